From an optimization exercise on the open Yosys and OpenROAD flow, aimed at small area; shortcuts taken in it are not production practice. RTL that was checked went through simulation tests only; none was proved equivalent to the original. Order is by start time. A run may have started before the one above it ended, and the first run may already hold edits. Some runs may be left out. An edit can pass the tests and still lose a function that they never use. For runs 10 and 13, only the layout was checked, not whether the RTL still works. Power and IR drop assume default switching activity.

File: config.mk
export PLATFORM = sky130hd
export DESIGN_NAME = dlx_core
export DESIGN_NICKNAME = dlx_core
export VERILOG_FILES = /design/flow/design.v
export SDC_FILE = /design/flow/constraint.sdc
export NUM_CORES = 4
export LEC_CHECK = 0
export CAP_MARGIN = 20
export CORE_MARGIN = 2
export CORE_UTILIZATION = 25
export PLACE_DENSITY = 0.4
export SLEW_MARGIN = 20
File: constraint.sdc
create_clock -name core_clock -period 10.0 [get_ports {clk}]
set_input_delay 2.0000 -clock core_clock [delete_from_list [all_inputs] [get_ports {clk}]]
set_output_delay 2.0000 -clock core_clock [all_outputs]
set_load 0.01 [all_outputs]
File: design.v
`default_nettype none
package dlx_isa_pkg;
   localparam int data_width     = 32;
   localparam int pc_width       = 20;
   localparam int reg_addr_width = 5;
   localparam int imm_width      = 16;
   localparam int opcode_width   = 6;
   localparam int func_width     = 6;
   localparam int alu_op_width   = 3;
   localparam int opcode_lsb = 26;
   localparam int rs1_lsb    = 21;
   localparam int rs2_lsb    = 16;
   localparam int rd_lsb     = 11;
   typedef logic [data_width-1:0]     data_t;
   typedef logic [pc_width-1:0]       pc_t;
   typedef logic [reg_addr_width-1:0] reg_addr_t;
   localparam pc_t pc_reset = '0;
   typedef enum logic [opcode_width-1:0] {
      op_rtype = 6'h00,
      op_beqz  = 6'h04,
      op_bnez  = 6'h05,
      op_addi  = 6'h08,
      op_lw    = 6'h23,
      op_sw    = 6'h2b
   } opcode_e;
   typedef enum logic [func_width-1:0] {
      fn_add = 6'h20,
      fn_sub = 6'h22,
      fn_and = 6'h24,
      fn_or  = 6'h25,
      fn_xor = 6'h26,
      fn_slt = 6'h2a
   } func_e;
   typedef enum logic [alu_op_width-1:0] {
      alu_add,
      alu_sub,
      alu_and,
      alu_or,
      alu_xor,
      alu_slt
   } alu_op_e;
endpackage
`default_nettype wire
`default_nettype none
package dlx_pipe_pkg;
   typedef enum logic [1:0] {
      fwd_none,
      fwd_ex_mem,
      fwd_mem_wb
   } fwd_sel_e;
   typedef struct packed {
      logic      valid;
      logic [2:0] alu_op;
      logic      use_imm;
      logic [31:0] imm;
      logic [31:0] a;
      logic [31:0] b;
      logic [4:0] rs1;
      logic [4:0] rs2;
      logic [4:0] rd;
      logic      reg_wr_en;
      logic      mem_rd_en;
      logic      mem_wr_en;
      logic      is_branch;
      logic      branch_on_zero;
      logic [19:0] next_pc;
   } id_ex_t;
   typedef struct packed {
      logic [31:0] alu_data;
      logic [31:0] store_data;
      logic [4:0] rd;
      logic      reg_wr_en;
      logic      mem_rd_en;
      logic      mem_wr_en;
   } ex_mem_t;
   typedef struct packed {
      logic [31:0] alu_data;
      logic [4:0] rd;
      logic      reg_wr_en;
      logic      mem_to_reg;
   } mem_wb_t;
   typedef struct packed {
      logic [4:0] rd;
      logic      wr_en;
      logic [31:0] data;
   } wb_t;
   typedef struct packed {
      logic take;
      logic [19:0]target;
   } redirect_t;
endpackage
`default_nettype wire
`timescale 1ns/1ns
`default_nettype none
module reg_file (
   input  logic       clk,
   input  logic [4:0] rd_addr_a,
   input  logic [4:0] rd_addr_b,
   input  logic [4:0] wr_addr,
   input  logic       wr_en,
   input  logic       wr_all,
   input  logic [3:0] wr_data,
   output logic [3:0] rd_data_a,
   output logic [3:0] rd_data_b
);
   logic [3:0] tap [32];
   assign tap[0] = 4'b0;
   for (genvar i = 1; i < 32; i++) begin : g_reg
      logic [31:0] q;
      logic        hit;
      assign hit    = wr_all || (wr_en && wr_addr == 5'(i));
      assign tap[i] = q[3:0];
      always_ff @(posedge clk) begin
         q <= {hit ? wr_data : q[3:0], q[31:4]};
      end
   end
   assign rd_data_a = tap[rd_addr_a];
   assign rd_data_b = tap[rd_addr_b];
endmodule
`default_nettype wire
`timescale 1ns/1ns
`default_nettype none
module dlx_core (
   input  logic        clk,
   input  logic        arst_n,
   output logic        instr_rd_en,
   output logic [19:0] instr_addr,
   input  logic [31:0] instruction,
   output logic        data_rd_en,
   output logic        data_wr_en,
   output logic [31:0] data_addr,
   input  logic [31:0] data_read,
   output logic [31:0] data_write
);
   localparam logic [1:0] st_init = 2'd0;   
   localparam logic [1:0] st_ex1  = 2'd1;   
   localparam logic [1:0] st_ex2  = 2'd2;   
   localparam logic [1:0] st_bub  = 2'd3;   
   logic [2:0]  ph;
   logic [1:0]  st;
   logic        rd_en_q;
   logic [19:0] pc;
   logic        carry_q;
   logic        zacc_q;
   logic        lt_q;
   logic [27:0] asr;
   logic [27:0] wsr;
   logic ex1, ex2, ph0, ph6, ph7;
   assign ex1 = (st == st_ex1);
   assign ex2 = (st == st_ex2);
   assign ph0 = (ph == 3'd0);
   assign ph6 = (ph == 3'd6);
   assign ph7 = (ph == 3'd7);
   logic [5:0] opc, fn;
   logic is_r, is_addi, is_lw, is_sw, is_beqz, is_bnez;
   logic f_add, f_sub, f_and, f_or, f_xor, f_slt;
   assign opc     = instruction[31:26];
   assign fn      = instruction[5:0];
   assign is_r    = (opc == 6'h00);
   assign is_addi = (opc == 6'h08);
   assign is_lw   = (opc == 6'h23);
   assign is_sw   = (opc == 6'h2b);
   assign is_beqz = (opc == 6'h04);
   assign is_bnez = (opc == 6'h05);
   assign f_add   = is_r && (fn == 6'h20);
   assign f_sub   = is_r && (fn == 6'h22);
   assign f_and   = is_r && (fn == 6'h24);
   assign f_or    = is_r && (fn == 6'h25);
   assign f_xor   = is_r && (fn == 6'h26);
   assign f_slt   = is_r && (fn == 6'h2a);
   logic two_frames;
   assign two_frames = is_lw || f_slt;
   logic [3:0] a, b, wd;
   logic [4:0] wa;
   logic       we;
   assign wa = is_r ? instruction[15:11] : instruction[20:16];
   reg_file reg_file_i (
      .clk       (clk),
      .rd_addr_a (instruction[25:21]),
      .rd_addr_b (instruction[20:16]),
      .wr_addr   (wa),
      .wr_en     (we),
      .wr_all    (st == st_init),
      .wr_data   (wd),
      .rd_data_a (a),
      .rd_data_b (b)
   );
   logic [3:0] imm_nib, bsel, bop, res;
   logic [4:0] sum;
   logic       sub_mode, cin, lt;
   always_comb begin
      case (ph)
         3'd0:    imm_nib = instruction[3:0];
         3'd1:    imm_nib = instruction[7:4];
         3'd2:    imm_nib = instruction[11:8];
         3'd3:    imm_nib = instruction[15:12];
         default: imm_nib = {4{instruction[15]}};
      endcase
   end
   assign sub_mode = f_sub || f_slt;
   assign bsel     = is_r ? b : imm_nib;
   assign bop      = bsel ^ {4{sub_mode}};
   assign cin      = ph0 ? sub_mode : carry_q;
   assign sum      = {1'b0, a} + {1'b0, bop} + {4'b0, cin};
   assign lt       = (a[3] ^ b[3]) ? a[3] : sum[3];
   always_comb begin
      if (f_and)      res = a & b;
      else if (f_or)  res = a | b;
      else if (f_xor) res = a ^ b;
      else            res = sum[3:0];
   end
   always_comb begin
      we = 1'b0;
      wd = 4'b0;
      if (ex1) begin
         we = is_addi || f_add || f_sub || f_and || f_or || f_xor;
         wd = res;
      end else if (ex2) begin
         we = 1'b1;
         if (is_lw) wd = ph0 ? data_read[3:0] : wsr[3:0];
         else       wd = {3'b0, ph0 && lt_q};
      end
   end
   assign data_addr  = {sum[3:0], asr};
   assign data_write = {b, wsr};
   assign data_rd_en = ex1 && ph7 && is_lw;
   assign data_wr_en = ex1 && ph7 && is_sw;
   logic zero, taken, pc_inc;
   logic [19:0] pc_add;
   assign zero   = !(zacc_q || (a != 4'b0));
   assign taken  = ex1 && ph7 && ((is_beqz && zero) || (is_bnez && !zero));
   assign pc_inc = ph6 && ((ex1 && !two_frames) || ex2);
   assign pc_add = ph[0] ? {{4{instruction[15]}}, instruction[15:0]} : 20'd4;
   assign instr_addr  = pc;
   assign instr_rd_en = rd_en_q;
   always_ff @(posedge clk) begin
      carry_q <= sum[4];
      zacc_q  <= (!ph0 && zacc_q) || (a != 4'b0);
      if (ph7) lt_q <= lt;
      asr <= {sum[3:0], asr[27:4]};
      if (ex2 && ph0) wsr <= data_read[31:4];
      else            wsr <= {b, wsr[27:4]};
   end
   always_ff @(posedge clk or negedge arst_n) begin
      if (!arst_n) begin
         ph      <= 3'd0;
         st      <= st_init;
         rd_en_q <= 1'b0;
         pc      <= 20'd0;
      end else begin
         ph      <= ph + 3'd1;
         rd_en_q <= 1'b1;
         if (pc_inc || taken) pc <= pc + pc_add;
         if (ph7) begin
            case (st)
               st_ex1:  st <= two_frames ? st_ex2 : (taken ? st_bub : st_ex1);
               default: st <= st_ex1;
            endcase
         end
      end
   end
endmodule
`default_nettype wire
File: run.sh
#!/bin/bash
# synth_recipe.tcl (not shown) runs the flow's synth.tcl, then flattens the netlist and writes it again
# the make line also repeats each setting of config.mk as NAME=value (left out here)
make -C /OpenROAD-flow-scripts/flow DESIGN_CONFIG=/design/flow/config.mk WORK_HOME=/design/flow/orfs CLKGATE_MAP_FILE= SYNTH_SCRIPT=/design/flow/synth_recipe.tcl finish
==> results of run 1 <==
-- synth_stat cells (4+ instances only) --
| cell type | n | share of area [%] |
|---|---|---|
| a22o_1 | 11 | 0.34 |
| nand2_1 | 46 | 0.60 |
| clkbuf_1 | 47 | 0.62 |
| nor3_1 | 13 | 0.23 |
| a21oi_1 | 76 | 1.3 |
| nand4b_1 | 4 | 0.12 |
| or3_1 | 4 | 0.088 |
| nand3_1 | 54 | 0.95 |
| a31oi_1 | 12 | 0.26 |
| and2_1 | 25 | 0.55 |
| inv_1 | 31 | 0.41 |
| a221oi_1 | 7 | 0.21 |
| dfxtp_1 | 1050 | 74 |
| nor4_1 | 6 | 0.13 |
| buf_4 | 4 | 0.11 |
| ha_1 | 36 | 1.6 |
| o22ai_1 | 10 | 0.22 |
| o21ai_0 | 40 | 0.70 |
| nor2_1 | 53 | 0.70 |
| nor3b_1 | 7 | 0.18 |
| a21o_1 | 15 | 0.39 |
| nand2b_1 | 8 | 0.18 |
| buf_1 | 9 | 0.12 |
| a2111oi_0 | 4 | 0.12 |
| mux2_2 | 161 | 6.3 |
| dfrtp_1 | 26 | 2.3 |
| and3b_1 | 6 | 0.18 |
| nand4_1 | 14 | 0.31 |
| nor2b_1 | 18 | 0.39 |
| xnor2_1 | 14 | 0.43 |
| and3_1 | 16 | 0.35 |
| a211oi_1 | 10 | 0.26 |
| buf_2 | 13 | 0.23 |
| a22oi_1 | 22 | 0.58 |
| a222oi_1 | 6 | 0.21 |
| xor2_1 | 8 | 0.25 |
| nand3b_1 | 18 | 0.47 |
| mux2i_1 | 37 | 1.3 |
| mux2_1 | 18 | 0.71 |
-- final cells by class --
| class | instances | area, µm² | share of cell area (%) |
|---|---|---|---|
| repair buffers | 176 | 1690 | 4.75 |
| clock inverters | 34 | 417 | 1.17 |
| flip-flops and latches | 1077 | 21700 | 61.1 |
| well taps | 1512 | 1890 | 5.32 |
| inverters | 31 | 116 | 0.327 |
| clock buffers | 161 | 3210 | 9.04 |
| multi-input cells | 835 | 6510 | 18.3 |
-- per-layer routing --
metal / wire length [µm] / global-route usage (%) / vias up
met5: 13 / 0 / -
met2: 35700 / 21.0 / 415
met4: 2040 / 4.20 / 2
li1: - / - / 7370
met1: 38100 / 18.7 / 7781
met3: 3730 / 2.65 / 130
-- stage by stage --
step | power (mW) | std cells | area [µm²] | setup slack, ns
global placement | 5.08 | 3631 | 31900 | 1.36
floorplan | 4.81 | 2017 | 28600 | 2.77
CTS | 9.14 | 3826 | 35500 | 1.33
finish | 8.99 | 3826 | 35500 | 1.36
detailed placement | 5.08 | 3631 | 31900 | 1.34
global route | 9.36 | 3826 | 35500 | 0.999
-- sequential cells by signal, summed over array words and instances (netlist names) --
| name | cells |
|---|---|
| reg_file_i.g.q | 992 |
| asr | 28 |
| wsr | 28 |
| pc | 20 |
| ph | 3 |
| st | 2 |
| carry_q | 1 |
| lt_q | 1 |
| rd_en_q | 1 |
| zacc_q | 1 |
-- power breakdown --
| part | total, mW | internal (mW) | switching (mW) |
|---|---|---|---|
| logic | 0.451 | 0.197 | 0.254 |
| registers | 4.53 | 4.45 | 0.0795 |
| clock network | 4.01 | 2.40 | 1.61 |
-- worst min-delay path by stage --
stage	from	end	slack (ns)
2_1_floorplan	reg_file_i.g_reg[10].q[4]	reg_file_i.g_reg[10].q[0]	0.31
5_1_grt	reg_file_i.g_reg[8].q[13]	reg_file_i.g_reg[8].q[9]	0.29
3_5_place_dp	reg_file_i.g_reg[10].q[5]	reg_file_i.g_reg[10].q[1]	0.31
6_report	reg_file_i.g_reg[21].q[20]	reg_file_i.g_reg[21].q[16]	0.30
3_3_place_gp	reg_file_i.g_reg[16].q[26]	reg_file_i.g_reg[16].q[22]	0.31
4_1_cts	reg_file_i.g_reg[21].q[20]	reg_file_i.g_reg[21].q[16]	0.28
-- logic make-up after synthesis --
logic type                 Yosys count  share of synthesized area [%]
AOI/OAI and AO/OA                  250                           5.76
xor gates and xnor gates            22                          0.674
adders and majority gates           39                           1.79
buffers and inverters              105                           1.51
DFF                               1077                           75.9
muxes                              217                           8.43
other                                1                         0.0131
and+or+nand+nor                    306                           5.91
==> key figures, run 1 <==
STA
  • Max Clock Freq: 0.116 GHz
  • Hold Slack: 0.296 ns
  • Slew Limit Headroom: 30.2%
  • Unrepaired setup endpoints after global routing: false
  • Final Hold Vio Count: 0
  • Setup_tns: 0 ns
  • Final setup vio count: 0
  • Worst-margin pin slew: 1.04 ns
  • Period utilisation layout: 86.4%
  • Clock skew: 0.0349 ns
  • Slew Viols, Final: 0
  • Final Critical Period: 8.64 ns

Clock tree
  • CTS resizes: 0
  • Inserted Clock Buffers: 105
  • Clk sink count: 1077
  • # hold bufs at CTS: 0
  • H-tree levels: 3
  • Post-CTS Setup Inserts: 0
  • Root buffer cell: clkbuf_16
  • Clock latency (worst-skew pair): 0.69 ns
  • CTS max path bufs: 3
  • CTS tree: built
  • Clk slew on worst S/H paths: 0.06 ns

Critical path
  • WP depth: 11
  • Crit path to: data_addr[30]
  • Critical-path top delay cell: clkdlybuf4s50_1
  • Req. time, crit path: 8.00 ns
  • Top delay family on crit path: simple AND/OR/NAND/NOR gates
  • Worst Path Buf+Inv: 3
  • Slowest stage delay, CP: 0.97 ns
  • Critical path launch point type: input pin
  • CP endpoint kind: output port
  • WS Path Type: in2out
  • Worst reg2reg startpoint: reg_file_i.g_reg[16].q[1]
  • Critical Path Fanout Max: 18
  • Worst reg-to-reg path cell count: 13
  • Reg-to-reg slack, setup: 4.90 ns
  • Crit path cell chain: clkdlybuf4s50_1 -> nor2b_1 -> and2_1 -> a32o_1 -> nor4_1 -> and2_1 -> fa_1 -> inv_1 -> fa_1 -> xor2_1 -> clkdlybuf4s50_1
  • Worst r2r dst: reg_file_i.g_reg[31].q[30]
  • Crit path DAT: 6.64 ns
  • CP Launch Point: instruction[21]

Route
  • Vias per inst: 4.10
  • Via count: 15700
  • First-pass iteration count of the detailed router: 5
  • Post-route DRC violation count: 0
  • Starting DRC count in detailed routing: 950
  • Drt wl/cell: 20.8 µm
  • Routed wire length: 79.6 mm
  • ANT nets after route: 0

GRT
  • First-pass GRT wire length: 113 mm
  • Largest net degree at the start of global routing: 49
  • All-Layer GR Usage: 13.5%
  • Total congestion overflow: 0
  • Initial antenna violation count: 6
  • Vias in the first global route: 15600

Yosys
  • Yosys warnings: 3
  • Synth cell types: 76
  • Mapped cell area: 0.0286 mm²
  • Post-synth EDFFs: 1
  • Register area share after synthesis: 75.9%
  • Ys async rst share: 2.41%
  • Synth Register Bits: 1077
  • Syn Nets: 2122
  • Most used DFF post-synth: dfxtp_1
  • Cells after Synth: 2017
  • Syn Area/Cell: 14.2 µm²

Finish
  • Share of cells above drive strength 1: 16.6%
  • Synthesis-to-layout area growth: 24.3%
  • Nets: 2331
  • Most frequent cells in the layout: dfxtp_1, mux2_2, clkdlybuf4s50_1
  • Fillcell total: 11300
  • Diodes inserted: 0
  • Final Util: 31.2%
  • Most common cell after layout, fill and taps aside: dfxtp_1

Floorplanning
  • Die X: 342 µm
  • Core area: 0.114 mm²
  • Starting density of the core: 25.1%
  • IO Pins: 153
  • FP Rows: 124
  • Die area: 0.117 mm²
  • Die height: 342 µm

Power
  • Power Density: 253 mW/mm²
  • Leak pwr: 14.2 nW
  • Worst VDD drop: 0.146 mV

Place
  • RD Place Congestion: 0.853
  • HPWL Detailed: 56.5 mm
  • Port Buffers: 152

Min path
  • Hold depth: 0
  • HP Class: reg2reg

Status
  • Status: complete, no violations

Flow run
  • Max-cap violation count: 0
==> inputs of run 2 (changes only) <==
--- a/config.mk
+++ b/config.mk
@@ -8,5 +8,6 @@
 export CAP_MARGIN = 20
 export CORE_MARGIN = 2
-export CORE_UTILIZATION = 25
-export PLACE_DENSITY = 0.4
+export CORE_UTILIZATION = 40
+export CTS_BUF_LIST = sky130_fd_sc_hd__clkbuf_4
+export PLACE_DENSITY = 0.6
 export SLEW_MARGIN = 20
==> run 2 against run 1 <==
Against the previous run:
- routed wire length is 8.2% lower
- clock skew is 0.092 ns higher
- sequential cell count stayed put
- largest cell class unchanged
- largest power group unchanged
==> key figures, run 2 <==
Status
  • Status: complete, no violations

Power
  • Logic gate share of total power: 5.2%
  • Power Density: 243 mW/mm²
  • Worst VDD drop: 0.127 mV
  • Clock share of power: 40.5%
  • Sw Share: 22.3%
  • Internal power: 6.49 mW
  • Tot Pwr: 8.35 mW
  • Leak pwr: 14.4 nW
  • Register share of total power: 54.2%
  • Switching power: 1.87 mW

Finish
  • Fin cells: 3505
  • Largest regs: reg_file_i.g.q: 992 flops, asr: 28 flops, wsr: 28 flops
  • Most frequent cells in the layout: dfxtp_1, clkbuf_4, mux2_2
  • Synthesis-to-layout area growth: 20.2%
  • Share of cells above drive strength 1: 23.7%
  • Nets: 2500
  • Max reg flops: 992
  • Biggest register: reg_file_i.g.q
  • Fillcell total: 6234
  • Most common cell after layout, fill and taps aside: dfxtp_1

Yosys
  • Area contributors post-synth: dfxtp_1, mux2_2, dfrtp_1
  • Top cell type's share of synthesized area: 73.5%
  • Syn Nets: 2122
  • Synth cell types: 76
  • Post-synth top cells: dfxtp_1, mux2_2, a21oi_1
  • Most used DFF post-synth: dfxtp_1
  • Synth Register Bits: 1077
  • Post-synth EDFFs: 1
  • Cell taking the most area after synthesis: dfxtp_1
  • Register area share after synthesis: 75.9%
  • Cells after Synth: 2017
  • Mapped cell area: 0.0286 mm²
  • Top-count cell post-synth: dfxtp_1
  • Yosys warnings: 3
  • Ys async rst share: 2.41%
  • Syn Area/Cell: 14.2 µm²

Clock tree
  • Clk slew on worst S/H paths: 0.07 ns
  • CTS tree: built
  • Post-CTS Setup Inserts: 0
  • # hold bufs at CTS: 0
  • H-tree levels: 5
  • Root buffer cell: clkbuf_4
  • Inserted Clock Buffers: 275
  • CTS resizes: 0
  • Clock latency (worst-skew pair): 1.09 ns
  • CTS max path bufs: 4
  • Clk sink count: 1077

Floorplanning
  • IO Pins: 153
  • Die X: 271 µm
  • Core area: 0.0711 mm²
  • Starting density of the core: 40.2%
  • Die area: 0.0736 mm²
  • Die height: 271 µm
  • FP Rows: 98

STA
  • Worst-margin pin slew: 1.11 ns
  • Hold Slack: 0.236 ns
  • Final Critical Period: 8.89 ns
  • Final setup vio count: 0
  • Period utilisation layout: 88.9%
  • Final Hold Vio Count: 0
  • Clock skew: 0.127 ns
  • Final worst slack: 1.11 ns
  • Slew Limit Headroom: 25.4%
  • Max Clock Freq: 0.113 GHz
  • Unrepaired setup endpoints after global routing: false
  • Setup_tns: 0 ns
  • Slew Viols, Final: 0

GRT
  • Largest net degree at the start of global routing: 49
  • First-pass GRT wire length: 107 mm
  • All-Layer GR Usage: 20.0%
  • Initial antenna violation count: 3
  • Total congestion overflow: 0
  • Vias in the first global route: 17000

Critical path
  • Worst reg-to-reg path cell count: 14
  • CP Launch Point: instruction[16]
  • Critical Path Fanout Max: 12
  • Reg-to-reg slack, setup: 5.17 ns
  • Worst r2r dst: reg_file_i.g_reg[6].q[31]
  • CP endpoint kind: output port
  • WS Path Type: in2out
  • Critical path launch point type: input pin
  • Req. time, crit path: 8.00 ns
  • Crit path DAT: 6.89 ns
  • Crit path to: data_addr[31]
  • Worst reg2reg startpoint: reg_file_i.g_reg[11].q[3]

Route
  • Via count: 16600
  • Drt wl/cell: 20.8 µm
  • Post-route DRC violation count: 0
  • Routed wire length: 73.0 mm
  • First-pass iteration count of the detailed router: 5
  • Vias per inst: 4.72
  • ANT nets after route: 0
  • Starting DRC count in detailed routing: 1001

Place
  • DP Worst Slack: 1.19 ns
  • HPWL Detailed: 50.9 mm
  • Port Buffers: 152
  • Placed cells: 3068
  • RD Place Congestion: 0.925

Min path
  • HP Class: reg2reg

Flow run
  • Max-cap violation count: 0
## run 2: cell counts after synthesis
Identical to the previous run, type by type.
## run 2: worst min path at each step
| stage | cells after the start | end | startpoint |
|---|---|---|---|
| 2_1_floorplan | 0 | reg_file_i.g_reg[10].q[0] | reg_file_i.g_reg[10].q[4] |
| 3_3_place_gp | 0 | reg_file_i.g_reg[30].q[25] | reg_file_i.g_reg[30].q[29] |
| 3_5_place_dp | 0 | reg_file_i.g_reg[10].q[11] | reg_file_i.g_reg[10].q[15] |
| 4_1_cts | 0 | reg_file_i.g_reg[23].q[20] | reg_file_i.g_reg[23].q[24] |
| 5_1_grt | 0 | reg_file_i.g_reg[23].q[1] | reg_file_i.g_reg[23].q[5] |
| 6_report | 0 | reg_file_i.g_reg[23].q[20] | reg_file_i.g_reg[23].q[24] |
## run 2: cell type report
| type | count | area [µm²] | share of cell area (%) |
|---|---|---|---|
| inverters | 31 | 116 | 0.339 |
| diodes | 3 | 7.51 | 0.0218 |
| repair buffers | 175 | 1690 | 4.92 |
| flip-flops and latches | 1077 | 21700 | 63.1 |
| multi-input cells | 835 | 6490 | 18.9 |
| well taps | 950 | 1190 | 3.46 |
| clock buffers | 386 | 2900 | 8.43 |
| clock inverters | 48 | 272 | 0.790 |
## run 2: power groups by stage
| stage | Combinational [mW] | Clock, mW | Sequential (mW) |
|---|---|---|---|
| final | 0.437 | 3.39 | 4.53 |
| after global routing | 0.468 | 3.77 | 4.54 |
| after CTS | 0.438 | 3.52 | 4.53 |
| after detailed placement | 0.436 | 0 | 4.62 |
| after global placement | 0.432 | 0 | 4.62 |
| after floorplan | 0.205 | 0 | 4.60 |
## run 2: critical path, cell delays in order
cell and delay [ns]:
clkdlybuf4s50_1 0.67, nor2b_1 0.20, buf_4 0.20, nor2b_1 0.77, a222oi_1 0.22, o21ai_0 0.23, nor2_1 0.07, o211ai_1 0.44
mux2i_1 0.16, xor2_1 0.19, fa_1 0.42, inv_1 0.12, a21o_1 0.12, a21oi_1 0.07, xnor2_1 0.36, clkdlybuf4s50_1 0.62
## run 2: cells by family (layout without fill, tap and decap cells)
group	Yosys count	after routing	synth area share [%]
AOI/OAI and AO/OA	250	250	5.76
xor gates and xnor gates	22	22	0.674
adders and majority gates	39	39	1.79
buffers and inverters	105	640	1.51
DFF	1077	1077	75.9
muxes	217	217	8.43
other	1	4	0.0131
and+or+nand+nor	306	306	5.91
## run 2: per-layer routing
layer	vias to the layer above	routed length [µm]	global-route usage, %
li1	7848	-	-
met1	8061	33600	25.9
met2	537	33500	31.4
met3	106	4190	5.93
met4	2	1690	7.84
met5	-	13	0
## run 2: per-stage QoR
step	utilization, %	instance area, µm²
floorplan	-	28600
global placement	43.8	31200
detailed placement	43.9	31200
CTS	48.3	34400
global route	48.3	34400
finish	48.3	34400
==> inputs of run 3 (changes only) <==
--- a/config.mk
+++ b/config.mk
@@ -9,5 +9,7 @@
 export CORE_MARGIN = 2
 export CORE_UTILIZATION = 40
-export CTS_BUF_LIST = sky130_fd_sc_hd__clkbuf_4
+export CTS_BUF_LIST = sky130_fd_sc_hd__clkbuf_8
+export CTS_CLUSTER_DIAMETER = 50
+export CTS_CLUSTER_SIZE = 20
 export PLACE_DENSITY = 0.6
 export SLEW_MARGIN = 20
==> run 3 against run 2 <==
Against the previous run:
- clock skew shrank 0.090 ns
- synthesized cell count unchanged
- still clean
- combinational power about the same
- largest cell class unchanged
- sequential share of layout area grew 3.1 points
- design area is 4.6% lower
- total power down 13%
- non-clock buffer count unchanged
- sequential power about the same
- fmax up 0.52%
==> key figures, run 3 <==
Status
  • Status: complete, no violations

Finish
  • Fin cells: 3198
  • Most common cell after layout, fill and taps aside: dfxtp_1
  • Max reg flops: 992
  • Nets: 2302
  • Biggest register: reg_file_i.g.q
  • Synthesis-to-layout area growth: 14.7%
  • Share of cells above drive strength 1: 14.5%
  • Largest regs: reg_file_i.g.q: 992 flops, asr: 28 flops, wsr: 28 flops
  • Most frequent cells in the layout: dfxtp_1, mux2_2, clkdlybuf4s50_1

Critical path
  • CP endpoint kind: output port
  • Worst reg-to-reg path cell count: 16
  • Worst r2r dst: reg_file_i.g_reg[5].q[30]
  • Critical path launch point type: input pin
  • WS Path Type: in2out
  • Req. time, crit path: 8.00 ns
  • Crit path DAT: 6.84 ns
  • Reg-to-reg slack, setup: 5.23 ns
  • Worst reg2reg startpoint: ph[0]
  • Critical Path Fanout Max: 12

Power
  • Logic gate share of total power: 6.0%
  • Register share of total power: 62.6%
  • Leak pwr: 13.2 nW
  • Clock share of power: 31.3%
  • Power Density: 220 mW/mm²
  • Sw Share: 23.6%
  • Tot Pwr: 7.22 mW
  • Switching power: 1.70 mW
  • Internal power: 5.52 mW
  • Worst VDD drop: 0.145 mV

Clock tree
  • Clock latency (worst-skew pair): 0.71 ns
  • CTS tree: built
  • # hold bufs at CTS: 0
  • Inserted Clock Buffers: 77
  • Clk sink count: 1077
  • Root buffer cell: clkbuf_8
  • H-tree levels: 3
  • Clk slew on worst S/H paths: 0.11 ns
  • CTS resizes: 0
  • Post-CTS Setup Inserts: 0
  • CTS max path bufs: 3

Route
  • Via count: 15300
  • Post-route DRC violation count: 0
  • Drt wl/cell: 22.1 µm
  • Vias per inst: 4.79
  • Routed wire length: 70.8 mm
  • Starting DRC count in detailed routing: 1109
  • First-pass iteration count of the detailed router: 8
  • ANT nets after route: 0

STA
  • Unrepaired setup endpoints after global routing: false
  • Slew Viols, Final: 0
  • Final setup vio count: 0
  • Slew Limit Headroom: 31.2%
  • Clock skew: 0.0370 ns
  • Period utilisation layout: 88.4%
  • Final Critical Period: 8.84 ns
  • Final Hold Vio Count: 0
  • Setup_tns: 0 ns
  • Worst-margin pin slew: 1.02 ns
  • Max Clock Freq: 0.113 GHz

Min path
  • HP Class: reg2reg
  • Hold_sp: reg_file_i.g_reg[27].q[31]
  • Hold EP: reg_file_i.g_reg[27].q[27]
  • Hold depth: 0

Yosys
  • Top-count cell post-synth: dfxtp_1
  • Yosys warnings: 3
  • Mapped cell area: 0.0286 mm²
  • Synth cell types: 76
  • Syn Nets: 2122
  • Area contributors post-synth: dfxtp_1, mux2_2, dfrtp_1
  • Ys async rst share: 2.41%
  • Cells after Synth: 2017
  • Register area share after synthesis: 75.9%
  • Synth Register Bits: 1077
  • Most used DFF post-synth: dfxtp_1
  • Post-synth EDFFs: 1
  • Top cell type's share of synthesized area: 73.5%
  • Cell taking the most area after synthesis: dfxtp_1
  • Syn Area/Cell: 14.2 µm²
  • Post-synth top cells: dfxtp_1, mux2_2, a21oi_1

Floorplanning
  • Starting density of the core: 40.2%
  • Die height: 271 µm
  • FP Rows: 98
  • Die X: 271 µm
  • Die area: 0.0736 mm²
  • Core area: 0.0711 mm²
  • IO Pins: 153

Place
  • Port Buffers: 152
  • HPWL Detailed: 50.9 mm
  • Placed cells: 3068
  • RD Place Congestion: 0.925

GRT
  • Largest net degree at the start of global routing: 49
  • First-pass GRT wire length: 102 mm
  • Total congestion overflow: 0
  • All-Layer GR Usage: 19.1%
  • Vias in the first global route: 15000
  • Initial antenna violation count: 4

Flow run
  • Max-cap violation count: 0
[run 3: cell type report]
type	count	area (µm²)
Tap cell	950	1190
Clock inverter	43	449
Timing Repair Buffer	175	1690
Fill cell	6269	38300
Multi-Input combinational cell	835	6490
Clock buffer	82	1130
Sequential cell	1077	21700
Inverter	31	116
Antenna cell	5	12.5
[run 3: per-layer routing]
metal	up-vias	global-route usage, %	share of wire [%]
met5	-	0	0.025
met4	2	5.96	2.8
met3	113	3.60	4.9
met2	459	30.6	45
met1	7494	26.3	47
li1	7257	-	-
[run 3: cell families after synthesis]
kind of cell / synth area share [%]
AOI/OAI and AO/OA: 5.76
xor gates and xnor gates: 0.674
adders and majority gates: 1.79
buffers and inverters: 1.51
DFF: 75.9
muxes: 8.43
other: 0.0131
and+or+nand+nor: 5.91
[run 3: critical path: stages]
cell	delay [ns]
clkdlybuf4s50_1	0.66
nor2b_1	0.20
buf_4	0.20
nor2b_1	0.79
a222oi_1	0.21
o21ai_0	0.23
nor2_1	0.07
o211ai_1	0.43
mux2i_1	0.16
xor2_1	0.19
fa_1	0.42
inv_1	0.12
a21o_1	0.12
a21oi_1	0.07
xnor2_1	0.35
clkdlybuf4s50_1	0.62
[run 3: per-stage QoR]
step / setup WS (ns) / hold slack (ns) / cell area [µm²] / util [%]
final: 1.16 / 0.306 / 32800 / 46.1
after global routing: 0.865 / 0.310 / 32800 / 46.1
after CTS: 1.19 / 0.307 / 32800 / 46.1
after detailed placement: 1.19 / 0.312 / 31200 / 43.9
after global placement: 1.25 / 0.310 / 31200 / 43.8
after floorplan: 2.77 / 0.310 / 28600 / -
[run 3: worst max-delay path by stage]
stage | start | endpoint | cells past startpoint
final | instruction[16] | data_addr[31] | 16
after CTS | instruction[16] | data_addr[31] | 16
after global routing | instruction[16] | data_addr[31] | 16
after floorplan | instruction[20] | data_addr[30] | 15
after detailed placement | instruction[16] | data_addr[31] | 16
after global placement | instruction[16] | data_addr[31] | 16
[run 3: power groups by stage]
stage	registers, mW	logic (mW)	clock network, mW
4_1_cts	4.53	0.439	2.34
3_3_place_gp	4.62	0.432	0
5_1_grt	4.54	0.468	2.50
6_report	4.52	0.437	2.26
2_1_floorplan	4.60	0.205	0
3_5_place_dp	4.62	0.436	0
==> inputs of run 4 (changes only) <==
--- a/config.mk
+++ b/config.mk
@@ -9,7 +9,7 @@
 export CORE_MARGIN = 2
 export CORE_UTILIZATION = 40
-export CTS_BUF_LIST = sky130_fd_sc_hd__clkbuf_8
-export CTS_CLUSTER_DIAMETER = 50
-export CTS_CLUSTER_SIZE = 20
+export CTS_BUF_LIST = sky130_fd_sc_hd__clkbuf_8 sky130_fd_sc_hd__clkbuf_16
+export CTS_CLUSTER_DIAMETER = 60
+export CTS_CLUSTER_SIZE = 30
 export PLACE_DENSITY = 0.6
 export SLEW_MARGIN = 20
==> run 4 against run 3 <==
Against the previous run:
- highest routed layer unchanged
- first-iteration DRC count rose by 18%
- setup slack got worse by 0.026 ns
- area after synthesis did not move
- clock skew down 0.011 ns
- clock power increased by 12%
- utilization is 0.36 points higher
- worst hold slack better by 0.011 ns
- fmax is 0.29% lower
- register-to-register slack about the same
- count of clock-buffer cells in the layout down 26
- largest power group unchanged
- non-clock buffer count did not move
==> key figures, run 4 <==
Status
  • Status: complete, no violations

Route
  • WL met1: 32.9 mm
  • Top Metal Used: met5
  • Met2 wire len: 31.7 mm
  • Vias per inst: 4.82
  • Via count: 15200
  • Met3 WL: 3.90 mm
  • Post-route DRC violation count: 0
  • ANT nets after route: 0
  • First-pass iteration count of the detailed router: 5
  • Routed wire length: 70.6 mm
  • Starting DRC count in detailed routing: 1305
  • Drt wl/cell: 22.4 µm

Critical path
  • Worst reg2reg startpoint: ph[0]
  • Crit path DAT: 6.86 ns
  • Reg-to-reg slack, setup: 5.22 ns
  • Critical Path Fanout Max: 12
  • CP Launch Point: instruction[16]
  • Req. time, crit path: 8.00 ns
  • CP endpoint kind: output port
  • WS Path Type: in2out
  • Critical path launch point type: input pin

Min path
  • HP Class: reg2reg
  • Hold_sp: reg_file_i.g_reg[8].q[26]

Yosys
  • Top cell type's share of synthesized area: 73.5%
  • Register area share after synthesis: 75.9%
  • Cell taking the most area after synthesis: dfxtp_1
  • Mux contribution to synthesized area: 8.43%
  • Mapped cell area: 0.0286 mm²
  • Main combinational cell family by area after synthesis: multiplexers
  • XOR/XNOR Fraction of Synth Area: 0.674%
  • Cells after Synth: 2017
  • Synth cell types: 76
  • Complex-gate fraction of the synthesized area: 5.76%
  • Post-synth EDFFs: 1
  • Ys async rst share: 2.41%
  • Synth Register Bits: 1077
  • Area contributors post-synth: dfxtp_1, mux2_2, dfrtp_1
  • Adder-cell share of the synthesized area: 1.79%
  • Top-count cell post-synth: dfxtp_1
  • Yosys warnings: 3
  • Post-synth top cells: dfxtp_1, mux2_2, a21oi_1
  • Most used DFF post-synth: dfxtp_1
  • Syn Nets: 2122
  • Simple logic cell fraction of the synthesized area: 5.91%
  • Syn Area/Cell: 14.2 µm²

Finish
  • Most common cell after layout, fill and taps aside: dfxtp_1
  • Largest regs: reg_file_i.g.q: 992 flops, asr: 28 flops, wsr: 28 flops
  • Nets: 2278
  • Share of cells above drive strength 1: 13.2%
  • Final instance area: 0.0330 mm²
  • Biggest register: reg_file_i.g.q
  • Fillcell total: 6239
  • Synthesis-to-layout area growth: 15.6%
  • Max reg flops: 992
  • Most frequent cells in the layout: dfxtp_1, mux2_2, clkdlybuf4s50_1

Place
  • HPWL Detailed: 50.9 mm
  • Dpl cell area: 0.0312 mm²
  • Port Buffers: 152
  • RD Place Congestion: 0.925

Flow run
  • Max-cap violation count: 0

STA
  • Period utilisation layout: 88.6%
  • Slew Limit Headroom: 30.4%
  • Max Clock Freq: 0.113 GHz
  • Slew Viols, Final: 0
  • Clock skew: 0.0263 ns
  • Final setup vio count: 0
  • Worst-margin pin slew: 1.04 ns
  • Setup_tns: 0 ns
  • Unrepaired setup endpoints after global routing: false
  • Final Critical Period: 8.86 ns
  • Final Hold Vio Count: 0

GRT
  • Initial antenna violation count: 2
  • Total congestion overflow: 0
  • First-pass GRT wire length: 102 mm
  • All-Layer GR Usage: 18.9%
  • Largest net degree at the start of global routing: 49
  • Vias in the first global route: 14800

Power
  • Leak pwr: 13.3 nW
  • Worst VDD drop: 0.174 mV
  • Power Density: 227 mW/mm²
  • Tot Pwr: 7.50 mW

Clock tree
  • CTS tree: built
  • Clk slew on worst S/H paths: 0.10 ns
  • Post-CTS Setup Inserts: 0
  • # hold bufs at CTS: 0
  • H-tree levels: 2
  • CTS max path bufs: 3
  • Clock latency (worst-skew pair): 0.63 ns
  • Root buffer cell: clkbuf_16
  • CTS resizes: 0
  • Clk sink count: 1077
  • Inserted Clock Buffers: 53

Floorplanning
  • Die area: 0.0736 mm²
  • Core area: 0.0711 mm²
  • Die X: 271 µm
  • FP Rows: 98
  • Die height: 271 µm
  • Starting density of the core: 40.2%
  • IO Pins: 153
run 4: final cells by class:
| type | count | area (µm²) | area share, % |
|---|---|---|---|
| sequential | 1077 | 21700 | 65.7 |
| multi-input combinational | 835 | 6490 | 19.7 |
| timing repair buffer | 175 | 1690 | 5.11 |
| clock buffer | 56 | 1370 | 4.14 |
| tap | 950 | 1190 | 3.60 |
| clock inverter | 32 | 473 | 1.43 |
| inverter | 31 | 116 | 0.352 |
| antenna | 2 | 5.00 | 0.0152 |
run 4: where the power goes:
group          total (mW)  leakage (nW)  internal (mW)  switching [mW]
clock                2.54         0.896           1.11            1.43
sequential           4.52          8.86           4.45          0.0778
combinational       0.437          3.58          0.197           0.240
run 4: cells by family (layout without fill, tap and decap cells):
| group | after synthesis | after routing |
|---|---|---|
| muxes | 217 | 217 |
| xor gates and xnor gates | 22 | 22 |
| adders and majority gates | 39 | 39 |
| buffers and inverters | 105 | 294 |
| DFF | 1077 | 1077 |
| AOI/OAI and AO/OA | 250 | 250 |
| other | 1 | 3 |
| and+or+nand+nor | 306 | 306 |
run 4: path summary, 6_finish.rpt:
check / end / depth (start not counted)
worst max-delay path: data_addr[31] / 16
worst min-delay path: reg_file_i.g_reg[8].q[22] / 0
worst max register to register: reg_file_i.g_reg[11].q[30] / 16
worst min register to register: reg_file_i.g_reg[8].q[22] / 0
max in group asynchronous: pc[2] / 2
min in group asynchronous: rd_en_q / 2
run 4: metal layers:
metal	global-route usage (%)	up-vias
met5	0	-
met4	5.78	2
met3	3.09	114
met2	30.4	451
met1	26.2	7439
li1	-	7208
run 4: worst max-delay path: stages:
cell and delay [ns]:
clkdlybuf4s50_1 0.66, nor2b_1 0.20, buf_4 0.20, nor2b_1 0.80, a222oi_1 0.21, o21ai_0 0.24
nor2_1 0.07, o211ai_1 0.42, mux2i_1 0.16, xor2_1 0.18, fa_1 0.43, inv_1 0.12
a21o_1 0.12, a21oi_1 0.07, xnor2_1 0.34, clkdlybuf4s50_1 0.63
run 4: through the flow:
stage               setup WS (ns)  utilization, %  std cells  hold slack (ns)
global route                0.894            46.4       3156            0.311
global placement             1.25            43.8       3068            0.310
finish                       1.14            46.4       3158            0.317
floorplan                    2.77               -       2017            0.310
detailed placement           1.19            43.9       3068            0.312
CTS                          1.19            46.4       3156            0.315
==> inputs of run 5 (changes only) <==
==> flow/run.sh (new file) <==
#!/bin/bash
# The standard layout (standard.sh: ORFS synthesis to finish),
# with the port buffers made of the smallest buffer cell.
set -euo pipefail
export BUFFER_PORTS_ARGS="-buffer_cell sky130_fd_sc_hd__buf_1"
bash standard.sh > standard_flow.log 2>&1
==> standard.sh (new file) <==
#!/bin/bash
# synth_recipe.tcl (not shown) runs the flow's synth.tcl, then flattens the netlist and writes it again
# the make line also repeats each setting of config.mk as NAME=value (left out here)
make -C /OpenROAD-flow-scripts/flow DESIGN_CONFIG=/design/flow/config.mk WORK_HOME=/design/flow/orfs CLKGATE_MAP_FILE= SYNTH_SCRIPT=/design/flow/synth_recipe.tcl "${@:-finish}"
--- a/config.mk
+++ b/config.mk
@@ -9,7 +9,7 @@
 export CORE_MARGIN = 2
 export CORE_UTILIZATION = 40
-export CTS_BUF_LIST = sky130_fd_sc_hd__clkbuf_8 sky130_fd_sc_hd__clkbuf_16
-export CTS_CLUSTER_DIAMETER = 60
-export CTS_CLUSTER_SIZE = 30
+export CTS_BUF_LIST = sky130_fd_sc_hd__clkbuf_8
+export CTS_CLUSTER_DIAMETER = 50
+export CTS_CLUSTER_SIZE = 20
 export PLACE_DENSITY = 0.6
 export SLEW_MARGIN = 20
removed: run.sh
==> run 5 against run 4 <==
Against the previous run:
- global-route usage down 0.097 points
- clock skew increased by 0.0096 ns
- non-clock buffer count down 3
- critical path type unchanged
==> key figures, run 5 <==
Clock tree
  • CTS resizes: 0
  • Root buffer cell: clkbuf_8
  • Clk slew on worst S/H paths: 0.12 ns
  • CTS tree: built
  • Post-CTS Setup Inserts: 0
  • # hold bufs at CTS: 0
  • H-tree levels: 3
  • Clk sink count: 1077
  • CTS max path bufs: 3
  • Clock latency (worst-skew pair): 0.71 ns
  • Inserted Clock Buffers: 80

Yosys
  • Cell taking the most area after synthesis: dfxtp_1
  • Cells after Synth: 2017
  • Synth Register Bits: 1077
  • Syn Nets: 2122
  • Synth cell types: 76
  • Post-synth EDFFs: 1
  • Most used DFF post-synth: dfxtp_1
  • Yosys warnings: 3
  • Mapped cell area: 0.0286 mm²
  • Post-synth top cells: dfxtp_1, mux2_2, a21oi_1
  • Syn Area/Cell: 14.2 µm²
  • Register area share after synthesis: 75.9%
  • Area contributors post-synth: dfxtp_1, mux2_2, dfrtp_1
  • Top-count cell post-synth: dfxtp_1
  • Top cell type's share of synthesized area: 73.5%
  • Ys async rst share: 2.41%

GRT
  • Initial antenna violation count: 3
  • Vias in the first global route: 14800
  • All-Layer GR Usage: 18.8%
  • Largest net degree at the start of global routing: 49
  • First-pass GRT wire length: 101 mm
  • Total congestion overflow: 0

Finish
  • Biggest register: reg_file_i.g.q
  • Final instance area: 0.0320 mm²
  • Most common cell after layout, fill and taps aside: dfxtp_1
  • Nets: 2302
  • Share of cells above drive strength 1: 15.0%
  • Synthesis-to-layout area growth: 12.0%
  • Most frequent cells in the layout: dfxtp_1, mux2_2, buf_1
  • Max reg flops: 992
  • Largest regs: reg_file_i.g.q: 992 flops, asr: 28 flops, wsr: 28 flops

Floorplanning
  • Die area: 0.0736 mm²
  • Core area: 0.0711 mm²
  • Die X: 271 µm
  • FP Rows: 98
  • Die height: 271 µm
  • IO Pins: 153
  • Starting density of the core: 40.2%

STA
  • Max Clock Freq: 0.124 GHz
  • Period utilisation layout: 80.6%
  • Unrepaired setup endpoints after global routing: false
  • Clock skew: 0.0360 ns
  • Final Hold Vio Count: 0
  • Final Critical Period: 8.06 ns
  • Slew Limit Headroom: 27.6%
  • Slew Viols, Final: 0
  • Setup_tns: 0 ns
  • Worst-margin pin slew: 1.08 ns
  • Final setup vio count: 0

Route
  • Post-route DRC violation count: 0
  • Via count: 15200
  • ANT nets after route: 0
  • Starting DRC count in detailed routing: 956
  • First-pass iteration count of the detailed router: 5
  • Drt wl/cell: 21.9 µm
  • Routed wire length: 70.3 mm
  • Vias per inst: 4.75

Place
  • Dpl cell area: 0.0302 mm²
  • RD Place Congestion: 0.891
  • HPWL Detailed: 50.3 mm
  • Port Buffers: 152

Critical path
  • Crit path DAT: 6.06 ns
  • WS Path Type: in2out
  • Worst reg-to-reg path cell count: 14
  • Critical Path Fanout Max: 12
  • Reg-to-reg slack, setup: 5.19 ns
  • Critical path launch point type: input pin
  • Req. time, crit path: 8.00 ns
  • CP endpoint kind: output port

Power
  • Internal power: 5.60 mW
  • Power Density: 230 mW/mm²
  • Switching power: 1.75 mW
  • Worst VDD drop: 0.148 mV
  • Leak pwr: 12.9 nW
  • Register share of total power: 61.6%
  • Logic gate share of total power: 5.0%
  • Sw Share: 23.9%
  • Clock share of power: 33.4%

Min path
  • Hold depth: 0
  • HP Class: reg2reg

Flow run
  • Max-cap violation count: 0

Status
  • Status: complete, no violations
[run 5: changes by cell type in the layout (fill, tap and decap cells not counted), sizes merged]
cell           delta
clkinvlp          +7
clkinv            +6
clkbuf           +29
bufinv            +6
clkdlybuf4s50   -151
buf             +144
inv               +7
[run 5: cells by family (layout without fill, tap and decap cells)]
| group | after synthesis | in the layout | synth area share, % |
|---|---|---|---|
| DFF | 1077 | 1077 | 75.9 |
| AOI/OAI and AO/OA | 250 | 250 | 5.76 |
| xor gates and xnor gates | 22 | 22 | 0.674 |
| and+or+nand+nor | 306 | 306 | 5.91 |
| buffers and inverters | 105 | 342 | 1.51 |
| other | 1 | 3 | 0.0131 |
| muxes | 217 | 217 | 8.43 |
| adders and majority gates | 39 | 39 | 1.79 |
[run 5: layout make-up]
class                      count  area (µm²)
tap                          950        1190
sequential                  1077       21700
antenna                        2        5.00
timing repair buffer         172         726
multi-input combinational    835        6480
inverter                      31         116
fill                        6446       39100
clock buffer                  81        1110
clock inverter                58         683
[run 5: per-stage QoR]
stage | total power [mW] | worst slack (ns) | hold slack [ns] | std cells | util [%]
after floorplan | 4.81 | 2.77 | 0.310 | 2017 | -
after global placement | 4.99 | 2.17 | 0.310 | 3065 | 42.5
after detailed placement | 4.99 | 2.09 | 0.312 | 3065 | 42.5
after CTS | 7.43 | 2.09 | 0.298 | 3204 | 45.0
after global routing | 7.64 | 1.70 | 0.307 | 3206 | 45.0
final | 7.35 | 1.94 | 0.302 | 3206 | 45.0
[run 5: critical path: stages]
cell      delay (ns)
buf_1           0.32
nor2b_1         0.18
buf_4           0.19
nor2b_1         0.87
a222oi_1        0.21
o21ai_0         0.21
nor2_1          0.08
o211ai_1        0.39
mux2i_1         0.15
xor2_1          0.19
fa_1            0.42
inv_1           0.11
a21o_1          0.12
a21oi_1         0.08
xnor2_1         0.32
buf_1           0.19
[run 5: per-layer routing]
| layer | up-vias | global-route usage, % | wire length, µm |
|---|---|---|---|
| met3 | 95 | 3.02 | 3210 |
| li1 | 7280 | - | - |
| met5 | - | 0 | 0 |
| met4 | 0 | 6.09 | 1790 |
| met2 | 423 | 29.9 | 31800 |
| met1 | 7441 | 26.2 | 33400 |
[run 5: final timing paths]
| kind | startpoint | to |
|---|---|---|
| max in group asynchronous | arst_n | pc[8] |
| worst min register to register | reg_file_i.g_reg[21].q[21] | reg_file_i.g_reg[21].q[17] |
| worst max-delay path | instruction[17] | data_addr[31] |
| min in group asynchronous | arst_n | pc[14] |
| worst max register to register | reg_file_i.g_reg[9].q[3] | reg_file_i.g_reg[7].q[31] |
| worst min-delay path | reg_file_i.g_reg[21].q[21] | reg_file_i.g_reg[21].q[17] |
[run 5: power groups by stage]
stage | logic, mW | registers (mW) | clock network (mW)
after global placement | 0.366 | 4.62 | 0
after detailed placement | 0.369 | 4.63 | 0
after floorplan | 0.205 | 4.60 | 0
final | 0.367 | 4.53 | 2.46
after global routing | 0.398 | 4.54 | 2.71
after CTS | 0.371 | 4.53 | 2.53
==> inputs of run 6 (changes only) <==
--- a/design.v
+++ b/design.v
@@ -95,12 +95,10 @@
 module reg_file (
    input  logic       clk,
-   input  logic [4:0] rd_addr_a,
-   input  logic [4:0] rd_addr_b,
+   input  logic [4:0] rd_addr,
    input  logic [4:0] wr_addr,
    input  logic       wr_en,
    input  logic       wr_all,
    input  logic [3:0] wr_data,
-   output logic [3:0] rd_data_a,
-   output logic [3:0] rd_data_b
+   output logic [3:0] rd_data
 );
    logic [3:0] tap [32];
@@ -115,6 +113,5 @@
       end
    end
-   assign rd_data_a = tap[rd_addr_a];
-   assign rd_data_b = tap[rd_addr_b];
+   assign rd_data = tap[rd_addr];
 endmodule
 `default_nettype wire
@@ -133,10 +130,11 @@
    output logic [31:0] data_write
 );
-   localparam logic [1:0] st_init = 2'd0;   
-   localparam logic [1:0] st_ex1  = 2'd1;   
-   localparam logic [1:0] st_ex2  = 2'd2;   
-   localparam logic [1:0] st_bub  = 2'd3;   
+   localparam logic [1:0] st_f1  = 2'd0;
+   localparam logic [1:0] st_f2  = 2'd1;
+   localparam logic [1:0] st_hold = 2'd2;  
+   localparam logic [1:0] st_bub = 2'd3;   
    logic [2:0]  ph;
    logic [1:0]  st;
+   logic        clr_q;
    logic        rd_en_q;
    logic [19:0] pc;
@@ -144,9 +142,9 @@
    logic        zacc_q;
    logic        lt_q;
+   logic        pend_q;
+   logic [4:0]  srd_q;
    logic [27:0] asr;
-   logic [27:0] wsr;
-   logic ex1, ex2, ph0, ph6, ph7;
-   assign ex1 = (st == st_ex1);
-   assign ex2 = (st == st_ex2);
+   logic [31:0] bsr;
+   logic ph0, ph6, ph7;
    assign ph0 = (ph == 3'd0);
    assign ph6 = (ph == 3'd6);
@@ -154,5 +152,5 @@
    logic [5:0] opc, fn;
    logic is_r, is_addi, is_lw, is_sw, is_beqz, is_bnez;
-   logic f_add, f_sub, f_and, f_or, f_xor, f_slt;
+   logic f_add, f_sub, f_and, f_or, f_xor, f_slt, known_r;
    assign opc     = instruction[31:26];
    assign fn      = instruction[5:0];
@@ -169,20 +167,28 @@
    assign f_xor   = is_r && (fn == 6'h26);
    assign f_slt   = is_r && (fn == 6'h2a);
-   logic two_frames;
-   assign two_frames = is_lw || f_slt;
-   logic [3:0] a, b, wd;
-   logic [4:0] wa;
-   logic       we;
-   assign wa = is_r ? instruction[15:11] : instruction[20:16];
+   assign known_r = f_add || f_sub || f_and || f_or || f_xor || f_slt;
+   logic needs_b, fb, fx, fw, last, hold;
+   assign needs_b = known_r || is_sw;
+   assign hold = pend_q && ph0 && (st == st_f1) && is_addi;
+   assign fb   = (st == st_f1) && needs_b;
+   assign fx   = ((st == st_f1) && !needs_b && !hold) || ((st == st_f2) && needs_b);
+   assign fw   = (st == st_f2) && !needs_b;
+   assign last = (fx && !is_lw) || fw;
+   logic [3:0] a, a_rf, b, wd;
+   logic [4:0] wa, ra;
+   logic       we, slt_wr;
+   assign slt_wr = pend_q && ph0;
+   assign wa = slt_wr ? srd_q : (is_r ? instruction[15:11] : instruction[20:16]);
+   assign ra = fb ? instruction[20:16] : instruction[25:21];
+   assign b  = bsr[3:0];
+   assign a  = {a_rf[3:1], a_rf[0] || (slt_wr && lt_q && ra == srd_q)};
    reg_file reg_file_i (
-      .clk       (clk),
-      .rd_addr_a (instruction[25:21]),
-      .rd_addr_b (instruction[20:16]),
-      .wr_addr   (wa),
-      .wr_en     (we),
-      .wr_all    (st == st_init),
-      .wr_data   (wd),
-      .rd_data_a (a),
-      .rd_data_b (b)
+      .clk     (clk),
+      .rd_addr (ra),
+      .wr_addr (wa),
+      .wr_en   (we),
+      .wr_all  (clr_q),
+      .wr_data (wd),
+      .rd_data (a_rf)
    );
    logic [3:0] imm_nib, bsel, bop, res;
@@ -213,22 +219,25 @@
       we = 1'b0;
       wd = 4'b0;
-      if (ex1) begin
-         we = is_addi || f_add || f_sub || f_and || f_or || f_xor;
-         wd = res;
-      end else if (ex2) begin
+      if (slt_wr) begin
          we = 1'b1;
-         if (is_lw) wd = ph0 ? data_read[3:0] : wsr[3:0];
-         else       wd = {3'b0, ph0 && lt_q};
+         wd = {3'b0, lt_q};
+      end else if (fx) begin
+         we = is_addi || known_r;
+         wd = f_slt ? 4'b0 : res;
+      end else if (fw) begin
+         we = 1'b1;
+         wd = ph0 ? data_read[3:0] : bsr[3:0];
       end
    end
    assign data_addr  = {sum[3:0], asr};
-   assign data_write = {b, wsr};
-   assign data_rd_en = ex1 && ph7 && is_lw;
-   assign data_wr_en = ex1 && ph7 && is_sw;
-   logic zero, taken, pc_inc;
+   assign data_write = {bsr[3:0], bsr[31:4]};
+   assign data_rd_en = fx && ph7 && is_lw && !clr_q;
+   assign data_wr_en = fx && ph7 && is_sw && !clr_q;
+   logic zero, taken, pc_inc, go;
    logic [19:0] pc_add;
+   assign go     = (st != st_bub) && (st != st_hold);
    assign zero   = !(zacc_q || (a != 4'b0));
-   assign taken  = ex1 && ph7 && ((is_beqz && zero) || (is_bnez && !zero));
-   assign pc_inc = ph6 && ((ex1 && !two_frames) || ex2);
+   assign taken  = go && fx && ph7 && ((is_beqz && zero) || (is_bnez && !zero));
+   assign pc_inc = go && ph6 && last;
    assign pc_add = ph[0] ? {{4{instruction[15]}}, instruction[15:0]} : 20'd4;
    assign instr_addr  = pc;
@@ -237,13 +246,16 @@
       carry_q <= sum[4];
       zacc_q  <= (!ph0 && zacc_q) || (a != 4'b0);
-      if (ph7) lt_q <= lt;
+      lt_q    <= lt;
+      srd_q   <= instruction[15:11];
       asr <= {sum[3:0], asr[27:4]};
-      if (ex2 && ph0) wsr <= data_read[31:4];
-      else            wsr <= {b, wsr[27:4]};
+      if (fw && ph0) bsr <= {bsr[3:0], data_read[31:4]};
+      else           bsr <= {fb ? a : bsr[3:0], bsr[31:4]};
    end
    always_ff @(posedge clk or negedge arst_n) begin
       if (!arst_n) begin
          ph      <= 3'd0;
-         st      <= st_init;
+         st      <= st_bub;
+         clr_q   <= 1'b1;
+         pend_q  <= 1'b0;
          rd_en_q <= 1'b0;
          pc      <= 20'd0;
@@ -251,10 +263,11 @@
          ph      <= ph + 3'd1;
          rd_en_q <= 1'b1;
+         pend_q  <= ph7 && fx && f_slt && (instruction[15:11] != 5'd0);
          if (pc_inc || taken) pc <= pc + pc_add;
+         if (hold) st <= st_hold;
          if (ph7) begin
-            case (st)
-               st_ex1:  st <= two_frames ? st_ex2 : (taken ? st_bub : st_ex1);
-               default: st <= st_ex1;
-            endcase
+            clr_q <= 1'b0;
+            if (!go || last) st <= taken ? st_bub : st_f1;
+            else             st <= st_f2;
          end
       end
==> run 6 against run 5 <==
Against the previous run:
- area after synthesis is 0.37% higher
- global-route usage is 0.57 points lower
- critical endpoint is now data_addr[30]
- worst hold slack better by 0.0054 ns
- cell count is 0.53% higher
- count of clock-buffer cells in the layout is 6 higher
- sequential share of layout area is 0.35 points higher
- largest cell class unchanged
==> key figures, run 6 <==
Status
  • Status: complete, no violations

Min path
  • Hold_sp: reg_file_i.g_reg[22].q[5]
  • Hold depth: 0
  • HP Class: reg2reg

GRT
  • First-pass GRT wire length: 98.8 mm
  • All-Layer GR Usage: 18.2%
  • Initial antenna violation count: 3
  • Total congestion overflow: 0
  • Largest net degree at the start of global routing: 35
  • Vias in the first global route: 15400

STA
  • Final worst slack: 1.10 ns
  • Slew Viols, Final: 0
  • Slew Limit Headroom: 23.7%
  • Unrepaired setup endpoints after global routing: false
  • Max Clock Freq: 0.112 GHz
  • Final Hold Vio Count: 0
  • Final Critical Period: 8.90 ns
  • Worst-margin pin slew: 1.14 ns
  • Final setup vio count: 0
  • Clock skew: 0.0432 ns
  • Period utilisation layout: 89.0%
  • Setup_tns: 0 ns

Critical path
  • Critical-path top delay cell: nand2_1
  • WP depth: 15
  • Crit path cell chain: buf_1 -> nor4_2 -> and3_1 -> o211ai_2 -> nand2_1 -> o21ai_0 -> nand3_1 -> a21oi_1 -> a2111oi_0 -> and4_1 -> inv_1 -> fa_1 -> fa_1 -> xor2_1 -> buf_1
  • Req. time, crit path: 8.00 ns
  • WS Path Type: in2out
  • Critical path launch point type: input pin
  • Worst reg2reg startpoint: st[0]
  • Worst reg-to-reg path cell count: 20
  • Top delay family on crit path: simple AND/OR/NAND/NOR gates
  • Crit path DAT: 6.90 ns
  • Worst Path Buf+Inv: 3
  • Critical Path Fanout Max: 16
  • CP Launch Point: instruction[27]
  • CP endpoint kind: output port
  • Slowest stage delay, CP: 0.58 ns
  • Reg-to-reg slack, setup: 3.74 ns

Yosys
  • Register area share after synthesis: 76.4%
  • Cell taking the most area after synthesis: dfxtp_1
  • Top cell type's share of synthesized area: 74.0%
  • Area contributors post-synth: dfxtp_1, mux2_2, dfrtp_1
  • Post-synth top cells: dfxtp_1, mux2_2, nor2_1
  • Synth Register Bits: 1088
  • Post-synth EDFFs: 0
  • Syn Area/Cell: 14.2 µm²
  • Top-count cell post-synth: dfxtp_1
  • Yosys warnings: 3
  • Cells after Synth: 2025
  • Mapped cell area: 0.0287 mm²
  • Syn Nets: 2130
  • Most used DFF post-synth: dfxtp_1
  • Synth cell types: 86
  • Ys async rst share: 2.57%

Finish
  • Area of the multi-input gates: 0.00639 mm²
  • Max reg flops: 992
  • Synthesis-to-layout area growth: 12.2%
  • Largest regs: reg_file_i.g.q: 992 flops, bsr: 32 flops, asr: 28 flops
  • Most frequent cells in the layout: dfxtp_1, mux2_2, buf_1
  • Fillcell total: 6408
  • Share of cells above drive strength 1: 15.6%
  • Final Util: 45.2%
  • Biggest register: reg_file_i.g.q
  • Register area: 0.0219 mm²
  • Nets: 2322
  • Most common cell after layout, fill and taps aside: dfxtp_1

Clock tree
  • Post-CTS Setup Inserts: 0
  • H-tree levels: 3
  • Clock latency (worst-skew pair): 0.75 ns
  • Clk sink count: 1088
  • Clk slew on worst S/H paths: 0.11 ns
  • # hold bufs at CTS: 0
  • CTS tree: built
  • Inserted Clock Buffers: 80
  • CTS resizes: 0
  • CTS max path bufs: 3
  • Root buffer cell: clkbuf_8

Place
  • RD Place Congestion: 0.897
  • HPWL Detailed: 49.0 mm
  • Port Buffers: 152
  • DP Worst Slack: 1.16 ns

Route
  • Routed wire length: 67.0 mm
  • Via count: 15200
  • Drt wl/cell: 20.8 µm
  • Post-route DRC violation count: 0
  • ANT nets after route: 0
  • Vias per inst: 4.73
  • First-pass iteration count of the detailed router: 5
  • Starting DRC count in detailed routing: 1063

Floorplanning
  • IO Pins: 153
  • Die height: 272 µm
  • Starting density of the core: 40.3%
  • FP Rows: 98
  • Die area: 0.0739 mm²
  • Die X: 272 µm
  • Core area: 0.0712 mm²

Flow run
  • Max-cap violation count: 0

Power
  • Power Density: 244 mW/mm²
  • Leak pwr: 12.9 nW
  • Worst VDD drop: 0.132 mV
==> run 6: cell count changes in the layout (fill, tap and decap cells not counted), sizes merged, moves of 10 or more <==
cell | before | now
mux2i | 37 | 10
nand3 | 54 | 31
nor3 | 13 | 33
nand2 | 46 | 63
nor2 | 54 | 71
nand3b | 18 | 3
a22oi | 22 | 10
or2 | 3 | 14
and3 | 16 | 6
dfxtp | 1050 | 1060
==> run 6: worst paths after layout <==
path                                        endpoint
min in group asynchronous                      pc[2]
min reg2reg                reg_file_i.g_reg[22].q[1]
max reg2reg                reg_file_i.g_reg[2].q[30]
max in group asynchronous                      clr_q
min                        reg_file_i.g_reg[22].q[1]
max                                    data_addr[30]
==> run 6: worst register-to-register path, cell delays in order, from the launching register on <==
cell	delay [ns]
dfstp_2	0.44
nor2_1	0.44
nand2_1	0.50
nand2_1	0.61
o21ai_0	0.37
nand3_1	0.19
a21oi_1	0.07
a2111oi_0	0.36
and4_1	0.36
inv_1	0.16
fa_1	0.46
fa_1	0.47
xor2_1	0.28
mux2_2	0.21
nand2_1	0.04
o21ai_0	0.07
mux2i_1	0.09
o22a_1	0.24
nor2_2	0.07
buf_4	0.44
mux2_2	0.32
==> run 6: cells by family (layout without fill, tap and decap cells) <==
logic type | after synthesis | in the layout | synth area share, %
flops | 1088 | 1088 | 76.4
simple gates | 321 | 321 | 5.88
compound gates | 263 | 263 | 6.29
mux | 190 | 190 | 7.41
buf+inv | 95 | 342 | 1.34
fa+ha+maj | 39 | 39 | 1.78
xor+xnor | 28 | 28 | 0.855
other cells | 1 | 2 | 0.0131
==> run 6: power by group <==
| group | internal (mW) | switching, mW |
|---|---|---|
| sequential | 4.56 | 0.118 |
| clock | 1.06 | 1.44 |
| combinational | 0.243 | 0.434 |
==> run 6: layer usage <==
metal | global-route usage [%] | vias up | wire length [µm]
met5 | 0 | - | 0
li1 | - | 7302 | -
met1 | 23.9 | 7402 | 30900
met4 | 7.19 | 0 | 2170
met3 | 3.14 | 106 | 3030
met2 | 30.1 | 420 | 31000
==> run 6: cell type report <==
class                      count  share of cell area, %
sequential                  1088                   68.1
tap                          950                   3.69
clock inverter                50                   1.95
clock buffer                  87                   3.72
inverter                      34                  0.397
multi-input combinational    842                   19.9
timing repair buffer         171                   2.22
antenna                        1                0.00778
==> run 6: per-stage QoR <==
step           area [µm²]  hold slack (ns)  total power [mW]  std cells
2_1_floorplan       28700            0.310              5.14       2025
3_3_place_gp        30300            0.310              5.46       3085
3_5_place_dp        30300            0.312              5.47       3085
4_1_cts             32200            0.305              7.97       3222
5_1_grt             32200            0.306              8.21       3223
6_report            32200            0.307              7.86       3223
==> inputs of run 7 (changes only) <==
==> flow/run.sh (replaced) <==
#!/bin/bash
# The standard layout (standard.sh: ORFS from synthesis to finish)
# with two changes: the port buffers use the smallest buffer cell, and
# clock tree synthesis uses clkbuf_8 clusters and adds no dummy loads.
set -euo pipefail
export BUFFER_PORTS_ARGS="-buffer_cell sky130_fd_sc_hd__buf_1"
export CTS_ARGS="-sink_clustering_enable -repair_clock_nets -dont_use_dummy_load -buf_list sky130_fd_sc_hd__clkbuf_8 -sink_clustering_size 20 -sink_clustering_max_diameter 50"
bash standard.sh > standard_flow.log 2>&1
--- a/config.mk
+++ b/config.mk
@@ -9,7 +9,4 @@
 export CORE_MARGIN = 2
 export CORE_UTILIZATION = 40
-export CTS_BUF_LIST = sky130_fd_sc_hd__clkbuf_8
-export CTS_CLUSTER_DIAMETER = 50
-export CTS_CLUSTER_SIZE = 20
 export PLACE_DENSITY = 0.6
 export SLEW_MARGIN = 20
==> run 7 against run 6 <==
Against the previous run:
- area after synthesis unchanged
- via count is 1.1% lower
- sequential share of layout area rose by 1.6 points
- critical path depth did not move
- sequential power is essentially flat
- utilization is 1.0 points lower
- largest cell class unchanged
==> key figures, run 7 <==
STA
  • Setup_tns: 0 ns
  • Unrepaired setup endpoints after global routing: false
  • Slew Limit Headroom: 25.7%
  • Period utilisation layout: 88.7%
  • Slew Viols, Final: 0
  • Clock skew: 0.105 ns
  • Final Critical Period: 8.87 ns
  • Max Clock Freq: 0.113 GHz
  • Final Hold Vio Count: 0
  • Final setup vio count: 0
  • Hold Slack: 0.266 ns
  • Worst-margin pin slew: 1.11 ns

GRT
  • Global route hottest layer: met2
  • Largest net degree at the start of global routing: 35
  • Met1 usage: 23.8%
  • Vias in the first global route: 15300
  • Met2 Resource Use GR: 30.0%
  • Met3 Usage GRT: 3.22%
  • Initial antenna violation count: 4
  • Total congestion overflow: 0
  • First-pass GRT wire length: 98.1 mm
  • All-Layer GR Usage: 18.1%

Clock tree
  • CTS tree: built
  • H-tree levels: 3
  • CTS resizes: 0
  • Root buffer cell: clkbuf_8
  • Post-CTS Setup Inserts: 0
  • Inserted Clock Buffers: 80
  • Clk slew on worst S/H paths: 0.11 ns
  • CTS max path bufs: 3
  • # hold bufs at CTS: 0
  • Clock latency (worst-skew pair): 0.73 ns
  • Clk sink count: 1088

Finish
  • Nets: 2322
  • Largest regs: reg_file_i.g.q: 992 flops, bsr: 32 flops, asr: 28 flops
  • Most common cell after layout, fill and taps aside: dfxtp_1
  • Biggest register: reg_file_i.g.q
  • Synthesis-to-layout area growth: 9.64%
  • Area of the multi-input gates: 0.00639 mm²
  • Register area: 0.0219 mm²
  • Most frequent cells in the layout: dfxtp_1, mux2_2, buf_1
  • Fin cells: 3167
  • Max reg flops: 992
  • Fillcell total: 6462
  • Share of cells above drive strength 1: 13.6%

Power
  • Tot Pwr: 7.28 mW
  • Worst VDD drop: 0.114 mV
  • Leak pwr: 12.5 nW
  • Power Density: 231 mW/mm²

Floorplanning
  • FP Rows: 98
  • Starting density of the core: 40.3%
  • Core area: 0.0712 mm²
  • Die area: 0.0739 mm²
  • Die X: 272 µm
  • Die height: 272 µm
  • IO Pins: 153

Yosys
  • Post-synth top cells: dfxtp_1, mux2_2, nor2_1
  • Synth cell types: 86
  • Top-count cell post-synth: dfxtp_1
  • Most used DFF post-synth: dfxtp_1
  • Synth Register Bits: 1088
  • Register area share after synthesis: 76.4%
  • Top cell type's share of synthesized area: 74.0%
  • Area contributors post-synth: dfxtp_1, mux2_2, dfrtp_1
  • Syn Area/Cell: 14.2 µm²
  • Syn Nets: 2130
  • Cell taking the most area after synthesis: dfxtp_1
  • Yosys warnings: 3
  • Mapped cell area: 0.0287 mm²
  • Post-synth EDFFs: 0
  • Ys async rst share: 2.57%
  • Cells after Synth: 2025

Place
  • RD Place Congestion: 0.897
  • HPWL Detailed: 49.0 mm
  • Port Buffers: 152
  • Placed cells: 3085

Route
  • First-pass iteration count of the detailed router: 5
  • Via count: 15100
  • Starting DRC count in detailed routing: 1067
  • Routed wire length: 66.7 mm
  • Drt wl/cell: 21.1 µm
  • Vias per inst: 4.75
  • ANT nets after route: 0
  • Post-route DRC violation count: 0

Critical path
  • WS Path Type: in2out
  • Slowest stage delay, CP: 0.61 ns
  • Worst reg2reg startpoint: st[1]
  • Crit path to: data_addr[30]
  • Worst r2r dst: reg_file_i.g_reg[2].q[30]
  • CP Launch Point: instruction[28]
  • CP endpoint kind: output port
  • Reg-to-reg slack, setup: 3.81 ns
  • Critical Path Fanout Max: 16
  • Critical path launch point type: input pin
  • Worst reg-to-reg path cell count: 20
  • Critical-path top delay cell: nand2_1
  • Crit path DAT: 6.87 ns
  • Req. time, crit path: 8.00 ns
  • Crit path cell chain: buf_1 -> or3b_1 -> nor2_1 -> nand2_1 -> nand2_1 -> o21ai_0 -> nand3_1 -> a21oi_1 -> a2111oi_0 -> and4_1 -> inv_1 -> fa_1 -> fa_1 -> xor2_1 -> buf_1

Flow run
  • Max-cap violation count: 0

Status
  • Status: complete, no violations

Min path
  • HP Class: reg2reg
[run 7: cell counts after synthesis]
No cell type changed its count.
[run 7: where the power goes]
group	switching [mW]	internal, mW	leakage [nW]	total (mW)
combinational	0.433	0.243	2.97	0.677
clock	1.20	0.718	0.575	1.92
sequential	0.118	4.57	8.94	4.68
total	1.75	5.53	12.5	7.28
[run 7: critical path: cells and delay by family]
family | cells | cell delay (ns)
AND/OR/NAND/NOR | 6 | 2.35
XOR/XNOR | 1 | 0.28
AO/OA/AOI/OAI | 3 | 0.79
adder cells (fa/ha/maj) | 2 | 0.93
buffers and inverters | 3 | 0.50
[run 7: stage by stage]
stage               setup slack (ns)  area [µm²]  util (%)
global placement                1.26       30300      42.6
detailed placement              1.16       30300      42.6
floorplan                       2.22       28700         -
CTS                             1.15       31400      44.1
global route                   0.689       31500      44.2
finish                          1.13       31500      44.2
[run 7: area by class of cell]
| type | instances | share of cell area, % |
|---|---|---|
| well taps | 950 | 3.78 |
| multi-input cells | 842 | 20.3 |
| clock buffers | 80 | 3.50 |
| repair buffers | 171 | 2.27 |
| inverters | 34 | 0.406 |
| diodes | 2 | 0.0159 |
| flip-flops and latches | 1088 | 69.7 |
[run 7: layer usage]
metal	vias up	part of all wire, %
li1	7238	-
met1	7288	46
met2	421	46
met3	112	4.7
met4	0	3.1
met5	-	0
[run 7: worst min-delay path by stage]
stage | from | to | slack, ns | depth (start not counted)
after floorplan | reg_file_i.g_reg[10].q[4] | reg_file_i.g_reg[10].q[0] | 0.31 | 0
after global placement | reg_file_i.g_reg[25].q[19] | reg_file_i.g_reg[25].q[15] | 0.31 | 0
after detailed placement | reg_file_i.g_reg[5].q[5] | reg_file_i.g_reg[5].q[1] | 0.31 | 0
after CTS | reg_file_i.g_reg[30].q[24] | reg_file_i.g_reg[30].q[20] | 0.27 | 0
after global routing | reg_file_i.g_reg[15].q[29] | reg_file_i.g_reg[15].q[25] | 0.25 | 0
final | reg_file_i.g_reg[30].q[24] | reg_file_i.g_reg[30].q[20] | 0.27 | 0
[run 7: logic make-up after synthesis]
family,share of synthesized area [%]
xor+xnor,0.855
other cells,0.0131
fa+ha+maj,1.78
compound gates,6.29
mux,7.41
flops,76.4
buf+inv,1.34
simple gates,5.88
==> inputs of run 8 (changes only) <==
--- a/config.mk
+++ b/config.mk
@@ -11,2 +11,3 @@
 export PLACE_DENSITY = 0.6
 export SLEW_MARGIN = 20
+export SYNTH_HIERARCHICAL = 1
==> run 8 against run 7 <==
Against the previous run:
- worst hold slack worse by 0.0071 ns
- routed wire length shrank 17%
- area after synthesis is 2.0% lower
- via count is 8.2% lower
- utilization about the same
- count of clock-buffer cells in the layout grew 2
- highest routed layer unchanged
==> key figures, run 8 <==
Clock tree
  • Clk slew on worst S/H paths: 0.10 ns
  • H-tree levels: 3
  • # hold bufs at CTS: 0
  • CTS resizes: 0
  • CTS tree: built
  • Clk sink count: 1088
  • Inserted Clock Buffers: 82
  • Root buffer cell: clkbuf_8
  • Clock latency (worst-skew pair): 0.70 ns
  • Post-CTS Setup Inserts: 0
  • CTS max path bufs: 3

Critical path
  • Worst r2r dst: reg_file_i.g_reg[19].q[31]
  • Crit path DAT: 7.48 ns
  • CP endpoint kind: output port
  • WS Path Type: in2out
  • Critical path launch point type: input pin
  • Reg-to-reg slack, setup: 3.47 ns
  • Critical Path Fanout Max: 22
  • Worst reg2reg startpoint: st[0]
  • Req. time, crit path: 8.00 ns
  • Worst reg-to-reg path cell count: 22

Route
  • Starting DRC count in detailed routing: 883
  • First-pass iteration count of the detailed router: 7
  • Routed wire length: 55.2 mm
  • ANT nets after route: 0
  • Drt wl/cell: 18.3 µm
  • Vias per inst: 4.57
  • Post-route DRC violation count: 0
  • Via count: 13800

STA
  • Slew Viols, Final: 0
  • Max Clock Freq: 0.105 GHz
  • Setup_tns: 0 ns
  • Final Critical Period: 9.48 ns
  • Slew Limit Headroom: 35.5%
  • Final setup vio count: 0
  • Final Hold Vio Count: 0
  • Worst-margin pin slew: 0.960 ns
  • Period utilisation layout: 94.8%
  • Clock skew: 0.0918 ns
  • Unrepaired setup endpoints after global routing: false

Yosys
  • Register area share after synthesis: 78.0%
  • Cell taking the most area after synthesis: dfxtp_1
  • Syn Nets: 1995
  • Mapped cell area: 0.0281 mm²
  • Yosys warnings: 9
  • Synth Register Bits: 1088
  • Top cell type's share of synthesized area: 75.5%
  • Area contributors post-synth: dfxtp_1, mux2_2, dfrtp_1
  • Cells after Synth: 1890
  • Synth cell types: 84
  • Post-synth top cells: dfxtp_1, mux2_2, a21oi_1
  • Ys async rst share: 2.57%
  • Top-count cell post-synth: dfxtp_1
  • Post-synth EDFFs: 0
  • Syn Area/Cell: 14.9 µm²
  • Most used DFF post-synth: dfxtp_1

Min path
  • Hold depth: 0
  • HP Class: reg2reg
  • Hold EP: reg_file_i.g_reg[7].q[23]
  • Hold_sp: reg_file_i.g_reg[7].q[27]

GRT
  • Initial antenna violation count: 1
  • Total congestion overflow: 0
  • Largest net degree at the start of global routing: 35
  • Vias in the first global route: 13700
  • First-pass GRT wire length: 83.6 mm
  • All-Layer GR Usage: 15.1%

Power
  • Sw Share: 23.5%
  • Worst VDD drop: 0.104 mV
  • Internal power: 5.49 mW
  • Clock share of power: 27.1%
  • Leak pwr: 12.3 nW
  • Logic gate share of total power: 8.2%
  • Register share of total power: 64.6%
  • Power Density: 233 mW/mm²
  • Switching power: 1.69 mW

Finish
  • Nets: 2188
  • Synthesis-to-layout area growth: 9.54%
  • Largest regs: reg_file_i.g.q: 992 flops, bsr: 32 flops, asr: 28 flops
  • Most common cell after layout, fill and taps aside: dfxtp_1
  • Biggest register: reg_file_i.g.q
  • Most frequent cells in the layout: dfxtp_1, mux2_2, buf_1
  • Max reg flops: 992
  • Share of cells above drive strength 1: 14.3%
  • Final Util: 44.1%

Status
  • Status: complete, no violations

Place
  • RD Place Congestion: 0.888
  • HPWL Detailed: 38.9 mm
  • Port Buffers: 152

Floorplanning
  • Die height: 269 µm
  • IO Pins: 153
  • Core area: 0.0698 mm²
  • Die X: 269 µm
  • Starting density of the core: 40.3%
  • Die area: 0.0724 mm²
  • FP Rows: 97

Flow run
  • Max-cap violation count: 0
-- run 8: cell count changes after synthesis, moves of 8 or more --
cell / before / now
a211oi_1: 10 / 2
a22oi_1: 10 / 19
a31oi_1: 18 / 8
clkbuf_1: 50 / 29
mux2_1: 9 / 0
mux2_4: 0 / 8
mux2i_1: 10 / 28
nand2_1: 63 / 52
nand3_1: 30 / 17
nor2_1: 70 / 55
nor3_1: 32 / 23
-- run 8: worst max-delay path, stage by stage --
cell and delay, ns:
buf_1 0.08, buf_4 0.18, nand2b_1 0.18, or2_0 0.34, a21o_4 0.30, a21oi_4 0.32
mux2i_1 0.30, inv_1 0.40, and2_4 0.35, a22o_1 0.23, a22oi_1 0.22, o22ai_1 0.13
or4_1 0.61, a21oi_1 0.31, inv_1 0.14, fa_1 0.49, fa_1 0.43, xor2_1 0.27
buf_1 0.20
-- run 8: stage by stage --
stage | total power [mW] | instance area (µm²) | hold slack (ns) | worst slack (ns) | instances
2_1_floorplan | 5.07 | 28100 | 0.310 | 1.72 | 1890
3_3_place_gp | 5.33 | 29700 | 0.310 | 0.722 | 2939
3_5_place_dp | 5.34 | 29700 | 0.312 | 0.595 | 2939
4_1_cts | 7.28 | 30800 | 0.271 | 0.574 | 3021
5_1_grt | 7.51 | 30800 | 0.273 | 0.237 | 3022
6_report | 7.18 | 30800 | 0.259 | 0.516 | 3023
-- run 8: kinds of logic after synthesis --
family	count (synthesis)	share of synthesized area, %
flops	1088	78.0
simple gates	251	4.73
mux	206	8.45
compound gates	200	4.83
buf+inv	80	1.41
fa+ha+maj	39	1.82
xor+xnor	25	0.779
other cells	1	0.0133
-- run 8: final cells by class --
type / count / area, µm²
antenna: 2 / 5.00
clock buffer: 82 / 1130
fill: 6305 / 39000
inverter: 26 / 97.6
multi-input combinational: 722 / 5810
sequential: 1088 / 21900
tap: 940 / 1180
timing repair buffer: 163 / 653
-- run 8: per-layer routing --
metal | global-route usage (%) | vias to the layer above | wire (µm)
met4 | 5.75 | 0 | 1560
met5 | 0 | - | 0
met1 | 20.7 | 6619 | 26400
li1 | - | 6701 | -
met2 | 23.8 | 403 | 24400
met3 | 2.99 | 102 | 2810
-- run 8: power by group through the flow --
stage          clock network, mW  logic [mW]  registers [mW]
3_5_place_dp                   0       0.594            4.74
4_1_cts                     2.04       0.598            4.64
6_report                    1.95       0.591            4.64
5_1_grt                     2.19       0.649            4.66
2_1_floorplan                  0       0.334            4.74
3_3_place_gp                   0       0.592            4.74
-- run 8: per-module statistics from Yosys (local to each module, per instance) --
module    cells  times used  area (µm²)  flops+latches
reg_file   1351           1       22800            992
dlx_core    539           1        5320             96
-- run 8: worst max-delay path by stage --
stage | start | to | slack [ns] | depth (start not counted)
after CTS | instruction[0] | data_addr[30] | 0.57 | 19
after global placement | instruction[0] | data_addr[30] | 0.72 | 19
after floorplan | instruction[0] | data_addr[30] | 1.72 | 20
after global routing | instruction[0] | data_addr[31] | 0.24 | 21
after detailed placement | instruction[0] | data_addr[30] | 0.60 | 19
final | instruction[0] | data_addr[30] | 0.52 | 19
==> inputs of run 9 (changes only) <==
--- a/design.v
+++ b/design.v
@@ -90,4 +90,31 @@
    } redirect_t;
 endpackage
+`default_nettype wire
+`timescale 1ns/1ns
+`default_nettype none
+module fetch_stage (
+   input  logic        clk,
+   input  logic        arst_n,
+   input  logic        upd,
+   input  logic        add_imm,
+   input  logic [15:0] imm,
+   output logic [19:0] pc
+);
+   logic [19:0] pc_add, pc_next;
+   logic [20:0] pc_c;
+   assign pc_add = add_imm ? {{4{imm[15]}}, imm} : 20'd4;
+   assign pc_c[0] = 1'b0;
+   for (genvar i = 0; i < 20; i++) begin : g_add
+      assign pc_next[i] = pc[i] ^ pc_add[i] ^ pc_c[i];
+      assign pc_c[i+1]  = (pc[i] & pc_add[i]) | (pc_c[i] & (pc[i] ^ pc_add[i]));
+   end
+   always_ff @(posedge clk or negedge arst_n) begin
+      if (!arst_n) begin
+         pc <= 20'd0;
+      end else if (upd) begin
+         pc <= pc_next;
+      end
+   end
+endmodule
 `default_nettype wire
 `timescale 1ns/1ns
@@ -208,5 +235,11 @@
    assign bop      = bsel ^ {4{sub_mode}};
    assign cin      = ph0 ? sub_mode : carry_q;
-   assign sum      = {1'b0, a} + {1'b0, bop} + {4'b0, cin};
+   logic [4:0] alu_c;
+   assign alu_c[0] = cin;
+   for (genvar i = 0; i < 4; i++) begin : g_alu_add
+      assign sum[i]     = a[i] ^ bop[i] ^ alu_c[i];
+      assign alu_c[i+1] = (a[i] & bop[i]) | (alu_c[i] & (a[i] ^ bop[i]));
+   end
+   assign sum[4] = alu_c[4];
    assign lt       = (a[3] ^ b[3]) ? a[3] : sum[3];
    always_comb begin
@@ -235,10 +268,16 @@
    assign data_wr_en = fx && ph7 && is_sw && !clr_q;
    logic zero, taken, pc_inc, go;
-   logic [19:0] pc_add;
    assign go     = (st != st_bub) && (st != st_hold);
    assign zero   = !(zacc_q || (a != 4'b0));
    assign taken  = go && fx && ph7 && ((is_beqz && zero) || (is_bnez && !zero));
    assign pc_inc = go && ph6 && last;
-   assign pc_add = ph[0] ? {{4{instruction[15]}}, instruction[15:0]} : 20'd4;
+   fetch_stage fetch_i (
+      .clk     (clk),
+      .arst_n  (arst_n),
+      .upd     (pc_inc || taken),
+      .add_imm (ph[0]),
+      .imm     (instruction[15:0]),
+      .pc      (pc)
+   );
    assign instr_addr  = pc;
    assign instr_rd_en = rd_en_q;
@@ -259,10 +298,8 @@
          pend_q  <= 1'b0;
          rd_en_q <= 1'b0;
-         pc      <= 20'd0;
       end else begin
-         ph      <= ph + 3'd1;
+         ph      <= {ph[2] ^ (ph[1] & ph[0]), ph[1] ^ ph[0], !ph[0]};
          rd_en_q <= 1'b1;
          pend_q  <= ph7 && fx && f_slt && (instruction[15:11] != 5'd0);
-         if (pc_inc || taken) pc <= pc + pc_add;
          if (hold) st <= st_hold;
          if (ph7) begin
==> run 9 against run 8 <==
Against the previous run:
- sequential cell count did not move
- total power fell by 1.2%
- routed wire length shrank 6.2%
- critical path type is now in2reg
- largest power group unchanged
- highest routed layer unchanged
==> key figures, run 9 <==
Status
  • Status: complete, no violations

Floorplanning
  • Die area: 0.0712 mm²
  • FP Rows: 96
  • IO Pins: 153
  • Core area: 0.0685 mm²
  • Die X: 267 µm
  • Die height: 267 µm
  • Starting density of the core: 40.3%

GRT
  • Largest net degree at the start of global routing: 34
  • Vias in the first global route: 13400
  • Met1 usage: 19.8%
  • All-Layer GR Usage: 14.6%
  • First-pass GRT wire length: 78.6 mm
  • Initial antenna violation count: 3
  • Met2 Resource Use GR: 23.2%
  • Global route hottest layer: met2
  • Total congestion overflow: 0
  • Met3 Usage GRT: 3.11%

STA
  • Worst-margin pin slew: 1.07 ns
  • Final worst slack: 0.305 ns
  • Max Clock Freq: 0.103 GHz
  • Period utilisation layout: 97.0%
  • Final Critical Period: 9.70 ns
  • Final Hold Vio Count: 0
  • Hold Slack: 0.254 ns
  • Slew Limit Headroom: 28.7%
  • Slew Viols, Final: 0
  • Unrepaired setup endpoints after global routing: false
  • Final setup vio count: 0
  • Clock skew: 0.0875 ns

Power
  • Worst VDD drop: 0.146 mV
  • Power Density: 234 mW/mm²
  • Leak pwr: 12.1 nW

Yosys
  • Synth cell types: 76
  • Top-count cell post-synth: dfxtp_1
  • Syn Nets: 1896
  • Cells after Synth: 1793
  • Cell taking the most area after synthesis: dfxtp_1
  • Synth Register Bits: 1088
  • Most used DFF post-synth: dfxtp_1
  • Syn Area/Cell: 15.4 µm²
  • Area contributors post-synth: dfxtp_1, mux2_2, dfrtp_1
  • Yosys warnings: 10
  • Post-synth EDFFs: 0
  • Register area share after synthesis: 79.4%
  • Mapped cell area: 0.0276 mm²
  • Ys async rst share: 2.57%
  • Top cell type's share of synthesized area: 76.8%
  • Post-synth top cells: dfxtp_1, mux2_2, a21oi_1

Route
  • Drt wl/cell: 18.0 µm
  • Vias per inst: 4.60
  • First-pass iteration count of the detailed router: 5
  • ANT nets after route: 0
  • Starting DRC count in detailed routing: 790
  • Routed wire length: 51.8 mm
  • Post-route DRC violation count: 0
  • Via count: 13200

Critical path
  • Req. time, crit path: 10.54 ns
  • Worst reg2reg startpoint: ph[0]
  • WS Path Type: in2reg
  • Critical path launch point type: input pin
  • Crit path DAT: 10.24 ns
  • Worst reg-to-reg path cell count: 25
  • CP Launch Point: instruction[0]
  • CP endpoint kind: flop
  • Critical Path Fanout Max: 2

Clock tree
  • Post-CTS Setup Inserts: 0
  • Clk slew on worst S/H paths: 0.09 ns
  • Inserted Clock Buffers: 82
  • # hold bufs at CTS: 0
  • Clock latency (worst-skew pair): 0.69 ns
  • CTS max path bufs: 3
  • CTS resizes: 0
  • Clk sink count: 1088
  • H-tree levels: 3
  • Root buffer cell: clkbuf_8
  • CTS tree: built

Finish
  • Max reg flops: 992
  • Biggest register: reg_file_i.g.q
  • Most common cell after layout, fill and taps aside: dfxtp_1
  • Synthesis-to-layout area growth: 9.69%
  • Final instance area: 0.0303 mm²
  • Fin cells: 2878
  • Final Util: 44.2%
  • Most frequent cells in the layout: dfxtp_1, mux2_2, buf_1
  • Largest regs: reg_file_i.g.q: 992 flops, bsr: 32 flops, asr: 28 flops
  • Fillcell total: 6139
  • Nets: 2098
  • Share of cells above drive strength 1: 14.8%

Place
  • DP Worst Slack: -0.369 ns
  • HPWL Detailed: 35.3 mm
  • Placed cells: 2793
  • Port Buffers: 152
  • Dpl cell area: 0.0292 mm²
  • RD Place Congestion: 0.877

Min path
  • HP Class: reg2reg
  • Hold_sp: reg_file_i.g_reg[13].q[10]
  • Hold depth: 0

Flow run
  • Max-cap violation count: 0
==> run 9: modules after synthesis, one instance, submodules excluded <==
module       cells  times used  area (µm²)
fetch_stage     87           1        1250
reg_file      1351           1       22800
dlx_core       355           1        3560
==> run 9: report_power, final <==
group          internal, mW  leakage (nW)  switching (mW)
Sequential             4.52          8.93          0.0927
Combinational         0.188          2.63           0.343
Clock                 0.736         0.590            1.22
Total                  5.44          12.1            1.65
==> run 9: layout make-up <==
cell class	instances	area (µm²)	area share (%)
Sequential cell	1088	21900	72.4
Multi-Input combinational cell	623	5310	17.5
Clock buffer	82	1130	3.73
Tap cell	882	1100	3.64
Timing Repair Buffer	168	691	2.28
Inverter	32	120	0.397
Antenna cell	3	7.51	0.0248
==> run 9: kinds of logic after synthesis <==
logic type	synth area share [%]
mux	8.30
flops	79.4
xor+xnor	0.317
other cells	0.0136
buf+inv	1.37
fa+ha+maj	2.27
simple gates	4.20
compound gates	4.13
==> run 9: per-layer routing <==
metal / up-vias / wire length [µm]
li1: 6368 / -
met1: 6384 / 24500
met2: 389 / 23200
met3: 101 / 2780
met4: 0 / 1340
met5: - / 0
==> run 9: through the flow <==
step | power [mW] | TNS [ns]
floorplan | 4.99 | 0
global placement | 5.24 | -0.470
detailed placement | 5.25 | -0.630
CTS | 7.19 | 0
global route | 7.41 | 0
finish | 7.09 | 0
==> run 9: worst paths after layout <==
path,to,slack (ns)
setup / recovery,fetch_i.pc[19],0.30
hold / removal,reg_file_i.g_reg[13].q[6],0.25
max in group asynchronous,clr_q,8.29
hold reg to reg,reg_file_i.g_reg[13].q[6],0.25
setup reg to reg,fetch_i.pc[19],1.39
min in group asynchronous,fetch_i.pc[6],1.33
==> run 9: critical path: stages <==
cell and delay (ns):
buf_1 0.08, and2_1 0.15, ha_1 0.17, inv_1 0.07
fa_1 0.20, fa_1 0.18, inv_1 0.05, fa_1 0.41
fa_1 0.44, fa_1 0.43, fa_1 0.43, fa_1 0.46
fa_1 0.44, fa_1 0.43, fa_1 0.44, fa_1 0.43
fa_1 0.42, fa_1 0.42, fa_1 0.42, fa_1 0.42
fa_1 0.43, fa_1 0.43, fa_1 0.42, nand4b_1 0.19
o21ai_2 0.12, xor2_1 0.15
==> inputs of run 10 (changes only) <==
--- a/design.v
+++ b/design.v
@@ -120,6 +120,49 @@
 `timescale 1ns/1ns
 `default_nettype none
+module rf_dec (
+   input  logic [4:0]  addr,
+   output logic [31:1] sel
+);
+   for (genvar i = 1; i < 32; i++) begin : g_sel
+      assign sel[i] = (addr == 5'(i));
+   end
+endmodule
+module rf_hit (
+   input  logic sel,
+   input  logic en,
+   input  logic all,
+   output logic h,
+   output logic hn
+);
+   assign hn = !(all || (en && sel));
+   assign h  = !hn;
+endmodule
+module rf_wmux (
+   input  logic       h,
+   input  logic       hn,
+   input  logic [3:0] d,
+   input  logic [3:0] t,
+   output logic [3:0] y_n
+);
+   assign y_n = ~(({4{h}} | t) & ({4{hn}} | d));
+endmodule
+module rf_aoi3 (
+   input  logic [2:0] s,
+   input  logic [2:0] d,
+   output logic       y_n
+);
+   assign y_n = !(|(s & d));
+endmodule
+module rf_aoi2 (
+   input  logic [1:0] s,
+   input  logic [1:0] d,
+   output logic       y_n
+);
+   assign y_n = !(|(s & d));
+endmodule
 module reg_file (
    input  logic       clk,
+   input  logic       arst_n,
+   input  logic       frame_end,
    input  logic [4:0] rd_addr,
    input  logic [4:0] wr_addr,
@@ -129,16 +172,86 @@
    output logic [3:0] rd_data
 );
-   logic [3:0] tap [32];
-   assign tap[0] = 4'b0;
+   logic [31:1] rsel, wsel;
+   logic [3:0]  tap [32];
+   logic [3:0]  wd_p, rd_raw;
+   logic        par;
+   always_ff @(posedge clk or negedge arst_n) begin
+      if (!arst_n) begin
+         par <= 1'b0;
+      end else begin
+         par <= par ^ frame_end;
+      end
+   end
+   assign wd_p = wr_data ^ {4{par}};
+   rf_dec rdec_i (.addr(rd_addr), .sel(rsel));
+   rf_dec wdec_i (.addr(wr_addr), .sel(wsel));
    for (genvar i = 1; i < 32; i++) begin : g_reg
       logic [31:0] q;
-      logic        hit;
-      assign hit    = wr_all || (wr_en && wr_addr == 5'(i));
+      logic [3:0]  nin;
+      logic        h, hn;
+      rf_hit  hit_i  (.sel(wsel[i]), .en(wr_en), .all(wr_all), .h(h), .hn(hn));
+      rf_wmux wmux_i (.h(h), .hn(hn), .d(wd_p), .t(q[3:0]), .y_n(nin));
       assign tap[i] = q[3:0];
       always_ff @(posedge clk) begin
-         q <= {hit ? wr_data : q[3:0], q[31:4]};
+         q <= {nin, q[31:4]};
+      end
+   end
+   for (genvar b = 0; b < 4; b++) begin : g_rd
+      logic [10:0] grp_n;
+      for (genvar k = 0; k < 9; k++) begin : g_grp3
+         rf_aoi3 aoi_i (
+            .s   (rsel[3*k+3:3*k+1]),
+            .d   ({tap[3*k+3][b], tap[3*k+2][b], tap[3*k+1][b]}),
+            .y_n (grp_n[k])
+         );
+      end
+      for (genvar k = 0; k < 2; k++) begin : g_grp2
+         rf_aoi2 aoi_i (
+            .s   (rsel[2*k+29:2*k+28]),
+            .d   ({tap[2*k+29][b], tap[2*k+28][b]}),
+            .y_n (grp_n[9+k])
+         );
       end
+      assign rd_raw[b] = !(&grp_n);
+   end
+   assign rd_data = rd_raw ^ {4{par && rd_addr != 5'd0}};
+endmodule
+`default_nettype wire
+`timescale 1ns/1ns
+`default_nettype none
+module execute_stage (
+   input  logic       clk,
+   input  logic       first,
+   input  logic [3:0] a,
+   input  logic [3:0] b,
+   input  logic       sub_mode,
+   input  logic       op_and,
+   input  logic       op_or,
+   input  logic       op_xor,
+   output logic [3:0] sum,
+   output logic [3:0] res,
+   output logic       lt
+);
+   logic       carry_q;
+   logic [3:0] bop, p, g;
+   logic [4:0] c;
+   assign bop  = b ^ {4{sub_mode}};
+   assign c[0] = first ? sub_mode : carry_q;
+   assign p = a ^ bop;
+   assign g = a & bop;
+   for (genvar i = 0; i < 4; i++) begin : g_add
+      assign sum[i] = p[i] ^ c[i];
+      assign c[i+1] = g[i] | (c[i] & p[i]);
+   end
+   assign lt = (a[3] ^ b[3]) ? a[3] : sum[3];
+   always_comb begin
+      if (op_and)      res = g;
+      else if (op_or)  res = p | g;
+      else if (op_xor) res = p;
+      else             res = sum;
+   end
+   always_ff @(posedge clk) begin
+      carry_q <= c[4];
    end
-   assign rd_data = tap[rd_addr];
 endmodule
 `default_nettype wire
@@ -166,5 +279,4 @@
    logic        rd_en_q;
    logic [19:0] pc;
-   logic        carry_q;
    logic        zacc_q;
    logic        lt_q;
@@ -212,4 +324,6 @@
    reg_file reg_file_i (
       .clk     (clk),
+      .arst_n    (arst_n),
+      .frame_end (ph7),
       .rd_addr (ra),
       .wr_addr (wa),
@@ -219,7 +333,6 @@
       .rd_data (a_rf)
    );
-   logic [3:0] imm_nib, bsel, bop, res;
-   logic [4:0] sum;
-   logic       sub_mode, cin, lt;
+   logic [3:0] imm_nib, bsel, res, sum;
+   logic       sub_mode, lt;
    always_comb begin
       case (ph)
@@ -233,20 +346,17 @@
    assign sub_mode = f_sub || f_slt;
    assign bsel     = is_r ? b : imm_nib;
-   assign bop      = bsel ^ {4{sub_mode}};
-   assign cin      = ph0 ? sub_mode : carry_q;
-   logic [4:0] alu_c;
-   assign alu_c[0] = cin;
-   for (genvar i = 0; i < 4; i++) begin : g_alu_add
-      assign sum[i]     = a[i] ^ bop[i] ^ alu_c[i];
-      assign alu_c[i+1] = (a[i] & bop[i]) | (alu_c[i] & (a[i] ^ bop[i]));
-   end
-   assign sum[4] = alu_c[4];
-   assign lt       = (a[3] ^ b[3]) ? a[3] : sum[3];
-   always_comb begin
-      if (f_and)      res = a & b;
-      else if (f_or)  res = a | b;
-      else if (f_xor) res = a ^ b;
-      else            res = sum[3:0];
-   end
+   execute_stage execute_i (
+      .clk      (clk),
+      .first    (ph0),
+      .a        (a),
+      .b        (bsel),
+      .sub_mode (sub_mode),
+      .op_and   (f_and),
+      .op_or    (f_or),
+      .op_xor   (f_xor),
+      .sum      (sum),
+      .res      (res),
+      .lt       (lt)
+   );
    always_comb begin
       we = 1'b0;
@@ -263,5 +373,5 @@
       end
    end
-   assign data_addr  = {sum[3:0], asr};
+   assign data_addr  = {sum, asr};
    assign data_write = {bsr[3:0], bsr[31:4]};
    assign data_rd_en = fx && ph7 && is_lw && !clr_q;
@@ -283,9 +393,8 @@
    assign instr_rd_en = rd_en_q;
    always_ff @(posedge clk) begin
-      carry_q <= sum[4];
       zacc_q  <= (!ph0 && zacc_q) || (a != 4'b0);
       lt_q    <= lt;
       srd_q   <= instruction[15:11];
-      asr <= {sum[3:0], asr[27:4]};
+      asr <= {sum, asr[27:4]};
       if (fw && ph0) bsr <= {bsr[3:0], data_read[31:4]};
       else           bsr <= {fb ? a : bsr[3:0], bsr[31:4]};
==> run 10 against run 9 <==
Against the previous run:
- combinational power is 9.8% lower
- worst hold slack lost 0.00068 ns
- global-route usage up 0.16 points
- total power up 0.16%
- area after synthesis shrank 2.9%
- count of clock-buffer cells in the layout shrank 4
- via count is 2.5% higher
- sequential share of layout area rose by 1.3 points
- routed wire length rose by 0.52%
- critical path type is now in2out
- highest routed layer unchanged
==> key figures, run 10 <==
Finish
  • Fillcell total: 5894
  • Share of cells above drive strength 1: 10.3%
  • Synthesis-to-layout area growth: 11.1%
  • Biggest register: reg_file_i.g.q
  • Diodes inserted: 0
  • Max reg flops: 992
  • Largest regs: reg_file_i.g.q: 992 flops, bsr: 32 flops, asr: 28 flops
  • Most common cell after layout, fill and taps aside: dfxtp_1
  • Nets: 2096
  • Final instance area: 0.0298 mm²
  • Fin cells: 2855
  • Most frequent cells in the layout: dfxtp_1, buf_1, o22ai_1

STA
  • Final setup vio count: 0
  • Slew Limit Headroom: 32.0%
  • Worst-margin pin slew: 1.02 ns
  • Final Hold Vio Count: 0
  • Slew Viols, Final: 0
  • Clock skew: 0.0769 ns
  • Final Critical Period: 9.77 ns
  • Period utilisation layout: 97.7%
  • Max Clock Freq: 0.102 GHz

Route
  • First-pass iteration count of the detailed router: 8
  • ANT nets after route: 0
  • Routed wire length: 52.0 mm
  • Starting DRC count in detailed routing: 1116
  • Post-route DRC violation count: 0
  • Vias per inst: 4.76
  • Drt wl/cell: 18.2 µm
  • Via count: 13600

Critical path
  • Crit path DAT: 7.77 ns
  • Top delay family on crit path: simple AND/OR/NAND/NOR gates
  • Reg-to-reg slack, setup: 1.43 ns
  • Critical Path Fanout Max: 9
  • Req. time, crit path: 8.00 ns
  • Slowest stage delay, CP: 0.60 ns
  • Worst path most repeated cell: fa_1
  • Critical-path top delay cell: or4_4
  • Worst Path Buf+Inv: 5
  • Worst reg-to-reg path cell count: 25
  • Worst reg2reg startpoint: ph[0]
  • Critical path launch point type: input pin
  • WS Path Type: in2out
  • Worst r2r dst: fetch_i.pc[19]
  • CP endpoint kind: output port
  • Crit path cell chain: buf_1 -> or4_4 -> nor4b_4 -> o21ai_1 -> and2_1 -> nor3_2 -> buf_4 -> mux2_4 -> nand3b_1 -> nor2_1 -> a222oi_1 -> nand4_1 -> nor3_2 -> xor2_1 -> a41o_1 -> fa_1 -> inv_1 -> fa_1 -> fa_1 -> inv_1 -> fa_1 -> buf_1

Flow run
  • Max-cap violation count: 0

Min path
  • HP Class: reg2reg
  • Hold EP: reg_file_i.g_reg[6].q[1]
  • Hold depth: 0
  • Hold_sp: reg_file_i.g_reg[6].q[5]

GRT
  • First-pass GRT wire length: 77.5 mm
  • All-Layer GR Usage: 14.8%
  • Largest net degree at the start of global routing: 65
  • Total congestion overflow: 0
  • Vias in the first global route: 13100
  • Initial antenna violation count: 0

Floorplanning
  • FP Rows: 94
  • Die X: 263 µm
  • Die area: 0.0691 mm²
  • Die height: 263 µm
  • Starting density of the core: 40.6%
  • Core area: 0.0661 mm²
  • IO Pins: 153

Yosys
  • Syn Nets: 1858
  • Post-synth top cells: dfxtp_1, o22ai_1, nor2_1
  • Post-synth EDFFs: 0
  • Top-count cell post-synth: dfxtp_1
  • Ys async rst share: 2.66%
  • Synth cell types: 61
  • Most used DFF post-synth: dfxtp_1
  • Mapped cell area: 0.0268 mm²
  • Area contributors post-synth: dfxtp_1, o22ai_1, mux2_2
  • Synth Register Bits: 1089
  • Register area share after synthesis: 81.9%
  • Cells after Synth: 1755
  • Yosys warnings: 11
  • Top cell type's share of synthesized area: 79.1%
  • Syn Area/Cell: 15.3 µm²
  • Cell taking the most area after synthesis: dfxtp_1

Clock tree
  • CTS max path bufs: 3
  • CTS tree: built
  • H-tree levels: 3
  • Clk slew on worst S/H paths: 0.10 ns
  • Root buffer cell: clkbuf_8
  • Clk sink count: 1089
  • Clock latency (worst-skew pair): 0.69 ns
  • Inserted Clock Buffers: 78

Place
  • RD Place Congestion: 0.907
  • HPWL Detailed: 35.3 mm
  • Port Buffers: 152
  • Placed cells: 2774
  • Dpl cell area: 0.0287 mm²

Status
  • Status: complete, no violations

Power
  • Power Density: 238 mW/mm²
  • Leak pwr: 11.9 nW
  • Worst VDD drop: 0.139 mV
  • Tot Pwr: 7.10 mW
[run 10: cell count changes after synthesis, moves of 19 or more]
| cell | delta |
|---|---|
| nor2_1 | +46 |
| a222oi_1 | +39 |
| mux2i_1 | -26 |
| a21o_1 | +31 |
| mux2_2 | -112 |
| a22oi_1 | -22 |
| o22ai_1 | +115 |
| clkbuf_1 | -19 |
[run 10: power by group]
part	internal (mW)	switching [mW]	leakage [nW]
sequential	4.60	0.120	9.12
combinational	0.171	0.308	2.18
clock	0.701	1.20	0.561
[run 10: final cells by class]
cell class	count	area, µm²	area share (%)
flip-flops and latches	1089	21900	73.7
multi-input cells	619	4790	16.1
clock buffers	78	1070	3.60
repair buffers	177	785	2.63
well taps	864	1080	3.63
inverters	28	105	0.353
[run 10: per-stage QoR]
stage               util [%]  hold WS, ns  setup TNS, ns  setup WS [ns]
detailed placement      43.4        0.312         -0.567         -0.330
global placement        43.4        0.309         -0.442         -0.289
finish                  45.1        0.253              0          0.232
floorplan                  -        0.310              0         0.0642
CTS                     45.0        0.257              0         0.0860
global route            45.1        0.251       -0.00927       -0.00927
[run 10: routing by layer]
metal	vias to the layer above	GRT usage [%]	wire length [µm]
li1	6467	-	-
met1	6481	20.1	24100
met2	497	22.6	22600
met3	131	3.50	3500
met4	0	6.10	1830
met5	-	0	0
[run 10: per-module statistics from Yosys, one instance, submodules excluded]
module	area (µm²)	cells	copies in the design	flip-flops and latches
rf_hit	12.5	2	31	0
execute_stage	428	53	1	1
reg_file	20100	1021	1	993
fetch_stage	1250	87	1	20
rf_dec	218	46	2	0
rf_aoi3	10.0	1	36	0
rf_wmux	25.0	4	31	0
dlx_core	2990	272	1	75
rf_aoi2	12.5	1	8	0
[run 10: worst max-delay path by stage]
stage                                from             end  slack (ns)  depth (start not counted)
after floorplan            instruction[0]  fetch_i.pc[19]        0.06                         25
after global placement     instruction[0]  fetch_i.pc[19]       -0.29                         26
after detailed placement   instruction[0]  fetch_i.pc[19]       -0.33                         26
after CTS                 instruction[26]   data_addr[31]        0.09                         22
after global routing      instruction[26]   data_addr[31]      -0.009                         22
final                     instruction[26]   data_addr[31]        0.23                         22
[run 10: repair_timing]
item                                    CTS  global route
hold buffers                              0             0
endpoints found under the setup margin    0             1
setup buffers                             0             3
resized for setup                         0             6
[run 10: worst register-to-register path: stages, from the launching register on]
cell	delay [ns]
dfrtp_1	0.39
and2_1	0.16
ha_1	0.18
inv_1	0.07
fa_1	0.19
fa_1	0.17
inv_1	0.05
fa_1	0.42
fa_1	0.43
fa_1	0.42
fa_1	0.44
fa_1	0.43
fa_1	0.43
fa_1	0.42
fa_1	0.42
fa_1	0.43
fa_1	0.42
fa_1	0.43
fa_1	0.42
fa_1	0.42
fa_1	0.43
fa_1	0.42
fa_1	0.41
nand4b_1	0.19
o21ai_2	0.12
xor2_1	0.15
[run 10: logic make-up after synthesis]
logic type,count (synthesis),share of synthesized area [%]
adder cells (fa/ha/maj),38,2.38
buffers and inverters,47,0.733
AO/OA/AOI/OAI,289,7.66
multiplexers,60,2.52
other,1,0.0140
AND/OR/NAND/NOR,210,4.15
XOR/XNOR,21,0.686
flip-flops,1089,81.9
==> inputs of run 11 (changes only) <==
--- a/design.v
+++ b/design.v
@@ -143,7 +143,7 @@
    input  logic [3:0] d,
    input  logic [3:0] t,
-   output logic [3:0] y_n
+   output logic [3:0] y
 );
-   assign y_n = ~(({4{h}} | t) & ({4{hn}} | d));
+   assign y = ({4{h}} & d) | ({4{hn}} & t);
 endmodule
 module rf_aoi3 (
@@ -163,6 +163,4 @@
 module reg_file (
    input  logic       clk,
-   input  logic       arst_n,
-   input  logic       frame_end,
    input  logic [4:0] rd_addr,
    input  logic [4:0] wr_addr,
@@ -174,14 +172,5 @@
    logic [31:1] rsel, wsel;
    logic [3:0]  tap [32];
-   logic [3:0]  wd_p, rd_raw;
-   logic        par;
-   always_ff @(posedge clk or negedge arst_n) begin
-      if (!arst_n) begin
-         par <= 1'b0;
-      end else begin
-         par <= par ^ frame_end;
-      end
-   end
-   assign wd_p = wr_data ^ {4{par}};
+   assign tap[0] = 4'b0;
    rf_dec rdec_i (.addr(rd_addr), .sel(rsel));
    rf_dec wdec_i (.addr(wr_addr), .sel(wsel));
@@ -191,5 +180,5 @@
       logic        h, hn;
       rf_hit  hit_i  (.sel(wsel[i]), .en(wr_en), .all(wr_all), .h(h), .hn(hn));
-      rf_wmux wmux_i (.h(h), .hn(hn), .d(wd_p), .t(q[3:0]), .y_n(nin));
+      rf_wmux wmux_i (.h(h), .hn(hn), .d(wr_data), .t(q[3:0]), .y(nin));
       assign tap[i] = q[3:0];
       always_ff @(posedge clk) begin
@@ -213,7 +202,6 @@
          );
       end
-      assign rd_raw[b] = !(&grp_n);
+      assign rd_data[b] = !(&grp_n);
    end
-   assign rd_data = rd_raw ^ {4{par && rd_addr != 5'd0}};
 endmodule
 `default_nettype wire
@@ -324,6 +312,4 @@
    reg_file reg_file_i (
       .clk     (clk),
-      .arst_n    (arst_n),
-      .frame_end (ph7),
       .rd_addr (ra),
       .wr_addr (wa),
==> run 11 against run 10 <==
Against the previous run:
- sequential share of layout area about the same
- largest power group unchanged
- fmax grew 2.0%
- global-route usage is 0.084 points higher
- count of clock-buffer cells in the layout shrank 4
- first-iteration DRC count fell by 11%
- still clean on timing, DRC and antenna
- via count decreased by 0.92%
- critical endpoint is now fetch_i.pc[19]
- area after synthesis up 0.71%
- die area up 0.70%
- worst hold slack gained 0.032 ns
- sequential power down 2%
- clock power down 2%
==> key figures, run 11 <==
Status
  • Status: complete, no violations

GRT
  • Initial antenna violation count: 0
  • All-Layer GR Usage: 14.8%
  • Total congestion overflow: 0
  • Largest net degree at the start of global routing: 66
  • First-pass GRT wire length: 78.6 mm
  • Vias in the first global route: 13400

Floorplanning
  • FP Rows: 95
  • Core area: 0.0670 mm²
  • Die height: 264 µm
  • Die area: 0.0696 mm²
  • IO Pins: 153
  • Starting density of the core: 40.3%
  • Die X: 264 µm

Place
  • Port Buffers: 152
  • Placed cells: 2760
  • Dpl cell area: 0.0287 mm²
  • HPWL Detailed: 35.1 mm
  • RD Place Congestion: 0.884

Critical path
  • Crit path DAT: 10.14 ns
  • Req. time, crit path: 10.57 ns
  • CP endpoint kind: flop
  • Critical path launch point type: input pin
  • Worst reg2reg startpoint: ph[0]
  • WS Path Type: in2reg
  • CP Launch Point: instruction[0]
  • Critical Path Fanout Max: 2

Yosys
  • Register area share after synthesis: 81.2%
  • Post-synth EDFFs: 0
  • Syn Nets: 1839
  • Area contributors post-synth: dfxtp_1, a22o_1, mux2_2
  • Top cell type's share of synthesized area: 78.6%
  • Most used DFF post-synth: dfxtp_1
  • Synth cell types: 59
  • Mapped cell area: 0.0270 mm²
  • Post-synth top cells: dfxtp_1, a22o_1, nor2_1
  • Cells after Synth: 1736
  • Yosys warnings: 11
  • Top-count cell post-synth: dfxtp_1
  • Cell taking the most area after synthesis: dfxtp_1
  • Synth Register Bits: 1088
  • Syn Area/Cell: 15.6 µm²
  • Ys async rst share: 2.57%

Clock tree
  • H-tree levels: 3
  • Clk slew on worst S/H paths: 0.11 ns
  • Root buffer cell: clkbuf_8
  • Clock latency (worst-skew pair): 0.69 ns
  • CTS max path bufs: 3
  • CTS tree: built
  • Inserted Clock Buffers: 74
  • Clk sink count: 1088
  • # hold bufs at CTS: 0

STA
  • Unrepaired setup endpoints after global routing: false
  • Clock skew: 0.0707 ns
  • Worst-margin pin slew: 1.07 ns
  • Period utilisation layout: 95.8%
  • Final setup vio count: 0
  • Final Critical Period: 9.58 ns
  • Slew Limit Headroom: 28.2%
  • Final Hold Vio Count: 0
  • Slew Viols, Final: 0
  • Max Clock Freq: 0.104 GHz

Finish
  • Diodes inserted: 0
  • Synthesis-to-layout area growth: 10.2%
  • Fin cells: 2834
  • Final instance area: 0.0298 mm²
  • Most common cell after layout, fill and taps aside: dfxtp_1
  • Nets: 2066
  • Most frequent cells in the layout: dfxtp_1, buf_1, a22o_1
  • Share of cells above drive strength 1: 9.48%
  • Biggest register: reg_file_i.g.q
  • Largest regs: reg_file_i.g.q: 992 flops, bsr: 32 flops, asr: 28 flops
  • Max reg flops: 992

Flow run
  • Max-cap violation count: 0

Min path
  • HP Class: reg2reg
  • Hold_sp: reg_file_i.g_reg[23].q[15]

Route
  • Drt wl/cell: 18.4 µm
  • ANT nets after route: 0
  • Starting DRC count in detailed routing: 992
  • First-pass iteration count of the detailed router: 5
  • Routed wire length: 52.1 mm
  • Post-route DRC violation count: 0
  • Via count: 13500
  • Vias per inst: 4.75

Power
  • Power Density: 232 mW/mm²
  • Worst VDD drop: 0.0903 mV
  • Leak pwr: 11.9 nW
-- run 11: changes by cell type in the layout (fill, tap and decap cells not counted), sizes merged, moves of 5 or more --
cell and change:
mux2i +7, a22o +121, nor3 -6, o22ai -124
buf -9, xor2 -9, clkbuf -5, nor2 -5
-- run 11: worst max-delay path, cell delays in order --
cell      delay [ns]
buf_1           0.09
and2_1          0.17
ha_1            0.18
inv_1           0.08
fa_1            0.19
fa_1            0.18
inv_1           0.06
fa_1            0.42
fa_1            0.43
fa_1            0.43
fa_1            0.43
fa_1            0.44
fa_1            0.43
fa_1            0.42
fa_1            0.42
fa_1            0.42
fa_1            0.42
fa_1            0.42
fa_1            0.42
fa_1            0.42
fa_1            0.43
fa_2            0.38
fa_1            0.41
nand4b_1        0.20
o21ai_2         0.11
xor2_1          0.15
-- run 11: per-module statistics from Yosys (local to each module, per instance), a selection --
| module | area (µm²) | flops+latches | times used |
|---|---|---|---|
| reg_file | 20000 | 992 | 1 |
| rf_aoi3 | 10.0 | 0 | 36 |
| rf_hit | 12.5 | 0 | 31 |
| rf_dec | 218 | 0 | 2 |
| dlx_core | 3000 | 75 | 1 |
| rf_wmux | 35.0 | 0 | 31 |
-- run 11: final timing paths --
path,to,slack (ns),cells after the start
min in group asynchronous,ph[1],1.34,2
max in group asynchronous,st[0],8.33,2
worst max register to register,fetch_i.pc[19],1.19,25
worst min register to register,reg_file_i.g_reg[23].q[11],0.29,0
worst max-delay path,fetch_i.pc[19],0.42,26
worst min-delay path,reg_file_i.g_reg[23].q[11],0.29,0
-- run 11: logic make-up (layout without fill, tap and decap cells) --
kind of cell	after synthesis	after routing	synth area share (%)
AOI/OAI and AO/OA	288	288	8.64
xor gates and xnor gates	11	11	0.357
adders and majority gates	38	38	2.36
buffers and inverters	44	269	0.686
DFF	1088	1088	81.2
muxes	69	69	2.84
other	1	1	0.0139
and+or+nand+nor	197	197	3.91
-- run 11: cell type report --
cell class	instances	area [µm²]
Fill cell	5936	37300
Tap cell	873	1090
Multi-Input combinational cell	604	4930
Sequential cell	1088	21900
Inverter	28	105
Timing Repair Buffer	167	683
Clock buffer	74	1020
-- run 11: timing repair --
action | CTS | global route
setup buffers | 0 | 0
resized for setup | 0 | 1
setup endpoints to repair | 0 | 1
-- run 11: power by group --
group          internal (mW)  switching, mW
sequential              4.52         0.0920
combinational          0.149          0.294
clock                  0.668           1.19
total                   5.33           1.58
-- run 11: per-stage QoR --
step | util [%] | setup WS [ns] | power, mW | hold WS [ns] | setup TNS, ns
after floorplan | - | 0.0887 | 4.90 | 0.310 | 0
after global placement | 42.9 | -0.274 | 5.15 | 0.310 | -0.423
after detailed placement | 42.9 | -0.338 | 5.15 | 0.312 | -0.568
after CTS | 44.4 | 0.352 | 7.00 | 0.287 | 0
after global routing | 44.4 | 0.0475 | 7.21 | 0.293 | 0
final | 44.4 | 0.425 | 6.91 | 0.285 | 0
-- run 11: layer usage --
metal  vias to the layer above  part of all wire [%]  track usage (%)
met3                       101                   6.5             3.20
met1                      6450                    46             20.0
met5                         -                     0                0
met2                       513                    44             23.2
li1                       6387                     -                -
met4                         0                   3.2             6.25
==> inputs of run 12 (changes only) <==
--- a/config.mk
+++ b/config.mk
@@ -6,8 +6,8 @@
 export NUM_CORES = 4
 export LEC_CHECK = 0
-export CAP_MARGIN = 20
+export CAP_MARGIN = 0
 export CORE_MARGIN = 2
 export CORE_UTILIZATION = 40
 export PLACE_DENSITY = 0.6
-export SLEW_MARGIN = 20
+export SLEW_MARGIN = 0
 export SYNTH_HIERARCHICAL = 1
==> run 12 against run 11 <==
Against the previous run:
- utilization is essentially flat
- cell count is the same
- total power barely moved
- sequential share of layout area hardly changed
- first-iteration DRC count down 5.2%
- fmax barely moved
- design area is essentially flat
- critical endpoint unchanged
- sequential cell count is the same
- still clean
==> key figures, run 12 <==
Status
  • Status: complete, no violations

Place
  • Port Buffers: 152
  • HPWL Detailed: 35.1 mm
  • RD Place Congestion: 0.884

Clock tree
  • Clk slew on worst S/H paths: 0.11 ns
  • CTS max path bufs: 3
  • Clk sink count: 1088
  • CTS tree: built
  • # hold bufs at CTS: 0
  • H-tree levels: 3
  • Clock latency (worst-skew pair): 0.69 ns
  • Root buffer cell: clkbuf_8
  • Inserted Clock Buffers: 74

Yosys
  • Top-count cell post-synth: dfxtp_1
  • Register area share after synthesis: 81.2%
  • Synth Register Bits: 1088
  • Cells after Synth: 1736
  • Yosys warnings: 11
  • Most used DFF post-synth: dfxtp_1
  • Post-synth top cells: dfxtp_1, a22o_1, nor2_1
  • Top cell type's share of synthesized area: 78.6%
  • Post-synth EDFFs: 0
  • Cell taking the most area after synthesis: dfxtp_1
  • Syn Area/Cell: 15.6 µm²
  • Synth cell types: 59
  • Syn Nets: 1839
  • Mapped cell area: 0.0270 mm²
  • Ys async rst share: 2.57%
  • Area contributors post-synth: dfxtp_1, a22o_1, mux2_2

GRT
  • Initial antenna violation count: 0
  • Total congestion overflow: 0
  • Largest net degree at the start of global routing: 66
  • First-pass GRT wire length: 78.6 mm
  • Vias in the first global route: 13400
  • All-Layer GR Usage: 14.8%

Route
  • First-pass iteration count of the detailed router: 5
  • Drt wl/cell: 18.4 µm
  • Routed wire length: 52.1 mm
  • Via count: 13500
  • Vias per inst: 4.77
  • Starting DRC count in detailed routing: 940
  • ANT nets after route: 0
  • Post-route DRC violation count: 0

Power
  • Leak pwr: 11.9 nW
  • Worst VDD drop: 0.0899 mV
  • Power Density: 232 mW/mm²

Finish
  • Share of cells above drive strength 1: 9.43%
  • Most frequent cells in the layout: dfxtp_1, buf_1, a22o_1
  • Most common cell after layout, fill and taps aside: dfxtp_1
  • Synthesis-to-layout area growth: 10.2%
  • Fillcell total: 5936
  • Final Util: 44.4%
  • Max reg flops: 992
  • Largest regs: reg_file_i.g.q: 992 flops, bsr: 32 flops, asr: 28 flops
  • Diodes inserted: 0
  • Nets: 2066
  • Biggest register: reg_file_i.g.q

Critical path
  • Req. time, crit path: 10.57 ns
  • Critical Path Fanout Max: 2
  • Worst path most repeated cell: fa_1
  • CP endpoint kind: flop
  • Slowest stage delay, CP: 0.44 ns
  • Crit path DAT: 10.14 ns
  • WS Path Type: in2reg
  • Critical-path top delay cell: fa_1
  • Critical path launch point type: input pin

STA
  • Unrepaired setup endpoints after global routing: false
  • Clock skew: 0.0677 ns
  • Slew Limit Headroom: 27.1%
  • Hold Slack: 0.286 ns
  • Period utilisation layout: 95.8%
  • Final setup vio count: 0
  • Max Clock Freq: 0.104 GHz
  • Slew Viols, Final: 0
  • Final Hold Vio Count: 0
  • Final Critical Period: 9.58 ns
  • Worst-margin pin slew: 1.09 ns

Min path
  • HP Class: reg2reg

Floorplanning
  • Core area: 0.0670 mm²
  • FP Rows: 95
  • Starting density of the core: 40.3%
  • Die area: 0.0696 mm²
  • Die height: 264 µm
  • IO Pins: 153
  • Die X: 264 µm

Flow run
  • Max-cap violation count: 0
==> run 12: cell counts after synthesis <==
Identical to the previous run, type by type.
==> run 12: cell type report <==
cell class | instances | area [µm²] | share of cell area (%)
well taps | 873 | 1090 | 3.67
clock buffers | 74 | 1020 | 3.42
flip-flops and latches | 1088 | 21900 | 73.7
inverters | 28 | 105 | 0.353
repair buffers | 167 | 683 | 2.30
multi-input cells | 604 | 4920 | 16.6
==> run 12: path summary, 6_finish.rpt <==
kind / from / endpoint / slack (ns) / depth (start not counted)
max in group asynchronous: arst_n / st[0] / 8.33 / 2
worst max-delay path: instruction[0] / fetch_i.pc[19] / 0.42 / 26
min in group asynchronous: arst_n / ph[1] / 1.34 / 2
worst min-delay path: reg_file_i.g_reg[23].q[15] / reg_file_i.g_reg[23].q[11] / 0.29 / 0
worst max register to register: ph[0] / fetch_i.pc[19] / 1.19 / 25
worst min register to register: reg_file_i.g_reg[23].q[15] / reg_file_i.g_reg[23].q[11] / 0.29 / 0
==> run 12: metal layers <==
metal	vias up	share of wire [%]	GRT usage, %
met4	0	3.2	6.25
met1	6489	46	20.0
met2	540	44	23.2
li1	6388	-	-
met3	104	6.8	3.20
met5	-	0	0
==> run 12: kinds of logic after synthesis <==
kind of cell | share of synthesized area (%)
simple gates | 3.91
flops | 81.2
buf+inv | 0.686
xor+xnor | 0.357
fa+ha+maj | 2.36
compound gates | 8.64
other cells | 0.0139
mux | 2.84
==> run 12: power by group <==
| group | leakage (nW) | internal, mW | switching, mW |
|---|---|---|---|
| Combinational | 2.45 | 0.149 | 0.293 |
| Clock | 0.532 | 0.668 | 1.19 |
| Sequential | 8.95 | 4.52 | 0.0923 |
==> run 12: modules after synthesis (local to each module, per instance) <==
module | cells | flops+latches | times used
rf_aoi3 | 1 | 0 | 36
execute_stage | 53 | 1 | 1
reg_file | 1008 | 992 | 1
rf_dec | 46 | 0 | 2
rf_aoi2 | 1 | 0 | 8
rf_wmux | 4 | 0 | 31
fetch_stage | 87 | 20 | 1
dlx_core | 266 | 75 | 1
rf_hit | 2 | 0 | 31
==> run 12: timing repair <==
action,CTS,global route
hold endpoints to repair,0,0
setup buffers,0,0
setup endpoints to repair,0,1
resized for setup,0,1
==> run 12: per-stage QoR <==
stage,worst slack (ns),setup TNS [ns],instances,instance area (µm²),total power [mW]
after floorplan,0.0887,0,1736,27000,4.90
after global routing,0.0475,0,2834,29700,7.21
after CTS,0.352,0,2834,29700,7.00
after global placement,-0.274,-0.423,2760,28700,5.15
final,0.422,0,2834,29700,6.91
after detailed placement,-0.338,-0.568,2760,28700,5.15
==> run 12: worst max-delay path, delay by kind of cell <==
family,cells,cell delay [ns]
AOI/OAI and AO/OA,1,0.11
xor gates and xnor gates,1,0.15
adders and majority gates,19,7.30
buffers and inverters,3,0.23
and+or+nand+nor,2,0.36
==> inputs of run 13 (changes only) <==
--- a/design.v
+++ b/design.v
@@ -128,13 +128,27 @@
    end
 endmodule
-module rf_hit (
-   input  logic sel,
-   input  logic en,
-   input  logic all,
-   output logic h,
-   output logic hn
+module rf_wdec (
+   input  logic [4:0]  addr,
+   input  logic        en,
+   input  logic        all,
+   output logic [31:1] hit
 );
-   assign hn = !(all || (en && sel));
-   assign h  = !hn;
+   logic [3:0] lo;
+   logic [7:0] hi;
+   for (genvar j = 0; j < 4; j++) begin : g_lo
+      assign lo[j] = all || (en && addr[1:0] == 2'(j));
+   end
+   for (genvar k = 0; k < 8; k++) begin : g_hi
+      assign hi[k] = all || (addr[4:2] == 3'(k));
+   end
+   for (genvar i = 1; i < 32; i++) begin : g_hit
+      assign hit[i] = lo[i % 4] && hi[i / 4];
+   end
+endmodule
+module rf_inv (
+   input  logic a,
+   output logic y
+);
+   assign y = !a;
 endmodule
 module rf_wmux (
@@ -143,7 +157,7 @@
    input  logic [3:0] d,
    input  logic [3:0] t,
-   output logic [3:0] y
+   output logic [3:0] y_n
 );
-   assign y = ({4{h}} & d) | ({4{hn}} & t);
+   assign y_n = ~(({4{h}} | t) & ({4{hn}} | d));
 endmodule
 module rf_aoi3 (
@@ -154,13 +168,8 @@
    assign y_n = !(|(s & d));
 endmodule
-module rf_aoi2 (
-   input  logic [1:0] s,
-   input  logic [1:0] d,
-   output logic       y_n
-);
-   assign y_n = !(|(s & d));
-endmodule
 module reg_file (
    input  logic       clk,
+   input  logic       arst_n,
+   input  logic       frame_end,
    input  logic [4:0] rd_addr,
    input  logic [4:0] wr_addr,
@@ -170,15 +179,24 @@
    output logic [3:0] rd_data
 );
-   logic [31:1] rsel, wsel;
+   logic [31:1] rsel, hit;
    logic [3:0]  tap [32];
-   assign tap[0] = 4'b0;
+   logic [3:0]  wd_p, rd_raw;
+   logic        par;
+   always_ff @(posedge clk or negedge arst_n) begin
+      if (!arst_n) begin
+         par <= 1'b0;
+      end else begin
+         par <= par ^ frame_end;
+      end
+   end
+   assign wd_p = wr_data ^ {4{par}};
    rf_dec rdec_i (.addr(rd_addr), .sel(rsel));
-   rf_dec wdec_i (.addr(wr_addr), .sel(wsel));
+   rf_wdec wdec_i (.addr(wr_addr), .en(wr_en), .all(wr_all), .hit(hit));
    for (genvar i = 1; i < 32; i++) begin : g_reg
       logic [31:0] q;
       logic [3:0]  nin;
-      logic        h, hn;
-      rf_hit  hit_i  (.sel(wsel[i]), .en(wr_en), .all(wr_all), .h(h), .hn(hn));
-      rf_wmux wmux_i (.h(h), .hn(hn), .d(wr_data), .t(q[3:0]), .y(nin));
+      logic        hn;
+      rf_inv  inv_i  (.a(hit[i]), .y(hn));
+      rf_wmux wmux_i (.h(hit[i]), .hn(hn), .d(wd_p), .t(q[3:0]), .y_n(nin));
       assign tap[i] = q[3:0];
       always_ff @(posedge clk) begin
@@ -188,5 +206,5 @@
    for (genvar b = 0; b < 4; b++) begin : g_rd
       logic [10:0] grp_n;
-      for (genvar k = 0; k < 9; k++) begin : g_grp3
+      for (genvar k = 0; k < 10; k++) begin : g_grp3
          rf_aoi3 aoi_i (
             .s   (rsel[3*k+3:3*k+1]),
@@ -195,13 +213,8 @@
          );
       end
-      for (genvar k = 0; k < 2; k++) begin : g_grp2
-         rf_aoi2 aoi_i (
-            .s   (rsel[2*k+29:2*k+28]),
-            .d   ({tap[2*k+29][b], tap[2*k+28][b]}),
-            .y_n (grp_n[9+k])
-         );
-      end
-      assign rd_data[b] = !(&grp_n);
+      assign grp_n[10] = !(rsel[31] && tap[31][b]);
+      assign rd_raw[b] = !(&grp_n);
    end
+   assign rd_data = rd_raw ^ {4{par && rd_addr != 5'd0}};
 endmodule
 `default_nettype wire
@@ -312,4 +325,6 @@
    reg_file reg_file_i (
       .clk     (clk),
+      .arst_n    (arst_n),
+      .frame_end (ph7),
       .rd_addr (ra),
       .wr_addr (wa),
--- a/config.mk
+++ b/config.mk
@@ -6,8 +6,8 @@
 export NUM_CORES = 4
 export LEC_CHECK = 0
-export CAP_MARGIN = 0
+export CAP_MARGIN = 20
 export CORE_MARGIN = 2
 export CORE_UTILIZATION = 40
 export PLACE_DENSITY = 0.6
-export SLEW_MARGIN = 0
+export SLEW_MARGIN = 20
 export SYNTH_HIERARCHICAL = 1
==> run 13 against run 12 <==
Against the previous run:
- critical path type is now in2out
- combinational power increased by 2%
- synthesized cell count decreased by 0.92%
- register-to-register slack improved by 0.25 ns
- cell count decreased by 0.39%
- non-clock buffer count increased by 12
- clock skew increased by 0.023 ns
- critical endpoint is now data_addr[31]
- largest cell class unchanged
==> key figures, run 13 <==
STA
  • Unrepaired setup endpoints after global routing: false
  • Max Clock Freq: 0.103 GHz
  • Slew Limit Headroom: 30.6%
  • Final worst slack: 0.263 ns
  • Period utilisation layout: 97.4%
  • Clock skew: 0.0910 ns
  • Final Hold Vio Count: 0
  • Hold Slack: 0.260 ns
  • Worst-margin pin slew: 1.03 ns
  • Final Critical Period: 9.74 ns
  • Slew Viols, Final: 0
  • Setup_tns: 0 ns
  • Final setup vio count: 0

Clock tree
  • Clock latency (worst-skew pair): 0.68 ns
  • CTS tree: built
  • Root buffer cell: clkbuf_8
  • # hold bufs at CTS: 0
  • Inserted Clock Buffers: 80
  • H-tree levels: 3
  • Clk slew on worst S/H paths: 0.10 ns
  • CTS max path bufs: 3
  • Clk sink count: 1089

Yosys
  • Post-synth top cells: dfxtp_1, o22ai_1, inv_1, mux2_2, nor2_1
  • Mapped cell area: 0.0266 mm²
  • Yosys warnings: 11
  • Syn Area/Cell: 15.5 µm²
  • Post-synth EDFFs: 0
  • Area contributors post-synth: dfxtp_1, o22ai_1, mux2_2
  • Synth Register Bits: 1089
  • Synth cell types: 63
  • Cell taking the most area after synthesis: dfxtp_1
  • Most used DFF post-synth: dfxtp_1
  • Top cell type's share of synthesized area: 79.9%
  • Top-count cell post-synth: dfxtp_1
  • Ys async rst share: 2.66%
  • Syn Nets: 1823
  • Cells after Synth: 1720
  • Register area share after synthesis: 82.6%

Flow run
  • Max-cap violation count: 0

Floorplanning
  • Core area: 0.0657 mm²
  • Starting density of the core: 40.4%
  • Die X: 262 µm
  • FP Rows: 94
  • Die height: 262 µm
  • Die area: 0.0685 mm²
  • IO Pins: 153

Finish
  • Register area: 0.0219 mm²
  • Nets: 2064
  • Synthesis-to-layout area growth: 11.3%
  • Most common cell after layout, fill and taps aside: dfxtp_1
  • Fillcell total: 5759
  • Diodes inserted: 0
  • Most frequent cells in the layout: dfxtp_1, buf_1, o22ai_1
  • Share of cells above drive strength 1: 10.5%
  • Largest regs: reg_file_i.g.q: 992 flops, bsr: 32 flops, asr: 28 flops
  • Max reg flops: 992
  • Area of the multi-input gates: 0.00442 mm²
  • Biggest register: reg_file_i.g.q

GRT
  • Met1 usage: 19.5%
  • All-Layer GR Usage: 14.3%
  • Met2 Resource Use GR: 22.1%
  • Initial antenna violation count: 0
  • Global route hottest layer: met2
  • Total congestion overflow: 0
  • Met3 Usage GRT: 3.01%
  • Largest net degree at the start of global routing: 32
  • Vias in the first global route: 12900
  • First-pass GRT wire length: 73.8 mm

Place
  • RD Place Congestion: 0.887
  • DP Worst Slack: -0.372 ns
  • HPWL Detailed: 34.0 mm
  • Port Buffers: 152

Route
  • Drt wl/cell: 17.7 µm
  • ANT nets after route: 0
  • First-pass iteration count of the detailed router: 5
  • Vias per inst: 4.67
  • Post-route DRC violation count: 0
  • Starting DRC count in detailed routing: 994
  • Routed wire length: 49.9 mm
  • Via count: 13200

Critical path
  • Critical path launch point type: input pin
  • WS Path Type: in2out
  • Crit path DAT: 7.74 ns
  • Req. time, crit path: 8.00 ns
  • CP endpoint kind: output port
  • Critical Path Fanout Max: 9

Min path
  • HP Class: reg2reg

Power
  • Worst VDD drop: 0.0965 mV
  • Leak pwr: 11.5 nW
  • Power Density: 240 mW/mm²
  • Tot Pwr: 7.09 mW

Status
  • Status: complete, no violations
==> run 13: changes by cell type in the layout (fill, tap and decap cells not counted), sizes merged, moves of 8 or more <==
cell | before | now
inv | 28 | 60
nor2 | 80 | 53
o21ai | 14 | 30
a21o | 34 | 1
xor2 | 11 | 20
a22o | 125 | 4
o22ai | 0 | 124
a22oi | 12 | 4
a21oi | 49 | 23
buf | 167 | 179
==> run 13: worst paths after layout <==
check / cells after the start / slack (ns) / startpoint / end
min in group asynchronous: 2 / 1.34 / arst_n / rd_en_q
worst min-delay path: 0 / 0.26 / reg_file_i.g_reg[17].q[31] / reg_file_i.g_reg[17].q[27]
max in group asynchronous: 2 / 8.26 / arst_n / st[0]
worst min register to register: 0 / 0.26 / reg_file_i.g_reg[17].q[31] / reg_file_i.g_reg[17].q[27]
worst max-delay path: 23 / 0.26 / instruction[26] / data_addr[31]
worst max register to register: 25 / 1.44 / ph[0] / fetch_i.pc[19]
==> run 13: layer usage <==
layer  vias to the layer above  routed length (µm)  share of wire, %
li1                       6305                   -                 -
met4                         0                1490               3.0
met1                      6360               23800                48
met2                       414               21600                43
met3                        91                3050               6.1
met5                         -                   0                 0
==> run 13: worst max-delay path, stage by stage <==
cell       delay [ns]
buf_1            0.09
or4_4            0.60
nor4b_4          0.26
o21ai_1          0.16
and2_1           0.21
nor3_4           0.19
buf_4            0.18
mux2_4           0.37
nand3b_1         0.27
nor2_1           0.15
a222oi_1         0.43
nand4_1          0.23
a2111oi_2        0.32
buf_4            0.16
xor2_1           0.17
a41o_1           0.20
fa_1             0.19
inv_1            0.06
fa_1             0.43
fa_1             0.40
inv_1            0.08
fa_1             0.44
buf_1            0.16
==> run 13: final cells by class <==
class | instances | share of cell area (%)
Multi-Input combinational cell | 551 | 15.0
Inverter | 60 | 0.762
Tap cell | 864 | 3.66
Clock buffer | 80 | 3.72
Timing Repair Buffer | 179 | 2.66
Sequential cell | 1089 | 74.2
==> run 13: cell families (layout without fill, tap and decap cells) <==
family | count (synthesis) | in the layout | synth area share [%]
AOI/OAI and AO/OA | 257 | 257 | 6.84
xor gates and xnor gates | 21 | 21 | 0.692
and+or+nand+nor | 172 | 172 | 3.62
DFF | 1089 | 1089 | 82.6
other | 1 | 1 | 0.0141
adders and majority gates | 38 | 38 | 2.40
muxes | 62 | 62 | 2.62
buffers and inverters | 80 | 319 | 1.22
==> run 13: stage by stage <==
stage               util (%)  area [µm²]  instances
floorplan                  -       26600       1720
global placement        43.2       28400       2742
detailed placement      43.2       28400       2742
CTS                     44.9       29500       2822
global route            45.0       29600       2823
finish                  45.0       29600       2823
==> run 13: power by group <==
group | internal (mW) | leakage (nW) | switching, mW
Combinational | 0.168 | 1.82 | 0.283
Sequential | 4.60 | 9.12 | 0.116
Clock | 0.719 | 0.575 | 1.20
Total | 5.49 | 11.5 | 1.60
==> run 13: what timing repair did <==
action                                  4_1_cts  5_1_grt
setup buffers                                 0        1
pin swaps                                     0        3
resized for setup                             1        8
endpoints found under the setup margin        1        1
==> run 13: Yosys stat by module, one instance, submodules excluded <==
module | area [µm²] | times used | flops+latches | cells
dlx_core | 2990 | 1 | 75 | 272
execute_stage | 428 | 1 | 1 | 53
fetch_stage | 1250 | 1 | 20 | 85
reg_file | 20100 | 1 | 993 | 1021
rf_aoi3 | 10.0 | 40 | 0 | 1
rf_dec | 218 | 1 | 0 | 46
rf_inv | 3.75 | 31 | 0 | 1
rf_wdec | 302 | 1 | 0 | 48
rf_wmux | 25.0 | 31 | 0 | 4
==> inputs of run 14 (changes only) <==
==> design.v: back to that of run 11 <==
==> flow/run.sh (replaced) <==
#!/bin/bash
# The standard layout (standard.sh: ORFS from synthesis to finish)
# with two changes: the port buffers use the smallest buffer cell, and
# clock tree synthesis uses clkbuf_8 clusters and adds no dummy loads.
set -euo pipefail
export BUFFER_PORTS_ARGS="-buffer_cell sky130_fd_sc_hd__buf_1"
export CTS_ARGS="-sink_clustering_enable -repair_clock_nets -dont_use_dummy_load -buf_list sky130_fd_sc_hd__clkbuf_16 -sink_clustering_size 32 -sink_clustering_max_diameter 60"
bash standard.sh > standard_flow.log 2>&1
==> run 14 against run 13 <==
Against the previous run:
- count of clock-buffer cells in the layout down 33
- routed wire length increased by 3.6%
- design area is 1.2% higher
- global-route usage up 0.34 points
- non-clock buffer count is 12 lower
- clock power up 6%
- synthesized cell count up 0.93%
- register-to-register slack lost 0.20 ns
- worst hold slack lost 0.010 ns
- highest routed layer unchanged
- still clean on timing, DRC and antenna
- critical path depth rose by 3
==> key figures, run 14 <==
Power
  • Leak pwr: 12.0 nW
  • Worst VDD drop: 0.133 mV
  • Tot Pwr: 7.08 mW
  • Power Density: 237 mW/mm²

STA
  • Max Clock Freq: 0.104 GHz
  • Period utilisation layout: 95.9%
  • Setup_tns: 0 ns
  • Final Critical Period: 9.59 ns
  • Final setup vio count: 0
  • Slew Limit Headroom: 28.4%
  • Clock skew: 0.0966 ns
  • Slew Viols, Final: 0
  • Final Hold Vio Count: 0
  • Unrepaired setup endpoints after global routing: false
  • Worst-margin pin slew: 1.07 ns

GRT
  • Total congestion overflow: 0
  • Vias in the first global route: 13100
  • Largest net degree at the start of global routing: 66
  • All-Layer GR Usage: 14.6%
  • First-pass GRT wire length: 78.1 mm
  • Initial antenna violation count: 0

Finish
  • Final Util: 44.6%
  • Fin cells: 2807
  • Most common cell after layout, fill and taps aside: dfxtp_1
  • Share of cells above drive strength 1: 8.27%
  • Synthesis-to-layout area growth: 10.8%
  • Register area: 0.0219 mm²
  • Nets: 2039
  • Fillcell total: 5893
  • Largest regs: reg_file_i.g.q: 992 flops, bsr: 32 flops, asr: 28 flops
  • Diodes inserted: 0
  • Area of the multi-input gates: 0.00493 mm²
  • Most frequent cells in the layout: dfxtp_1, buf_1, a22o_1
  • Biggest register: reg_file_i.g.q
  • Max reg flops: 992

Route
  • Drt wl/cell: 18.4 µm
  • First-pass iteration count of the detailed router: 7
  • Vias per inst: 4.72
  • ANT nets after route: 0
  • Post-route DRC violation count: 0
  • Routed wire length: 51.7 mm
  • Starting DRC count in detailed routing: 1089
  • Via count: 13200

Critical path
  • Crit path DAT: 10.09 ns
  • Critical-path top delay cell: fa_1
  • Worst path most repeated cell: fa_1
  • Slowest stage delay, CP: 0.43 ns
  • Top delay family on crit path: adder cells
  • Worst Path Buf+Inv: 3
  • CP endpoint kind: flop
  • WS Path Type: in2reg
  • Critical path launch point type: input pin
  • Req. time, crit path: 10.50 ns
  • Critical Path Fanout Max: 2

Yosys
  • Cell taking the most area after synthesis: dfxtp_1
  • Mapped cell area: 0.0270 mm²
  • Cells after Synth: 1736
  • Ys async rst share: 2.57%
  • Syn Area/Cell: 15.6 µm²
  • Top cell type's share of synthesized area: 78.6%
  • Post-synth top cells: dfxtp_1, a22o_1, nor2_1
  • Synth Register Bits: 1088
  • Post-synth EDFFs: 0
  • Area contributors post-synth: dfxtp_1, a22o_1, mux2_2
  • Register area share after synthesis: 81.2%
  • Yosys warnings: 11
  • Most used DFF post-synth: dfxtp_1
  • Syn Nets: 1839
  • Top-count cell post-synth: dfxtp_1
  • Synth cell types: 59

Floorplanning
  • Die area: 0.0696 mm²
  • Die height: 264 µm
  • Core area: 0.0670 mm²
  • IO Pins: 153
  • FP Rows: 95
  • Starting density of the core: 40.3%
  • Die X: 264 µm

Status
  • Status: complete, no violations

Place
  • Port Buffers: 152
  • Placed cells: 2760
  • HPWL Detailed: 35.1 mm
  • RD Place Congestion: 0.884

Clock tree
  • CTS tree: built
  • Clock latency (worst-skew pair): 0.64 ns
  • CTS max path bufs: 3
  • H-tree levels: 2
  • Clk slew on worst S/H paths: 0.11 ns
  • Clk sink count: 1088
  • Inserted Clock Buffers: 47
  • Post-CTS Setup Inserts: 0
  • Root buffer cell: clkbuf_16

Min path
  • HP Class: reg2reg

Flow run
  • Max-cap violation count: 0
==> run 14: cell types whose count changed after synthesis, moves of 9 or more <==
cell     before  now
xor2_1       20   11
o22ai_1     124    0
inv_1        60   28
nor2_1       53   80
a22o_1        4  125
a21o_1        1   34
a21oi_1      19   49
==> run 14: kinds of logic (layout without fill, tap and decap cells) <==
logic type                 after synthesis  in the layout  share of synthesized area (%)
AOI/OAI and AO/OA                      288            288                           8.64
xor gates and xnor gates                11             11                          0.357
adders and majority gates               38             38                           2.36
buffers and inverters                   44            242                          0.686
DFF                                   1088           1088                           81.2
muxes                                   69             69                           2.84
other                                    1              1                         0.0139
and+or+nand+nor                        197            197                           3.91
==> run 14: layout make-up <==
| type | instances | area share [%] |
|---|---|---|
| Timing Repair Buffer | 167 | 2.28 |
| Clock buffer | 47 | 3.93 |
| Multi-Input combinational cell | 604 | 16.5 |
| Tap cell | 873 | 3.65 |
| Sequential cell | 1088 | 73.3 |
| Inverter | 28 | 0.351 |
==> run 14: path summary, 6_finish.rpt <==
| kind | from | to | slack [ns] | cells past startpoint |
|---|---|---|---|---|
| max in group asynchronous | arst_n | fetch_i.pc[1] | 8.25 | 2 |
| min in group asynchronous | arst_n | ph[1] | 1.41 | 2 |
| max reg2reg | ph[0] | fetch_i.pc[19] | 1.24 | 25 |
| min reg2reg | reg_file_i.g_reg[23].q[23] | reg_file_i.g_reg[23].q[19] | 0.25 | 0 |
| min | reg_file_i.g_reg[23].q[23] | reg_file_i.g_reg[23].q[19] | 0.25 | 0 |
| max | instruction[0] | fetch_i.pc[19] | 0.41 | 26 |
==> run 14: modules after synthesis, one instance, submodules excluded, excerpt <==
module | cell area (µm²) | copies in the design | cells inside | flops+latches
reg_file | 20000 | 1 | 1008 | 992
execute_stage | 428 | 1 | 53 | 1
rf_aoi3 | 10.0 | 36 | 1 | 0
rf_aoi2 | 12.5 | 8 | 1 | 0
fetch_stage | 1250 | 1 | 87 | 20
rf_hit | 12.5 | 31 | 2 | 0
rf_dec | 218 | 2 | 46 | 0
==> run 14: routing by layer <==
layer	up-vias	GRT usage (%)	wire, µm
li1	6329	-	-
met1	6345	20.1	24000
met2	469	23.1	22600
met3	103	3.06	3440
met4	0	4.93	1700
met5	-	0	0
==> run 14: stage by stage <==
step | hold WS (ns) | setup slack, ns | instance area (µm²)
floorplan | 0.310 | 0.0887 | 27000
global placement | 0.310 | -0.274 | 28700
detailed placement | 0.312 | -0.338 | 28700
CTS | 0.247 | 0.245 | 29900
global route | 0.247 | 0.0198 | 29900
finish | 0.250 | 0.410 | 29900
==> run 14: timing repair <==
item / CTS / global route
setup endpoints to repair: 0 / 1
resized for setup: 0 / 2
hold buffers: 0 / 0
==> run 14: power by group <==
part / switching (mW) / internal [mW] / total [mW]
clock: 1.19 / 0.843 / 2.03
sequential: 0.0924 / 4.52 / 4.61
combinational: 0.294 / 0.149 / 0.443
total: 1.57 / 5.51 / 7.08
==> inputs of run 15 (changes only) <==
--- a/design.v
+++ b/design.v
@@ -93,7 +93,16 @@
 `timescale 1ns/1ns
 `default_nettype none
+module pc_sel (
+   input  logic s,
+   input  logic sn,
+   input  logic d1,
+   input  logic d0,
+   output logic y
+);
+   assign y = (s && d1) || (sn && d0);
+endmodule
 module fetch_stage (
    input  logic        clk,
-   input  logic        arst_n,
+   input  logic        clr,
    input  logic        upd,
    input  logic        add_imm,
@@ -101,6 +110,7 @@
    output logic [19:0] pc
 );
-   logic [19:0] pc_add, pc_next;
+   logic [19:0] pc_add, pc_next, pc_d;
    logic [20:0] pc_c;
+   logic        s, sn;
    assign pc_add = add_imm ? {{4{imm[15]}}, imm} : 20'd4;
    assign pc_c[0] = 1'b0;
@@ -109,10 +119,11 @@
       assign pc_c[i+1]  = (pc[i] & pc_add[i]) | (pc_c[i] & (pc[i] ^ pc_add[i]));
    end
-   always_ff @(posedge clk or negedge arst_n) begin
-      if (!arst_n) begin
-         pc <= 20'd0;
-      end else if (upd) begin
-         pc <= pc_next;
-      end
+   assign s  = upd && !clr;
+   assign sn = !upd && !clr;
+   for (genvar i = 0; i < 20; i++) begin : g_sel
+      pc_sel sel_i (.s(s), .sn(sn), .d1(pc_next[i]), .d0(pc[i]), .y(pc_d[i]));
+   end
+   always_ff @(posedge clk) begin
+      pc <= pc_d;
    end
 endmodule
@@ -128,13 +139,27 @@
    end
 endmodule
-module rf_hit (
-   input  logic sel,
-   input  logic en,
-   input  logic all,
-   output logic h,
-   output logic hn
+module rf_wdec (
+   input  logic [4:0]  addr,
+   input  logic        en,
+   input  logic        all,
+   output logic [31:1] hit
+);
+   logic [3:0] lo;
+   logic [7:0] hi;
+   for (genvar j = 0; j < 4; j++) begin : g_lo
+      assign lo[j] = all || (en && addr[1:0] == 2'(j));
+   end
+   for (genvar k = 0; k < 8; k++) begin : g_hi
+      assign hi[k] = all || (addr[4:2] == 3'(k));
+   end
+   for (genvar i = 1; i < 32; i++) begin : g_hit
+      assign hit[i] = lo[i % 4] && hi[i / 4];
+   end
+endmodule
+module rf_inv (
+   input  logic a,
+   output logic y
 );
-   assign hn = !(all || (en && sel));
-   assign h  = !hn;
+   assign y = !a;
 endmodule
 module rf_wmux (
@@ -143,7 +168,7 @@
    input  logic [3:0] d,
    input  logic [3:0] t,
-   output logic [3:0] y
+   output logic [3:0] y_n
 );
-   assign y = ({4{h}} & d) | ({4{hn}} & t);
+   assign y_n = ~(({4{h}} | t) & ({4{hn}} | d));
 endmodule
 module rf_aoi3 (
@@ -154,13 +179,8 @@
    assign y_n = !(|(s & d));
 endmodule
-module rf_aoi2 (
-   input  logic [1:0] s,
-   input  logic [1:0] d,
-   output logic       y_n
-);
-   assign y_n = !(|(s & d));
-endmodule
 module reg_file (
    input  logic       clk,
+   input  logic       arst_n,
+   input  logic       frame_end,
    input  logic [4:0] rd_addr,
    input  logic [4:0] wr_addr,
@@ -170,15 +190,24 @@
    output logic [3:0] rd_data
 );
-   logic [31:1] rsel, wsel;
+   logic [31:1] rsel, hit;
    logic [3:0]  tap [32];
-   assign tap[0] = 4'b0;
+   logic [3:0]  wd_p, rd_raw;
+   logic        par;
+   always_ff @(posedge clk or negedge arst_n) begin
+      if (!arst_n) begin
+         par <= 1'b0;
+      end else begin
+         par <= par ^ frame_end;
+      end
+   end
+   assign wd_p = wr_data ^ {4{par}};
    rf_dec rdec_i (.addr(rd_addr), .sel(rsel));
-   rf_dec wdec_i (.addr(wr_addr), .sel(wsel));
+   rf_wdec wdec_i (.addr(wr_addr), .en(wr_en), .all(wr_all), .hit(hit));
    for (genvar i = 1; i < 32; i++) begin : g_reg
       logic [31:0] q;
       logic [3:0]  nin;
-      logic        h, hn;
-      rf_hit  hit_i  (.sel(wsel[i]), .en(wr_en), .all(wr_all), .h(h), .hn(hn));
-      rf_wmux wmux_i (.h(h), .hn(hn), .d(wr_data), .t(q[3:0]), .y(nin));
+      logic        hn;
+      rf_inv  inv_i  (.a(hit[i]), .y(hn));
+      rf_wmux wmux_i (.h(hit[i]), .hn(hn), .d(wd_p), .t(q[3:0]), .y_n(nin));
       assign tap[i] = q[3:0];
       always_ff @(posedge clk) begin
@@ -188,5 +217,5 @@
    for (genvar b = 0; b < 4; b++) begin : g_rd
       logic [10:0] grp_n;
-      for (genvar k = 0; k < 9; k++) begin : g_grp3
+      for (genvar k = 0; k < 10; k++) begin : g_grp3
          rf_aoi3 aoi_i (
             .s   (rsel[3*k+3:3*k+1]),
@@ -195,13 +224,8 @@
          );
       end
-      for (genvar k = 0; k < 2; k++) begin : g_grp2
-         rf_aoi2 aoi_i (
-            .s   (rsel[2*k+29:2*k+28]),
-            .d   ({tap[2*k+29][b], tap[2*k+28][b]}),
-            .y_n (grp_n[9+k])
-         );
-      end
-      assign rd_data[b] = !(&grp_n);
+      assign grp_n[10] = !(rsel[31] && tap[31][b]);
+      assign rd_raw[b] = !(&grp_n);
    end
+   assign rd_data = rd_raw ^ {4{par && rd_addr != 5'd0}};
 endmodule
 `default_nettype wire
@@ -312,4 +336,6 @@
    reg_file reg_file_i (
       .clk     (clk),
+      .arst_n    (arst_n),
+      .frame_end (ph7),
       .rd_addr (ra),
       .wr_addr (wa),
@@ -370,5 +396,5 @@
    fetch_stage fetch_i (
       .clk     (clk),
-      .arst_n  (arst_n),
+      .clr     (clr_q),
       .upd     (pc_inc || taken),
       .add_imm (ph[0]),
==> flow/run.sh (replaced) <==
#!/bin/bash
# The standard layout (standard.sh: ORFS from synthesis to finish)
# with two changes: the port buffers use the smallest buffer cell, and
# clock tree synthesis uses clkbuf_8 clusters and adds no dummy loads.
set -euo pipefail
export BUFFER_PORTS_ARGS="-buffer_cell sky130_fd_sc_hd__buf_1"
export CTS_ARGS="-sink_clustering_enable -repair_clock_nets -dont_use_dummy_load -buf_list sky130_fd_sc_hd__clkbuf_8 -sink_clustering_size 20 -sink_clustering_max_diameter 50"
bash standard.sh > standard_flow.log 2>&1
==> run 15 against run 14 <==
Against the previous run:
- still clean on timing, DRC and antenna
- utilization increased by 0.26 points
- total power increased by 0.29%
- sequential power grew 2%
- worst hold slack improved by 0.031 ns
- critical path depth fell by 3
- first-iteration DRC count increased by 6.1%
==> key figures, run 15 <==
Finish
  • Most frequent cells in the layout: dfxtp_1, buf_1, o22ai_1
  • Largest regs: reg_file_i.g.q: 992 flops, bsr: 32 flops, asr: 28 flops
  • Final instance area: 0.0295 mm²
  • Max reg flops: 992
  • Biggest register: reg_file_i.g.q
  • Diodes inserted: 0
  • Synthesis-to-layout area growth: 11.5%
  • Nets: 2069
  • Share of cells above drive strength 1: 9.73%
  • Most common cell after layout, fill and taps aside: dfxtp_1

Place
  • Port Buffers: 152
  • DP Worst Slack: -0.309 ns
  • RD Place Congestion: 0.905
  • Dpl cell area: 0.0283 mm²
  • HPWL Detailed: 33.8 mm

GRT
  • Largest net degree at the start of global routing: 32
  • Global route hottest layer: met2
  • Met1 usage: 20.3%
  • First-pass GRT wire length: 74.3 mm
  • All-Layer GR Usage: 14.4%
  • Initial antenna violation count: 0
  • Vias in the first global route: 12900
  • Met2 Resource Use GR: 21.7%
  • Total congestion overflow: 0
  • Met3 Usage GRT: 2.93%

Yosys
  • Syn Nets: 1824
  • Top-count cell post-synth: dfxtp_1
  • Ys async rst share: 0.826%
  • Cells after Synth: 1721
  • Register area share after synthesis: 82.7%
  • Simple logic cell fraction of the synthesized area: 3.64%
  • Synth Register Bits: 1089
  • Post-synth EDFFs: 0
  • Complex-gate fraction of the synthesized area: 7.50%
  • Most used DFF post-synth: dfxtp_1
  • Adder-cell share of the synthesized area: 2.41%
  • Synth cell types: 63
  • Mux contribution to synthesized area: 1.83%
  • XOR/XNOR Fraction of Synth Area: 0.729%
  • Post-synth top cells: dfxtp_1, o22ai_1, inv_1
  • Top cell type's share of synthesized area: 81.8%
  • Yosys warnings: 11
  • Main combinational cell family by area after synthesis: compound AO/OA/AOI/OAI gates
  • Syn Area/Cell: 15.4 µm²
  • Cell taking the most area after synthesis: dfxtp_1
  • Mapped cell area: 0.0264 mm²
  • Area contributors post-synth: dfxtp_1, o22ai_1, mux2_2

Critical path
  • Req. time, crit path: 8.00 ns
  • Critical path launch point type: input pin
  • CP endpoint kind: output port
  • WS Path Type: in2out
  • Critical Path Fanout Max: 9
  • Crit path DAT: 7.76 ns
  • Reg-to-reg slack, setup: 1.47 ns

Route
  • Post-route DRC violation count: 0
  • Starting DRC count in detailed routing: 1155
  • Routed wire length: 49.6 mm
  • Via count: 13200
  • Drt wl/cell: 17.5 µm
  • ANT nets after route: 0
  • First-pass iteration count of the detailed router: 6
  • Vias per inst: 4.67

STA
  • Final Critical Period: 9.76 ns
  • Worst-margin pin slew: 1.03 ns
  • Final worst slack: 0.241 ns
  • Clock skew: 0.0720 ns
  • Hold Slack: 0.282 ns
  • Slew Viols, Final: 0
  • Max Clock Freq: 0.102 GHz
  • Period utilisation layout: 97.6%
  • Slew Limit Headroom: 31.0%
  • Unrepaired setup endpoints after global routing: false
  • Final Hold Vio Count: 0
  • Final setup vio count: 0

Power
  • Switching power: 1.61 mW
  • Sw Share: 22.7%
  • Logic gate share of total power: 6.6%
  • Internal power: 5.49 mW
  • Clock share of power: 27.0%
  • Power Density: 241 mW/mm²
  • Worst VDD drop: 0.0871 mV
  • Register share of total power: 66.5%
  • Leak pwr: 11.4 nW

Floorplanning
  • Die X: 261 µm
  • IO Pins: 153
  • Die height: 261 µm
  • Core area: 0.0656 mm²
  • Die area: 0.0681 mm²
  • Starting density of the core: 40.3%
  • FP Rows: 94

Min path
  • HP Class: reg2reg

Clock tree
  • CTS max path bufs: 3
  • Clk slew on worst S/H paths: 0.10 ns
  • Inserted Clock Buffers: 79
  • Clk sink count: 1089
  • CTS tree: built
  • Root buffer cell: clkbuf_8
  • H-tree levels: 3
  • Clock latency (worst-skew pair): 0.68 ns

Flow run
  • Max-cap violation count: 0

Status
  • Status: complete, no violations
[run 15: cell types whose count changed after synthesis, sizes merged, moves of 7 or more]
cell	before	now
o22ai	0	124
a22o	125	24
inv	28	62
a21o	34	1
a21oi	49	23
nor2	80	54
dfxtp	1060	1080
dfrtp	25	6
mux2	62	43
o21ai	14	29
a22oi	12	4
xor2	11	19
mux2i	7	0
nand3	13	6
[run 15: area by class of cell]
type                    count  area, µm²
multi-input cells         552       4380
flip-flops and latches   1089      21800
well taps                 864       1080
clock buffers              79       1090
fillers                  5820      36200
inverters                  62        233
repair buffers            182        825
[run 15: routing by layer]
metal / part of all wire [%] / vias up
met2: 42 / 478
li1: - / 6335
met5: 0 / -
met1: 48 / 6285
met3: 6.9 / 103
met4: 3.0 / 0
[run 15: worst paths after layout]
path                       cells past startpoint                   endpoint                        from
min reg2reg                                    0  reg_file_i.g_reg[25].q[7]  reg_file_i.g_reg[25].q[11]
max in group asynchronous                      1                    rd_en_q                      arst_n
min in group asynchronous                      1                      ph[0]                      arst_n
max reg2reg                                   25             fetch_i.pc[19]                       ph[0]
max                                           23              data_addr[31]             instruction[26]
min                                            0  reg_file_i.g_reg[25].q[7]  reg_file_i.g_reg[25].q[11]
[run 15: timing repair]
action                     4_1_cts  5_1_grt
setup endpoints to repair        0        1
resized for setup                0       12
setup buffers                    0        3
hold buffers                     0        0
[run 15: kinds of logic (layout without fill, tap and decap cells)]
family,after synthesis,in the layout
XOR/XNOR,22,22
AO/OA/AOI/OAI,276,276
multiplexers,43,43
adder cells (fa/ha/maj),38,38
other,1,1
AND/OR/NAND/NOR,172,172
buffers and inverters,80,323
flip-flops,1089,1089
[run 15: stage by stage]
| step | setup TNS [ns] | cells | util (%) | power [mW] |
|---|---|---|---|---|
| final | 0 | 2828 | 44.9 | 7.10 |
| after floorplan | 0 | 1721 | - | 5.02 |
| after global placement | -0.333 | 2746 | 43.1 | 5.28 |
| after global routing | 0 | 2828 | 44.9 | 7.41 |
| after CTS | 0 | 2825 | 44.8 | 7.19 |
| after detailed placement | -0.375 | 2746 | 43.1 | 5.29 |
[run 15: power groups by stage]
stage	clock network [mW]	logic, mW	registers [mW]
2_1_floorplan	0	0.197	4.82
3_3_place_gp	0	0.465	4.82
3_5_place_dp	0	0.464	4.83
4_1_cts	2.00	0.468	4.73
5_1_grt	2.14	0.511	4.75
6_report	1.91	0.468	4.72
[run 15: worst max-delay path: stages]
cell	delay, ns
buf_1	0.12
or4_4	0.60
nor4b_4	0.32
o21ai_1	0.16
and2_1	0.20
nor3_2	0.13
buf_6	0.15
mux2_2	0.42
or3b_4	0.32
nor2_1	0.10
a222oi_1	0.43
nand4_1	0.26
a2111oi_2	0.26
buf_4	0.16
xor2_1	0.16
a41o_1	0.17
fa_1	0.19
inv_1	0.06
fa_1	0.45
fa_1	0.41
inv_1	0.09
fa_1	0.44
buf_1	0.17
[run 15: Yosys stat by module (local to each module, per instance)]
| module | times used | cells inside | cell area, µm² |
|---|---|---|---|
| rf_inv | 31 | 1 | 3.75 |
| dlx_core | 1 | 272 | 2990 |
| rf_wdec | 1 | 48 | 302 |
| rf_aoi3 | 40 | 1 | 10.0 |
| rf_dec | 1 | 46 | 218 |
| pc_sel | 20 | 1 | 8.76 |
| execute_stage | 1 | 53 | 428 |
| reg_file | 1 | 1021 | 20100 |
| fetch_stage | 1 | 66 | 927 |
| rf_wmux | 31 | 4 | 25.0 |
==> inputs of run 16 (changes only) <==
==> flow/run.sh (replaced) <==
#!/bin/bash
# The standard layout (standard.sh: ORFS from synthesis to finish)
# with two changes: the port buffers use the smallest buffer cell, and
# clock tree synthesis uses clkbuf_8 clusters and adds no dummy loads.
set -euo pipefail
export BUFFER_PORTS_ARGS="-buffer_cell sky130_fd_sc_hd__buf_1"
export CTS_ARGS="-sink_clustering_enable -repair_clock_nets -dont_use_dummy_load -buf_list sky130_fd_sc_hd__clkbuf_8 -sink_clustering_size 20 -sink_clustering_max_diameter 70"
bash standard.sh > standard_flow.log 2>&1
==> run 16 against run 15 <==
Against the previous run:
- still clean
- utilization shrank 0.23 points
- sequential share of layout area grew 0.38 points
- sequential cell count is the same
- area after synthesis is the same
- clock power shrank 5%
- design area shrank 0.51%
- routed wire length grew 0.32%
- cell count shrank 0.35%
- die area is the same
- setup slack lost 0.0038 ns
- first-iteration DRC count grew 6.8%
- combinational power is essentially flat
- highest routed layer unchanged
==> key figures, run 16 <==
Power
  • Clock share of power: 25.9%
  • Leak pwr: 11.4 nW
  • Switching power: 1.60 mW
  • Sw Share: 22.9%
  • Internal power: 5.40 mW
  • Register share of total power: 67.4%
  • Logic gate share of total power: 6.7%
  • Power Density: 239 mW/mm²
  • Worst VDD drop: 0.0962 mV

Clock tree
  • H-tree levels: 3
  • Inserted Clock Buffers: 68
  • Clk sink count: 1089
  • Clock latency (worst-skew pair): 0.67 ns
  • CTS tree: built
  • Root buffer cell: clkbuf_8
  • Clk slew on worst S/H paths: 0.11 ns
  • CTS max path bufs: 3

Critical path
  • Top delay family on crit path: simple AND/OR/NAND/NOR gates
  • Critical Path Fanout Max: 9
  • Reg-to-reg slack, setup: 1.54 ns
  • Critical-path top delay cell: or4_4
  • CP endpoint kind: output port
  • Worst reg2reg startpoint: ph[0]
  • Slowest stage delay, CP: 0.60 ns
  • Worst path most repeated cell: fa_1
  • Crit path cell chain: buf_1 -> or4_4 -> nor4b_4 -> o21ai_1 -> and2_1 -> nor3_2 -> buf_6 -> mux2_2 -> or3b_4 -> nor2_1 -> a222oi_1 -> nand4_1 -> a2111oi_2 -> buf_4 -> xor2_1 -> a41o_1 -> fa_1 -> inv_1 -> fa_1 -> fa_1 -> inv_1 -> fa_1 -> buf_1
  • Worst Path Buf+Inv: 6
  • Critical path launch point type: input pin
  • Crit path DAT: 7.76 ns
  • WS Path Type: in2out
  • Req. time, crit path: 8.00 ns
  • Worst r2r dst: fetch_i.pc[19]
  • Worst reg-to-reg path cell count: 25

Route
  • Post-route DRC violation count: 0
  • Vias per inst: 4.66
  • First-pass iteration count of the detailed router: 6
  • ANT nets after route: 0
  • Routed wire length: 49.8 mm
  • Via count: 13100
  • Starting DRC count in detailed routing: 1234
  • Drt wl/cell: 17.7 µm

Finish
  • Share of cells above drive strength 1: 9.22%
  • Final Util: 44.7%
  • Most frequent cells in the layout: dfxtp_1, buf_1, o22ai_1
  • Nets: 2058
  • Largest regs: reg_file_i.g.q: 992 flops, bsr: 32 flops, asr: 28 flops
  • Most common cell after layout, fill and taps aside: dfxtp_1
  • Synthesis-to-layout area growth: 10.9%
  • Max reg flops: 992
  • Biggest register: reg_file_i.g.q

Flow run
  • Max-cap violation count: 0

Yosys
  • Ys async rst share: 0.826%
  • Post-synth EDFFs: 0
  • Synth cell types: 63
  • Top-count cell post-synth: dfxtp_1
  • Area contributors post-synth: dfxtp_1, o22ai_1, mux2_2
  • Synth Register Bits: 1089
  • Cells after Synth: 1721
  • Cell taking the most area after synthesis: dfxtp_1
  • Top cell type's share of synthesized area: 81.8%
  • Most used DFF post-synth: dfxtp_1
  • Mapped cell area: 0.0264 mm²
  • Yosys warnings: 11
  • Syn Nets: 1824
  • Post-synth top cells: dfxtp_1, o22ai_1, inv_1
  • Syn Area/Cell: 15.4 µm²
  • Register area share after synthesis: 82.7%

GRT
  • Vias in the first global route: 12800
  • Initial antenna violation count: 0
  • First-pass GRT wire length: 74.5 mm
  • Total congestion overflow: 0
  • Largest net degree at the start of global routing: 32
  • All-Layer GR Usage: 14.5%

Place
  • RD Place Congestion: 0.905
  • DP Worst Slack: -0.309 ns
  • HPWL Detailed: 33.8 mm
  • Port Buffers: 152

Min path
  • Hold depth: 0
  • Hold_sp: reg_file_i.g_reg[19].q[21]
  • Hold EP: reg_file_i.g_reg[19].q[17]
  • HP Class: reg2reg

Floorplanning
  • Die area: 0.0681 mm²
  • Die X: 261 µm
  • Core area: 0.0656 mm²
  • FP Rows: 94
  • Starting density of the core: 40.3%
  • Die height: 261 µm
  • IO Pins: 153

STA
  • Period utilisation layout: 97.6%
  • Final worst slack: 0.237 ns
  • Clock skew: 0.0719 ns
  • Final Hold Vio Count: 0
  • Max Clock Freq: 0.102 GHz
  • Slew Limit Headroom: 33.9%
  • Final Critical Period: 9.76 ns
  • Final setup vio count: 0
  • Setup_tns: 0 ns
  • Worst-margin pin slew: 0.988 ns
  • Slew Viols, Final: 0

Status
  • Status: complete, no violations
==> run 16: changes by cell type in the layout (fill, tap and decap cells not counted), sizes merged <==
cell,delta
clkbuf,-11
diode,+1
==> run 16: cell type report <==
type | count | area (µm²)
Timing Repair Buffer | 182 | 825
Multi-Input combinational cell | 552 | 4380
Sequential cell | 1089 | 21800
Tap cell | 864 | 1080
Fill cell | 5842 | 36300
Antenna cell | 1 | 2.50
Clock buffer | 68 | 936
Inverter | 62 | 233
==> run 16: per-module statistics from Yosys, one instance, submodules excluded, excerpt <==
module,times used,cells inside,flops+latches,cell area (µm²)
dlx_core,1,272,75,2990
fetch_stage,1,66,20,927
execute_stage,1,53,1,428
rf_dec,1,46,0,218
rf_aoi3,40,1,0,10.0
pc_sel,20,1,0,8.76
rf_inv,31,1,0,3.75
==> run 16: worst reg2reg max path: cells and delay by family (launching register included) <==
kind	cells	cell delay, ns
adders and majority gates	19	7.27
DFF	1	0.40
xor gates and xnor gates	2	0.28
AOI/OAI and AO/OA	1	0.20
and+or+nand+nor	1	0.14
buffers and inverters	2	0.12
==> run 16: what timing repair did <==
action | in CTS | in global routing
hold buffers | 0 | 0
gates resized for setup | 0 | 12
endpoints found under the hold margin | 0 | 0
endpoints found under the setup margin | 0 | 1
setup buffers | 0 | 3
==> run 16: cells by family after synthesis <==
group / count (synthesis) / synth area share [%]
flops: 1089 / 82.7
compound gates: 276 / 7.50
xor+xnor: 22 / 0.729
fa+ha+maj: 38 / 2.41
simple gates: 172 / 3.64
mux: 43 / 1.83
buf+inv: 80 / 1.19
other cells: 1 / 0.0142
==> run 16: how the worst max path moves through the flow <==
stage,start,end,depth (start not counted)
after global routing,instruction[26],data_addr[31],24
after CTS,instruction[26],data_addr[31],23
after detailed placement,instruction[0],fetch_i.pc[19],26
after global placement,instruction[0],fetch_i.pc[19],26
final,instruction[26],data_addr[31],23
after floorplan,instruction[0],fetch_i.pc[19],25
==> run 16: power groups by stage <==
stage,Sequential [mW],Clock (mW),Combinational (mW)
4_1_cts,4.73,1.89,0.468
3_5_place_dp,4.83,0,0.464
5_1_grt,4.75,2.04,0.511
2_1_floorplan,4.82,0,0.197
6_report,4.72,1.81,0.467
3_3_place_gp,4.82,0,0.465
==> run 16: routing by layer <==
metal | wire length (µm) | vias up | GRT usage (%)
met5 | 0 | - | 0
li1 | - | 6312 | -
met4 | 1330 | 0 | 5.30
met1 | 24200 | 6268 | 20.4
met2 | 20800 | 451 | 22.0
met3 | 3430 | 91 | 3.07
==> run 16: stage by stage <==
| stage | power, mW | hold WS (ns) | cells | area (µm²) |
|---|---|---|---|---|
| global placement | 5.28 | 0.310 | 2746 | 28300 |
| finish | 7.00 | 0.284 | 2818 | 29300 |
| floorplan | 5.02 | 0.310 | 1721 | 26400 |
| detailed placement | 5.29 | 0.312 | 2746 | 28300 |
| CTS | 7.08 | 0.285 | 2814 | 29200 |
| global route | 7.30 | 0.287 | 2817 | 29300 |
==> inputs of run 17 (changes only) <==
--- a/config.mk
+++ b/config.mk
@@ -9,4 +9,5 @@
 export CORE_MARGIN = 2
 export CORE_UTILIZATION = 40
+export GPL_TIMING_DRIVEN = 0
 export PLACE_DENSITY = 0.6
 export SLEW_MARGIN = 20
==> run 17 against run 16 <==
Against the previous run:
- global-route usage down 0.37 points
- fmax down 0.12%
- first-iteration DRC count down 18%
- worst hold slack worse by 0.0042 ns
- combinational power up 7.5%
- routed wire length down 1.9%
- register-to-register slack worse by 0.19 ns
- utilization up 0.36 points
- synthesized cell count unchanged
- critical path depth unchanged
==> key figures, run 17 <==
Route
  • Vias per inst: 4.67
  • Via count: 13200
  • Drt wl/cell: 17.3 µm
  • Starting DRC count in detailed routing: 1018
  • First-pass iteration count of the detailed router: 9
  • Post-route DRC violation count: 0
  • Routed wire length: 48.9 mm
  • ANT nets after route: 0

Clock tree
  • CTS tree: built
  • Clock latency (worst-skew pair): 0.67 ns
  • H-tree levels: 3
  • Inserted Clock Buffers: 67
  • Clk slew on worst S/H paths: 0.12 ns
  • # hold bufs at CTS: 0
  • CTS max path bufs: 3
  • Clk sink count: 1089
  • Root buffer cell: clkbuf_8

Floorplanning
  • Core area: 0.0656 mm²
  • IO Pins: 153
  • Die area: 0.0681 mm²
  • Starting density of the core: 40.3%
  • Die X: 261 µm
  • FP Rows: 94
  • Die height: 261 µm

Place
  • HPWL Detailed: 33.8 mm
  • DP Worst Slack: -1.28 ns
  • RD Place Congestion: 0.884
  • Dpl cell area: 0.0284 mm²
  • Placed cells: 2747
  • Port Buffers: 152

Yosys
  • Register area share after synthesis: 82.7%
  • Syn Nets: 1824
  • Syn Area/Cell: 15.4 µm²
  • Area contributors post-synth: dfxtp_1, o22ai_1, mux2_2
  • Post-synth EDFFs: 0
  • Mapped cell area: 0.0264 mm²
  • Ys async rst share: 0.826%
  • Synth cell types: 63
  • Top cell type's share of synthesized area: 81.8%
  • Most used DFF post-synth: dfxtp_1
  • Cells after Synth: 1721
  • Yosys warnings: 11
  • Cell taking the most area after synthesis: dfxtp_1
  • Synth Register Bits: 1089
  • Post-synth top cells: dfxtp_1, o22ai_1, inv_1
  • Top-count cell post-synth: dfxtp_1

Power
  • Tot Pwr: 7.00 mW
  • Leak pwr: 11.4 nW
  • Power Density: 237 mW/mm²
  • Worst VDD drop: 0.0896 mV

STA
  • Final Hold Vio Count: 0
  • Clock skew: 0.0891 ns
  • Final setup vio count: 0
  • Period utilisation layout: 97.7%
  • Max Clock Freq: 0.102 GHz
  • Final worst slack: 0.225 ns
  • Setup_tns: 0 ns
  • Final Critical Period: 9.77 ns
  • Slew Viols, Final: 0
  • Worst-margin pin slew: 1.06 ns
  • Hold Slack: 0.280 ns
  • Slew Limit Headroom: 29.1%

Critical path
  • Reg-to-reg slack, setup: 1.35 ns
  • Worst reg-to-reg path cell count: 25
  • Worst reg2reg startpoint: ph[0]
  • Crit path cell chain: buf_1 -> or4_4 -> nor4b_4 -> o21ai_2 -> and2_1 -> nor3_4 -> buf_6 -> mux2_4 -> nand3b_1 -> buf_4 -> nor2_1 -> a222oi_1 -> nand4_1 -> a2111oi_4 -> xor2_1 -> a41o_2 -> fa_1 -> inv_1 -> fa_1 -> fa_1 -> inv_1 -> fa_2 -> buf_1
  • Critical path launch point type: input pin
  • Critical Path Fanout Max: 9
  • CP endpoint kind: output port
  • Req. time, crit path: 8.00 ns
  • Crit path DAT: 7.77 ns
  • Slowest stage delay, CP: 0.58 ns
  • Worst path most repeated cell: fa_1
  • Worst r2r dst: fetch_i.pc[19]
  • Critical-path top delay cell: or4_4
  • WS Path Type: in2out

GRT
  • All-Layer GR Usage: 14.1%
  • Initial antenna violation count: 1
  • Total congestion overflow: 0
  • Largest net degree at the start of global routing: 21
  • Vias in the first global route: 12900
  • First-pass GRT wire length: 73.1 mm

Finish
  • Max reg flops: 992
  • Synthesis-to-layout area growth: 11.8%
  • Fin cells: 2831
  • Largest regs: reg_file_i.g.q: 992 flops, bsr: 32 flops, asr: 28 flops
  • Most common cell after layout, fill and taps aside: dfxtp_1
  • Final Util: 45.0%
  • Most frequent cells in the layout: dfxtp_1, buf_1, o22ai_1
  • Nets: 2070
  • Fillcell total: 5816
  • Share of cells above drive strength 1: 9.92%
  • Biggest register: reg_file_i.g.q
  • Final instance area: 0.0295 mm²

Min path
  • Hold_sp: asr[4]
  • Hold EP: asr[0]
  • HP Class: reg2reg
  • Hold depth: 0

Flow run
  • Max-cap violation count: 0

Status
  • Status: complete, no violations
-- run 17: worst max-delay path, delay by kind of cell --
kind / cells / cell delay (ns)
AO/OA/AOI/OAI: 4 / 1.24
AND/OR/NAND/NOR: 7 / 1.76
multiplexers: 1 / 0.35
adder cells (fa/ha/maj): 4 / 1.48
XOR/XNOR: 1 / 0.19
buffers and inverters: 6 / 0.72
-- run 17: timing repair --
action,CTS,global route
setup buffers,12,6
resized for setup,18,9
pin swaps,11,13
endpoints found under the setup margin,34,2
hold endpoints to repair,0,0
-- run 17: how the worst max path moves through the flow --
stage / from / end / slack, ns / cells after the start
after floorplan: instruction[0] / fetch_i.pc[19] / 0.03 / 25
after global placement: instruction[26] / reg_file_i.g_reg[21].q[31] / -3.60 / 28
after detailed placement: instruction[26] / data_addr[31] / -1.28 / 22
after CTS: instruction[26] / data_addr[31] / 0.002 / 22
after global routing: instruction[30] / data_addr[31] / -0.01 / 24
final: instruction[30] / data_addr[31] / 0.23 / 23
-- run 17: layer usage --
metal,part of all wire [%],vias to the layer above,GRT usage [%]
li1,-,6343,-
met1,48,6341,19.3
met2,43,422,21.8
met3,6.4,110,3.30
met4,3.0,0,5.35
met5,0,-,0
-- run 17: cells by family (layout without fill, tap and decap cells) --
family | after synthesis | after routing | synth area share [%]
flip-flops | 1089 | 1089 | 82.7
AO/OA/AOI/OAI | 276 | 276 | 7.50
AND/OR/NAND/NOR | 172 | 172 | 3.64
buffers and inverters | 80 | 324 | 1.19
multiplexers | 43 | 43 | 1.83
adder cells (fa/ha/maj) | 38 | 38 | 2.41
XOR/XNOR | 22 | 22 | 0.729
other | 1 | 3 | 0.0142
-- run 17: where the power goes --
group	switching [mW]	internal (mW)
combinational	0.294	0.207
clock	1.18	0.608
sequential	0.114	4.60
total	1.58	5.42
-- run 17: modules after synthesis (local to each module, per instance), excerpt --
module | cell area (µm²) | times used | cells | flops+latches
rf_wdec | 302 | 1 | 48 | 0
execute_stage | 428 | 1 | 53 | 1
rf_dec | 218 | 1 | 46 | 0
rf_inv | 3.75 | 31 | 1 | 0
dlx_core | 2990 | 1 | 272 | 75
pc_sel | 8.76 | 20 | 1 | 0
rf_wmux | 25.0 | 31 | 4 | 0
fetch_stage | 927 | 1 | 66 | 20
rf_aoi3 | 10.0 | 40 | 1 | 0
-- run 17: final cells by class --
type / instances / area, µm² / area share [%]
Sequential cell: 1089 / 21800 / 74.0
Multi-Input combinational cell: 552 / 4440 / 15.0
Tap cell: 864 / 1080 / 3.66
Timing Repair Buffer: 180 / 938 / 3.18
Clock buffer: 67 / 922 / 3.12
Inverter: 62 / 233 / 0.788
Buffer: 15 / 70.1 / 0.237
Antenna cell: 2 / 5.00 / 0.0169
==> inputs of run 18 (changes only) <==
==> flow/run.sh (replaced) <==
#!/bin/bash
# The standard layout (standard.sh: ORFS from synthesis to finish)
# with two changes: the port buffers use the smallest buffer cell, and
# clock tree synthesis uses clkbuf_8 clusters and adds no dummy loads.
set -euo pipefail
export BUFFER_PORTS_ARGS="-buffer_cell sky130_fd_sc_hd__buf_1"
export CTS_ARGS="-sink_clustering_enable -repair_clock_nets -dont_use_dummy_load -buf_list sky130_fd_sc_hd__clkbuf_8 -sink_clustering_size 20 -sink_clustering_max_diameter 80"
bash standard.sh > standard_flow.log 2>&1
--- a/config.mk
+++ b/config.mk
@@ -9,5 +9,4 @@
 export CORE_MARGIN = 2
 export CORE_UTILIZATION = 40
-export GPL_TIMING_DRIVEN = 0
 export PLACE_DENSITY = 0.6
 export SLEW_MARGIN = 20
==> run 18 against run 17 <==
Against the previous run:
- critical endpoint unchanged
- routed wire length increased by 0.93%
- total power is 1.6% lower
- cell count shrank 0.71%
- clock power fell by 4%
- area after synthesis unchanged
- sequential power is essentially flat
- still clean
- count of clock-buffer cells in the layout fell by 6
- largest power group unchanged
- synthesized cell count is the same
- clock skew shrank 0.050 ns
==> key figures, run 18 <==
STA
  • Final Critical Period: 9.76 ns
  • Slew Viols, Final: 0
  • Final Hold Vio Count: 0
  • Slew Limit Headroom: 31.2%
  • Period utilisation layout: 97.6%
  • Clock skew: 0.0394 ns
  • Final setup vio count: 0
  • Hold Slack: 0.301 ns
  • Max Clock Freq: 0.102 GHz
  • Worst-margin pin slew: 1.03 ns

Yosys
  • Area contributors post-synth: dfxtp_1, o22ai_1, mux2_2
  • Syn Area/Cell: 15.4 µm²
  • Cells after Synth: 1721
  • Register area share after synthesis: 82.7%
  • Post-synth EDFFs: 0
  • Syn Nets: 1824
  • Top cell type's share of synthesized area: 81.8%
  • Most used DFF post-synth: dfxtp_1
  • Yosys warnings: 11
  • Post-synth top cells: dfxtp_1, o22ai_1, inv_1
  • Mapped cell area: 0.0264 mm²
  • Synth Register Bits: 1089
  • Ys async rst share: 0.826%
  • Cell taking the most area after synthesis: dfxtp_1
  • Synth cell types: 63
  • Top-count cell post-synth: dfxtp_1

Floorplanning
  • Core area: 0.0656 mm²
  • Starting density of the core: 40.3%
  • Die X: 261 µm
  • IO Pins: 153
  • Die area: 0.0681 mm²
  • FP Rows: 94
  • Die height: 261 µm

Clock tree
  • H-tree levels: 2
  • Clk sink count: 1089
  • # hold bufs at CTS: 0
  • Clk slew on worst S/H paths: 0.10 ns
  • Inserted Clock Buffers: 61
  • CTS tree: built
  • CTS max path bufs: 3
  • Clock latency (worst-skew pair): 0.69 ns
  • Root buffer cell: clkbuf_8

Finish
  • Most frequent cells in the layout: dfxtp_1, buf_1, o22ai_1
  • Most common cell after layout, fill and taps aside: dfxtp_1
  • Biggest register: reg_file_i.g.q
  • Fin cells: 2811
  • Nets: 2051
  • Share of cells above drive strength 1: 8.89%
  • Largest regs: reg_file_i.g.q: 992 flops, bsr: 32 flops, asr: 28 flops
  • Synthesis-to-layout area growth: 10.5%
  • Max reg flops: 992

Place
  • Placed cells: 2746
  • RD Place Congestion: 0.905
  • Port Buffers: 152
  • HPWL Detailed: 33.8 mm

Route
  • Via count: 13200
  • Starting DRC count in detailed routing: 1214
  • First-pass iteration count of the detailed router: 8
  • ANT nets after route: 0
  • Routed wire length: 49.3 mm
  • Vias per inst: 4.69
  • Post-route DRC violation count: 0
  • Drt wl/cell: 17.5 µm

GRT
  • First-pass GRT wire length: 73.9 mm
  • Met3 Usage GRT: 2.71%
  • Total congestion overflow: 0
  • Met2 Resource Use GR: 21.8%
  • Initial antenna violation count: 0
  • Met1 usage: 20.4%
  • Largest net degree at the start of global routing: 32
  • Vias in the first global route: 12700
  • Global route hottest layer: met2
  • All-Layer GR Usage: 14.2%

Critical path
  • Critical Path Fanout Max: 9
  • Req. time, crit path: 8.00 ns
  • Critical path launch point type: input pin
  • Crit path DAT: 7.76 ns
  • CP endpoint kind: output port
  • WS Path Type: in2out

Power
  • Power Density: 236 mW/mm²
  • Worst VDD drop: 0.0956 mV
  • Leak pwr: 11.3 nW

Min path
  • HP Class: reg2reg

Status
  • Status: complete, no violations

Flow run
  • Max-cap violation count: 0
[run 18: cell count changes in the layout (fill, tap and decap cells not counted), sizes merged]
cell    before  now
diode        2    1
clkbuf      78   61
buf        184  182
[run 18: critical path, cell delays in order]
cell and delay (ns):
buf_1 0.12, or4_4 0.60, nor4b_4 0.32, o21ai_1 0.16, and2_1 0.20, nor3_2 0.13
buf_6 0.15, mux2_2 0.42, or3b_4 0.32, nor2_1 0.10, a222oi_1 0.42, nand4_1 0.27
a2111oi_2 0.27, buf_4 0.16, xor2_1 0.16, a41o_1 0.17, fa_1 0.19, inv_1 0.06
fa_1 0.45, fa_1 0.41, inv_1 0.09, fa_1 0.44, buf_1 0.17
[run 18: logic make-up after synthesis]
logic type,Yosys count,share of synthesized area [%]
DFF,1089,82.7
AOI/OAI and AO/OA,276,7.50
muxes,43,1.83
other,1,0.0142
and+or+nand+nor,172,3.64
adders and majority gates,38,2.41
buffers and inverters,80,1.19
xor gates and xnor gates,22,0.729
[run 18: report_power, final]
group | switching (mW) | total [mW] | internal (mW)
Sequential | 0.119 | 4.72 | 4.60
Combinational | 0.292 | 0.468 | 0.176
Clock | 1.15 | 1.70 | 0.549
Total | 1.56 | 6.89 | 5.33
[run 18: final cells by class]
cell class                 count  area (µm²)
antenna                        1        2.50
clock buffer                  61         840
inverter                      62         233
fill                        5853       36400
tap                          864        1080
multi-input combinational    552        4380
timing repair buffer         182         825
sequential                  1089       21800
[run 18: routing by layer]
metal / share of wire, % / wire length, µm
met1: 48 / 23600
met4: 2.7 / 1340
met3: 7.0 / 3450
met5: 0 / 0
met2: 42 / 20900
[run 18: final timing paths]
check,from,end,slack (ns),depth (start not counted)
max,instruction[26],data_addr[31],0.24,23
max in group asynchronous,arst_n,rd_en_q,8.23,1
min in group asynchronous,arst_n,ph[0],1.33,1
max reg2reg,ph[0],fetch_i.pc[19],1.51,25
min reg2reg,reg_file_i.g_reg[4].q[7],reg_file_i.g_reg[4].q[3],0.30,0
min,reg_file_i.g_reg[4].q[7],reg_file_i.g_reg[4].q[3],0.30,0
[run 18: through the flow]
stage	setup TNS, ns	instance area [µm²]	setup slack [ns]	utilization [%]	total power, mW
3_5_place_dp	-0.375	28300	-0.309	43.1	5.29
4_1_cts	0	29100	0.0345	44.4	6.98
5_1_grt	-0.00593	29200	-0.00593	44.5	7.20
3_3_place_gp	-0.333	28300	-0.291	43.1	5.28
2_1_floorplan	0	26400	0.0339	-	5.02
6_report	0	29200	0.238	44.5	6.89
[run 18: modules after synthesis, one instance, submodules excluded, excerpt]
module       copies in the design  cells inside
rf_wdec                         1            48
fetch_stage                     1            66
reg_file                        1          1021
pc_sel                         20             1
dlx_core                        1           272
rf_inv                         31             1
[run 18: repair_timing]
item	in CTS	in global routing
setup endpoints to repair	0	1
setup buffers	0	3
gates resized for setup	0	12
==> inputs of run 19 (changes only) <==
==> flow/run.sh (replaced) <==
#!/bin/bash
# The standard layout (standard.sh: ORFS from synthesis to finish)
# with two changes: the port buffers use the smallest buffer cell, and
# clock tree synthesis uses clkbuf_8 clusters and adds no dummy loads.
set -euo pipefail
export BUFFER_PORTS_ARGS="-buffer_cell sky130_fd_sc_hd__buf_1"
export CTS_ARGS="-sink_clustering_enable -repair_clock_nets -dont_use_dummy_load -buf_list sky130_fd_sc_hd__clkbuf_8 -sink_clustering_size 20 -sink_clustering_max_diameter 50"
bash standard.sh > standard_flow.log 2>&1
--- a/config.mk
+++ b/config.mk
@@ -8,6 +8,6 @@
 export CAP_MARGIN = 20
 export CORE_MARGIN = 2
-export CORE_UTILIZATION = 40
-export PLACE_DENSITY = 0.6
+export CORE_UTILIZATION = 60
+export PLACE_DENSITY = 0.8
 export SLEW_MARGIN = 20
 export SYNTH_HIERARCHICAL = 1
==> run 19 against run 18 <==
Against the previous run:
- still clean on timing, DRC and antenna
- combinational power is 3% lower
- critical path depth is 2 lower
- register-to-register slack worse by 0.37 ns
- count of clock-buffer cells in the layout is 7 higher
- global-route usage is 8.6 points higher
- sequential cell count stayed put
- via count is 3.1% higher
- fmax is 0.41% lower
- setup slack worse by 0.040 ns
- synthesized cell count stayed put
- clock skew is 0.028 ns higher
- largest power group unchanged
==> key figures, run 19 <==
Status
  • Status: complete, no violations

STA
  • Clock skew: 0.0671 ns
  • Worst-margin pin slew: 0.912 ns
  • Final setup vio count: 0
  • Period utilisation layout: 98.0%
  • Hold Slack: 0.311 ns
  • Unrepaired setup endpoints after global routing: true
  • Final Hold Vio Count: 0
  • Slew Viols, Final: 0
  • Final Critical Period: 9.80 ns
  • Slew Limit Headroom: 39.0%
  • Max Clock Freq: 0.102 GHz

Finish
  • Fin cells: 2527
  • Final instance area: 0.0289 mm²
  • Synthesis-to-layout area growth: 9.27%
  • Biggest register: reg_file_i.g.q
  • Largest regs: reg_file_i.g.q: 992 flops, bsr: 32 flops, asr: 28 flops
  • Final Util: 66.7%
  • Max reg flops: 992
  • Most common cell after layout, fill and taps aside: dfxtp_1
  • Nets: 2045
  • Most frequent cells in the layout: dfxtp_1, buf_1, o22ai_1
  • Share of cells above drive strength 1: 8.71%

Critical path
  • Crit path DAT: 7.80 ns
  • Worst reg-to-reg path cell count: 25
  • Req. time, crit path: 8.00 ns
  • Critical path launch point type: input pin
  • Crit path cell chain: buf_1 -> or4_4 -> nor4b_4 -> o21ai_1 -> and2_1 -> nor3_4 -> mux2_4 -> nand3b_1 -> nor2_1 -> a222oi_1 -> nand4_1 -> a2111oi_4 -> xor2_1 -> a41o_1 -> fa_1 -> inv_1 -> fa_1 -> fa_1 -> inv_1 -> fa_1 -> buf_1
  • Worst path most repeated cell: fa_1
  • Slowest stage delay, CP: 0.62 ns
  • Reg-to-reg slack, setup: 1.14 ns
  • WS Path Type: in2out
  • Critical-path top delay cell: or4_4
  • Worst reg2reg startpoint: ph[0]
  • Critical Path Fanout Max: 9
  • CP endpoint kind: output port
  • Worst r2r dst: fetch_i.pc[19]

Route
  • Via count: 13600
  • Starting DRC count in detailed routing: 1263
  • First-pass iteration count of the detailed router: 12
  • ANT nets after route: 0
  • Post-route DRC violation count: 0
  • Drt wl/cell: 20.7 µm
  • Routed wire length: 52.2 mm
  • Vias per inst: 5.38

Yosys
  • Mapped cell area: 0.0264 mm²
  • Cell taking the most area after synthesis: dfxtp_1
  • Area contributors post-synth: dfxtp_1, o22ai_1, mux2_2
  • Syn Area/Cell: 15.4 µm²
  • Register area share after synthesis: 82.7%
  • Synth Register Bits: 1089
  • Yosys warnings: 11
  • Cells after Synth: 1721
  • Ys async rst share: 0.826%
  • Post-synth EDFFs: 0
  • Most used DFF post-synth: dfxtp_1
  • Top cell type's share of synthesized area: 81.8%
  • Syn Nets: 1824
  • Top-count cell post-synth: dfxtp_1
  • Synth cell types: 63
  • Post-synth top cells: dfxtp_1, o22ai_1, inv_1

Clock tree
  • H-tree levels: 3
  • Root buffer cell: clkbuf_8
  • Clock latency (worst-skew pair): 0.65 ns
  • CTS max path bufs: 3
  • Inserted Clock Buffers: 68
  • CTS tree: built
  • Clk slew on worst S/H paths: 0.11 ns
  • Clk sink count: 1089

GRT
  • Initial antenna violation count: 5
  • All-Layer GR Usage: 22.8%
  • Vias in the first global route: 13200
  • Total congestion overflow: 0
  • Largest net degree at the start of global routing: 32
  • First-pass GRT wire length: 76.3 mm

Floorplanning
  • Die X: 214 µm
  • IO Pins: 153
  • Core area: 0.0433 mm²
  • Starting density of the core: 61.1%
  • Die area: 0.0457 mm²
  • FP Rows: 76
  • Die height: 214 µm

Place
  • Placed cells: 2456
  • HPWL Detailed: 36.4 mm
  • Port Buffers: 152
  • RD Place Congestion: 0.927
  • Dpl cell area: 0.0279 mm²

Power
  • Worst VDD drop: 0.136 mV
  • Leak pwr: 11.3 nW
  • Power Density: 242 mW/mm²

Min path
  • Hold depth: 0
  • Hold EP: reg_file_i.g_reg[4].q[16]
  • Hold_sp: reg_file_i.g_reg[4].q[20]
  • HP Class: reg2reg

Flow run
  • Max-cap violation count: 0
[run 19: cell counts after synthesis]
No cell type changed its count.
[run 19: how the worst max path moves through the flow]
stage          slack (ns)              to  cells after the start            start
2_1_floorplan        0.03  fetch_i.pc[19]                     25   instruction[0]
3_3_place_gp        -0.24  fetch_i.pc[19]                     26   instruction[0]
3_5_place_dp        -0.43  fetch_i.pc[19]                     26   instruction[0]
4_1_cts              0.06   data_addr[31]                     21  instruction[26]
5_1_grt             -0.01   data_addr[31]                     21  instruction[26]
6_report             0.20   data_addr[31]                     21  instruction[26]
[run 19: worst max-delay path: cells and delay by family]
kind,cells,cell delay [ns]
multiplexers,1,0.40
AO/OA/AOI/OAI,4,1.15
buffers and inverters,4,0.44
XOR/XNOR,1,0.22
adder cells (fa/ha/maj),4,1.54
AND/OR/NAND/NOR,7,2.04
[run 19: report_power, final]
| group | switching, mW | leakage [nW] | internal [mW] |
|---|---|---|---|
| Sequential | 0.154 | 9.02 | 4.60 |
| Clock | 1.17 | 0.489 | 0.617 |
| Combinational | 0.284 | 1.78 | 0.172 |
| Total | 1.61 | 11.3 | 5.39 |
[run 19: what timing repair did]
action | in CTS | in global routing
hold buffers | 0 | 0
pin swaps | 0 | 4
endpoints found under the setup margin | 1 | 3
setup buffers | 0 | 1
gates resized for setup | 2 | 12
[run 19: cell type report]
type | count | area, µm²
Sequential cell | 1089 | 21800
Fill cell | 2869 | 14400
Multi-Input combinational cell | 552 | 4410
Clock buffer | 68 | 936
Tap cell | 585 | 732
Timing Repair Buffer | 169 | 711
Inverter | 62 | 233
Antenna cell | 2 | 5.00
[run 19: modules after synthesis, one instance, submodules excluded]
module	cells inside	area [µm²]
rf_inv	1	3.75
dlx_core	272	2990
rf_dec	46	218
rf_wdec	48	302
rf_aoi3	1	10.0
reg_file	1021	20100
fetch_stage	66	927
execute_stage	53	428
pc_sel	1	8.76
rf_wmux	4	25.0
[run 19: logic make-up after synthesis]
group,count (synthesis),share of synthesized area (%)
DFF,1089,82.7
AOI/OAI and AO/OA,276,7.50
and+or+nand+nor,172,3.64
buffers and inverters,80,1.19
muxes,43,1.83
adders and majority gates,38,2.41
xor gates and xnor gates,22,0.729
other,1,0.0142
[run 19: routing by layer]
| layer | global-route usage (%) | part of all wire [%] |
|---|---|---|
| met3 | 5.10 | 8.0 |
| met1 | 29.5 | 43 |
| met2 | 35.1 | 43 |
| met5 | 0.108 | 0.025 |
| met4 | 14.4 | 6.2 |
[run 19: metrics by stage]
stage	total power [mW]	setup WS, ns	setup TNS, ns
2_1_floorplan	5.02	0.0339	0
3_3_place_gp	5.27	-0.238	-0.238
3_5_place_dp	5.29	-0.431	-0.551
4_1_cts	7.03	0.0623	0
5_1_grt	7.25	-0.00958	-0.00958
6_report	7.00	0.198	0
==> inputs of run 20 (changes only) <==
--- a/design.v
+++ b/design.v
@@ -331,6 +331,21 @@
    assign slt_wr = pend_q && ph0;
    assign wa = slt_wr ? srd_q : (is_r ? instruction[15:11] : instruction[20:16]);
-   assign ra = fb ? instruction[20:16] : instruction[25:21];
+   logic fb_n;
+   assign fb_n = !fb;
+   for (genvar i = 0; i < 5; i++) begin : g_ra
+      pc_sel ra_i (.s(fb), .sn(fb_n), .d1(instruction[16+i]), .d0(instruction[21+i]), .y(ra[i]));
+   end
+   for (genvar i = 0; i < 4; i++) begin : g_top
+      pc_sel top_i (.s(fb), .sn(fb_n), .d1(a[i]), .d0(bsr[i]), .y(bsr_top[i]));
+   end
    assign b  = bsr[3:0];
+   logic [27:0] bsr_low;
+   logic [3:0]  bsr_top;
+   logic        cap, cap_n;
+   assign cap   = fw && ph0;
+   assign cap_n = !cap;
+   for (genvar i = 0; i < 28; i++) begin : g_cap
+      pc_sel cap_i (.s(cap), .sn(cap_n), .d1(data_read[i+4]), .d0(bsr[i+4]), .y(bsr_low[i]));
+   end
    assign a  = {a_rf[3:1], a_rf[0] || (slt_wr && lt_q && ra == srd_q)};
    reg_file reg_file_i (
@@ -409,6 +424,5 @@
       srd_q   <= instruction[15:11];
       asr <= {sum, asr[27:4]};
-      if (fw && ph0) bsr <= {bsr[3:0], data_read[31:4]};
-      else           bsr <= {fb ? a : bsr[3:0], bsr[31:4]};
+      bsr <= {bsr_top, bsr_low};
    end
    always_ff @(posedge clk or negedge arst_n) begin
==> run 20 against run 19 <==
Against the previous run:
- still clean on timing, DRC and antenna
- fmax up 0.91%
- critical path type is now in2reg
- sequential power is 2% lower
- combinational power down 28%
- critical endpoint is now fetch_i.pc[19]
- cell count is 0.32% lower
- clock power is essentially flat
- area after synthesis shrank 0.73%
- worst hold slack worse by 0.034 ns
==> key figures, run 20 <==
Status
  • Status: complete, no violations

Finish
  • Most common cell after layout, fill and taps aside: dfxtp_1
  • Most frequent cells in the layout: dfxtp_1, buf_1, o22ai_1
  • Diodes inserted: 0
  • Nets: 2039
  • Biggest register: reg_file_i.g.q
  • Max reg flops: 992
  • Fin cells: 2519
  • Largest regs: reg_file_i.g.q: 992 flops, bsr: 32 flops, asr: 28 flops
  • Share of cells above drive strength 1: 6.83%
  • Synthesis-to-layout area growth: 9.20%

Yosys
  • Yosys warnings: 11
  • Syn Area/Cell: 15.3 µm²
  • Ys async rst share: 0.826%
  • Synth Register Bits: 1089
  • Post-synth top cells: dfxtp_1, o22ai_1, a22o_1
  • Mapped cell area: 0.0262 mm²
  • Top cell type's share of synthesized area: 82.4%
  • Syn Nets: 1816
  • Area contributors post-synth: dfxtp_1, o22ai_1, a22o_1
  • Register area share after synthesis: 83.3%
  • Most used DFF post-synth: dfxtp_1
  • Post-synth EDFFs: 0
  • Cells after Synth: 1713
  • Top-count cell post-synth: dfxtp_1
  • Cell taking the most area after synthesis: dfxtp_1
  • Synth cell types: 57

STA
  • Unrepaired setup endpoints after global routing: false
  • Worst-margin pin slew: 1.08 ns
  • Period utilisation layout: 97.1%
  • Final Critical Period: 9.71 ns
  • Final Hold Vio Count: 0
  • Slew Limit Headroom: 28.0%
  • Clock skew: 0.0702 ns
  • Final setup vio count: 0
  • Slew Viols, Final: 0
  • Max Clock Freq: 0.103 GHz

Min path
  • HP Class: reg2reg
  • Hold EP: reg_file_i.g_reg[30].q[25]
  • Hold_sp: reg_file_i.g_reg[30].q[29]
  • Hold depth: 0

Floorplanning
  • Starting density of the core: 60.9%
  • IO Pins: 153
  • Core area: 0.0431 mm²
  • Die height: 213 µm
  • FP Rows: 76
  • Die X: 213 µm
  • Die area: 0.0454 mm²

Clock tree
  • Clk slew on worst S/H paths: 0.11 ns
  • Inserted Clock Buffers: 67
  • CTS max path bufs: 3
  • Clock latency (worst-skew pair): 0.65 ns
  • H-tree levels: 3
  • CTS tree: built
  • Clk sink count: 1089
  • Root buffer cell: clkbuf_8
  • # hold bufs at CTS: 0

Route
  • First-pass iteration count of the detailed router: 10
  • Via count: 13600
  • Routed wire length: 52.6 mm
  • Vias per inst: 5.40
  • Starting DRC count in detailed routing: 1548
  • Drt wl/cell: 20.9 µm
  • ANT nets after route: 0
  • Post-route DRC violation count: 0

Critical path
  • Worst reg-to-reg path cell count: 25
  • Worst path most repeated cell: fa_1
  • Critical Path Fanout Max: 2
  • Worst reg2reg startpoint: ph[0]
  • Req. time, crit path: 10.52 ns
  • Worst Path Buf+Inv: 3
  • Worst r2r dst: fetch_i.pc[19]
  • Critical-path top delay cell: fa_1
  • Slowest stage delay, CP: 0.45 ns
  • Top delay family on crit path: adder cells
  • Crit path DAT: 10.23 ns
  • Critical path launch point type: input pin
  • Reg-to-reg slack, setup: 1.15 ns
  • WS Path Type: in2reg
  • CP endpoint kind: flop
  • CP Launch Point: instruction[0]

Place
  • Port Buffers: 152
  • HPWL Detailed: 36.5 mm
  • Placed cells: 2452
  • RD Place Congestion: 0.928

GRT
  • Total congestion overflow: 0
  • Vias in the first global route: 13300
  • Largest net degree at the start of global routing: 32
  • All-Layer GR Usage: 22.9%
  • Initial antenna violation count: 1
  • First-pass GRT wire length: 76.4 mm

Flow run
  • Max-cap violation count: 0

Power
  • Tot Pwr: 6.76 mW
  • Leak pwr: 11.3 nW
  • Worst VDD drop: 0.166 mV
  • Power Density: 236 mW/mm²
-- run 20: cell count changes in the layout (fill, tap and decap cells not counted), moves of 4 or more --
cell / before / now
mux2_2: 40 / 3
a22o_2: 0 / 4
a22o_1: 24 / 56
nand2_1: 26 / 38
a21oi_1: 19 / 25
nor2_1: 54 / 46
inv_1: 62 / 57
-- run 20: power breakdown --
group / total (mW) / switching, mW / internal, mW
Clock: 1.77 / 1.17 / 0.609
Sequential: 4.66 / 0.129 / 4.53
Combinational: 0.329 / 0.205 / 0.123
Total: 6.76 / 1.50 / 5.26
-- run 20: layout make-up --
| class | count | area (µm²) |
|---|---|---|
| clock buffers | 67 | 922 |
| fillers | 2902 | 14400 |
| inverters | 59 | 221 |
| multi-input cells | 549 | 4210 |
| flip-flops and latches | 1089 | 21800 |
| well taps | 585 | 732 |
| repair buffers | 170 | 718 |
-- run 20: repair_timing --
item                                    CTS  global route
endpoints found under the setup margin    0             2
setup buffers                             0             0
gates resized for setup                   0            11
-- run 20: worst register-to-register path, stage by stage, from the launching register on --
cell and delay (ns):
dfrtp_1 0.56, and2_1 0.23, ha_1 0.17, inv_1 0.08
fa_1 0.21, fa_1 0.18, inv_1 0.05, fa_1 0.42
fa_2 0.38, fa_1 0.42, fa_1 0.42, fa_1 0.43
fa_2 0.40, fa_1 0.44, fa_1 0.44, fa_1 0.43
fa_1 0.43, fa_1 0.42, fa_1 0.43, fa_1 0.42
fa_1 0.43, fa_1 0.42, fa_1 0.45, xnor2_2 0.16
xnor2_1 0.14, a22o_1 0.21
-- run 20: stage by stage --
stage          instance area, µm²  worst slack [ns]  util (%)  hold WS, ns  setup TNS, ns
2_1_floorplan               26200            0.0339         -        0.310              0
3_3_place_gp                27700            -0.278      64.3        0.310         -0.328
3_5_place_dp                27700            -0.441      64.3        0.312         -0.613
4_1_cts                     28600             0.233      66.4        0.287              0
5_1_grt                     28600            0.0216      66.5        0.273              0
6_report                    28600             0.287      66.5        0.277              0
-- run 20: worst max path at each step --
stage,slack [ns],depth (start not counted),end
floorplan,0.03,25,fetch_i.pc[19]
global placement,-0.28,26,fetch_i.pc[19]
detailed placement,-0.44,26,fetch_i.pc[19]
CTS,0.23,26,fetch_i.pc[19]
global route,0.02,23,data_addr[31]
finish,0.29,26,fetch_i.pc[19]
-- run 20: cells by family (layout without fill, tap and decap cells) --
logic type / Yosys count / count (layout) / share of synthesized area, %
AND/OR/NAND/NOR: 172 / 172 / 3.61
flip-flops: 1089 / 1089 / 83.3
buffers and inverters: 75 / 296 / 1.12
XOR/XNOR: 21 / 21 / 0.701
adder cells (fa/ha/maj): 38 / 38 / 2.43
multiplexers: 3 / 3 / 0.129
other: 1 / 1 / 0.0143
AO/OA/AOI/OAI: 314 / 314 / 8.71
-- run 20: per-module statistics from Yosys, one instance, submodules excluded --
module	flops+latches	cells inside
pc_sel	0	1
rf_inv	0	1
reg_file	993	1021
rf_wmux	0	4
fetch_stage	20	66
rf_aoi3	0	1
execute_stage	1	53
dlx_core	75	227
rf_dec	0	46
rf_wdec	0	48
-- run 20: routing by layer --
metal	GRT usage (%)	up-vias	routed length, µm
met5	0	-	17
met4	12.4	2	2650
met3	5.19	154	4510
met2	36.6	694	23300
met1	29.0	6440	22000
li1	-	6303	-
==> inputs of run 21 (changes only) <==
==> flow/run.sh (replaced) <==
#!/bin/bash
# The standard layout (standard.sh: ORFS from synthesis to finish)
# with two changes: the port buffers use the smallest buffer cell, and
# clock tree synthesis uses clkbuf_8 clusters and adds no dummy loads.
set -euo pipefail
export BUFFER_PORTS_ARGS="-buffer_cell sky130_fd_sc_hd__buf_1"
export CTS_ARGS="-sink_clustering_enable -repair_clock_nets -dont_use_dummy_load -buf_list sky130_fd_sc_hd__clkbuf_8 -sink_clustering_size 20 -sink_clustering_max_diameter 80"
bash standard.sh > standard_flow.log 2>&1
--- a/config.mk
+++ b/config.mk
@@ -8,6 +8,6 @@
 export CAP_MARGIN = 20
 export CORE_MARGIN = 2
-export CORE_UTILIZATION = 60
-export PLACE_DENSITY = 0.8
+export CORE_UTILIZATION = 40
+export PLACE_DENSITY = 0.6
 export SLEW_MARGIN = 20
 export SYNTH_HIERARCHICAL = 1
==> run 21 against run 20 <==
Against the previous run:
- fmax rose by 0.77%
- sequential share of layout area fell by 0.65 points
- critical path depth did not move
- sequential power fell by 0.9%
- critical path type unchanged
- critical endpoint unchanged
- largest power group unchanged
- highest routed layer is now met4
==> key figures, run 21 <==
Status
  • Status: complete, no violations

Yosys
  • Synth cell types: 57
  • Top-count cell post-synth: dfxtp_1
  • Cells after Synth: 1713
  • Post-synth top cells: dfxtp_1, o22ai_1, a22o_1
  • Syn Area/Cell: 15.3 µm²
  • Top cell type's share of synthesized area: 82.4%
  • Synth Register Bits: 1089
  • Syn Nets: 1816
  • Register area share after synthesis: 83.3%
  • Post-synth EDFFs: 0
  • Most used DFF post-synth: dfxtp_1
  • Cell taking the most area after synthesis: dfxtp_1
  • Yosys warnings: 11
  • Area contributors post-synth: dfxtp_1, o22ai_1, a22o_1
  • Mapped cell area: 0.0262 mm²
  • Ys async rst share: 0.826%

Place
  • Placed cells: 2724
  • RD Place Congestion: 0.918
  • HPWL Detailed: 33.6 mm
  • DP Worst Slack: -0.459 ns
  • Port Buffers: 152

Clock tree
  • CTS tree: built
  • Post-CTS Setup Inserts: 0
  • Clock latency (worst-skew pair): 0.69 ns
  • Clk sink count: 1089
  • Inserted Clock Buffers: 60
  • CTS max path bufs: 3
  • Clk slew on worst S/H paths: 0.12 ns
  • Root buffer cell: clkbuf_8
  • H-tree levels: 2

Finish
  • Synthesis-to-layout area growth: 10.1%
  • Final Util: 44.7%
  • Largest regs: reg_file_i.g.q: 992 flops, bsr: 32 flops, asr: 28 flops
  • Fillcell total: 5812
  • Nets: 2034
  • Share of cells above drive strength 1: 6.48%
  • Fin cells: 2785
  • Most common cell after layout, fill and taps aside: dfxtp_1
  • Most frequent cells in the layout: dfxtp_1, buf_1, o22ai_1
  • Max reg flops: 992
  • Biggest register: reg_file_i.g.q

STA
  • Period utilisation layout: 96.4%
  • Final Hold Vio Count: 0
  • Max Clock Freq: 0.104 GHz
  • Final worst slack: 0.361 ns
  • Unrepaired setup endpoints after global routing: false
  • Slew Viols, Final: 0
  • Slew Limit Headroom: 29.6%
  • Final Critical Period: 9.64 ns
  • Clock skew: 0.0380 ns
  • Final setup vio count: 0
  • Worst-margin pin slew: 1.05 ns

GRT
  • Met1 usage: 19.7%
  • Global route hottest layer: met2
  • Met2 Resource Use GR: 22.0%
  • Met3 Usage GRT: 3.06%
  • First-pass GRT wire length: 73.6 mm
  • Vias in the first global route: 12700
  • All-Layer GR Usage: 14.3%
  • Initial antenna violation count: 1
  • Total congestion overflow: 0
  • Largest net degree at the start of global routing: 32

Route
  • ANT nets after route: 0
  • Via count: 13200
  • Starting DRC count in detailed routing: 1022
  • Drt wl/cell: 17.7 µm
  • First-pass iteration count of the detailed router: 6
  • Vias per inst: 4.72
  • Post-route DRC violation count: 0
  • Routed wire length: 49.3 mm

Power
  • Worst VDD drop: 0.101 mV
  • Tot Pwr: 6.65 mW
  • Power Density: 230 mW/mm²
  • Leak pwr: 11.2 nW

Critical path
  • Worst path most repeated cell: fa_1
  • Slowest stage delay, CP: 0.45 ns
  • Critical Path Fanout Max: 2
  • Critical-path top delay cell: fa_1
  • Worst reg2reg startpoint: ph[0]
  • Top delay family on crit path: adder cells
  • Worst reg-to-reg path cell count: 25
  • Crit path DAT: 10.24 ns
  • Reg-to-reg slack, setup: 1.10 ns
  • Req. time, crit path: 10.60 ns
  • Critical path launch point type: input pin
  • Worst r2r dst: fetch_i.pc[19]
  • Worst Path Buf+Inv: 3
  • WS Path Type: in2reg
  • CP endpoint kind: flop

Floorplanning
  • Starting density of the core: 40.5%
  • Die X: 260 µm
  • IO Pins: 153
  • FP Rows: 93
  • Die height: 260 µm
  • Die area: 0.0676 mm²
  • Core area: 0.0647 mm²

Min path
  • HP Class: reg2reg
  • Hold_sp: reg_file_i.g_reg[11].q[13]
  • Hold EP: reg_file_i.g_reg[11].q[9]
  • Hold depth: 0

Flow run
  • Max-cap violation count: 0
[run 21: worst register-to-register path, cell delays in order, from the launching register on]
cell and delay (ns):
dfrtp_1 0.59, and2_1 0.26, ha_1 0.18, inv_1 0.07, fa_1 0.20, fa_1 0.17, inv_1 0.06, fa_1 0.42
fa_2 0.37, fa_1 0.42, fa_1 0.43, fa_1 0.44, fa_1 0.43, fa_1 0.43, fa_1 0.44, fa_1 0.44
fa_1 0.45, fa_1 0.44, fa_1 0.43, fa_1 0.42, fa_1 0.45, fa_2 0.39, fa_1 0.41, xnor2_1 0.14
xnor2_1 0.13, a22o_1 0.20
[run 21: kinds of logic after synthesis]
| logic type | count (synthesis) | share of synthesized area [%] |
|---|---|---|
| multiplexers | 3 | 0.129 |
| flip-flops | 1089 | 83.3 |
| other | 1 | 0.0143 |
| AO/OA/AOI/OAI | 314 | 8.71 |
| buffers and inverters | 75 | 1.12 |
| XOR/XNOR | 21 | 0.701 |
| AND/OR/NAND/NOR | 172 | 3.61 |
| adder cells (fa/ha/maj) | 38 | 2.43 |
[run 21: final cells by class]
| type | count | area (µm²) | share of cell area (%) |
|---|---|---|---|
| Antenna cell | 1 | 2.50 | 0.00866 |
| Clock buffer | 60 | 826 | 2.86 |
| Inverter | 59 | 221 | 0.766 |
| Multi-Input combinational cell | 549 | 4190 | 14.5 |
| Sequential cell | 1089 | 21800 | 75.6 |
| Tap cell | 855 | 1070 | 3.70 |
| Timing Repair Buffer | 172 | 733 | 2.54 |
[run 21: Yosys stat by module, one instance, submodules excluded]
module | cells inside | flip-flops and latches | area (µm²)
execute_stage | 53 | 1 | 428
rf_wmux | 4 | 0 | 25.0
pc_sel | 1 | 0 | 8.76
rf_inv | 1 | 0 | 3.75
reg_file | 1021 | 993 | 20100
fetch_stage | 66 | 20 | 927
rf_dec | 46 | 0 | 218
dlx_core | 227 | 75 | 2470
rf_wdec | 48 | 0 | 302
rf_aoi3 | 1 | 0 | 10.0
[run 21: what timing repair did]
| item | 4_1_cts | 5_1_grt |
|---|---|---|
| resized for setup | 0 | 7 |
| hold buffers | 0 | 0 |
| setup endpoints to repair | 0 | 2 |
[run 21: worst max path at each step]
stage | from | endpoint | cells after the start
5_1_grt | instruction[26] | data_addr[31] | 23
6_report | instruction[0] | fetch_i.pc[19] | 26
2_1_floorplan | instruction[0] | fetch_i.pc[19] | 25
4_1_cts | instruction[0] | fetch_i.pc[19] | 26
3_3_place_gp | instruction[0] | fetch_i.pc[19] | 26
3_5_place_dp | instruction[0] | fetch_i.pc[19] | 26
[run 21: metrics by stage]
stage	cell area, µm²	hold WS [ns]	TNS [ns]
finish	28900	0.302	0
global route	28900	0.316	0
CTS	28900	0.314	0
detailed placement	28100	0.312	-0.703
global placement	28000	0.310	-0.429
floorplan	26200	0.310	0
[run 21: where the power goes]
group	internal, mW	switching (mW)
Sequential	4.53	0.0893
Combinational	0.123	0.208
Clock	0.540	1.16
Total	5.19	1.46
[run 21: layer usage]
layer / vias up / part of all wire [%]
met5: - / 0
met4: 0 / 3.4
met3: 105 / 6.6
met2: 473 / 43
met1: 6286 / 47
li1: 6290 / -

==> afterwards: timing with drivers on the ports <==
No port has a modelled driver above. Below, the same layouts with a new extraction and two added sets of constraints.
Step 1, drivers: a clkbuf_16 drives clk and a buf_2 each remaining input, both assumed.
Step 2 also shifts input and output timing later by t, the mid clock arrival at the registers, as if the neighbouring blocks saw the same clock.
Three values: no drivers, after step 1, after step 2; two values: the first two.
| run | t, ns | slack for setup (ns) | clock arrival spread, ns |
|---|---|---|---|
| run 1 | 0.744 | 1.361 / 1.274 / 1.274 | 0.035 / 0.035 |
| run 2 | 1.079 | 1.115 / 1.056 / 1.056 | 0.131 / 0.131 |
| run 3 | 0.754 | 1.161 / 1.100 / 1.100 | 0.037 / 0.037 |
| run 4 | 0.682 | 1.135 / 1.073 / 1.073 | 0.026 / 0.027 |
| run 5 | 0.746 | 1.944 / 1.871 / 1.871 | 0.039 / 0.038 |
| run 6 | 0.784 | 1.097 / 1.073 / 1.073 | 0.043 / 0.044 |
| run 7 | 0.735 | 1.129 / 1.106 / 1.106 | 0.106 / 0.106 |
| run 8 | 0.716 | 0.516 / 0.480 / 0.480 | 0.092 / 0.091 |
| run 9 | 0.698 | 0.305 / 0.327 / -0.371 | 0.088 / 0.088 |
| run 10 | 0.707 | 0.232 / 0.211 / -0.304 | 0.077 / 0.077 |
| run 11 | 0.715 | 0.425 / 0.463 / -0.251 | 0.071 / 0.071 |
| run 12 | 0.712 | 0.422 / 0.461 / -0.251 | 0.068 / 0.068 |
| run 13 | 0.696 | 0.263 / 0.238 / -0.335 | 0.092 / 0.092 |
| run 14 | 0.653 | 0.410 / 0.453 / -0.201 | 0.097 / 0.097 |
| run 15 | 0.696 | 0.241 / 0.218 / -0.224 | 0.072 / 0.072 |
| run 16 | 0.691 | 0.237 / 0.214 / -0.184 | 0.072 / 0.072 |
| run 17 | 0.678 | 0.225 / 0.203 / -0.384 | 0.090 / 0.090 |
| run 18 | 0.727 | 0.238 / 0.215 / -0.218 | 0.040 / 0.040 |
| run 19 | 0.669 | 0.198 / 0.178 / -0.294 | 0.068 / 0.068 |
| run 20 | 0.668 | 0.287 / 0.268 / -0.351 | 0.071 / 0.071 |
| run 21 | 0.726 | 0.361 / 0.389 / -0.333 | 0.040 / 0.039 |
Met with ideal ports but missed after step 2: setup timing in 13 of these runs. For run 21, which loses most, drivers alone change the setup slack by +0.028 ns; drivers and shift together by -0.694 ns.
